Context: an optimization exercise on an open-source flow, tuned for small area. The choices shown serve that exercise and are no tape-out recipe.
RTL that was checked went through simulation tests only; none was proved equivalent to the original.
The runs stand in the order in which they began. Some may have run side by side, so a run need not build on the results above it, and the first need not be the original design.
Not every run is shown, and edits may drop behaviour that the tests do not exercise.
The RTL of run 12 was laid out without a check of its function.
Power and IR drop assume default switching activity.

`run.sh`:
```
#!/bin/bash
# synth_recipe.tcl (not shown) runs the flow's synth.tcl, then flattens the netlist and writes it again
# the make line also repeats each setting of config.mk as NAME=value (left out here)
make -C /OpenROAD-flow-scripts/flow DESIGN_CONFIG=/design/flow/config.mk WORK_HOME=/design/flow/orfs CLKGATE_MAP_FILE= SYNTH_SCRIPT=/design/flow/synth_recipe.tcl finish
```
`config.mk`:
```
export PLATFORM = sky130hd
export DESIGN_NAME = adxl345_reader
export DESIGN_NICKNAME = adxl345_reader
export VERILOG_FILES = /design/flow/design.v
export SDC_FILE = /design/flow/constraint.sdc
export NUM_CORES = 4
export LEC_CHECK = 0
export CAP_MARGIN = 20
export CORE_MARGIN = 2
export CORE_UTILIZATION = 40
export SLEW_MARGIN = 20
```
`constraint.sdc`:
```
create_clock -name core_clock -period 10.0 [get_ports {CLK}]
set_input_delay 2.0000 -clock core_clock [delete_from_list [all_inputs] [get_ports {CLK}]]
set_output_delay 2.0000 -clock core_clock [all_outputs]
set_load 0.01 [all_outputs]
```
`design.v`:
```
package adxl_pkg;
    typedef logic [7:0] byte_t;                         
    typedef logic [4-1:0] word_addr_t;      
    typedef logic [6-1:0] byte_idx_t;         
    typedef enum logic [2:0] {
        idle,        
        tx_len,      
        tx_ptr,      
        tx_read,     
        rx_data      
    } seq_state_t;
endpackage
`timescale 1ns/1ps
module adxl345_reader (
    input  logic                  CLK,
    input  logic                  RESET,
    input  adxl_pkg::word_addr_t  raddr,
    output logic [31:0]           rdata,
    input  logic [6:0]            i2c_address,
    input  logic                  interval_enable,
    input  logic [31:0]           interval_cycles,
    input  logic                  single_request,
    output logic                  single_done,
    output adxl_pkg::byte_t       m_axis_tdata,
    output logic [7:0]            m_axis_tuser,
    output logic                  m_axis_tvalid,
    output logic                  m_axis_tlast,
    input  logic                  m_axis_tready,
    input  adxl_pkg::byte_t       s_axis_tdata,
    input  logic                  s_axis_tvalid,
    input  logic                  s_axis_tlast,
    output logic                  s_axis_tready
);
    localparam int NB = 58;
    logic st_len, st_ptr, st_read, st_rx;
    logic busy, rx_fire;
    assign busy          = st_len | st_ptr | st_read | st_rx;
    assign m_axis_tvalid = st_len | st_ptr | st_read;
    assign m_axis_tlast  = st_ptr | st_read;
    assign m_axis_tdata  = {2'b00, st_read, st_read, st_read, 1'b0, st_read, st_len};
    assign s_axis_tready = st_rx;
    assign rx_fire       = st_rx & s_axis_tvalid;
    logic [19:0] count;
    logic        pending;
    logic        req;
    logic        single_q;
    logic        fire;
    assign fire = !busy && !req && (pending || (interval_enable && count == 20'd0));
    always_ff @(posedge CLK) begin
        if (RESET) begin
            req     <= 1'b0;
            pending <= 1'b0;
        end else begin
            req     <= fire;
            pending <= single_request | (pending & ~fire);
        end
    end
    always_ff @(posedge CLK) begin
        if (RESET) begin
            count <= '0;
        end else if (busy || !interval_enable || fire) begin
            count <= interval_cycles[19:0];
        end else if (count != 20'd0) begin
            count <= count - 20'd1;
        end
    end
    always_ff @(posedge CLK) begin
        if (fire) single_q <= pending;
    end
    always_ff @(posedge CLK) begin
        if (RESET) begin
            st_len  <= 1'b0;
            st_ptr  <= 1'b0;
            st_read <= 1'b0;
            st_rx   <= 1'b0;
        end else begin
            st_len  <= (!busy && req) | (st_len && !m_axis_tready);
            st_ptr  <= (st_len && m_axis_tready) | (st_ptr && !m_axis_tready);
            st_read <= (st_ptr && m_axis_tready) | (st_read && !m_axis_tready);
            st_rx   <= (st_read && m_axis_tready) | (st_rx && !(s_axis_tvalid && s_axis_tlast));
        end
    end
    always_ff @(posedge CLK) begin
        single_done <= !RESET && rx_fire && s_axis_tlast && single_q;
    end
    logic [6:0] addr_q;
    always_ff @(posedge CLK) begin
        if (!busy) addr_q <= i2c_address;
    end
    assign m_axis_tuser = {addr_q, st_read};
    logic [5:0] wp;        
    logic       wr;
    logic [7:0] wd;
    always_ff @(posedge CLK) begin
        if (st_read && m_axis_tready) wp <= 6'h3f;
        else if (rx_fire)             wp <= wp + 6'd1;
        wd <= s_axis_tdata;
        wr <= !RESET && rx_fire;
    end
    logic [5:0] hw;
    always_ff @(posedge CLK) begin
        if (RESET)                hw <= '0;
        else if (wr && wp == hw)  hw <= hw + 6'd1;
    end
    logic [7:0] mem [NB];
    for (genvar k = 0; k < NB; k++) begin : g_byte
        always_ff @(posedge CLK) begin
            if (wr && wp == 6'(k)) mem[k] <= wd;
        end
    end
    logic [3:0]  lane_ok;
    logic        w_lt, w_eq;
    logic [31:0] rd_n;
    assign w_lt = raddr < hw[5:2];
    assign w_eq = raddr == hw[5:2];
    for (genvar l = 0; l < 4; l++) begin : g_ok
        assign lane_ok[l] = !RESET && (w_lt || (w_eq && 2'(l) < hw[1:0]));
    end
    always_comb begin
        rd_n = '0;
        for (int k = 0; k < NB; k++) begin
            if (raddr == 4'(k / 4)) rd_n[8*(k%4) +: 8] = mem[k];
        end
        for (int l = 0; l < 4; l++) begin
            if (!lane_ok[l]) rd_n[8*l +: 8] = 8'h00;
        end
    end
    always_ff @(posedge CLK) begin
        rdata <= rd_n;
    end
endmodule
```
==> notes.md, run 1 <==
EDFF count, synth=472; fin crit period=4770 ps; worst hold path stage count=1; Worst Skew=13.4 ps; FF+latch count, synth=552; final setup fails=0; setup ws final=5230 ps; WS Path Type=input pin to flip-flop; initial antenna violation count=1; Post-Syn Instances=1537; Skew-Pair Late Insertion Delay=610 ps; starting density of the core=0.406; period utilisation layout=0.477; nets@finish=1686; max-slew violation count=0; Endpoint, Worst Hold=single_done; Vias=13785; global-route wire length before repair=86600 um; Critical Path Most Common Cell=buf_4; post-synthesis adder-cell area fraction=0.00685; drt pass-1 iters=6; R2R depth=7; final hold violation count=0; final WL=58600 um; Fillers=4751; cell area after synthesis=0.0219 mm2; post-synthesis mux area share=0.0387; placed cell areas=0.0235 mm2; RSZ-0062 raised after global routing=false; row count=85; top cell type's share of synthesized area=0.647; routability congestion estimate=0.849; fmax=0.210 GHz; htree depth=2; synth warn=2; slowest cell on the critical path=nor2_1; 1st-iter DRT viols=1462; Crit Path Max Fanout=57; CTS tree=done; drt wl/cell=24.9 um; chip width=238 um; worst endpoint data arrival time=5270 ps; ys flop type=edfxtp_1; height of the die=238 um; HP Start=single_q; worst endpoint required time=10500 ps; Final TNS setup=0 ps; pre-CTS WS=4620 ps; fraction of registers with async set/reset=0; post-layout util=0.466; CP Capture Type=flip-flop; vias in the first global route=13623; worst reg2reg path startpoint=count[0]; VDD IR max=143 uV; Worst Tran Pin Value=1050 ps; crit path cell chain=buf_4, buf_4, nand2b_1, nor2_1, a22oi_1, and3_1, a21oi_1; Hold Crit Class=flip-flop to flip-flop; outcome=finished clean; main area contributors after synthesis=edfxtp_1, dfxtp_1, nor2_1, o21ai_0, mux2i_1; Worst-path clk slew=60 ps; main combinational cell family by area after synthesis=compound AO/OA/AOI/OAI gates; Sink Count=552; post-cts resize count=0; Diodes inserted=0; post-synthesis xor/xnor area fraction=0.0104; TritonCTS buffer count=53; max_slew headroom=0.297; Bufs on Longest Clock Path=3; WHS=475 ps; Compound-Gate Fraction of Synth Area=0.121; Startpoint Class=input pin; total gr overflow=0; R2R Setup Slk=7120 ps; Max Cap Viol=0; number of routed nets with antenna violations=0; worst r2r dst=count[2]; Simple-Gate Fraction of Synth Area=0.0800; final HPWL from detailed placement=36600 um; share of the yosys chip area belonging to registers=0.720; Ports=110; largest net degree at the start of global routing=69; CORE AREA=0.0540 mm2; root buffer cell=clkbuf_16; area of the multi-input gates=0.00566 mm2; Via density=5.86; share of cells above drive strength 1=0.0977; Final Cell Area=0.0252 mm2; DRC=0; Yosys cell types=79; sequential standard cell area=0.0158 mm2; largest area contributor in the netlist=edfxtp_1; leakage power=8.02 nW; setup bufs post-CTS=0; die area=0.0567 mm2; synth-to-layout area growth=14.8%; Post-CTS Hold Buffers=0; crit-path max cell delay=970 ps; power density over the cells=191 mW/mm2; Buffers on Ports=94; post-synthesis average cell area=14.3 um2; gr usage total=0.206
==> metrics by stage <==
stage | instances | total power [mW]
after floorplan | 1539 | 2.78
after global placement | 2256 | 2.92
after detailed placement | 2256 | 2.93
after CTS | 2353 | 4.84
after global routing | 2354 | 4.96
final | 2354 | 4.81
==> cell usage after synthesis (all sizes together), types with 11 or more instances <==
library cell  count
edfxtp          472
nor2            135
o21ai            86
dfxtp            80
a21oi            79
nand2            77
clkbuf           55
buf              45
mux2i            42
o22ai            42
nand3            37
a22oi            30
mux2             26
nor3             23
xnor2            22
o2bb2ai          20
inv              16
a221oi           14
nand2b           13
nor2b            13
a31oi            12
ha               12
nor4             12
a211oi           11
a22o             11
==> placed cells by master, fill, tap and decap left out, drive strengths merged, types with 14 or more instances in the layout <==
master and count:
o22ai 42, nor2 135, buf 32, nand3 37
clkinv 14, xnor2 22, clkbuf 81, dfxtp 80
o2bb2ai 20, clkdlybuf4s50 90, o21ai 86, edfxtp 472
inv 18, a21oi 79, a221oi 14, mux2i 42
nor3 23, a22oi 30, mux2 26, nand2 77
==> sequential cells by signal, summed over array words and instances (netlist names), named ones only <==
register,flops
addr_q,7
count,20
hw,6
mem,464
pending,1
rdata,32
req,1
single_done,1
single_q,1
st_len,1
st_rx,1
wd,8
wp,6
wr,1
==> layout make-up <==
type                            count  area share
Tap cell                          696      0.0346
Clock buffer                       81      0.0614
Timing Repair Buffer              122      0.0451
Clock inverter                     16     0.00413
Inverter                           17     0.00254
Multi-Input combinational cell    870       0.225
Sequential cell                   552       0.627
==> per-layer routing <==
layer | vias to the layer above | GRT usage | share of wire | wire length, um
met5 | - | 0 | 0 | 0
met2 | 634 | 0.344 | 0.48 | 28400
met3 | 95 | 0.0416 | 0.079 | 4650
met4 | 0 | 0.0672 | 0.027 | 1600
li1 | 6153 | - | - | -
met1 | 6903 | 0.271 | 0.41 | 24000
==> logic make-up after synthesis <==
family                     count (synthesis)
AOI/OAI and AO/OA                        392
xor gates and xnor gates                  26
adders and majority gates                 12
buffers and inverters                    117
DFF                                      552
muxes                                     74
other                                      1
and+or+nand+nor                          363
==> worst max-delay path, delay by kind of cell <==
kind                   cells  cell delay [ps]
AND/OR/NAND/NOR            3             1720
buffers and inverters      2             1110
AO/OA/AOI/OAI              2              400
==> worst max path at each step <==
stage,slack [ps],startpoint,endpoint
2_1_floorplan,5520,raddr[0],rdata[11]
3_3_place_gp,4710,raddr[1],rdata[4]
3_5_place_dp,4620,raddr[1],rdata[4]
4_1_cts,5260,raddr[1],rdata[4]
5_1_grt,5070,raddr[1],rdata[4]
6_report,5230,raddr[1],rdata[4]
==> where the power goes <==
group          internal (mW)  total (mW)  switching, mW
Sequential              2.52        2.56         0.0375
Clock                   1.09        1.93          0.843
Combinational          0.116       0.327          0.210
Total                   3.72        4.81           1.09
==> run 2: changes to the inputs <==
--- a/design.v
+++ b/design.v
@@ -47,3 +47,4 @@
     logic        fire;
-    assign fire = !busy && !req && (pending || (interval_enable && count == 20'd0));
+    logic        rst_q;
+    assign fire = !busy && !req && (pending || (interval_enable && (rst_q || count == 20'd0)));
     always_ff @(posedge CLK) begin
@@ -58,7 +59,5 @@
     always_ff @(posedge CLK) begin
-        if (RESET) begin
-            count <= '0;
-        end else if (busy || !interval_enable || fire) begin
-            count <= interval_cycles[19:0];
-        end else if (count != 20'd0) begin
+        if (busy || !interval_enable || fire) begin
+            count <= interval_cycles[19:0];      
+        end else begin
             count <= count - 20'd1;
@@ -90,10 +89,17 @@
     assign m_axis_tuser = {addr_q, st_read};
+    logic [7:0] wd, wd2;
+    logic       wr, wr2;
     logic [5:0] wp;        
-    logic       wr;
-    logic [7:0] wd;
+    logic [5:0] wp_inc;
+    assign wp_inc = wp + 6'd1;
+    logic [3:0] raddr_q;
     always_ff @(posedge CLK) begin
-        if (st_read && m_axis_tready) wp <= 6'h3f;
-        else if (rx_fire)             wp <= wp + 6'd1;
-        wd <= s_axis_tdata;
-        wr <= !RESET && rx_fire;
+        wd      <= s_axis_tdata;
+        wd2     <= wd;
+        wr      <= !RESET && rx_fire;
+        wr2     <= wr;
+        rst_q   <= RESET;
+        raddr_q <= raddr;
+        if (st_len)   wp <= '0;
+        else if (wr2) wp <= wp_inc;
     end
@@ -101,4 +107,4 @@
     always_ff @(posedge CLK) begin
-        if (RESET)                hw <= '0;
-        else if (wr && wp == hw)  hw <= hw + 6'd1;
+        if (rst_q)                 hw <= '0;
+        else if (wr2 && wp == hw)  hw <= wp_inc;
     end
@@ -107,3 +113,3 @@
         always_ff @(posedge CLK) begin
-            if (wr && wp == 6'(k)) mem[k] <= wd;
+            if (wr2 && wp == 6'(k)) mem[k] <= wd2;
         end
@@ -112,20 +118,24 @@
     logic        w_lt, w_eq;
-    logic [31:0] rd_n;
-    assign w_lt = raddr < hw[5:2];
-    assign w_eq = raddr == hw[5:2];
+    assign w_lt = raddr_q < hw[5:2];
+    assign w_eq = raddr_q == hw[5:2];
     for (genvar l = 0; l < 4; l++) begin : g_ok
-        assign lane_ok[l] = !RESET && (w_lt || (w_eq && 2'(l) < hw[1:0]));
+        assign lane_ok[l] = !rst_q && (w_lt || (w_eq && 2'(l) < hw[1:0]));
     end
-    always_comb begin
-        rd_n = '0;
-        for (int k = 0; k < NB; k++) begin
-            if (raddr == 4'(k / 4)) rd_n[8*(k%4) +: 8] = mem[k];
-        end
-        for (int l = 0; l < 4; l++) begin
-            if (!lane_ok[l]) rd_n[8*l +: 8] = 8'h00;
+    logic [14:0] sel;
+    for (genvar w = 0; w < 15; w++) begin : g_sel
+        assign sel[w] = (raddr_q == 4'(w));
+    end
+    for (genvar l = 0; l < 4; l++) begin : g_out
+        for (genvar b = 0; b < 8; b++) begin : g_bit
+            logic [14:0] terms;
+            for (genvar w = 0; w < 15; w++) begin : g_t
+                if (4*w + l < NB) begin : g_y
+                    assign terms[w] = sel[w] & mem[4*w + l][b];
+                end else begin : g_n
+                    assign terms[w] = 1'b0;
+                end
+            end
+            assign rdata[8*l + b] = lane_ok[l] & (|terms);
         end
     end
-    always_ff @(posedge CLK) begin
-        rdata <= rd_n;
-    end
 endmodule
==> flow/run.sh (new file) <==
#!/bin/bash
# Layout flow: the standard flow (standard.sh) with an area-oriented ABC
# mapping in synthesis, the smallest buffer on the ports, and a clock tree
# of clkbuf_8 leaf buffers without dummy loads.
set -euo pipefail
W=$(pwd)
bash standard.sh \
  SYNTH_SCRIPT="$W/flow/synth.tcl" \
  BUFFER_PORTS_ARGS="-buffer_cell sky130_fd_sc_hd__buf_1" \
  CTS_ARGS="-sink_clustering_enable -repair_clock_nets -sink_clustering_size 16 -sink_clustering_max_diameter 100 -buf_list sky130_fd_sc_hd__clkbuf_8 -dont_use_dummy_load" \
  finish > "$W/standard.log" 2>&1
==> flow/synth.tcl (new file) <==
# The standard flow's synthesis script (synth_recipe.tcl) with one change: the final ABC
# technology mapping uses an area-oriented script instead of ORFS's speed
# script. Registers are mapped before ABC runs, so they are unchanged.
set area_abc $::env(OBJECTS_DIR)/area.abc
set fh [open $area_abc w]
puts $fh {&get -n; &st; &dch; &nf -a; &put; mfs2; &get -n; &st; &dch; &nf -a; &put}
close $fh
proc synth {args} { yosys synth -nofsm -noshare {*}$args }
proc abc {args} {
  global area_abc
  set i [lsearch -exact $args -script]
  if {$i >= 0} { set args [lreplace $args [expr {$i+1}] [expr {$i+1}] $area_abc] }
  set j [lsearch -exact $args -D]
  if {$j >= 0} { set args [lreplace $args $j [expr {$j+1}]] }
  yosys abc {*}$args
}
source $::env(SCRIPTS_DIR)/synth.tcl
# left out here: clear keep_hierarchy, flatten, clean up, hide names made inside functions, write 1_2_yosys.v
==> standard.sh (new file) <==
#!/bin/bash
# synth_recipe.tcl (not shown) runs the flow's synth.tcl, then flattens the netlist and writes it again
# the make line also repeats each setting of config.mk as NAME=value (left out here)
make -C /OpenROAD-flow-scripts/flow DESIGN_CONFIG=/design/flow/config.mk WORK_HOME=/design/flow/orfs CLKGATE_MAP_FILE= SYNTH_SCRIPT=/design/flow/synth_recipe.tcl "${@:-finish}"
removed: run.sh
==> notes.md, run 2 <==
outcome=finished clean; final setup fails=0 (unchanged); fin crit period=5940 ps (+1170 ps); sequential share of power=0.686 (+0.155); post-synthesis average cell area=17.8 um2 (+25%); FF+latch count, synth=534 (-3.3%); CTS tree=done; R2R depth=3 (-4); share of the yosys chip area belonging to registers=0.805 (+0.0854); drt pass-1 iters=9 (+3); synth warn=2 (unchanged); height of the die=223 um (-6.4%); most numerous cell in the Yosys netlist=edfxtp_1; Skew-Pair Late Insertion Delay=600 ps (about the same); Worst-path clk slew=100 ps (+40 ps); Diodes inserted=0 (unchanged); DRC=0 (unchanged); starting density of the core=0.404 (-0.00219); synth-to-layout area growth=9.68%; final WL=45800 um (-22%); worst reg2reg path startpoint=wr2; die area=0.0496 mm2 (-12%); Max Cap Viol=0 (unchanged); vias in the first global route=10621 (-22%); Final Cell Area=0.0210 mm2 (-17%); Clock Power Share=0.274 (-0.127); leakage power=6.30 nW (-21%); max-slew violation count=0 (unchanged); HP Start=wd[3]; worst endpoint required time=8000 ps (-2500 ps); routability congestion estimate=0.773 (-9.0%); largest area contributor in the netlist=edfxtp_1; max reg flops=464 (unchanged); most frequent cells in the layout=edfxtp_1, a222oi_1, buf_1; Internal Power=2.85 mW (-23%); cell area after synthesis=0.0191 mm2 (-13%); fraction of registers with async set/reset=0 (unchanged); htree depth=2 (unchanged); root buffer cell=clkbuf_8; Bufs on Longest Clock Path=3 (unchanged); CP Capture Type=output pin; Post-Syn Instances=1073 (-30%); Endpoint, Worst Hold=wd2[3]; Post-CTS Hold Buffers=0 (unchanged); drt wl/cell=25.0 um (+0.32%); worst hold path stage count=0 (-1); nets@finish=1289 (-24%); gr usage total=0.184 (-0.0224); Buffers on Ports=94 (unchanged); Compound-Gate Fraction of Synth Area=0.0995 (-0.0214); ys flop type=edfxtp_1; power density over the cells=173 mW/mm2 (-9.7%); worst endpoint data arrival time=3940 ps (-1330 ps); top cell type's share of synthesized area=0.740 (+0.0937); post-synthesis mux area share=0.0148 (-0.0239); chip width=223 um (-6.4%); RSZ-0062 raised after global routing=false; fmax=0.168 GHz (-20%); Via density=5.85 (about the same); Startpoint Class=flip-flop; Comb power frac=0.040 (-0.028); post-synthesis xor/xnor area fraction=0.0128 (+0.00242); row count=80 (-5.9%); placed cell areas=0.0204 mm2 (-13%); Ports=110 (unchanged); post-cts resize count=0 (unchanged); largest net degree at the start of global routing=59 (-14%); 1st-iter DRT viols=1203 (-18%); final hold violation count=0 (unchanged); Hold Crit Class=flip-flop to flip-flop; final HPWL from detailed placement=27500 um (-25%); EDFF count, synth=472 (unchanged); commonest non-fill, non-tap cell in the layout=edfxtp_1; Vias=10732 (-22%); number of routed nets with antenna violations=0 (unchanged); Sink Count=534 (-3.3%); max_slew headroom=0.231 (-0.0666); TritonCTS buffer count=39 (-26%); Switching Fraction=0.214 (-0.0122); Crit Path Max Fanout=10 (-82%); Final TNS setup=0 ps (unchanged); R2R Setup Slk=7300 ps (+180 ps); total gr overflow=0 (unchanged); initial antenna violation count=0 (-1); Worst Tran Pin Value=1150 ps (+105 ps); WS Path Type=flip-flop to output pin; Worst Skew=67.1 ps (+53.7 ps); period utilisation layout=0.594 (+0.117); main combinational cell family by area after synthesis=compound AO/OA/AOI/OAI gates; setup bufs post-CTS=0 (unchanged); commonest cells in the netlist=edfxtp_1, a222oi_1, nor2_1, dfxtp_1, nand2_1; worst r2r dst=mem[27][4]; CORE AREA=0.0474 mm2 (-12%); Simple-Gate Fraction of Synth Area=0.0550 (-0.0250); Yosys cell types=45 (-43%); main area contributors after synthesis=edfxtp_1, dfxtp_1, a222oi_1, nor2_1, a22oi_1; switching power total=777 uW (-29%); VDD IR max=99.0 uV (-31%); global-route wire length before repair=68200 um (-21%); largest reg by FF count=mem; largest registers=mem: 464 flops, count: 20 flops; share of cells above drive strength 1=0.0673 (-0.0304); post-synthesis adder-cell area fraction=0.00654 (-0.000315)
[run 2: how the worst max path moves through the flow]
stage / to / cells after the start / slack, ps / startpoint
detailed placement: rdata[1] / 8 / 4650 / raddr_q[0]
floorplan: rdata[5] / 5 / 4070 / raddr_q[2]
global route: rdata[1] / 8 / 3750 / raddr_q[0]
finish: rdata[1] / 8 / 4060 / raddr_q[0]
global placement: rdata[1] / 8 / 4300 / raddr_q[2]
CTS: rdata[1] / 8 / 3990 / raddr_q[0]
[run 2: area by class of cell]
type / count / area, um2
clock buffer: 39 / 537
sequential: 534 / 15400
tap: 615 / 769
inverter: 13 / 48.8
multi-input combinational: 519 / 3700
timing repair buffer: 114 / 503
fill: 4209 / 26400
[run 2: worst max-delay path: stages, from the launching register on]
cell and delay, ps:
dfxtp_1 570, clkinv_1 140, ha_1 220, o21ai_0 170
a211o_1 410, a21boi_1 800, a21boi_2 710, a31oi_1 150
buf_1 170
[run 2: power groups by stage]
stage | Sequential, mW | Clock, mW | Combinational (mW)
after floorplan | 2.52 | 0 | 0.0867
after global placement | 2.54 | 0 | 0.145
after detailed placement | 2.54 | 0 | 0.146
after CTS | 2.49 | 1.02 | 0.147
after global routing | 2.50 | 1.09 | 0.160
final | 2.49 | 0.992 | 0.146
[run 2: routing by layer]
metal,wire [um],track usage
met2,21900,0.297
met5,0,0
met3,3780,0.0372
met1,19300,0.258
met4,785,0.0409
[run 2: logic make-up after synthesis]
group	after synthesis
AO/OA/AOI/OAI	228
XOR/XNOR	28
adder cells (fa/ha/maj)	10
buffers and inverters	22
flip-flops	534
multiplexers	26
other	1
AND/OR/NAND/NOR	224
[run 2: through the flow]
| stage | utilization | hold WS (ps) | power, mW | instances | setup WS (ps) |
|---|---|---|---|---|---|
| 2_1_floorplan | - | 310 | 2.61 | 1075 | 4070 |
| 4_1_cts | 0.442 | 332 | 3.66 | 1834 | 3990 |
| 3_3_place_gp | 0.431 | 311 | 2.68 | 1795 | 4300 |
| 6_report | 0.443 | 329 | 3.63 | 1834 | 4060 |
| 5_1_grt | 0.443 | 336 | 3.75 | 1834 | 3750 |
| 3_5_place_dp | 0.431 | 312 | 2.69 | 1795 | 4650 |
==> run 3: changes to the inputs <==
==> flow/run.sh (replaced) <==
#!/bin/bash
# Layout flow: the standard flow (standard.sh) with
#  - an area-oriented ABC mapping in synthesis (flow/synth.tcl); registers are
#    mapped before ABC, so they are the standard synthesis's, and
#    match_names.py gives them the standard synthesis's instance names;
#  - the smallest buffer on the ports;
#  - a clock tree of clkbuf_8 leaf buffers without dummy loads.
set -euo pipefail
W=$(pwd)
R=$W/orfs/results/$FLOW_PLATFORM/adxl345_reader/base
KNOBS=(
  BUFFER_PORTS_ARGS="-buffer_cell sky130_fd_sc_hd__buf_1"
  CTS_ARGS="-sink_clustering_enable -repair_clock_nets -sink_clustering_size 16 -sink_clustering_max_diameter 100 -buf_list sky130_fd_sc_hd__clkbuf_8 -dont_use_dummy_load"
)
# standard synthesis, kept for its register names
bash standard.sh synth > "$W/std_synth.log" 2>&1
cp "$R/1_2_yosys.v" "$W/std_synth.v"
rm -f "$R/1_2_yosys.v" "$R/1_synth.odb" "$R/1_synth.sdc"
# area-oriented synthesis
bash standard.sh SYNTH_SCRIPT="$W/flow/synth.tcl" "${KNOBS[@]}" "$R/1_2_yosys.v" > "$W/area_synth.log" 2>&1
python3 "$W/flow/match_names.py" "$W/std_synth.v" "$R/1_2_yosys.v" > "$W/match_names.log" 2>&1
bash standard.sh SYNTH_SCRIPT="$W/flow/synth.tcl" "${KNOBS[@]}" finish > "$W/standard.log" 2>&1
==> flow/match_names.py (new file) <==
#!/usr/bin/env python3
"""Give the registers of a netlist the instance names the standard synthesis
gave them.

usage: match_names.py STANDARD.v NETLIST.v

Yosys names some registers after a running counter (_1657_ and so on), so a
synthesis with a different ABC script numbers them differently. Registers are
paired with the standard netlist's by the net on their Q pin, which is the
same in both. Any other identifier in NETLIST that already uses a wanted name
is renamed first. NETLIST is rewritten in place.
"""
import re
import sys

CELL = re.compile(r'^(\s*)(sky130_fd_sc_hd__\w+)\s+(\\\S+\s|[A-Za-z_]\w*)\s*\((.*?)\);',
                  re.M | re.S)
QPIN = re.compile(r'\.Q\(\s*(.*?)\s*\)\s*(?:,|$)', re.S)


def regs(text):
    out = {}
    for m in CELL.finditer(text):
        body = m.group(4)
        if '.CLK(' not in body:
            continue
        q = QPIN.search(body)
        if not q:
            continue
        out[q.group(1).strip()] = (m.group(3).strip(), m.group(2))
    return out


def main():
    std_text = open(sys.argv[1]).read()
    text = open(sys.argv[2]).read()
    std = regs(std_text)
    mine = regs(text)
    if set(std) != set(mine):
        sys.exit('register Q nets differ: %s' % sorted(set(std) ^ set(mine))[:10])
    renames = 0
    for qnet, (name, _cell) in mine.items():
        want = std[qnet][0]
        if name == want:
            continue
        if not re.fullmatch(r'[A-Za-z_]\w*', name) or not re.fullmatch(r'[A-Za-z_]\w*', want):
            sys.exit('cannot rename %s to %s' % (name, want))
        # free the wanted name
        if re.search(r'(?<![\w\\$])' + re.escape(want) + r'(?![\w$])', text):
            alt = want + 'r'
            while re.search(r'(?<![\w\\$])' + re.escape(alt) + r'(?![\w$])', text):
                alt += 'r'
            text = re.sub(r'(?<![\w\\$])' + re.escape(want) + r'(?![\w$])', alt, text)
            if name == want:
                name = alt
        text = re.sub(r'(?<![\w\\$])' + re.escape(name) + r'(?=\s*\()', want, text, count=1)
        renames += 1
    open(sys.argv[2], 'w').write(text)
    after = regs(text)
    bad = [q for q in std if after[q][0] != std[q][0] or after[q][1].rsplit('_', 1)[0] != std[q][1].rsplit('_', 1)[0]]
    if bad:
        sys.exit('registers still unpaired: %s' % bad[:10])
    print('match_names: %d registers, %d renamed' % (len(std), renames))


main()
==> notes.md, run 3 <==
outcome=finished clean; Yosys cell types=45 (unchanged); Post-Syn Instances=1073 (unchanged); commonest cells in the netlist=edfxtp_1, a222oi_1, nor2_1, dfxtp_1, nand2_1; Startpoint Class=flip-flop; HP Start=wd[0]; Skew-Pair Late Insertion Delay=630 ps (+30 ps); max reg flops=464 (unchanged); largest area contributor in the netlist=edfxtp_1; slowest cell on the critical path=a21boi_1; crit-path max cell delay=820 ps (+20 ps); height of the die=223 um (unchanged); Sink Count=534 (unchanged); ys flop type=edfxtp_1; global-route wire length before repair=67500 um (-1.1%); nets@finish=1289 (unchanged); fraction of registers with async set/reset=0 (unchanged); R2R Setup Slk=7310 ps (about the same); top cell type's share of synthesized area=0.740 (unchanged); Fillers=4216 (+0.17%); R2R depth=3 (unchanged); worst endpoint data arrival time=3670 ps (-270 ps); initial antenna violation count=0 (unchanged); chip width=223 um (unchanged); DRC=0 (unchanged); crit path cell chain=clkinv_1, ha_1, o21ai_0, a211o_1, a21boi_1, a21boi_0, buf_4, a31oi_1, buf_1; area of the multi-input gates=0.00369 mm2 (-0.27%); largest reg by FF count=mem; Ports=110 (unchanged); max_slew headroom=0.310 (+0.0792); post-synthesis average cell area=17.8 um2 (unchanged); post-cts resize count=0 (unchanged); largest net degree at the start of global routing=59 (unchanged); most numerous cell in the Yosys netlist=edfxtp_1; main area contributors after synthesis=edfxtp_1, dfxtp_1, a222oi_1, nor2_1, a22oi_1; Max Cap Viol=0 (unchanged); Endpoint, Worst Hold=wd2[0]; fin crit period=5670 ps (-270 ps); commonest non-fill, non-tap cell in the layout=edfxtp_1; Simple-Gate Fraction of Synth Area=0.0550 (unchanged); post-layout util=0.442 (about the same); die area=0.0496 mm2 (unchanged); Worst Tran Pin Value=1030 ps (-120 ps); WS Path Type=flip-flop to output pin; RSZ-0062 raised after global routing=false; gr usage total=0.183 (-0.000581); root buffer cell=clkbuf_8; sequential standard cell area=0.0154 mm2 (about the same); post-synthesis mux area share=0.0148 (unchanged); htree depth=2 (unchanged); share of cells above drive strength 1=0.0664 (-0.000820); Post-CTS Hold Buffers=0 (unchanged); main combinational cell family by area after synthesis=compound AO/OA/AOI/OAI gates; final HPWL from detailed placement=26200 um (-4.8%); CORE AREA=0.0474 mm2 (unchanged); worst r2r dst=mem[19][7]; 1st-iter DRT viols=1204 (+0.083%); Worst-path clk slew=90 ps (about the same); Buffers on Ports=94 (unchanged); Hold Crit Class=flip-flop to flip-flop; final WL=45500 um (-0.65%); vias in the first global route=10676 (+0.52%); CTS tree=done; Via density=5.84 (-0.27%); synth warn=2 (unchanged); Crit Path Max Fanout=10 (unchanged); FF+latch count, synth=534 (unchanged); drt wl/cell=24.8 um (-0.70%); Final TNS setup=0 ps (unchanged); post-synthesis xor/xnor area fraction=0.0128 (unchanged); Finished Layout Cells=1835 (+0.055%); drt pass-1 iters=8 (-1); most frequent cells in the layout=edfxtp_1, a222oi_1, buf_1; setup bufs post-CTS=0 (unchanged); Worst Skew=101 ps (+33.6 ps); total gr overflow=0 (unchanged); period utilisation layout=0.567 (-0.0270); final hold violation count=0 (unchanged); worst endpoint required time=8000 ps (about the same); share of the yosys chip area belonging to registers=0.805 (unchanged); CP Capture Type=output pin; post-synthesis adder-cell area fraction=0.00654 (unchanged); TritonCTS buffer count=39 (unchanged); largest registers=mem: 464 flops, count: 20 flops; worst hold path stage count=0 (unchanged); routability congestion estimate=0.780 (+0.97%); VDD IR max=79.0 uV (-20%); starting density of the core=0.404 (unchanged); final setup fails=0 (unchanged); Vias=10709 (-0.21%); Placed Cells=1795 (unchanged); Compound-Gate Fraction of Synth Area=0.0995 (unchanged); leakage power=6.30 nW (about the same); max-slew violation count=0 (unchanged); Bufs on Longest Clock Path=3 (unchanged); synth-to-layout area growth=9.63% (about the same); number of routed nets with antenna violations=0 (unchanged); worst reg2reg path startpoint=wr2; EDFF count, synth=472 (unchanged); cell area after synthesis=0.0191 mm2 (unchanged); fmax=0.176 GHz (+4.8%); power density over the cells=173 mW/mm2 (about the same); row count=80 (unchanged)
-- run 3: changes by cell type in the layout (fill, tap and decap cells not counted), sizes merged --
cell,before,now
diode,0,1
-- run 3: critical path, delay by kind of cell (launching register included) --
family	cells	cell delay [ps]
AO/OA/AOI/OAI	5	1760
flip-flops	1	570
buffers and inverters	3	540
adder cells (fa/ha/maj)	1	220
-- run 3: cells by family after synthesis --
group                      Yosys count
AOI/OAI and AO/OA                  228
xor gates and xnor gates            28
adders and majority gates           10
buffers and inverters               22
DFF                                534
muxes                               26
other                                1
and+or+nand+nor                    224
-- run 3: where the power goes --
| group | internal [mW] | leakage (nW) | total [mW] | switching, mW |
|---|---|---|---|---|
| combinational | 0.0561 | 1.25 | 0.148 | 0.0921 |
| clock | 0.352 | 0.280 | 0.994 | 0.642 |
| sequential | 2.44 | 4.77 | 2.48 | 0.0433 |
| total | 2.85 | 6.30 | 3.63 | 0.777 |
-- run 3: cell type report --
class | count | area share
sequential | 534 | 0.736
multi-input combinational | 519 | 0.176
tap | 615 | 0.0367
clock buffer | 39 | 0.0256
timing repair buffer | 114 | 0.0240
inverter | 13 | 0.00232
antenna | 1 | 0.000119
-- run 3: routing by layer --
metal | share of wire | routed length (um) | track usage
met1 | 0.42 | 18900 | 0.250
met4 | 0.025 | 1130 | 0.0530
met3 | 0.085 | 3870 | 0.0399
met2 | 0.47 | 21600 | 0.296
met5 | 0 | 0 | 0
-- run 3: worst max path at each step --
stage,startpoint,depth (start not counted),end,slack [ps]
floorplan,raddr_q[2],5,rdata[5],4070
global placement,raddr_q[0],9,rdata[5],4940
detailed placement,raddr_q[0],9,rdata[5],4910
CTS,raddr_q[0],9,rdata[5],4260
global route,raddr_q[0],9,rdata[5],4040
finish,raddr_q[0],9,rdata[5],4330
-- run 3: stage by stage --
step / total power [mW] / cell area (um2) / hold WS, ps / setup slack, ps
after global routing: 3.75 / 21000 / 327 / 4040
after floorplan: 2.61 / 19200 / 310 / 4070
after CTS: 3.66 / 21000 / 325 / 4260
after detailed placement: 2.69 / 20400 / 312 / 4910
after global placement: 2.68 / 20400 / 311 / 4940
final: 3.63 / 21000 / 316 / 4330
==> run 4: changes to the inputs <==
--- a/design.v
+++ b/design.v
@@ -34,8 +34,13 @@
     localparam int NB = 58;
+    logic tv, s1, s0;
     logic st_len, st_ptr, st_read, st_rx;
     logic busy, rx_fire;
-    assign busy          = st_len | st_ptr | st_read | st_rx;
-    assign m_axis_tvalid = st_len | st_ptr | st_read;
-    assign m_axis_tlast  = st_ptr | st_read;
-    assign m_axis_tdata  = {2'b00, st_read, st_read, st_read, 1'b0, st_read, st_len};
+    assign st_len        = tv & ~s0;
+    assign st_ptr        = tv & s0 & ~s1;
+    assign st_read       = tv & s1;
+    assign st_rx         = ~tv & s1;
+    assign busy          = tv | s1;
+    assign m_axis_tvalid = tv;
+    assign m_axis_tlast  = s0;
+    assign m_axis_tdata  = {2'b00, s1, s1, s1, 1'b0, s1, ~s0};
     assign s_axis_tready = st_rx;
@@ -70,11 +75,9 @@
         if (RESET) begin
-            st_len  <= 1'b0;
-            st_ptr  <= 1'b0;
-            st_read <= 1'b0;
-            st_rx   <= 1'b0;
+            tv <= 1'b0;
+            s1 <= 1'b0;
+            s0 <= 1'b0;
         end else begin
-            st_len  <= (!busy && req) | (st_len && !m_axis_tready);
-            st_ptr  <= (st_len && m_axis_tready) | (st_ptr && !m_axis_tready);
-            st_read <= (st_ptr && m_axis_tready) | (st_read && !m_axis_tready);
-            st_rx   <= (st_read && m_axis_tready) | (st_rx && !(s_axis_tvalid && s_axis_tlast));
+            tv <= (!busy && req) | (tv && !(st_read && m_axis_tready));
+            s0 <= tv && (s1 ? !m_axis_tready : (s0 || m_axis_tready));
+            s1 <= (st_ptr && m_axis_tready) | (s1 && !(rx_fire && s_axis_tlast));
         end
@@ -88,3 +91,3 @@
     end
-    assign m_axis_tuser = {addr_q, st_read};
+    assign m_axis_tuser = {addr_q, s1};
     logic [7:0] wd, wd2;
--- a/flow/run.sh
+++ b/flow/run.sh
@@ -12,3 +12,3 @@
   BUFFER_PORTS_ARGS="-buffer_cell sky130_fd_sc_hd__buf_1"
-  CTS_ARGS="-sink_clustering_enable -repair_clock_nets -sink_clustering_size 16 -sink_clustering_max_diameter 100 -buf_list sky130_fd_sc_hd__clkbuf_8 -dont_use_dummy_load"
+  CTS_ARGS="-sink_clustering_enable -repair_clock_nets -sink_clustering_size 18 -sink_clustering_max_diameter 100 -buf_list sky130_fd_sc_hd__clkbuf_8 -dont_use_dummy_load"
 )
--- a/flow/synth.tcl
+++ b/flow/synth.tcl
@@ -5,3 +5,3 @@
 set fh [open $area_abc w]
-puts $fh {&get -n; &st; &dch; &nf -a; &put; mfs2; &get -n; &st; &dch; &nf -a; &put}
+puts $fh {&get -n; &st; &dch; &nf -a; &put; mfs2; &get -n; &st; &dch; &nf -a; &put; mfs2; &get -n; &st; &dch; &nf -a; &put}
 close $fh
==> notes.md, run 4 <==
outcome=finished clean; most frequent cells in the layout=edfxtp_1, a222oi_1, buf_1; nets@finish=1282 (-0.54%); Ports=110 (unchanged); EDFF count, synth=472 (unchanged); worst hold path stage count=0 (unchanged); Vias=10749 (+0.37%); share of cells above drive strength 1=0.0677 (+0.00121); routability congestion estimate=0.772 (-0.99%); commonest cells in the netlist=edfxtp_1, a222oi_1, nor2_1, dfxtp_1, a22oi_1; chip width=222 um (-0.19%); global-route wire length before repair=67000 um (-0.78%); worst endpoint data arrival time=3810 ps (+140 ps); CTS tree=done; leakage power=6.24 nW (-0.90%); starting density of the core=0.402 (-0.00156); 1st-iter DRT viols=1097 (-8.9%); CORE AREA=0.0474 mm2 (unchanged); fin crit period=5810 ps (+145 ps); crit path cell chain=nand2b_1, nor2_2, buf_4, a22oi_1, nand4_1, a221oi_1, a31oi_1, buf_1; max_slew headroom=0.275 (-0.0345); die area=0.0494 mm2 (-0.38%); Diodes inserted=0 (-1); power density over the cells=171 mW/mm2 (-0.98%); TritonCTS buffer count=36 (-7.7%); total gr overflow=0 (unchanged); initial antenna violation count=0 (unchanged); FF+latch count, synth=533 (-0.19%); Fillers=4160 (-1.3%); Post-CTS Hold Buffers=0 (unchanged); vias in the first global route=10566 (-1.0%); Hold Crit Class=flip-flop to flip-flop; slowest cell on the critical path=nor2_2; HP Start=wd[0]; Crit Path Max Fanout=17 (+7); htree depth=2 (unchanged); worst setup path startpoint=raddr_q[3]; root buffer cell=clkbuf_8; main area contributors after synthesis=edfxtp_1, dfxtp_1, a222oi_1, nor2_1, a22oi_1; worst endpoint required time=8000 ps (about the same); Yosys cell types=44 (-2.2%); Bufs on Longest Clock Path=3 (unchanged); WS Path Type=flip-flop to output pin; Worst Tran Pin Value=1090 ps (+51.7 ps); row count=80 (unchanged); post-cts resize count=0 (unchanged); largest net degree at the start of global routing=59 (unchanged); RSZ-0062 raised after global routing=false; logic depth of the worst setup path including buffers=8 (-1); period utilisation layout=0.581 (+0.0145); Skew-Pair Late Insertion Delay=620 ps (about the same); final WL=45200 um (-0.80%); share of the yosys chip area belonging to registers=0.807 (+0.00207); worst reg2reg path startpoint=count[0]; largest area contributor in the netlist=edfxtp_1; synth warn=2 (unchanged); post-synthesis average cell area=17.9 um2 (+0.36%); largest reg by FF count=mem; Buffers on Ports=94 (unchanged); Via density=5.88 (+0.81%); final hold violation count=0 (unchanged); fmax=0.172 GHz (-2.5%); setup bufs post-CTS=0 (unchanged); number of routed nets with antenna violations=0 (unchanged); crit-path max cell delay=800 ps (-20 ps); synth-to-layout area growth=9.76%; Worst-path clk slew=110 ps (+20 ps); Worst Skew=84.1 ps (-16.6 ps); commonest non-fill, non-tap cell in the layout=edfxtp_1; worst path bufs/invs=2 (-1); Max Cap Viol=0 (unchanged); final setup fails=0 (unchanged); Post-Syn Instances=1065 (-0.75%); CP Capture Type=output pin; WHS=323 ps (+6.52 ps); final HPWL from detailed placement=26900 um (+2.9%); largest registers=mem: 464 flops, count: 20 flops; DRC=0 (unchanged); Sink Count=533 (-0.19%); drt wl/cell=24.7 um (-0.37%); fraction of registers with async set/reset=0 (unchanged); Startpoint Class=flip-flop; Crit path max-delay family=simple AND/OR/NAND/NOR gates; cell area after synthesis=0.0191 mm2 (-0.39%); max reg flops=464 (unchanged); Final TNS setup=0 ps (unchanged); R2R depth=8 (+5); ys flop type=edfxtp_1; most numerous cell in the Yosys netlist=edfxtp_1; max-slew violation count=0 (unchanged); drt pass-1 iters=8 (unchanged); top cell type's share of synthesized area=0.743 (+0.00287); VDD IR max=102 uV (+29%); gr usage total=0.180 (-0.00315); height of the die=222 um (-0.19%)
## run 4: layout make-up
| cell class | instances | area (um2) | share of cell area |
|---|---|---|---|
| Sequential cell | 533 | 15400 | 0.737 |
| Tap cell | 615 | 769 | 0.0368 |
| Clock buffer | 36 | 495 | 0.0237 |
| Inverter | 11 | 41.3 | 0.00197 |
| Multi-Input combinational cell | 515 | 3670 | 0.175 |
| Timing Repair Buffer | 117 | 538 | 0.0257 |
## run 4: logic make-up after synthesis
group                    synth area share
flip-flops                          0.807
AO/OA/AOI/OAI                       0.103
AND/OR/NAND/NOR                    0.0544
XOR/XNOR                           0.0106
multiplexers                       0.0128
buffers and inverters             0.00531
adder cells (fa/ha/maj)           0.00656
other                            0.000197
## run 4: where the power goes
group / total, mW / leakage, nW / switching (mW) / internal, mW
sequential: 2.48 / 4.76 / 0.0454 / 2.44
clock: 0.965 / 0.259 / 0.639 / 0.326
combinational: 0.135 / 1.22 / 0.0820 / 0.0529
total: 3.58 / 6.24 / 0.767 / 2.82
## run 4: final timing paths
path / endpoint / slack (ps)
hold / removal: wd2[0] / 320
setup / recovery: rdata[12] / 4190
hold reg to reg: wd2[0] / 320
setup reg to reg: count[18] / 7340
## run 4: layer usage
layer / wire, um / GRT usage / share of wire / vias to the layer above
met4: 975 / 0.0502 / 0.022 / 0
li1: - / - / - / 4767
met5: 0 / 0 / 0 / -
met1: 19100 / 0.249 / 0.42 / 5469
met2: 22100 / 0.300 / 0.49 / 447
met3: 3020 / 0.0254 / 0.067 / 66
## run 4: stage by stage
stage | cell area (um2) | std cells | utilization | setup slack (ps) | power (mW)
after detailed placement | 20400 | 1790 | 0.430 | 4870 | 2.67
final | 20900 | 1827 | 0.441 | 4190 | 3.58
after floorplan | 19100 | 1067 | - | 3990 | 2.59
after CTS | 20900 | 1826 | 0.440 | 4160 | 3.61
after global routing | 20900 | 1827 | 0.441 | 4030 | 3.70
after global placement | 20400 | 1790 | 0.430 | 4890 | 2.66
==> run 5: changes to the inputs <==
--- a/flow/run.sh
+++ b/flow/run.sh
@@ -12,3 +12,3 @@
   BUFFER_PORTS_ARGS="-buffer_cell sky130_fd_sc_hd__buf_1"
-  CTS_ARGS="-sink_clustering_enable -repair_clock_nets -sink_clustering_size 18 -sink_clustering_max_diameter 100 -buf_list sky130_fd_sc_hd__clkbuf_8 -dont_use_dummy_load"
+  CTS_ARGS="-sink_clustering_enable -repair_clock_nets -sink_clustering_size 20 -sink_clustering_max_diameter 60 -buf_list sky130_fd_sc_hd__clkbuf_8 -dont_use_dummy_load"
 )
==> notes.md, run 5 <==
Via density=5.86 (-0.34%); outcome=finished clean; crit-path max cell delay=780 ps (-20 ps); Worst-path clk slew=110 ps (about the same); global-route wire length before repair=67000 um (about the same); Finished Layout Cells=1829 (+0.11%); ys flop type=edfxtp_1; final hold violation count=0 (unchanged); max reg flops=464 (unchanged); number of routed nets with antenna violations=0 (unchanged); Max Cap Viol=0 (unchanged); power density over the cells=172 mW/mm2 (+0.39%); cell area after synthesis=0.0191 mm2 (unchanged); Hold Crit Class=flip-flop to flip-flop; gr usage total=0.181 (+0.000676); Skew-Pair Late Insertion Delay=660 ps (+40 ps); top cell type's share of synthesized area=0.743 (unchanged); fmax=0.172 GHz (+0.28%); Clock Power Share=0.273 (+0.003); final HPWL from detailed placement=26900 um (unchanged); Worst Tran Pin Value=1070 ps (-19.2 ps); drt pass-1 iters=6 (-2); htree depth=2 (unchanged); Startpoint Class=flip-flop; Switching Fraction=0.214 (-0.000567); most frequent cells in the layout=edfxtp_1, a222oi_1, buf_1; slowest cell on the critical path=nor2_2; EDFF count, synth=472 (unchanged); VDD IR max=103 uV (+1.4%); worst endpoint required time=8000 ps (about the same); vias in the first global route=10555 (-0.10%); share of the yosys chip area belonging to registers=0.807 (unchanged); FF+latch count, synth=533 (unchanged); root buffer cell=clkbuf_8; routability congestion estimate=0.772 (unchanged); largest registers=mem: 464 flops, count: 20 flops; Post-CTS Hold Buffers=0 (unchanged); CORE AREA=0.0474 mm2 (unchanged); largest area contributor in the netlist=edfxtp_1; chip width=222 um (unchanged); synth-to-layout area growth=9.91%; total gr overflow=0 (unchanged); Crit Path Max Fanout=17 (unchanged); Final TNS setup=0 ps (unchanged); 1st-iter DRT viols=1178 (+7.4%); drt wl/cell=24.6 um (-0.46%); synth warn=2 (unchanged); DRC=0 (unchanged); CTS tree=done; worst endpoint data arrival time=3800 ps (about the same); nets@finish=1284 (+0.16%); sequential share of power=0.689 (-0.004); largest reg by FF count=mem; most numerous cell in the Yosys netlist=edfxtp_1; final WL=45000 um (-0.35%); commonest non-fill, non-tap cell in the layout=edfxtp_1; fin crit period=5800 ps (-16.4 ps); Comb power frac=0.037 (about the same); leakage power=6.25 nW (+0.23%); initial antenna violation count=0 (unchanged); share of cells above drive strength 1=0.0692 (+0.00154); Bufs on Longest Clock Path=3 (unchanged); post-synthesis average cell area=17.9 um2 (unchanged); WS Path Type=flip-flop to output pin; Fillers=4169 (+0.22%); RSZ-0062 raised after global routing=false; Buffers on Ports=94 (unchanged); Diodes inserted=0 (unchanged); max-slew violation count=0 (unchanged); commonest cells in the netlist=edfxtp_1, a222oi_1, nor2_1, dfxtp_1, a22oi_1; crit path cell chain=nand2b_1, nor2_2, buf_4, a22oi_1, nand4_1, a221oi_1, a31oi_1, buf_1; starting density of the core=0.402 (unchanged); die area=0.0494 mm2 (unchanged); largest net degree at the start of global routing=59 (unchanged); Placed Cells=1790 (unchanged); TritonCTS buffer count=38 (+5.6%); max_slew headroom=0.288 (+0.0128); post-cts resize count=0 (unchanged); switching power total=769 uW (+0.26%); Ports=110 (unchanged); row count=80 (unchanged); main area contributors after synthesis=edfxtp_1, dfxtp_1, a222oi_1, nor2_1, a22oi_1; Yosys cell types=44 (unchanged); Vias=10724 (-0.23%); setup bufs post-CTS=0 (unchanged); final setup fails=0 (unchanged); CP Capture Type=output pin; Internal Power=2.83 mW (+0.60%); Sink Count=533 (unchanged); fraction of registers with async set/reset=0 (unchanged); Post-Syn Instances=1065 (unchanged); height of the die=222 um (unchanged); period utilisation layout=0.580 (-0.00164); Worst Skew=97.7 ps (+13.6 ps)
## run 5: cell counts after synthesis
Identical to the previous run, type by type.
## run 5: final cells by class
cell class | count | area, um2 | area share
Timing Repair Buffer | 117 | 538 | 0.0257
Clock buffer | 38 | 523 | 0.0250
Multi-Input combinational cell | 515 | 3670 | 0.175
Inverter | 11 | 41.3 | 0.00197
Sequential cell | 533 | 15400 | 0.736
Tap cell | 615 | 769 | 0.0367
## run 5: critical path: cells and delay by family (launching register included)
family,cells,cell delay [ps]
and+or+nand+nor,3,1190
DFF,1,730
AOI/OAI and AO/OA,3,620
buffers and inverters,2,610
## run 5: power by group through the flow
stage | Clock [mW] | Combinational, mW | Sequential, mW
2_1_floorplan | 0 | 0.0788 | 2.52
3_3_place_gp | 0 | 0.131 | 2.53
3_5_place_dp | 0 | 0.132 | 2.54
4_1_cts | 1.01 | 0.133 | 2.49
5_1_grt | 1.09 | 0.148 | 2.49
6_report | 0.984 | 0.135 | 2.48
## run 5: stage by stage
stage	area [um2]	util	hold WS, ps	total power [mW]	setup slack (ps)
3_5_place_dp	20400	0.430	313	2.67	4870
6_report	21000	0.442	262	3.60	4200
4_1_cts	20900	0.441	267	3.63	4100
2_1_floorplan	19100	-	310	2.59	3990
3_3_place_gp	20400	0.430	310	2.66	4890
5_1_grt	21000	0.442	258	3.72	4020
## run 5: worst paths after layout
path,slack (ps),cells past startpoint,to,startpoint
worst max-delay path,4200,8,rdata[12],raddr_q[3]
worst min-delay path,260,0,wd2[5],wd[5]
worst max register to register,7270,8,count[18],count[1]
worst min register to register,260,0,wd2[5],wd[5]
## run 5: cell families after synthesis
group	share of synthesized area
other cells	0.000197
fa+ha+maj	0.00656
xor+xnor	0.0106
compound gates	0.103
flops	0.807
mux	0.0128
simple gates	0.0544
buf+inv	0.00531
## run 5: layer usage
metal	wire (um)	GRT usage
met1	18800	0.247
met3	3200	0.0302
met2	21900	0.298
met4	1140	0.0546
met5	0	0
==> run 6: changes to the inputs <==
--- a/flow/run.sh
+++ b/flow/run.sh
@@ -12,3 +12,3 @@
   BUFFER_PORTS_ARGS="-buffer_cell sky130_fd_sc_hd__buf_1"
-  CTS_ARGS="-sink_clustering_enable -repair_clock_nets -sink_clustering_size 20 -sink_clustering_max_diameter 60 -buf_list sky130_fd_sc_hd__clkbuf_8 -dont_use_dummy_load"
+  CTS_ARGS="-sink_clustering_enable -repair_clock_nets -sink_clustering_size 14 -sink_clustering_max_diameter 80 -buf_list {sky130_fd_sc_hd__clkbuf_4 sky130_fd_sc_hd__clkbuf_8} -dont_use_dummy_load"
 )
==> notes.md, run 6 <==
most numerous cell in the Yosys netlist=edfxtp_1; slowest cell on the critical path=nor2_2; number of routed nets with antenna violations=0 (unchanged); die area=0.0494 mm2 (unchanged); ys flop type=edfxtp_1; worst path bufs/invs=2 (unchanged); VDD IR max=105 uV (+1.3%); post-cts resize count=0 (unchanged); Endpoint, Worst Hold=wd2[7]; Crit Path Max Fanout=17 (unchanged); synth warn=2 (unchanged); R2R depth=8 (unchanged); nets@finish=1290 (+0.47%); initial antenna violation count=0 (unchanged); Worst Tran Pin Value=1080 ps (+16.3 ps); Hold Crit Class=flip-flop to flip-flop; WS Path Type=flip-flop to output pin; worst endpoint data arrival time=3800 ps (about the same); WHS=330 ps (+68.8 ps); period utilisation layout=0.580 (about the same); crit path cell chain=nand2b_1, nor2_2, buf_4, a22oi_1, nand4_1, a221oi_1, a31oi_1, buf_1; worst hold path stage count=0 (unchanged); DRC=0 (unchanged); Diodes inserted=0 (unchanged); leakage power=6.30 nW (+0.69%); root buffer cell=clkbuf_8; Ports=110 (unchanged); share of cells above drive strength 1=0.0738 (+0.00458); worst r2r dst=count[18]; CTS tree=done; fin crit period=5800 ps (-1.27 ps); Via density=5.88 (+0.33%); CP Capture Type=output pin; final setup fails=0 (unchanged); main area contributors after synthesis=edfxtp_1, dfxtp_1, a222oi_1, nor2_1, a22oi_1; placed cell areas=0.0204 mm2 (unchanged); commonest non-fill, non-tap cell in the layout=edfxtp_1; fmax=0.173 GHz (about the same); final HPWL from detailed placement=26900 um (unchanged); FF+latch count, synth=533 (unchanged); gr usage total=0.182 (+0.00107); HP Start=wd[7]; Skew-Pair Late Insertion Delay=650 ps (about the same); RSZ-0062 raised after global routing=false; Max Cap Viol=0 (unchanged); most frequent cells in the layout=edfxtp_1, a222oi_1, buf_1; top cell type's share of synthesized area=0.743 (unchanged); largest registers=mem: 464 flops, count: 20 flops; chip width=222 um (unchanged); EDFF count, synth=472 (unchanged); post-synthesis average cell area=17.9 um2 (unchanged); max-slew violation count=0 (unchanged); synth-to-layout area growth=10.3%; commonest cells in the netlist=edfxtp_1, a222oi_1, nor2_1, dfxtp_1, a22oi_1; share of the yosys chip area belonging to registers=0.807 (unchanged); Final Cell Area=0.0210 mm2 (+0.39%); Bufs on Longest Clock Path=3 (unchanged); Vias=10795 (+0.66%); global-route wire length before repair=67400 um (+0.61%); Sink Count=533 (unchanged); drt pass-1 iters=9 (+3); cell area after synthesis=0.0191 mm2 (unchanged); worst setup path startpoint=raddr_q[3]; Post-Syn Instances=1065 (unchanged); worst reg2reg path startpoint=count[0]; Final TNS setup=0 ps (unchanged); outcome=finished clean; max_slew headroom=0.278 (-0.0101); worst endpoint required time=8000 ps (about the same); Total Power=3.66 mW (+1.8%); crit-path max cell delay=820 ps (+40 ps); fraction of registers with async set/reset=0 (unchanged); drt wl/cell=24.7 um (+0.21%); routability congestion estimate=0.772 (unchanged); max reg flops=464 (unchanged); starting density of the core=0.402 (unchanged); Worst-path clk slew=90 ps (-20 ps); power density over the cells=174 mW/mm2 (+1.4%); largest reg by FF count=mem; largest net degree at the start of global routing=59 (unchanged); Buffers on Ports=94 (unchanged); Post-CTS Hold Buffers=0 (unchanged); Worst Skew=90.5 ps (-7.13 ps); final WL=45200 um (+0.54%); setup bufs post-CTS=0 (unchanged); Yosys cell types=44 (unchanged); largest area contributor in the netlist=edfxtp_1; vias in the first global route=10644 (+0.84%); Crit path max-delay family=simple AND/OR/NAND/NOR gates; TritonCTS buffer count=44 (+16%); R2R Setup Slk=7330 ps (+60 ps); htree depth=2 (unchanged); height of the die=222 um (unchanged); CORE AREA=0.0474 mm2 (unchanged); Startpoint Class=flip-flop; 1st-iter DRT viols=1149 (-2.5%); total gr overflow=0 (unchanged); final hold violation count=0 (unchanged); row count=80 (unchanged)
==> run 6: changes by cell type in the layout (fill, tap and decap cells not counted) <==
cell,delta
clkbuf_8,+6
==> run 6: how the worst max path moves through the flow <==
| stage | depth (start not counted) | to | slack [ps] |
|---|---|---|---|
| floorplan | 5 | rdata[5] | 3990 |
| global placement | 7 | rdata[2] | 4890 |
| detailed placement | 7 | rdata[2] | 4870 |
| CTS | 8 | rdata[4] | 4120 |
| global route | 8 | rdata[12] | 4040 |
| finish | 8 | rdata[12] | 4200 |
==> run 6: routing by layer <==
metal | track usage | wire length [um] | up-vias
li1 | - | - | 4776
met1 | 0.247 | 19100 | 5481
met2 | 0.298 | 21800 | 449
met3 | 0.0264 | 3060 | 89
met4 | 0.0691 | 1350 | 0
met5 | 0 | 0 | -
==> run 6: layout make-up <==
| type | instances | area [um2] |
|---|---|---|
| clock buffers | 44 | 606 |
| fillers | 4162 | 26400 |
| inverters | 11 | 41.3 |
| multi-input cells | 515 | 3670 |
| flip-flops and latches | 533 | 15400 |
| well taps | 615 | 769 |
| repair buffers | 117 | 538 |
==> run 6: power by group <==
group | internal (mW) | switching [mW]
sequential | 2.44 | 0.0455
combinational | 0.0528 | 0.0820
clock | 0.394 | 0.655
total | 2.88 | 0.782
==> run 6: logic make-up after synthesis <==
logic type / after synthesis / synth area share
AND/OR/NAND/NOR: 221 / 0.0544
multiplexers: 22 / 0.0128
XOR/XNOR: 23 / 0.0106
AO/OA/AOI/OAI: 236 / 0.103
buffers and inverters: 19 / 0.00531
other: 1 / 0.000197
flip-flops: 533 / 0.807
adder cells (fa/ha/maj): 10 / 0.00656
==> run 6: worst reg2reg max path: cells and delay by family, from the launching register on <==
kind | cells | cell delay (ps)
and+or+nand+nor | 4 | 1590
DFF | 1 | 330
muxes | 1 | 290
adders and majority gates | 1 | 190
xor gates and xnor gates | 1 | 100
buffers and inverters | 1 | 90
==> run 6: metrics by stage <==
stage	instances	setup slack (ps)	utilization
final	1835	4200	0.444
after global routing	1835	4040	0.444
after CTS	1834	4120	0.443
after detailed placement	1790	4870	0.430
after global placement	1790	4890	0.430
after floorplan	1067	3990	-
==> run 7: changes to the inputs <==
--- a/flow/run.sh
+++ b/flow/run.sh
@@ -12,3 +12,3 @@
   BUFFER_PORTS_ARGS="-buffer_cell sky130_fd_sc_hd__buf_1"
-  CTS_ARGS="-sink_clustering_enable -repair_clock_nets -sink_clustering_size 14 -sink_clustering_max_diameter 80 -buf_list {sky130_fd_sc_hd__clkbuf_4 sky130_fd_sc_hd__clkbuf_8} -dont_use_dummy_load"
+  CTS_ARGS="-sink_clustering_enable -repair_clock_nets -sink_clustering_size 10 -sink_clustering_max_diameter 50 -buf_list sky130_fd_sc_hd__clkbuf_4 -dont_use_dummy_load"
 )
==> notes.md, run 7 <==
gr usage total=0.182 (+0.000565); Ports=110 (unchanged); commonest cells in the netlist=edfxtp_1, a222oi_1, nor2_1, dfxtp_1, a22oi_1; max_slew headroom=0.274 (-0.00453); leakage power=6.26 nW (-0.57%); R2R Setup Slk=7320 ps (about the same); Buffers on Ports=94 (unchanged); FF+latch count, synth=533 (unchanged); setup ws final=4070 ps (-138 ps); height of the die=222 um (unchanged); Crit Path Max Fanout=17 (unchanged); Max Cap Viol=0 (unchanged); final setup fails=0 (unchanged); initial antenna violation count=1 (+1); Startpoint Class=flip-flop; worst path bufs/invs=2 (unchanged); RSZ-0062 raised after global routing=false; setup bufs post-CTS=0 (unchanged); routability congestion estimate=0.772 (unchanged); worst endpoint required time=8000 ps (about the same); period utilisation layout=0.593 (+0.0138); largest net degree at the start of global routing=59 (unchanged); HP Start=wd[4]; synth-to-layout area growth=9.59%; VDD IR max=90.0 uV (-14%); power density over the cells=170 mW/mm2 (-2.5%); fin crit period=5940 ps (+138 ps); Worst-path clk slew=110 ps (+20 ps); post-cts resize count=0 (unchanged); top cell type's share of synthesized area=0.743 (unchanged); drt pass-1 iters=8 (-1); DRC=0 (unchanged); Worst Skew=144 ps (+53.0 ps); chip width=222 um (unchanged); commonest non-fill, non-tap cell in the layout=edfxtp_1; slowest cell on the critical path=nor2_2; fraction of registers with async set/reset=0 (unchanged); 1st-iter DRT viols=1231 (+7.1%); max-slew violation count=0 (unchanged); fmax=0.168 GHz (-2.3%); crit path cell chain=nand2b_1, nor2_2, buf_4, a22oi_1, nand4_1, a221oi_1, a31oi_1, buf_1; final HPWL from detailed placement=26900 um (unchanged); Vias=10879 (+0.78%); worst hold path stage count=0 (unchanged); die area=0.0494 mm2 (unchanged); Crit path max-delay family=simple AND/OR/NAND/NOR gates; Post-CTS Hold Buffers=0 (unchanged); Final TNS setup=0 ps (unchanged); Hold Crit Class=flip-flop to flip-flop; most frequent cells in the layout=edfxtp_1, a222oi_1, buf_1; drt wl/cell=24.4 um (-0.98%); worst endpoint data arrival time=3930 ps (+130 ps); global-route wire length before repair=67500 um (+0.27%); Sink Count=533 (unchanged); largest reg by FF count=mem; Endpoint, Worst Hold=wd2[4]; number of routed nets with antenna violations=0 (unchanged); CTS tree=done; post-synthesis average cell area=17.9 um2 (unchanged); synth warn=2 (unchanged); WS Path Type=flip-flop to output pin; share of the yosys chip area belonging to registers=0.807 (unchanged); Skew-Pair Late Insertion Delay=890 ps (+240 ps); final WL=45300 um (about the same); starting density of the core=0.402 (unchanged); Via density=5.87 (-0.25%); outcome=finished clean; most numerous cell in the Yosys netlist=edfxtp_1; TritonCTS buffer count=61 (+39%); worst reg2reg path startpoint=count[10]; EDFF count, synth=472 (unchanged); root buffer cell=clkbuf_4; nets@finish=1307 (+1.3%); CORE AREA=0.0474 mm2 (unchanged); share of cells above drive strength 1=0.0865 (+0.0127); largest registers=mem: 464 flops, count: 20 flops; vias in the first global route=10756 (+1.1%); main area contributors after synthesis=edfxtp_1, dfxtp_1, a222oi_1, nor2_1, a22oi_1; largest area contributor in the netlist=edfxtp_1; crit-path max cell delay=800 ps (-20 ps); cell area after synthesis=0.0191 mm2 (unchanged); final hold violation count=0 (unchanged); total gr overflow=0 (unchanged); max reg flops=464 (unchanged); R2R depth=6 (-2); WHS=321 ps (-9.36 ps); Yosys cell types=44 (unchanged); pre-CTS WS=4870 ps (unchanged); Worst Tran Pin Value=1090 ps (+6.79 ps); CP Capture Type=output pin; worst r2r dst=count[19]; Post-Syn Instances=1065 (unchanged); row count=80 (unchanged); ys flop type=edfxtp_1; Bufs on Longest Clock Path=3 (unchanged); htree depth=2 (unchanged)
[run 7: cell counts after synthesis]
Identical to the previous run, type by type.
[run 7: cell type report]
type,instances,area [um2]
well taps,615,769
flip-flops and latches,533,15400
inverters,11,41.3
clock buffers,61,458
fillers,4201,26500
multi-input cells,515,3670
diodes,2,5.00
repair buffers,117,538
[run 7: worst max path at each step]
stage	depth (start not counted)	slack [ps]	to	startpoint
4_1_cts	8	3950	rdata[4]	raddr_q[0]
3_3_place_gp	7	4890	rdata[2]	raddr_q[0]
5_1_grt	8	3800	rdata[12]	raddr_q[3]
3_5_place_dp	7	4870	rdata[2]	raddr_q[0]
6_report	8	4070	rdata[12]	raddr_q[3]
2_1_floorplan	5	3990	rdata[5]	raddr_q[2]
[run 7: metal layers]
layer,wire length [um],track usage
met3,3310,0.0331
met1,18900,0.247
met2,21700,0.298
met4,1350,0.0643
met5,0,0
[run 7: kinds of logic after synthesis]
group | count (synthesis) | share of synthesized area
muxes | 22 | 0.0128
other | 1 | 0.000197
adders and majority gates | 10 | 0.00656
xor gates and xnor gates | 23 | 0.0106
AOI/OAI and AO/OA | 236 | 0.103
and+or+nand+nor | 221 | 0.0544
DFF | 533 | 0.807
buffers and inverters | 19 | 0.00531
[run 7: report_power, final]
group          switching (mW)  total, mW  internal [mW]  leakage [nW]
Combinational          0.0817      0.135         0.0529          1.22
Clock                   0.655      0.934          0.278         0.281
Sequential             0.0455       2.48           2.44          4.76
[run 7: per-stage QoR]
step	utilization	area (um2)	power, mW	cells
floorplan	-	19100	2.59	1067
global placement	0.430	20400	2.66	1790
detailed placement	0.430	20400	2.67	1790
finish	0.441	20900	3.55	1854
global route	0.440	20900	3.68	1853
CTS	0.440	20900	3.58	1851
==> run 8: changes to the inputs <==
--- a/config.mk
+++ b/config.mk
@@ -10,2 +10,3 @@
 export CORE_UTILIZATION = 40
+export GPL_TIMING_DRIVEN = 0
 export SLEW_MARGIN = 20
==> notes.md, run 8 <==
fin crit period=6080 ps (+144 ps); number of routed nets with antenna violations=0 (unchanged); Buffers on Ports=94 (unchanged); commonest cells in the netlist=edfxtp_1, a222oi_1, nor2_1, dfxtp_1, a22oi_1; power density over the cells=167 mW/mm2 (-1.9%); switching power total=780 uW (-0.27%); Ports=110 (unchanged); Worst Tran Pin Value=1090 ps (+1.39 ps); most numerous cell in the Yosys netlist=edfxtp_1; htree depth=2 (unchanged); Vias=10947 (+0.63%); max-slew violation count=0 (unchanged); Yosys cell types=44 (unchanged); slowest cell on the critical path=a21boi_1; Placed Cells=1825 (+2.0%); routability congestion estimate=0.772 (about the same); max_slew headroom=0.270 (-0.00361); gr usage total=0.182 (about the same); synth-to-layout area growth=12.0%; outcome=finished clean; Finished Layout Cells=1887 (+1.8%); sequential share of power=0.694 (-0.005); CP Capture Type=output pin; fmax=0.165 GHz (-2.4%); Worst-path clk slew=100 ps (about the same); cell area after synthesis=0.0191 mm2 (unchanged); Max Cap Viol=0 (unchanged); Crit Path Max Fanout=11 (-6); Worst Skew=123 ps (-20.1 ps); CORE AREA=0.0474 mm2 (unchanged); largest reg by FF count=mem; Clock Power Share=0.261 (-0.002); Comb power frac=0.044 (+0.006); crit-path max cell delay=830 ps (+30 ps); largest registers=mem: 464 flops, count: 20 flops; TritonCTS buffer count=61 (unchanged); Final TNS setup=0 ps (unchanged); DRC=0 (unchanged); main area contributors after synthesis=edfxtp_1, dfxtp_1, a222oi_1, nor2_1, a22oi_1; 1st-iter DRT viols=1147 (-6.8%); CTS tree=done; RSZ-0062 raised after global routing=false; Final Cell Area=0.0214 mm2 (+2.2%); max reg flops=464 (unchanged); starting density of the core=0.402 (unchanged); Crit path max-delay family=compound AO/OA/AOI/OAI gates; final HPWL from detailed placement=29800 um (+11%); worst endpoint data arrival time=4080 ps (+150 ps); root buffer cell=clkbuf_4; largest net degree at the start of global routing=59 (unchanged); WS Path Type=flip-flop to output pin; vias in the first global route=10915 (+1.5%); drt wl/cell=24.0 um (-1.6%); period utilisation layout=0.608 (+0.0144); final setup fails=0 (unchanged); total gr overflow=0 (unchanged); FF+latch count, synth=533 (unchanged); crit path cell chain=ha_1, nand2_1, o21ai_0, a211o_1, a21boi_1, a21boi_1, buf_4, a31oi_1, buf_1; drt pass-1 iters=9 (+1); VDD IR max=81.0 uV (-10%); top cell type's share of synthesized area=0.743 (unchanged); height of the die=222 um (unchanged); Critical Path Most Common Cell=a21boi_1; leakage power=6.50 nW (+3.9%); Sink Count=533 (unchanged); ys flop type=edfxtp_1; Bufs on Longest Clock Path=3 (unchanged); global-route wire length before repair=67700 um (+0.24%); Startpoint Class=flip-flop; placed cell areas=0.0209 mm2 (+2.4%); share of the yosys chip area belonging to registers=0.807 (unchanged); final hold violation count=0 (unchanged); Switching Fraction=0.219 (-0.00117); post-cts resize count=0 (unchanged); worst path bufs/invs=2 (unchanged); worst endpoint required time=8000 ps (about the same); share of cells above drive strength 1=0.112 (+0.0252); setup bufs post-CTS=0 (unchanged); Hold Crit Class=flip-flop to flip-flop; fraction of registers with async set/reset=0 (unchanged); final WL=45300 um (+0.18%); initial antenna violation count=2 (+1); Fillers=4196 (-0.12%); commonest non-fill, non-tap cell in the layout=edfxtp_1; synth warn=2 (unchanged); EDFF count, synth=472 (unchanged); post-synthesis average cell area=17.9 um2 (unchanged); Skew-Pair Late Insertion Delay=850 ps (-40 ps); Post-Syn Instances=1065 (unchanged); die area=0.0494 mm2 (unchanged); largest area contributor in the netlist=edfxtp_1; chip width=222 um (unchanged); row count=80 (unchanged); Via density=5.80 (-1.1%); Post-CTS Hold Buffers=0 (unchanged); nets@finish=1341 (+2.6%); most frequent cells in the layout=edfxtp_1, a222oi_1, buf_1; Internal Power=2.78 mW (+0.41%)
==> run 8: cell count changes in the layout (fill, tap and decap cells not counted), moves of 2 or more <==
cell      delta
dfxtp_2      +5
buf_12       +3
dfxtp_4      -5
buf_4        +7
a21boi_1     +2
buf_2        +5
buf_16       +7
a21boi_0     -2
buf_6       +12
nor2_4       +4
nor2_2       -4
==> run 8: layout make-up <==
| class | instances | area [um2] | share of cell area |
|---|---|---|---|
| tap | 615 | 769 | 0.0360 |
| sequential | 533 | 15400 | 0.721 |
| timing repair buffer | 143 | 943 | 0.0442 |
| antenna | 1 | 2.50 | 0.000117 |
| buffer | 8 | 60.1 | 0.00281 |
| inverter | 11 | 41.3 | 0.00193 |
| clock buffer | 61 | 458 | 0.0214 |
| multi-input combinational | 515 | 3670 | 0.172 |
==> run 8: final timing paths <==
kind	slack, ps	start	end	depth (start not counted)
worst min-delay path	300	wd[7]	wd2[7]	0
worst max-delay path	3920	raddr_q[2]	rdata[0]	9
worst min register to register	300	wd[7]	wd2[7]	0
worst max register to register	7280	wr2	mem[30][3]	2
==> run 8: power by group through the flow <==
stage	Combinational, mW	Clock, mW	Sequential, mW
CTS	0.160	0.960	2.47
detailed placement	0.160	0	2.52
global placement	0.128	0	2.53
finish	0.158	0.930	2.47
global route	0.174	1.03	2.47
floorplan	0.0788	0	2.52
==> run 8: stage by stage <==
step,power [mW],hold WS [ps],util,worst slack [ps]
floorplan,2.59,310,-,3990
CTS,3.59,299,0.450,3820
detailed placement,2.68,313,0.440,4800
global placement,2.66,310,0.426,100
finish,3.56,305,0.450,3920
global route,3.68,306,0.450,3580
==> run 8: kinds of logic (layout without fill, tap and decap cells) <==
| logic type | count (synthesis) | in the layout | synth area share |
|---|---|---|---|
| AO/OA/AOI/OAI | 236 | 236 | 0.103 |
| buffers and inverters | 19 | 223 | 0.00531 |
| AND/OR/NAND/NOR | 221 | 221 | 0.0544 |
| flip-flops | 533 | 533 | 0.807 |
| multiplexers | 22 | 22 | 0.0128 |
| XOR/XNOR | 23 | 23 | 0.0106 |
| other | 1 | 4 | 0.000197 |
| adder cells (fa/ha/maj) | 10 | 10 | 0.00656 |
==> run 8: routing by layer <==
metal  track usage  part of all wire  vias to the layer above
met5             0                 0                        -
met4        0.0632             0.026                        0
met3        0.0308             0.069                       82
met2         0.303              0.49                      433
met1         0.243              0.42                     5517
li1              -                 -                     4915
==> run 9: changes to the inputs <==
--- a/config.mk
+++ b/config.mk
@@ -9,4 +9,3 @@
 export CORE_MARGIN = 2
-export CORE_UTILIZATION = 40
-export GPL_TIMING_DRIVEN = 0
+export CORE_UTILIZATION = 50
 export SLEW_MARGIN = 20
==> notes.md, run 9 <==
outcome=finished clean; largest registers=mem: 464 flops, count: 20 flops; largest net degree at the start of global routing=59 (unchanged); routability congestion estimate=0.794 (+2.8%); drt wl/cell=25.6 um (+6.4%); Clock Power Share=0.259 (-0.002); pre-CTS WS=4960 ps (+159 ps); total gr overflow=0 (unchanged); setup bufs post-CTS=0 (unchanged); Post-Syn Instances=1065 (unchanged); switching power total=766 uW (-1.9%); fmax=0.169 GHz (+2.7%); fraction of registers with async set/reset=0 (unchanged); worst endpoint data arrival time=3920 ps (-160 ps); max reg flops=464 (unchanged); drt pass-1 iters=6 (-3); share of cells above drive strength 1=0.0865 (-0.0252); vias in the first global route=10648 (-2.4%); commonest cells in the netlist=edfxtp_1, a222oi_1, nor2_1, dfxtp_1, a22oi_1; WS Path Type=flip-flop to output pin; Internal Power=2.76 mW (-0.60%); Skew-Pair Late Insertion Delay=800 ps (-50 ps); fin crit period=5920 ps (-162 ps); Worst Tran Pin Value=1070 ps (-22.5 ps); post-cts resize count=0 (unchanged); Post-CTS Hold Buffers=0 (unchanged); final WL=44700 um (-1.4%); Finished Layout Cells=1749 (-7.3%); Total Power=3.53 mW (-0.88%); Placed Cells=1688 (-7.5%); Vias=10790 (-1.4%); CORE AREA=0.0376 mm2 (-21%); RSZ-0062 raised after global routing=false; Worst Skew=53.1 ps (-70.4 ps); Worst setup endpoint=rdata[15]; DRC=0 (unchanged); worst endpoint required time=8000 ps (about the same); Worst-path clk slew=100 ps (about the same); R2R Setup Slk=7300 ps (+20 ps); power density over the cells=170 mW/mm2 (+2.1%); cell area after synthesis=0.0191 mm2 (unchanged); final setup fails=0 (unchanged); most numerous cell in the Yosys netlist=edfxtp_1; Buffers on Ports=94 (unchanged); Sink Count=533 (unchanged); Via density=6.17 (+6.3%); worst setup path startpoint=raddr_q[3]; chip width=199 um (-10%); synth warn=2 (unchanged); share of the yosys chip area belonging to registers=0.807 (unchanged); htree depth=2 (unchanged); post-synthesis average cell area=17.9 um2 (unchanged); worst reg2reg path startpoint=count[10]; gr usage total=0.230 (+0.0478); row count=71 (-11%); top cell type's share of synthesized area=0.743 (unchanged); die area=0.0397 mm2 (-20%); Switching Fraction=0.217 (-0.00219); R2R depth=6 (+4); Yosys cell types=44 (unchanged); global-route wire length before repair=66400 um (-1.9%); initial antenna violation count=1 (-1); Comb power frac=0.037 (-0.007); number of routed nets with antenna violations=0 (unchanged); Startpoint Class=flip-flop; EDFF count, synth=472 (unchanged); sequential share of power=0.704 (+0.010); nets@finish=1307 (-2.5%); CTS tree=done; Max Cap Viol=0 (unchanged); largest area contributor in the netlist=edfxtp_1; Bufs on Longest Clock Path=3 (unchanged); final hold violation count=0 (unchanged); 1st-iter DRT viols=1075 (-6.3%); Hold Crit Class=flip-flop to flip-flop; largest reg by FF count=mem; Ports=110 (unchanged); synth-to-layout area growth=8.76%; ys flop type=edfxtp_1; VDD IR max=91.1 uV (+13%); most frequent cells in the layout=edfxtp_1, a222oi_1, buf_1; TritonCTS buffer count=60 (-1.6%); root buffer cell=clkbuf_4; height of the die=199 um (-10%); setup ws final=4080 ps (+162 ps); starting density of the core=0.508 (+0.106); FF+latch count, synth=533 (unchanged); commonest non-fill, non-tap cell in the layout=edfxtp_1; max-slew violation count=0 (unchanged); worst r2r dst=count[5]; final HPWL from detailed placement=26600 um (-11%); period utilisation layout=0.592 (-0.0162); max_slew headroom=0.285 (+0.0150); Crit Path Max Fanout=17 (+6); CP Capture Type=output pin; Final TNS setup=0 ps (unchanged); main area contributors after synthesis=edfxtp_1, dfxtp_1, a222oi_1, nor2_1, a22oi_1; leakage power=6.25 nW (-3.9%)
-- run 9: cell counts after synthesis --
No cell type changed its count.
-- run 9: worst min path at each step --
stage          start      to  cells past startpoint
2_1_floorplan  wd[0]  wd2[0]                      0
3_3_place_gp   wd[2]  wd2[2]                      0
3_5_place_dp   wd[2]  wd2[2]                      0
4_1_cts        wd[0]  wd2[0]                      0
5_1_grt        wd[0]  wd2[0]                      0
6_report       wd[0]  wd2[0]                      0
-- run 9: layer usage --
layer	track usage	part of all wire
met1	0.322	0.42
met2	0.375	0.49
met3	0.0358	0.067
met4	0.0721	0.023
met5	0	0
-- run 9: cell families after synthesis --
group / count (synthesis) / share of synthesized area
DFF: 533 / 0.807
AOI/OAI and AO/OA: 236 / 0.103
and+or+nand+nor: 221 / 0.0544
xor gates and xnor gates: 23 / 0.0106
muxes: 22 / 0.0128
buffers and inverters: 19 / 0.00531
adders and majority gates: 10 / 0.00656
other: 1 / 0.000197
-- run 9: power groups by stage --
stage / Combinational, mW / Sequential (mW) / Clock, mW
2_1_floorplan: 0.0788 / 2.52 / 0
3_3_place_gp: 0.131 / 2.53 / 0
3_5_place_dp: 0.132 / 2.54 / 0
4_1_cts: 0.132 / 2.49 / 0.944
5_1_grt: 0.144 / 2.49 / 1.02
6_report: 0.131 / 2.48 / 0.914
-- run 9: layout make-up --
type	instances	area, um2
clock buffer	60	450
sequential	533	15400
timing repair buffer	118	533
multi-input combinational	515	3650
inverter	11	41.3
fill	3036	16800
antenna	1	2.50
tap	511	639
-- run 9: worst max-delay path, cell delays in order, from the launching register on --
cell,delay (ps)
dfxtp_1,710
nand2b_1,290
nor2_2,790
buf_4,410
a22oi_1,130
nand4_1,120
a221oi_1,70
a31oi_1,390
buf_1,190
-- run 9: stage by stage --
| step | util | cell area, um2 | hold WS (ps) |
|---|---|---|---|
| 2_1_floorplan | - | 19100 | 310 |
| 3_3_place_gp | 0.539 | 20300 | 310 |
| 3_5_place_dp | 0.539 | 20300 | 312 |
| 4_1_cts | 0.551 | 20700 | 332 |
| 5_1_grt | 0.552 | 20700 | 338 |
| 6_report | 0.552 | 20700 | 330 |
==> run 10: changes to the inputs <==
--- a/config.mk
+++ b/config.mk
@@ -9,3 +9,4 @@
 export CORE_MARGIN = 2
-export CORE_UTILIZATION = 50
+export CORE_UTILIZATION = 55
+export PLACE_DENSITY = 0.7
 export SLEW_MARGIN = 20
==> notes.md, run 10 <==
outcome=finished clean; largest area contributor in the netlist=edfxtp_1; top cell type's share of synthesized area=0.743 (unchanged); largest reg by FF count=mem; commonest non-fill, non-tap cell in the layout=edfxtp_1; Worst Skew=40.4 ps (-12.6 ps); ys flop type=edfxtp_1; VDD IR max=86.4 uV (-5.2%); HP Start=wd[6]; post-cts resize count=0 (unchanged); worst setup path startpoint=raddr_q[3]; Sink Count=533 (unchanged); number of routed nets with antenna violations=0 (unchanged); fmax=0.172 GHz (+1.7%); synth warn=2 (unchanged); share of cells above drive strength 1=0.0865 (unchanged); starting density of the core=0.555 (+0.0473); fraction of registers with async set/reset=0 (unchanged); Post-CTS Hold Buffers=0 (unchanged); max_slew headroom=0.263 (-0.0215); setup bufs post-CTS=0 (unchanged); Yosys cell types=44 (unchanged); Final TNS setup=0 ps (unchanged); initial antenna violation count=1 (unchanged); Hold Crit Class=flip-flop to flip-flop; final hold violation count=0 (unchanged); total gr overflow=0 (unchanged); area of the multi-input gates=0.00365 mm2 (-0.17%); nets@finish=1307 (unchanged); Ports=110 (unchanged); Worst Tran Pin Value=1100 ps (+32.1 ps); global-route wire length before repair=63700 um (-4.1%); vias in the first global route=10556 (-0.86%); most frequent cells in the layout=edfxtp_1, a222oi_1, buf_1; RSZ-0062 raised after global routing=false; 1st-iter DRT viols=1482 (+38%); die area=0.0362 mm2 (-8.9%); Post-Syn Instances=1065 (unchanged); largest net degree at the start of global routing=59 (unchanged); Max Cap Viol=0 (unchanged); worst endpoint data arrival time=3820 ps (-100 ps); post-synthesis average cell area=17.9 um2 (unchanged); max reg flops=464 (unchanged); final HPWL from detailed placement=25100 um (-5.6%); grt met3 use=0.0399 (+0.00415); CTS tree=done; Crit Path Max Fanout=17 (unchanged); Skew-Pair Late Insertion Delay=720 ps (-80 ps); GRT met1 Usage=0.343 (+0.0214); Worst-path clk slew=110 ps (about the same); Via density=6.43 (+4.2%); chip width=190 um (-4.6%); gr usage total=0.238 (+0.00773); DRC=0 (unchanged); R2R depth=6 (unchanged); leakage power=6.25 nW (about the same); commonest cells in the netlist=edfxtp_1, a222oi_1, nor2_1, dfxtp_1, a22oi_1; power density over the cells=170 mW/mm2 (about the same); slowest cell on the critical path=nor2_2; cell area after synthesis=0.0191 mm2 (unchanged); Vias=10881 (+0.84%); share of the yosys chip area belonging to registers=0.807 (unchanged); main area contributors after synthesis=edfxtp_1, dfxtp_1, a222oi_1, nor2_1, a22oi_1; final WL=42700 um (-4.5%); worst endpoint required time=8000 ps (about the same); CORE AREA=0.0344 mm2 (-8.5%); WS Path Type=flip-flop to output pin; final setup fails=0 (unchanged); WHS=331 ps (+0.951 ps); FF+latch count, synth=533 (unchanged); worst reg2reg path startpoint=count[16]; drt wl/cell=25.2 um (-1.3%); height of the die=190 um (-4.6%); EDFF count, synth=472 (unchanged); Bufs on Longest Clock Path=3 (unchanged); met2 usage=0.383 (+0.00830); crit-path max cell delay=830 ps (+40 ps); routability congestion estimate=0.803 (+1.1%); root buffer cell=clkbuf_4; fin crit period=5820 ps (-102 ps); Fillers=2571 (-15%); Most Crowded Layer GR=met2; crit path cell chain=nand2_1, nor2_2, buf_4, a222oi_1, nand4_1, a221oi_1, a31oi_1, buf_1; sequential standard cell area=0.0154 mm2 (about the same); worst hold path stage count=0 (unchanged); period utilisation layout=0.582 (-0.0102); most numerous cell in the Yosys netlist=edfxtp_1; Startpoint Class=flip-flop; max-slew violation count=0 (unchanged); drt pass-1 iters=9 (+3); TritonCTS buffer count=59 (-1.7%); Buffers on Ports=94 (unchanged); htree depth=2 (unchanged); row count=68 (-4.2%); largest registers=mem: 464 flops, count: 20 flops; CP Capture Type=output pin; synth-to-layout area growth=8.31%
-- run 10: per-layer routing --
metal / wire length (um) / vias up
met2: 20500 / 556
met5: 0 / -
li1: - / 4844
met4: 782 / 0
met1: 17500 / 5426
met3: 4000 / 55
-- run 10: kinds of logic after synthesis --
family,after synthesis,share of synthesized area
flops,533,0.807
other cells,1,0.000197
buf+inv,19,0.00531
compound gates,236,0.103
simple gates,221,0.0544
mux,22,0.0128
xor+xnor,23,0.0106
fa+ha+maj,10,0.00656
-- run 10: area by class of cell --
cell class / count / share of cell area
Clock buffer: 59 / 0.0214
Sequential cell: 533 / 0.746
Antenna cell: 1 / 0.000121
Multi-Input combinational cell: 515 / 0.177
Tap cell: 455 / 0.0276
Inverter: 11 / 0.00200
Timing Repair Buffer: 119 / 0.0262
-- run 10: metrics by stage --
| stage | power [mW] | utilization | setup slack (ps) | std cells | instance area, um2 |
|---|---|---|---|---|---|
| global route | 3.63 | 0.601 | 3990 | 1693 | 20700 |
| global placement | 2.66 | 0.588 | 5040 | 1633 | 20200 |
| detailed placement | 2.67 | 0.588 | 4960 | 1633 | 20200 |
| finish | 3.51 | 0.601 | 4180 | 1693 | 20700 |
| CTS | 3.53 | 0.601 | 4130 | 1692 | 20600 |
| floorplan | 2.59 | - | 3990 | 1067 | 19100 |
-- run 10: where the power goes --
group	total, mW	switching, mW	internal (mW)
registers	2.48	0.0423	2.44
logic	0.133	0.0810	0.0522
clock network	0.899	0.629	0.270
-- run 10: final timing paths --
check,end,slack [ps]
setup / recovery,rdata[15],4180
setup reg to reg,count[14],7360
hold reg to reg,wd2[6],330
hold / removal,wd2[6],330
-- run 10: critical path, delay by kind of cell, from the launching register on --
kind                   cells  cell delay (ps)
DFF                        1              670
AOI/OAI and AO/OA          3              570
buffers and inverters      2              580
and+or+nand+nor            3             1220
==> run 11: changes to the inputs <==
--- a/design.v
+++ b/design.v
@@ -12,2 +12,36 @@
 endpackage
+`timescale 1ns/1ps
+module adxl_host_read (
+    input  logic [3:0]   raddr_q,
+    input  logic [5:0]   hw,
+    input  logic         rst_q,
+    input  logic [463:0] mem_flat,      
+    output logic [31:0]  rdata
+);
+    localparam int NB = 58;
+    logic [3:0]  lane_ok;
+    logic        w_lt, w_eq;
+    assign w_lt = raddr_q < hw[5:2];
+    assign w_eq = raddr_q == hw[5:2];
+    for (genvar l = 0; l < 4; l++) begin : g_ok
+        assign lane_ok[l] = !rst_q && (w_lt || (w_eq && 2'(l) < hw[1:0]));
+    end
+    logic [14:0] sel;
+    for (genvar w = 0; w < 15; w++) begin : g_sel
+        assign sel[w] = (raddr_q == 4'(w));
+    end
+    for (genvar l = 0; l < 4; l++) begin : g_out
+        for (genvar b = 0; b < 8; b++) begin : g_bit
+            logic [14:0] terms;
+            for (genvar w = 0; w < 15; w++) begin : g_t
+                if (4*w + l < NB) begin : g_y
+                    assign terms[w] = sel[w] & mem_flat[8*(4*w + l) + b];
+                end else begin : g_n
+                    assign terms[w] = 1'b0;
+                end
+            end
+            assign rdata[8*l + b] = lane_ok[l] & (|terms);
+        end
+    end
+endmodule
 `timescale 1ns/1ps
@@ -119,26 +153,10 @@
     end
-    logic [3:0]  lane_ok;
-    logic        w_lt, w_eq;
-    assign w_lt = raddr_q < hw[5:2];
-    assign w_eq = raddr_q == hw[5:2];
-    for (genvar l = 0; l < 4; l++) begin : g_ok
-        assign lane_ok[l] = !rst_q && (w_lt || (w_eq && 2'(l) < hw[1:0]));
+    logic [8*NB-1:0] mem_flat;
+    for (genvar k = 0; k < NB; k++) begin : g_flat
+        assign mem_flat[8*k +: 8] = mem[k];
     end
-    logic [14:0] sel;
-    for (genvar w = 0; w < 15; w++) begin : g_sel
-        assign sel[w] = (raddr_q == 4'(w));
-    end
-    for (genvar l = 0; l < 4; l++) begin : g_out
-        for (genvar b = 0; b < 8; b++) begin : g_bit
-            logic [14:0] terms;
-            for (genvar w = 0; w < 15; w++) begin : g_t
-                if (4*w + l < NB) begin : g_y
-                    assign terms[w] = sel[w] & mem[4*w + l][b];
-                end else begin : g_n
-                    assign terms[w] = 1'b0;
-                end
-            end
-            assign rdata[8*l + b] = lane_ok[l] & (|terms);
-        end
-    end
+    adxl_host_read u_host (
+        .raddr_q(raddr_q), .hw(hw), .rst_q(rst_q),
+        .mem_flat(mem_flat), .rdata(rdata)
+    );
 endmodule
--- a/flow/run.sh
+++ b/flow/run.sh
@@ -2,3 +2,4 @@
 # Layout flow: the standard flow (standard.sh) with
-#  - an area-oriented ABC mapping in synthesis (flow/synth.tcl); registers are
+#  - a gate-level read multiplexer and an area-oriented ABC mapping in
+#    synthesis (flow/synth.tcl); registers are
 #    mapped before ABC, so they are the standard synthesis's, and
@@ -6,3 +7,3 @@
 #  - the smallest buffer on the ports;
-#  - a clock tree of clkbuf_8 leaf buffers without dummy loads.
+#  - a clock tree of small (clkbuf_4) leaf buffers without dummy loads.
 set -euo pipefail
==> flow/gen_rdmux.py (new file) <==
#!/usr/bin/env python3
"""Write a gate-level adxl_host_read (the bank's read multiplexer) to the file
given as argument. Same ports and function as rtl/adxl_host_read.sv; the
per-bit AND-OR is built from a222oi/a22oi, and3 and a31oi cells, and the
word decode and lane masks are left as plain logic for ABC to map.

Per output bit b of lane l, over the words w holding byte 4w+l (< 58):
  t_g  = a222oi of three (sel[w] & byte bit) terms (a22oi for a group of 2)
  u    = and3(t_0, t_1, t_2)
  bit  = a31oi(u, t_3, t_4, nok[l]) = ok[l] & !(t_0 & ... & t_4)
"""
import sys

NB = 58
P = 'sky130_fd_sc_hd__'
out = []
o = out.append
o('module adxl_host_read (')
o('    input  [3:0]   raddr_q,')
o('    input  [5:0]   hw,')
o('    input          rst_q,')
o('    input  [463:0] mem_flat,')
o('    output [31:0]  rdata')
o(');')
o('    wire [3:0] nok;')
o('    wire w_lt = raddr_q < hw[5:2];')
o('    wire w_eq = raddr_q == hw[5:2];')
for l in range(4):
    o('    assign nok[%d] = !(!rst_q && (w_lt || (w_eq && (2\'d%d < hw[1:0]))));' % (l, l))
o('    wire [14:0] sel;')
for w in range(15):
    o('    assign sel[%d] = (raddr_q == 4\'d%d);' % (w, w))
for l in range(4):
    for b in range(8):
        n = 'l%db%d' % (l, b)
        words = [w for w in range(15) if 4 * w + l < NB]
        groups = [words[i:i + 3] for i in range(0, len(words), 3)]
        assert len(groups) == 5
        ts = []
        for gi, g in enumerate(groups):
            t = '%s_t%d' % (n, gi)
            ts.append(t)
            o('    wire %s;' % t)
            pins = []
            for k, w in enumerate(g):
                a = 'ABC'[k]
                pins.append('.%s1(sel[%d])' % (a, w))
                pins.append('.%s2(mem_flat[%d])' % (a, 8 * (4 * w + l) + b))
            cell = 'a222oi_1' if len(g) == 3 else 'a22oi_1'
            o('    %s%s %s_g%d (%s, .Y(%s));' % (P, cell, n, gi, ', '.join(pins), t))
        o('    wire %s_u;' % n)
        o('    %sand3_1 %s_a (.A(%s), .B(%s), .C(%s), .X(%s_u));' % (P, n, ts[0], ts[1], ts[2], n))
        o('    %sa31oi_1 %s_o (.A1(%s_u), .A2(%s), .A3(%s), .B1(nok[%d]), .Y(rdata[%d]));'
          % (P, n, n, ts[3], ts[4], l, 8 * l + b))
o('endmodule')
open(sys.argv[1], 'w').write('\n'.join(out) + '\n')
--- a/flow/synth.tcl
+++ b/flow/synth.tcl
@@ -1,4 +1,12 @@
-# The standard flow's synthesis script (synth_recipe.tcl) with one change: the final ABC
-# technology mapping uses an area-oriented script instead of ORFS's speed
-# script. Registers are mapped before ABC runs, so they are unchanged.
+# The standard flow's synthesis script (synth_recipe.tcl) with two changes:
+#  - the module adxl_host_read (the bank's read multiplexer, no registers) is
+#    replaced, before synthesis, by the gate-level version gen_rdmux.py
+#    writes; it is flattened into the top like any other module;
+#  - the final ABC technology mapping uses an area-oriented script instead
+#    of ORFS's speed script.
+# Registers are mapped before ABC runs and none are in adxl_host_read, so
+# they are the standard synthesis's.
+set flow_dir [file dirname [file normalize [info script]]]
+set rdmux $::env(OBJECTS_DIR)/rdmux.v
+exec python3 $flow_dir/gen_rdmux.py $rdmux
 set area_abc $::env(OBJECTS_DIR)/area.abc
@@ -7,3 +15,12 @@
 close $fh
-proc synth {args} { yosys synth -nofsm -noshare {*}$args }
+set rdmux_read 0
+proc synth {args} {
+  global rdmux rdmux_read
+  if {!$rdmux_read} {
+    set rdmux_read 1
+    yosys read_verilog -overwrite $rdmux
+    yosys hierarchy -check -top $::env(DESIGN_NAME)
+  }
+  yosys synth -nofsm -noshare {*}$args
+}
 proc abc {args} {
==> notes.md, run 11 <==
FF+latch count, synth=533 (unchanged); final WL=42200 um (-1.2%); Crit Path Max Fanout=19 (+2); Yosys cell types=36 (-18%); max-slew violation count=0 (unchanged); fmax=0.172 GHz (+0.18%); post-synthesis average cell area=18.3 um2 (+2.1%); power density over the cells=171 mW/mm2 (+0.68%); Bufs on Longest Clock Path=3 (unchanged); share of cells above drive strength 1=0.0830 (-0.00351); Sink Count=533 (unchanged); most numerous cell in the Yosys netlist=edfxtp_1; drt pass-1 iters=12 (+3); Max Cap Viol=0 (unchanged); EDFF count, synth=472 (unchanged); largest area contributor in the netlist=edfxtp_1; gr usage total=0.235 (-0.00262); fin crit period=5800 ps (-10.7 ps); Worst-path clk slew=100 ps (about the same); ys flop type=edfxtp_1; WHS=324 ps (-6.84 ps); share of the yosys chip area belonging to registers=0.810 (+0.00287); max_slew headroom=0.280 (+0.0165); Placed Cells=1598 (-2.1%); root buffer cell=clkbuf_4; most frequent cells in the layout=edfxtp_1, a222oi_1, buf_1; CORE AREA=0.0343 mm2 (-0.25%); Worst Tran Pin Value=1070 ps (-26.6 ps); area of the multi-input gates=0.00358 mm2 (-1.8%); Worst Skew=95.0 ps (+54.6 ps); commonest non-fill, non-tap cell in the layout=edfxtp_1; largest registers=mem: 464 flops, count: 20 flops; Fillers=2540 (-1.2%); CTS tree=done; sequential standard cell area=0.0154 mm2 (about the same); htree depth=2 (unchanged); drt wl/cell=25.4 um (+0.68%); Vias=10725 (-1.4%); VDD IR max=102 uV (+18%); outcome=finished clean; largest reg by FF count=mem; max reg flops=464 (unchanged); Hold Crit Class=flip-flop to flip-flop; RSZ-0062 raised after global routing=false; commonest cells in the netlist=edfxtp_1, a222oi_1, nor2_1, dfxtp_1, and3_1; leakage power=6.18 nW (-1.0%); final setup fails=0 (unchanged); main area contributors after synthesis=edfxtp_1, a222oi_1, dfxtp_1, nor2_1, and3_1; Post-Syn Instances=1039 (-2.4%); WS Path Type=flip-flop to output pin; number of routed nets with antenna violations=0 (unchanged); fraction of registers with async set/reset=0 (unchanged); largest net degree at the start of global routing=59 (unchanged); nets@finish=1275 (-2.4%); die area=0.0361 mm2 (-0.35%); setup bufs post-CTS=0 (unchanged); TritonCTS buffer count=60 (+1.7%); Skew-Pair Late Insertion Delay=810 ps (+90 ps); starting density of the core=0.554 (-0.000594); Startpoint Class=flip-flop; routability congestion estimate=0.812 (+1.1%); final HPWL from detailed placement=24200 um (-3.9%); worst endpoint data arrival time=3800 ps (-20 ps); cell area after synthesis=0.0190 mm2 (-0.35%); Total Power=3.52 mW (+0.31%); height of the die=190 um (-0.17%); global-route wire length before repair=62800 um (-1.4%); total gr overflow=0 (unchanged); Via density=6.46 (+0.47%); Ports=110 (unchanged); Final TNS setup=0 ps (unchanged); top cell type's share of synthesized area=0.746 (+0.00264); initial antenna violation count=1 (unchanged); worst endpoint required time=8000 ps (about the same); Buffers on Ports=94 (unchanged); chip width=190 um (-0.17%); DRC=0 (unchanged); final hold violation count=0 (unchanged); post-cts resize count=0 (unchanged); synth warn=2 (unchanged); Finished Layout Cells=1661 (-1.9%); synth-to-layout area growth=8.30% (about the same); period utilisation layout=0.580 (-0.00107); row count=68 (unchanged); vias in the first global route=10580 (+0.23%); CP Capture Type=output pin; 1st-iter DRT viols=1620 (+9.3%); Post-CTS Hold Buffers=0 (unchanged)
## run 11: cell count changes after synthesis, moves of 16 or more
cell,delta
a22oi_1,-27
a221oi_1,-23
nand4_1,-16
a21oi_1,-19
a222oi_1,+45
and3_1,+28
## run 11: final cells by class
class                      instances  area share
clock buffer                      60      0.0219
antenna                            1    0.000122
tap                              455      0.0277
multi-input combinational        487       0.174
timing repair buffer             112      0.0249
sequential                       533       0.749
inverter                          13     0.00237
## run 11: kinds of logic after synthesis
| family | share of synthesized area |
|---|---|
| fa+ha+maj | 0.00658 |
| xor+xnor | 0.0115 |
| buf+inv | 0.00573 |
| flops | 0.810 |
| simple gates | 0.0528 |
| compound gates | 0.0997 |
| other cells | 0.000197 |
| mux | 0.0134 |
## run 11: report_power, final
part	internal (mW)	switching, mW
clock network	0.274	0.639
logic	0.0511	0.0861
registers	2.44	0.0361
## run 11: path summary, 6_finish.rpt
kind | from | end | slack, ps | depth (start not counted)
setup reg to reg | wr2 | mem[42][1] | 7250 | 2
setup / recovery | raddr_q[1] | rdata[24] | 4200 | 7
hold reg to reg | wd[7] | wd2[7] | 320 | 0
hold / removal | wd[7] | wd2[7] | 320 | 0
## run 11: worst max-delay path: stages (launching register included)
cell and delay (ps):
dfxtp_1 560, nand2_1 240, nor3_2 860, buf_4 460, a222oi_1 180, and3_1 250
a31oi_1 280, buf_1 190
## run 11: per-stage QoR
stage	util	worst slack (ps)	cell area, um2
floorplan	-	4630	19000
global placement	0.585	5140	20100
detailed placement	0.586	5090	20100
CTS	0.599	4210	20500
global route	0.600	4010	20600
finish	0.600	4200	20600
## run 11: routing by layer
metal	vias to the layer above	wire, um	track usage
met3	75	4520	0.0391
met5	-	0	0
met1	5285	16800	0.343
met4	0	1010	0.0772
met2	593	19900	0.367
li1	4772	-	-
==> run 12: changes to the inputs <==
--- a/design.v
+++ b/design.v
@@ -70,3 +70,3 @@
     logic st_len, st_ptr, st_read, st_rx;
-    logic busy, rx_fire;
+    logic busy, seq_idle, rx_fire;
     assign st_len        = tv & ~s0;
@@ -75,3 +75,4 @@
     assign st_rx         = ~tv & s1;
-    assign busy          = tv | s1;
+    assign busy          = tv | s1 | s0;      
+    assign seq_idle      = ~tv & ~s1;         
     assign m_axis_tvalid = tv;
@@ -83,3 +84,2 @@
     logic        pending;
-    logic        req;
     logic        single_q;
@@ -87,9 +87,7 @@
     logic        rst_q;
-    assign fire = !busy && !req && (pending || (interval_enable && (rst_q || count == 20'd0)));
+    assign fire = !busy && (pending || (interval_enable && (rst_q || count == 20'd0)));
     always_ff @(posedge CLK) begin
         if (RESET) begin
-            req     <= 1'b0;
             pending <= 1'b0;
         end else begin
-            req     <= fire;
             pending <= single_request | (pending & ~fire);
@@ -113,4 +111,4 @@
         end else begin
-            tv <= (!busy && req) | (tv && !(st_read && m_axis_tready));
-            s0 <= tv && (s1 ? !m_axis_tready : (s0 || m_axis_tready));
+            tv <= (seq_idle && s0) | (tv && !(st_read && m_axis_tready));
+            s0 <= fire || (tv && (s1 ? !m_axis_tready : (s0 || m_axis_tready)));
             s1 <= (st_ptr && m_axis_tready) | (s1 && !(rx_fire && s_axis_tlast));
@@ -123,3 +121,3 @@
     always_ff @(posedge CLK) begin
-        if (!busy) addr_q <= i2c_address;
+        if (seq_idle) addr_q <= i2c_address;
     end
==> notes.md, run 12 <==
outcome=finished clean; top cell type's share of synthesized area=0.748 (+0.00227); power density over the cells=171 mW/mm2 (about the same); FF+latch count, synth=532 (-0.19%); Bufs on Longest Clock Path=3 (unchanged); vias in the first global route=10557 (-0.22%); post-layout util=0.608 (+0.00788); slowest cell on the critical path=nor2_4; commonest cells in the netlist=edfxtp_1, a222oi_1, nor2_1, dfxtp_1, nand2_1; Ports=110 (unchanged); WS Path Type=flip-flop to output pin; cell area after synthesis=0.0189 mm2 (-0.30%); Crit path max-delay family=simple AND/OR/NAND/NOR gates; routability congestion estimate=0.827 (+1.9%); main area contributors after synthesis=edfxtp_1, a222oi_1, dfxtp_1, nor2_1, and3_1; metal2 WL=21000 um (+5.8%); height of the die=190 um (-0.15%); DRC=0 (unchanged); commonest non-fill, non-tap cell in the layout=edfxtp_1; total gr overflow=0 (unchanged); chip width=190 um (-0.15%); Post-Syn Instances=1054 (+1.4%); worst endpoint required time=8000 ps (about the same); period utilisation layout=0.533 (-0.0478); Vias=10817 (+0.86%); Worst-path clk slew=100 ps (about the same); TritonCTS buffer count=59 (-1.7%); Final TNS setup=0 ps (unchanged); final setup fails=0 (unchanged); number of routed nets with antenna violations=0 (unchanged); final hold violation count=0 (unchanged); die area=0.0360 mm2 (-0.29%); Startpoint Class=flip-flop; drt pass-1 iters=13 (+1); drt wl/cell=25.6 um (+0.93%); crit path cell chain=nand2b_1, nor2_4, a222oi_1, and3_1, a31oi_1, buf_1; share of the yosys chip area belonging to registers=0.811 (+0.00140); Yosys cell types=34 (-5.6%); gr usage total=0.237 (+0.00215); Via density=6.49 (+0.43%); Crit Path Max Fanout=32 (+13); Post-CTS Hold Buffers=0 (unchanged); Sink Count=532 (-0.19%); Metal-1 WL=17100 um (+1.7%); Skew-Pair Late Insertion Delay=750 ps (-60 ps); Max Cap Viol=0 (unchanged); largest reg by FF count=mem; synth warn=2 (unchanged); max reg flops=464 (unchanged); final HPWL from detailed placement=25000 um (+3.4%); max_slew headroom=0.331 (+0.0506); initial antenna violation count=1 (unchanged); CP Capture Type=output pin; worst endpoint data arrival time=3330 ps (-470 ps); leakage power=6.12 nW (-1.0%); CTS tree=done; synth-to-layout area growth=8.17%; post-cts resize count=0 (unchanged); nets@finish=1289 (+1.1%); 1st-iter DRT viols=1729 (+6.7%); fin crit period=5330 ps (-478 ps); CORE AREA=0.0337 mm2 (-1.7%); largest area contributor in the netlist=edfxtp_1; RSZ-0062 raised after global routing=false; share of cells above drive strength 1=0.0829 (-0.000133); Worst Tran Pin Value=1000 ps (-72.4 ps); fraction of registers with async set/reset=0 (unchanged); starting density of the core=0.562 (+0.00796); routed length on met3=3620 um (-20%); EDFF count, synth=472 (unchanged); max-slew violation count=0 (unchanged); root buffer cell=clkbuf_4; VDD IR max=90.7 uV (-11%); global-route wire length before repair=63600 um (+1.2%); crit-path max cell delay=800 ps (-60 ps); Buffers on Ports=94 (unchanged); Worst Skew=64.9 ps (-30.1 ps); worst path bufs/invs=1 (-1); uppermost layer routed=met4; largest registers=mem: 464 flops, count: 20 flops; row count=67 (-1.5%); most numerous cell in the Yosys netlist=edfxtp_1; final WL=42800 um (+1.4%); ys flop type=edfxtp_1; Hold Crit Class=flip-flop to flip-flop; post-synthesis average cell area=18.0 um2 (-1.7%); fmax=0.188 GHz (+9.0%); most frequent cells in the layout=edfxtp_1, a222oi_1, buf_1; setup bufs post-CTS=0 (unchanged); largest net degree at the start of global routing=59 (unchanged); htree depth=2 (unchanged)
==> run 12: changes by cell type after synthesis, moves of 5 or more <==
cell and change:
xnor2_1 +7, mux2_1 -19, nand2_1 +13, xor2_1 -5, o21ai_0 +19, nor3_1 -5, nor2_1 -5, nand3_1 +7
==> run 12: final timing paths <==
path / start / endpoint / slack, ps / cells after the start
setup / recovery: raddr_q[2] / rdata[2] / 4670 / 6
hold / removal: wd[4] / wd2[4] / 330 / 0
setup reg to reg: wr2 / mem[43][1] / 7200 / 2
hold reg to reg: wd[4] / wd2[4] / 330 / 0
==> run 12: where the power goes <==
part	internal (mW)	leakage [nW]	switching, mW
combinational	0.0490	1.09	0.0806
clock	0.270	0.271	0.627
sequential	2.43	4.75	0.0506
==> run 12: layout make-up <==
| cell class | count | area [um2] |
|---|---|---|
| diodes | 1 | 2.50 |
| clock buffers | 59 | 443 |
| fillers | 2494 | 13200 |
| inverters | 13 | 48.8 |
| multi-input cells | 503 | 3550 |
| flip-flops and latches | 532 | 15400 |
| well taps | 448 | 561 |
| repair buffers | 112 | 488 |
==> run 12: per-stage QoR <==
stage          cell area, um2  worst slack [ps]  instances  power (mW)  hold WS [ps]
2_1_floorplan           19000              4630       1056        2.59           310
3_3_place_gp            20000              5460       1608        2.66           310
3_5_place_dp            20000              5440       1608        2.66           312
4_1_cts                 20500              4650       1667        3.53           332
5_1_grt                 20500              4480       1668        3.62           338
6_report                20500              4670       1668        3.51           330
==> run 12: metal layers <==
metal | vias up | track usage
met4 | 0 | 0.0677
met3 | 73 | 0.0360
met1 | 5423 | 0.333
li1 | 4831 | -
met5 | - | 0
met2 | 490 | 0.392
==> run 12: cells by family after synthesis <==
group | synth area share
flops | 0.811
mux | 0.00211
compound gates | 0.105
simple gates | 0.0559
buf+inv | 0.00575
fa+ha+maj | 0.00660
other cells | 0.000198
xor+xnor | 0.0125
==> run 13: changes to the inputs <==
--- a/design.v
+++ b/design.v
@@ -95,7 +95,18 @@
     end
+    logic reload;
+    assign reload = busy || !interval_enable || fire;
     always_ff @(posedge CLK) begin
-        if (busy || !interval_enable || fire) begin
-            count <= interval_cycles[19:0];      
+        if (reload) begin
+            count[19:7] <= interval_cycles[19:7];
         end else begin
-            count <= count - 20'd1;
+            count[19:7] <= count[19:7] - 13'(count[6:0] == 7'd0);
+        end
+    end
+    always_ff @(posedge CLK) begin
+        if (st_rx || (!busy && reload)) begin
+            count[6:0] <= interval_cycles[6:0];
+        end else if (!busy) begin
+            count[6:0] <= count[6:0] - 7'd1;
+        end else if (seq_idle) begin
+            count[6:0] <= i2c_address;          
         end
@@ -119,7 +130,3 @@
     end
-    logic [6:0] addr_q;
-    always_ff @(posedge CLK) begin
-        if (seq_idle) addr_q <= i2c_address;
-    end
-    assign m_axis_tuser = {addr_q, s1};
+    assign m_axis_tuser = {count[6:0], s1};
     logic [7:0] wd, wd2;
==> notes.md, run 13 <==
switching power total=775 uW (+2.2%); final WL=42000 um (-1.8%); final hold violation count=0 (unchanged); worst path bufs/invs=4 (+3); crit-path max cell delay=800 ps (about the same); nets@finish=1284 (-0.39%); synth-to-layout area growth=7.79%; main area contributors after synthesis=edfxtp_1, a222oi_1, dfxtp_1, nor2_1, and3_1; placed cell areas=0.0199 mm2 (-0.66%); post-cts resize count=0 (unchanged); WHS=309 ps (-20.5 ps); Worst-path clk slew=110 ps (about the same); most numerous cell in the Yosys netlist=edfxtp_1; htree depth=2 (unchanged); power density over the cells=173 mW/mm2 (+0.95%); fraction of registers with async set/reset=0 (unchanged); final setup fails=0 (unchanged); largest registers=mem: 464 flops, count: 20 flops; Via density=6.51 (+0.38%); FF+latch count, synth=525 (-1.3%); starting density of the core=0.561 (-0.00141); Post-Syn Instances=1058 (+0.38%); worst endpoint required time=8000 ps (about the same); CP Capture Type=output pin; TritonCTS buffer count=60 (+1.7%); Worst Skew=88.9 ps (+24.0 ps); total gr overflow=0 (unchanged); row count=67 (unchanged); Post-CTS Hold Buffers=0 (unchanged); commonest non-fill, non-tap cell in the layout=edfxtp_1; drt wl/cell=25.3 um (-1.5%); routability congestion estimate=0.789 (-4.6%); Comb power frac=0.046 (+0.009); share of cells above drive strength 1=0.0808 (-0.00206); Yosys cell types=35 (+2.9%); cell area after synthesis=0.0189 mm2 (-0.25%); max reg flops=464 (unchanged); Internal Power=2.75 mW (-0.17%); gr usage total=0.236 (-0.00124); worst endpoint data arrival time=3490 ps (+160 ps); largest area contributor in the netlist=edfxtp_1; Max Cap Viol=0 (unchanged); vias in the first global route=10600 (+0.41%); Final Cell Area=0.0204 mm2 (-0.60%); sequential share of power=0.699 (-0.008); slowest cell on the critical path=a21oi_1; EDFF count, synth=472 (unchanged); drt pass-1 iters=9 (-4); Crit path max-delay family=compound AO/OA/AOI/OAI gates; Hold Crit Class=flip-flop to flip-flop; global-route wire length before repair=63200 um (-0.51%); RSZ-0062 raised after global routing=false; crit path cell chain=clkinv_1, ha_1, clkinv_1, a21oi_1, o21a_1, clkinv_1, nand2_1, a21oi_1, a31oi_1, buf_1; max-slew violation count=0 (unchanged); largest net degree at the start of global routing=59 (unchanged); Worst Tran Pin Value=1070 ps (+68.6 ps); Buffers on Ports=94 (unchanged); Ports=110 (unchanged); DRC=0 (unchanged); Switching Fraction=0.220 (+0.00406); final HPWL from detailed placement=24000 um (-3.9%); initial antenna violation count=1 (unchanged); post-synthesis average cell area=17.9 um2 (-0.63%); leakage power=6.05 nW (-1.0%); max_slew headroom=0.284 (-0.0468); period utilisation layout=0.549 (+0.0168); Startpoint Class=flip-flop; setup bufs post-CTS=0 (unchanged); most frequent cells in the layout=edfxtp_1, a222oi_1, buf_1; Critical Path Most Common Cell=clkinv_1; Crit Path Max Fanout=9 (-72%); height of the die=189 um (-0.12%); die area=0.0359 mm2 (-0.25%); outcome=finished clean; ys flop type=edfxtp_1; VDD IR max=86.1 uV (-5.0%); share of the yosys chip area belonging to registers=0.806 (-0.00537); number of routed nets with antenna violations=0 (unchanged); largest reg by FF count=mem; root buffer cell=clkbuf_4; CTS tree=done; synth warn=2 (unchanged); commonest cells in the netlist=edfxtp_1, a222oi_1, nor2_1, dfxtp_1, nand2_1; Vias=10819 (+0.018%); fin crit period=5490 ps (+168 ps); CORE AREA=0.0337 mm2 (unchanged); WS Path Type=flip-flop to output pin; fmax=0.182 GHz (-3.1%); Skew-Pair Late Insertion Delay=780 ps (+30 ps); Clock Power Share=0.255 (about the same); top cell type's share of synthesized area=0.750 (+0.00188); 1st-iter DRT viols=1437 (-17%); Final TNS setup=0 ps (unchanged); chip width=189 um (-0.12%); Bufs on Longest Clock Path=3 (unchanged); Sink Count=525 (-1.3%)
-- run 13: cell types whose count changed after synthesis, sizes merged, moves of 3 or more --
cell | previous run | this run
nor2 | 85 | 93
buf | 8 | 15
dfxtp | 60 | 53
mux2 | 0 | 7
nand3 | 16 | 9
a21oi | 9 | 13
nand2b | 3 | 7
nor4 | 8 | 4
o21ai | 23 | 19
a211oi | 2 | 5
-- run 13: power by group through the flow --
stage          registers (mW)  logic [mW]  clock network [mW]
3_3_place_gp             2.51       0.158                   0
5_1_grt                  2.47       0.178               0.991
6_report                 2.46       0.162               0.897
2_1_floorplan            2.49       0.113                   0
3_5_place_dp             2.51       0.161                   0
4_1_cts                  2.46       0.162               0.917
-- run 13: through the flow --
stage          worst slack, ps  power [mW]  cells  utilization
2_1_floorplan             4630        2.60   1060            -
3_3_place_gp              5330        2.67   1601        0.590
3_5_place_dp              5320        2.67   1601        0.590
4_1_cts                   4440        3.54   1661        0.604
5_1_grt                   4330        3.64   1662        0.605
6_report                  4510        3.52   1662        0.605
-- run 13: layout make-up --
cell class	count	area (um2)
sequential	525	15300
fill	2505	13300
multi-input combinational	505	3580
tap	448	561
timing repair buffer	108	458
clock buffer	60	450
inverter	15	56.3
antenna	1	2.50
-- run 13: cells by family after synthesis --
group | Yosys count | share of synthesized area
AO/OA/AOI/OAI | 238 | 0.107
XOR/XNOR | 23 | 0.0107
adder cells (fa/ha/maj) | 11 | 0.00728
buffers and inverters | 30 | 0.00894
flip-flops | 525 | 0.806
multiplexers | 9 | 0.00523
other | 1 | 0.000198
AND/OR/NAND/NOR | 221 | 0.0542
-- run 13: final timing paths --
path	startpoint	endpoint	slack [ps]	cells after the start
setup / recovery	raddr_q[0]	rdata[1]	4510	10
hold reg to reg	wr	wr2	310	0
setup reg to reg	count[10]	count[0]	6540	6
hold / removal	wr	wr2	310	0
-- run 13: routing by layer --
| layer | GRT usage | wire (um) | part of all wire | vias up |
|---|---|---|---|---|
| li1 | - | - | - | 4813 |
| met5 | 0 | 0 | 0 | - |
| met3 | 0.0469 | 3790 | 0.090 | 77 |
| met1 | 0.338 | 17200 | 0.41 | 5411 |
| met2 | 0.375 | 20000 | 0.48 | 518 |
| met4 | 0.0644 | 971 | 0.023 | 0 |
-- run 13: worst reg2reg max path: cells and delay by family, from the launching register on --
family | cells | cell delay, ps
compound gates | 2 | 660
flops | 1 | 360
mux | 1 | 410
simple gates | 3 | 1790
==> run 14: changes to the inputs <==
--- a/flow/run.sh
+++ b/flow/run.sh
@@ -13,3 +13,3 @@
   BUFFER_PORTS_ARGS="-buffer_cell sky130_fd_sc_hd__buf_1"
-  CTS_ARGS="-sink_clustering_enable -repair_clock_nets -sink_clustering_size 10 -sink_clustering_max_diameter 50 -buf_list sky130_fd_sc_hd__clkbuf_4 -dont_use_dummy_load"
+  CTS_ARGS="-sink_clustering_enable -repair_clock_nets -sink_clustering_size 11 -sink_clustering_max_diameter 45 -buf_list sky130_fd_sc_hd__clkbuf_4 -dont_use_dummy_load"
 )
--- a/config.mk
+++ b/config.mk
@@ -10,3 +10,3 @@
 export CORE_UTILIZATION = 55
-export PLACE_DENSITY = 0.7
+export PLACE_DENSITY = 0.6
 export SLEW_MARGIN = 20
==> notes.md, run 14 <==
Finished Layout Cells=1667 (+0.30%); Simple-Gate Fraction of Synth Area=0.0542 (unchanged); Placed Cells=1608 (+0.44%); sequential share of power=0.703 (+0.004); number of routed nets with antenna violations=0 (unchanged); height of the die=189 um (unchanged); placed cell areas=0.0199 mm2 (+0.21%); cell area after synthesis=0.0189 mm2 (unchanged); largest net degree at the start of global routing=59 (unchanged); Yosys cell types=35 (unchanged); Post-CTS Hold Buffers=0 (unchanged); 1st-iter DRT viols=1526 (+6.2%); DRC=0 (unchanged); Hold Crit Class=flip-flop to flip-flop; drt pass-1 iters=10 (+1); Vias=10703 (-1.1%); share of cells above drive strength 1=0.0829 (+0.00213); Worst-path clk slew=110 ps (about the same); vias in the first global route=10408 (-1.8%); synth-to-layout area growth=7.90%; FF+latch count, synth=525 (unchanged); Clock Power Share=0.251 (-0.004); Compound-Gate Fraction of Synth Area=0.107 (unchanged); row count=67 (unchanged); EDFF count, synth=472 (unchanged); TritonCTS buffer count=57 (-5.0%); starting density of the core=0.561 (unchanged); commonest non-fill, non-tap cell in the layout=edfxtp_1; ys flop type=edfxtp_1; outcome=finished clean; final HPWL from detailed placement=25600 um (+6.6%); most frequent cells in the layout=edfxtp_1, a222oi_1, buf_1; nets@finish=1289 (+0.39%); gr usage total=0.241 (+0.00528); Switching Fraction=0.220 (about the same); setup bufs post-CTS=0 (unchanged); routability congestion estimate=0.802 (+1.7%); most numerous cell in the Yosys netlist=edfxtp_1; RSZ-0062 raised after global routing=false; final hold violation count=0 (unchanged); max-slew violation count=0 (unchanged); final setup fails=0 (unchanged); largest reg by FF count=mem; max reg flops=464 (unchanged); initial antenna violation count=1 (unchanged); top cell type's share of synthesized area=0.750 (unchanged); Via density=6.42 (-1.4%); Comb power frac=0.046 (about the same); Sink Count=525 (unchanged); fmax=0.176 GHz (-3.3%); Buffers on Ports=94 (unchanged); final WL=42900 um (+2.2%); total gr overflow=0 (unchanged); die area=0.0359 mm2 (unchanged); Max Cap Viol=0 (unchanged); chip width=189 um (unchanged); Fillers=2589 (+3.4%); post-layout util=0.605 (+0.000631); CP Capture Type=output pin; fin crit period=5690 ps (+190 ps); Ports=110 (unchanged); global-route wire length before repair=64100 um (+1.4%); post-synthesis average cell area=17.9 um2 (unchanged); power density over the cells=172 mW/mm2 (-0.56%); Worst Skew=78.7 ps (-10.2 ps); Internal Power=2.73 mW (-0.43%); main combinational cell family by area after synthesis=compound AO/OA/AOI/OAI gates; drt wl/cell=25.7 um (+1.9%); fraction of registers with async set/reset=0 (unchanged); leakage power=6.08 nW (+0.46%); htree depth=2 (unchanged); Post-Syn Instances=1058 (unchanged); Total Power=3.50 mW (-0.46%); VDD IR max=139 uV (+61%); synth warn=2 (unchanged); worst endpoint required time=8000 ps (about the same); main area contributors after synthesis=edfxtp_1, a222oi_1, dfxtp_1, nor2_1, and3_1; Crit Path Max Fanout=17 (+8); Final TNS setup=0 ps (unchanged); Skew-Pair Late Insertion Delay=770 ps (about the same); Bufs on Longest Clock Path=3 (unchanged); switching power total=771 uW (-0.54%); largest area contributor in the netlist=edfxtp_1; post-synthesis mux area share=0.00523 (unchanged); share of the yosys chip area belonging to registers=0.806 (unchanged); WS Path Type=flip-flop to output pin; root buffer cell=clkbuf_4; largest registers=mem: 464 flops, count: 20 flops; post-synthesis adder-cell area fraction=0.00728 (unchanged); Startpoint Class=flip-flop; CTS tree=done; max_slew headroom=0.268 (-0.0160); Final Cell Area=0.0204 mm2 (+0.10%); worst endpoint data arrival time=3690 ps (+200 ps); CORE AREA=0.0337 mm2 (unchanged); post-cts resize count=0 (unchanged); period utilisation layout=0.569 (+0.0190); post-synthesis xor/xnor area fraction=0.0107 (unchanged); commonest cells in the netlist=edfxtp_1, a222oi_1, nor2_1, dfxtp_1, nand2_1; Worst Tran Pin Value=1100 ps (+27.9 ps)
-- run 14: cell counts after synthesis --
Identical to the previous run, type by type.
-- run 14: routing by layer --
layer  GRT usage  wire length, um
met5           0                0
met4      0.0686              990
met3      0.0335             2940
met2       0.394            20900
met1       0.345            18100
-- run 14: path summary, 6_finish.rpt --
kind	end	depth (start not counted)	slack, ps	startpoint
worst max register to register	count[5]	6	6470	count[10]
worst max-delay path	rdata[29]	7	4310	raddr_q[0]
worst min-delay path	wd2[5]	0	330	wd[5]
worst min register to register	wd2[5]	0	330	wd[5]
-- run 14: area by class of cell --
type	instances	area [um2]	share of cell area
Inverter	15	56.3	0.00276
Tap cell	448	561	0.0275
Sequential cell	525	15300	0.748
Antenna cell	1	2.50	0.000123
Clock buffer	57	428	0.0210
Multi-Input combinational cell	505	3570	0.175
Timing Repair Buffer	116	515	0.0253
-- run 14: power by group through the flow --
| stage | Combinational (mW) | Sequential (mW) | Clock (mW) |
|---|---|---|---|
| 6_report | 0.160 | 2.46 | 0.880 |
| 5_1_grt | 0.176 | 2.47 | 0.982 |
| 4_1_cts | 0.160 | 2.47 | 0.907 |
| 3_5_place_dp | 0.160 | 2.52 | 0 |
| 3_3_place_gp | 0.158 | 2.51 | 0 |
| 2_1_floorplan | 0.113 | 2.49 | 0 |
-- run 14: worst max-delay path, cell delays in order, from the launching register on --
cell	delay, ps
dfxtp_1	570
nand2_1	230
nor2_2	830
buf_4	400
a222oi_1	130
and3_1	290
a31oi_1	260
buf_1	190
-- run 14: metrics by stage --
step           setup WS (ps)  hold slack (ps)
5_1_grt                 4180              336
3_5_place_dp            5170              312
6_report                4310              330
4_1_cts                 4330              333
3_3_place_gp            5200              311
2_1_floorplan           4630              310
-- run 14: kinds of logic after synthesis --
kind of cell / after synthesis
xor gates and xnor gates: 23
adders and majority gates: 11
DFF: 525
AOI/OAI and AO/OA: 238
and+or+nand+nor: 221
buffers and inverters: 30
muxes: 9
other: 1
==> run 15: changes to the inputs <==
--- a/config.mk
+++ b/config.mk
@@ -9,4 +9,4 @@
 export CORE_MARGIN = 2
-export CORE_UTILIZATION = 55
-export PLACE_DENSITY = 0.6
+export CORE_UTILIZATION = 65
+export PLACE_DENSITY = 0.75
 export SLEW_MARGIN = 20
==> notes.md, run 15 <==
outcome=finished clean; synth warn=2 (unchanged); EDFF count, synth=472 (unchanged); routability congestion estimate=0.805 (+0.27%); vias in the first global route=10667 (+2.5%); Fillers=1868 (-28%); R2R Setup Slk=6580 ps (+110 ps); commonest cells in the netlist=edfxtp_1, a222oi_1, nor2_1, dfxtp_1, nand2_1; max reg flops=464 (unchanged); Ports=110 (unchanged); share of the yosys chip area belonging to registers=0.806 (unchanged); setup bufs post-CTS=0 (unchanged); Post-CTS Hold Buffers=0 (unchanged); die area=0.0305 mm2 (-15%); Endpoint, Worst Hold=wd2[3]; final HPWL from detailed placement=24400 um (-4.5%); HP Start=wd[3]; sequential standard cell area=0.0153 mm2 (about the same); DRC=0 (unchanged); most frequent cells in the layout=edfxtp_1, a222oi_1, buf_1; fmax=0.177 GHz (+0.68%); cell area after synthesis=0.0189 mm2 (unchanged); main area contributors after synthesis=edfxtp_1, a222oi_1, dfxtp_1, nor2_1, and3_1; initial antenna violation count=1 (unchanged); Skew-Pair Late Insertion Delay=730 ps (-40 ps); max_slew headroom=0.280 (+0.0126); height of the die=175 um (-7.8%); Post-Syn Instances=1058 (unchanged); worst setup path startpoint=raddr_q[3]; post-cts resize count=0 (unchanged); CORE AREA=0.0287 mm2 (-15%); R2R depth=6 (unchanged); VDD IR max=121 uV (-13%); top cell type's share of synthesized area=0.750 (unchanged); root buffer cell=clkbuf_4; Final TNS setup=0 ps (unchanged); nets@finish=1280 (-0.70%); Sink Count=525 (unchanged); 1st-iter DRT viols=1651 (+8.2%); commonest non-fill, non-tap cell in the layout=edfxtp_1; power density over the cells=171 mW/mm2 (-0.45%); Buffers on Ports=94 (unchanged); chip width=175 um (-7.8%); CP Capture Type=output pin; worst endpoint data arrival time=3650 ps (-40 ps); CTS tree=done; largest registers=mem: 464 flops, count: 20 flops; final WL=40600 um (-5.3%); area of the multi-input gates=0.00358 mm2 (+0.42%); largest reg by FF count=mem; most numerous cell in the Yosys netlist=edfxtp_1; share of cells above drive strength 1=0.0778 (-0.00517); worst endpoint required time=8000 ps (about the same); post-synthesis average cell area=17.9 um2 (unchanged); largest net degree at the start of global routing=59 (unchanged); Final Cell Area=0.0203 mm2 (-0.65%); worst hold path stage count=0 (unchanged); Worst Tran Pin Value=1080 ps (-18.9 ps); worst reg2reg path startpoint=count[10]; total gr overflow=0 (unchanged); Startpoint Class=flip-flop; Bufs on Longest Clock Path=3 (unchanged); number of routed nets with antenna violations=0 (unchanged); WS Path Type=flip-flop to output pin; FF+latch count, synth=525 (unchanged); Vias=10916 (+2.0%); leakage power=6.04 nW (-0.69%); drt wl/cell=25.5 um (-1.0%); max-slew violation count=0 (unchanged); final hold violation count=0 (unchanged); Worst-path clk slew=110 ps (about the same); ys flop type=edfxtp_1; Yosys cell types=35 (unchanged); Max Cap Viol=0 (unchanged); TritonCTS buffer count=54 (-5.3%); Crit Path Max Fanout=9 (-8); largest area contributor in the netlist=edfxtp_1; period utilisation layout=0.565 (-0.00386); starting density of the core=0.658 (+0.0976); RSZ-0062 raised after global routing=false; htree depth=2 (unchanged); gr usage total=0.269 (+0.0277); Hold Crit Class=flip-flop to flip-flop; synth-to-layout area growth=7.20%; final setup fails=0 (unchanged); Worst Skew=55.9 ps (-22.8 ps); placed cell areas=0.0198 mm2 (-0.53%); Via density=6.85 (+6.7%); fin crit period=5650 ps (-38.6 ps); row count=62 (-7.5%); drt pass-1 iters=10 (unchanged); fraction of registers with async set/reset=0 (unchanged); worst r2r dst=count[1]; global-route wire length before repair=61200 um (-4.6%)
[run 15: worst max-delay path by stage]
stage | endpoint | slack, ps
after floorplan | rdata[0] | 4630
after global placement | rdata[1] | 5130
after detailed placement | rdata[15] | 5210
after CTS | rdata[15] | 4400
after global routing | rdata[12] | 4230
final | rdata[12] | 4350
[run 15: cell families after synthesis]
logic type,Yosys count,synth area share
xor gates and xnor gates,23,0.0107
AOI/OAI and AO/OA,238,0.107
adders and majority gates,11,0.00728
and+or+nand+nor,221,0.0542
muxes,9,0.00523
buffers and inverters,30,0.00894
DFF,525,0.806
other,1,0.000198
[run 15: routing by layer]
| metal | GRT usage | part of all wire |
|---|---|---|
| met3 | 0.0492 | 0.11 |
| met4 | 0.105 | 0.032 |
| met5 | 0 | 0 |
| met2 | 0.423 | 0.47 |
| met1 | 0.383 | 0.38 |
[run 15: worst max-delay path: stages (launching register included)]
cell	delay, ps
dfxtp_1	660
ha_1	350
a211oi_1	240
o21a_1	180
clkinv_1	300
nand2_1	220
clkinv_1	390
a31oi_1	380
buf_1	190
[run 15: final cells by class]
class,count,share of cell area
Timing Repair Buffer,110,0.0233
Antenna cell,1,0.000124
Clock buffer,54,0.0200
Multi-Input combinational cell,505,0.177
Tap cell,384,0.0237
Inverter,15,0.00278
Sequential cell,525,0.753
[run 15: stage by stage]
| step | total power, mW | setup slack, ps | instances | hold WS (ps) | util |
|---|---|---|---|---|---|
| after floorplan | 2.60 | 4630 | 1060 | 310 | - |
| after global placement | 2.66 | 5130 | 1539 | 311 | 0.691 |
| after detailed placement | 2.67 | 5210 | 1539 | 312 | 0.691 |
| after CTS | 3.48 | 4400 | 1593 | 329 | 0.705 |
| after global routing | 3.57 | 4230 | 1594 | 334 | 0.706 |
| final | 3.47 | 4350 | 1594 | 327 | 0.706 |
[run 15: report_power, final]
group	switching [mW]	internal (mW)
Combinational	0.0946	0.0625
Sequential	0.0551	2.41
Clock	0.597	0.248
==> run 16: changes to the inputs <==
--- a/config.mk
+++ b/config.mk
@@ -9,4 +9,4 @@
 export CORE_MARGIN = 2
-export CORE_UTILIZATION = 65
-export PLACE_DENSITY = 0.75
+export CORE_UTILIZATION = 55
+export PLACE_DENSITY = 0.7
 export SLEW_MARGIN = 20
==> notes.md, run 16 <==
outcome=finished clean; worst endpoint data arrival time=3500 ps (-150 ps); number of routed nets with antenna violations=0 (unchanged); fin crit period=5500 ps (-142 ps); height of the die=189 um (+8.5%); WS Path Type=flip-flop to output pin; Total Power=3.51 mW (+1.1%); most numerous cell in the Yosys netlist=edfxtp_1; Vias=10769 (-1.3%); Worst Skew=77.6 ps (+21.7 ps); DRC=0 (unchanged); FF+latch count, synth=525 (unchanged); die area=0.0359 mm2 (+18%); RSZ-0062 raised after global routing=false; Comb power frac=0.046 (about the same); Worst Tran Pin Value=1060 ps (-22.8 ps); period utilisation layout=0.550 (-0.0142); Final TNS setup=0 ps (unchanged); largest registers=mem: 464 flops, count: 20 flops; CP Capture Type=output pin; max-slew violation count=0 (unchanged); drt pass-1 iters=9 (-1); 1st-iter DRT viols=1505 (-8.8%); Switching Fraction=0.221 (+0.00527); root buffer cell=clkbuf_4; max reg flops=464 (unchanged); worst setup path startpoint=raddr_q[2]; final WL=41900 um (+3.1%); Sink Count=525 (unchanged); max_slew headroom=0.293 (+0.0126); Skew-Pair Late Insertion Delay=820 ps (+90 ps); CTS tree=done; chip width=189 um (+8.5%); htree depth=2 (unchanged); crit path cell chain=nand2b_1, nor2_4, a222oi_1, and3_1, a31oi_1, buf_1; routability congestion estimate=0.789 (-1.9%); share of the yosys chip area belonging to registers=0.806 (unchanged); Post-Syn Instances=1058 (unchanged); final HPWL from detailed placement=24000 um (-1.8%); worst endpoint required time=8000 ps (about the same); main area contributors after synthesis=edfxtp_1, a222oi_1, dfxtp_1, nor2_1, and3_1; largest reg by FF count=mem; VDD IR max=96.8 uV (-20%); EDFF count, synth=472 (unchanged); nets@finish=1281 (+0.078%); post-cts resize count=0 (unchanged); initial antenna violation count=1 (unchanged); crit-path max cell delay=850 ps (+190 ps); Yosys cell types=35 (unchanged); Bufs on Longest Clock Path=3 (unchanged); most frequent cells in the layout=edfxtp_1, a222oi_1, buf_1; Startpoint Class=flip-flop; commonest non-fill, non-tap cell in the layout=edfxtp_1; R2R Setup Slk=6500 ps (-80 ps); Ports=110 (unchanged); top cell type's share of synthesized area=0.750 (unchanged); power density over the cells=172 mW/mm2 (+0.70%); largest net degree at the start of global routing=59 (unchanged); starting density of the core=0.561 (-0.0976); fraction of registers with async set/reset=0 (unchanged); Crit Path Max Fanout=32 (+23); ys flop type=edfxtp_1; commonest cells in the netlist=edfxtp_1, a222oi_1, nor2_1, dfxtp_1, nand2_1; largest area contributor in the netlist=edfxtp_1; R2R depth=6 (unchanged); total gr overflow=0 (unchanged); gr usage total=0.237 (-0.0325); worst r2r dst=count[0]; leakage power=6.04 nW (about the same); Via density=6.49 (-5.2%); setup bufs post-CTS=0 (unchanged); CORE AREA=0.0337 mm2 (+17%); TritonCTS buffer count=57 (+5.6%); Worst-path clk slew=100 ps (about the same); synth-to-layout area growth=7.67%; Post-CTS Hold Buffers=0 (unchanged); row count=67 (+8.1%); sequential share of power=0.702 (-0.009); Hold Crit Class=flip-flop to flip-flop; Worst setup endpoint=rdata[29]; cell area after synthesis=0.0189 mm2 (unchanged); worst reg2reg path startpoint=count[10]; final hold violation count=0 (unchanged); Max Cap Viol=0 (unchanged); vias in the first global route=10585 (-0.77%); drt wl/cell=25.2 um (-0.98%); post-synthesis average cell area=17.9 um2 (unchanged); slowest cell on the critical path=nor2_4; switching power total=773 uW (+3.6%); final setup fails=0 (unchanged); Internal Power=2.73 mW (+0.46%); fmax=0.182 GHz (+2.6%); synth warn=2 (unchanged); global-route wire length before repair=63000 um (+3.0%); Buffers on Ports=94 (unchanged); Clock Power Share=0.252 (+0.008); share of cells above drive strength 1=0.0785 (+0.000762)
==> run 16: cell types whose count changed in the layout (fill, tap and decap cells not counted), sizes merged <==
cell	previous run	this run
buf	110	108
clkbuf	54	57
==> run 16: area by class of cell <==
cell class	instances	area (um2)
Sequential cell	525	15300
Fill cell	2506	13400
Multi-Input combinational cell	505	3580
Tap cell	448	561
Timing Repair Buffer	108	458
Clock buffer	57	428
Inverter	15	56.3
Antenna cell	1	2.50
==> run 16: power groups by stage <==
| stage | logic (mW) | registers [mW] | clock network [mW] |
|---|---|---|---|
| 6_report | 0.162 | 2.46 | 0.882 |
| 5_1_grt | 0.178 | 2.47 | 0.972 |
| 3_5_place_dp | 0.161 | 2.51 | 0 |
| 3_3_place_gp | 0.158 | 2.51 | 0 |
| 2_1_floorplan | 0.113 | 2.49 | 0 |
| 4_1_cts | 0.162 | 2.46 | 0.903 |
==> run 16: worst max-delay path, delay by kind of cell (launching register included) <==
kind / cells / cell delay (ps)
simple gates: 3 / 1420
flops: 1 / 570
compound gates: 2 / 560
buf+inv: 1 / 200
==> run 16: worst min path at each step <==
stage | startpoint | endpoint | slack [ps] | cells past startpoint
after global routing | wr | wr2 | 330 | 0
after CTS | wd[1] | wd2[1] | 330 | 0
after global placement | wd[5] | wd2[5] | 310 | 0
after floorplan | wd[0] | wd2[0] | 310 | 0
final | wd[1] | wd2[1] | 320 | 0
after detailed placement | wd[2] | wd2[2] | 310 | 0
==> run 16: metrics by stage <==
stage	hold slack, ps	util	worst slack (ps)	cell area (um2)	cells
4_1_cts	330	0.603	4440	20300	1658
5_1_grt	329	0.604	4290	20300	1659
3_3_place_gp	314	0.590	5330	19900	1601
3_5_place_dp	312	0.590	5320	19900	1601
2_1_floorplan	310	-	4630	18900	1060
6_report	322	0.604	4500	20300	1659
==> run 16: kinds of logic after synthesis <==
group           Yosys count  synth area share
buf+inv                  30           0.00894
simple gates            221            0.0542
xor+xnor                 23            0.0107
flops                   525             0.806
compound gates          238             0.107
other cells               1          0.000198
fa+ha+maj                11           0.00728
mux                       9           0.00523
==> run 16: layer usage <==
metal  vias to the layer above  share of wire  GRT usage
li1                       4797              -          -
met5                         -              0          0
met4                         0          0.021     0.0620
met1                      5334           0.41      0.332
met3                        70          0.098     0.0562
met2                       568           0.48      0.377
==> run 17: changes to the inputs <==
--- a/flow/gen_rdmux.py
+++ b/flow/gen_rdmux.py
@@ -4,3 +4,4 @@
 per-bit AND-OR is built from a222oi/a22oi, and3 and a31oi cells, and the
-word decode and lane masks are left as plain logic for ABC to map.
+word predecode and lane masks are left as plain logic for ABC to map; the
+15 word selects are and2_4 cells, strong enough for their 16 or 32 loads.
 
@@ -29,5 +30,10 @@
     o('    assign nok[%d] = !(!rst_q && (w_lt || (w_eq && (2\'d%d < hw[1:0]))));' % (l, l))
+o('    wire [3:0] lo, hi;')
+for i in range(4):
+    o('    assign lo[%d] = (raddr_q[1:0] == 2\'d%d);' % (i, i))
+    o('    assign hi[%d] = (raddr_q[3:2] == 2\'d%d);' % (i, i))
+# each word select drives 16 or 32 cell inputs: a strong and2
 o('    wire [14:0] sel;')
 for w in range(15):
-    o('    assign sel[%d] = (raddr_q == 4\'d%d);' % (w, w))
+    o('    %sand2_4 sel_%d (.A(hi[%d]), .B(lo[%d]), .X(sel[%d]));' % (P, w, w >> 2, w & 3, w))
 for l in range(4):
==> notes.md, run 17 <==
worst endpoint data arrival time=3460 ps (-40 ps); main area contributors after synthesis=edfxtp_1, a222oi_1, dfxtp_1, nor2_1, and3_1; Post-CTS Hold Buffers=0 (unchanged); largest reg by FF count=mem; Placed Cells=1603 (+0.12%); Skew-Pair Late Insertion Delay=750 ps (-70 ps); EDFF count, synth=472 (unchanged); Ports=110 (unchanged); Worst Tran Pin Value=1090 ps (+34.3 ps); htree depth=2 (unchanged); DRC=0 (unchanged); final setup fails=0 (unchanged); ys flop type=edfxtp_1; post-synthesis average cell area=17.9 um2 (about the same); Most Crowded Layer GR=met2; nets@finish=1275 (-0.47%); Yosys cell types=40 (+14%); cell area after synthesis=0.0190 mm2 (+0.56%); height of the die=190 um (+0.27%); largest registers=mem: 464 flops, count: 20 flops; CORE AREA=0.0343 mm2 (+1.7%); Total Power=3.49 mW (-0.42%); Finished Layout Cells=1660 (+0.060%); GRT met1 Usage=0.329 (-0.00342); max_slew headroom=0.273 (-0.0203); fraction of registers with async set/reset=0 (unchanged); row count=68 (+1.5%); area of the multi-input gates=0.00362 mm2 (+0.94%); Crit Path Max Fanout=9 (-72%); HP Start=wd[0]; CP Capture Type=output pin; Final Cell Area=0.0203 mm2 (-0.25%); largest net degree at the start of global routing=59 (unchanged); drt pass-1 iters=11 (+2); die area=0.0361 mm2 (+0.55%); 1st-iter DRT viols=1659 (+10%); post-cts resize count=0 (unchanged); number of routed nets with antenna violations=0 (unchanged); Sink Count=525 (unchanged); worst endpoint required time=8000 ps (about the same); global-route wire length before repair=62400 um (-1.0%); Worst-path clk slew=110 ps (about the same); share of the yosys chip area belonging to registers=0.802 (-0.00451); worst hold path stage count=0 (unchanged); final HPWL from detailed placement=23800 um (-0.93%); initial antenna violation count=1 (unchanged); Fillers=2609 (+4.1%); starting density of the core=0.554 (-0.00652); commonest non-fill, non-tap cell in the layout=edfxtp_1; Post-Syn Instances=1064 (+0.57%); grt met3 use=0.0564 (+0.000284); worst r2r dst=count[15]; CTS tree=done; TritonCTS buffer count=56 (-1.8%); largest area contributor in the netlist=edfxtp_1; pre-CTS WS=5350 ps (+31.8 ps); R2R depth=10 (+4); fin crit period=5460 ps (-40.8 ps); final hold violation count=0 (unchanged); Endpoint, Worst Hold=wd2[0]; Via density=6.45 (-0.57%); worst reg2reg path startpoint=count[0]; chip width=190 um (+0.27%); synth warn=2 (unchanged); gr usage total=0.234 (-0.00251); top cell type's share of synthesized area=0.746 (-0.00420); Buffers on Ports=94 (unchanged); max reg flops=464 (unchanged); placed cell areas=0.0199 mm2 (-0.18%); fmax=0.183 GHz (+0.75%); period utilisation layout=0.546 (-0.00408); WS Path Type=flip-flop to output pin; most frequent cells in the layout=edfxtp_1, a222oi_1, buf_1; power density over the cells=172 mW/mm2 (-0.17%); routability congestion estimate=0.763 (-3.2%); RSZ-0062 raised after global routing=false; total gr overflow=0 (unchanged); root buffer cell=clkbuf_4; Worst Skew=48.6 ps (-29.1 ps); synth-to-layout area growth=6.80%; most numerous cell in the Yosys netlist=edfxtp_1; Max Cap Viol=0 (unchanged); met2 usage=0.367 (-0.00924); Final TNS setup=0 ps (unchanged); vias in the first global route=10558 (-0.26%); drt wl/cell=25.3 um (about the same); R2R Setup Slk=7050 ps (+550 ps); sequential standard cell area=0.0153 mm2 (about the same); Startpoint Class=flip-flop; VDD IR max=103 uV (+6.0%); share of cells above drive strength 1=0.0698 (-0.00874); FF+latch count, synth=525 (unchanged); Bufs on Longest Clock Path=3 (unchanged); leakage power=6.03 nW (about the same); final WL=41900 um (+0.15%); max-slew violation count=0 (unchanged); Hold Crit Class=flip-flop to flip-flop; Vias=10714 (-0.51%); setup bufs post-CTS=0 (unchanged); setup ws final=4540 ps (+40.8 ps); commonest cells in the netlist=edfxtp_1, a222oi_1, nor2_1, dfxtp_1, nand2_1; outcome=finished clean
run 17: power breakdown:
part	switching [mW]	internal (mW)	leakage (nW)
Sequential	0.0454	2.41	4.69
Combinational	0.103	0.0632	1.08
Clock	0.613	0.257	0.258
Total	0.761	2.73	6.03
run 17: area by class of cell:
class                   count  share of cell area
flip-flops and latches    525               0.752
repair buffers             97              0.0185
multi-input cells         510               0.178
clock buffers              56              0.0207
well taps                 455              0.0280
inverters                  16             0.00296
diodes                      1            0.000123
run 17: cell families (layout without fill, tap and decap cells):
kind of cell | Yosys count | in the layout | share of synthesized area
AND/OR/NAND/NOR | 224 | 224 | 0.0583
multiplexers | 11 | 11 | 0.00625
AO/OA/AOI/OAI | 238 | 238 | 0.107
buffers and inverters | 31 | 169 | 0.00909
flip-flops | 525 | 525 | 0.802
XOR/XNOR | 23 | 23 | 0.0106
other | 1 | 4 | 0.000197
adder cells (fa/ha/maj) | 11 | 11 | 0.00724
run 17: worst max path at each step:
stage          start   endpoint  slack (ps)
2_1_floorplan  hw[5]  rdata[16]        6110
3_3_place_gp   hw[5]  rdata[23]        5380
3_5_place_dp   hw[5]  rdata[17]        5350
4_1_cts        hw[5]  rdata[17]        4510
5_1_grt        hw[5]  rdata[19]        4340
6_report       hw[5]  rdata[17]        4540
run 17: stage by stage:
stage | utilization | hold WS [ps]
3_5_place_dp | 0.579 | 312
4_1_cts | 0.591 | 330
5_1_grt | 0.592 | 343
2_1_floorplan | - | 310
6_report | 0.592 | 329
3_3_place_gp | 0.579 | 312
run 17: routing by layer:
layer,up-vias,wire length (um)
met3,77,4660
met5,-,0
met2,591,19800
met4,0,1070
met1,5263,16400
li1,4783,-
run 17: worst max-delay path, stage by stage, from the launching register on:
cell,delay [ps]
dfxtp_1,390
clkinv_1,80
ha_1,280
a211oi_1,240
o21a_1,200
clkinv_1,270
nand2_1,300
o21ai_1,410
a31oi_1,350
buf_1,190
==> run 18: changes to the inputs <==
--- a/flow/run.sh
+++ b/flow/run.sh
@@ -13,3 +13,3 @@
   BUFFER_PORTS_ARGS="-buffer_cell sky130_fd_sc_hd__buf_1"
-  CTS_ARGS="-sink_clustering_enable -repair_clock_nets -sink_clustering_size 11 -sink_clustering_max_diameter 45 -buf_list sky130_fd_sc_hd__clkbuf_4 -dont_use_dummy_load"
+  CTS_ARGS="-sink_clustering_enable -repair_clock_nets -sink_clustering_size 11 -sink_clustering_max_diameter 45 -buf_list sky130_fd_sc_hd__clkbuf_4 -root_buf sky130_fd_sc_hd__clkbuf_8 -dont_use_dummy_load"
 )
==> notes.md, run 18 <==
setup bufs post-CTS=0 (unchanged); Buffers on Ports=94 (unchanged); post-cts resize count=0 (unchanged); global-route wire length before repair=62400 um (about the same); R2R depth=10 (unchanged); die area=0.0361 mm2 (unchanged); max reg flops=464 (unchanged); Vias=10702 (-0.11%); FF+latch count, synth=525 (unchanged); share of cells above drive strength 1=0.0698 (unchanged); commonest non-fill, non-tap cell in the layout=edfxtp_1; Crit Path Max Fanout=9 (unchanged); HP Start=wd[0]; Critical Path Most Common Cell=clkinv_1; worst path bufs/invs=3 (unchanged); Worst Skew=45.7 ps (-2.88 ps); max-slew violation count=0 (unchanged); Bufs on Longest Clock Path=3 (unchanged); GRT met1 Usage=0.328 (-0.000780); largest reg by FF count=mem; total gr overflow=0 (unchanged); power density over the cells=173 mW/mm2 (+0.69%); Startpoint Class=flip-flop; CTS tree=done; VDD IR max=102 uV (-0.67%); max_slew headroom=0.257 (-0.0161); Via density=6.45 (about the same); crit-path max cell delay=400 ps (about the same); row count=68 (unchanged); most frequent cells in the layout=edfxtp_1, a222oi_1, buf_1; Placed Cells=1603 (unchanged); Sink Count=525 (unchanged); worst endpoint required time=8000 ps (about the same); main area contributors after synthesis=edfxtp_1, a222oi_1, dfxtp_1, nor2_1, and3_1; slowest cell on the critical path=o21ai_1; fraction of registers with async set/reset=0 (unchanged); R2R Setup Slk=7050 ps (about the same); grt met3 use=0.0561 (-0.000369); largest registers=mem: 464 flops, count: 20 flops; synth-to-layout area growth=6.95%; CP Capture Type=output pin; cell area after synthesis=0.0190 mm2 (unchanged); nets@finish=1275 (unchanged); gr usage total=0.234 (about the same); final WL=42000 um (+0.16%); top cell type's share of synthesized area=0.746 (unchanged); routability congestion estimate=0.763 (unchanged); Fillers=2594 (-0.57%); root buffer cell=clkbuf_8; Max Cap Viol=0 (unchanged); Worst Tran Pin Value=1110 ps (+24.2 ps); synth warn=2 (unchanged); Hold Crit Class=flip-flop to flip-flop; final setup fails=0 (unchanged); pre-CTS WS=5350 ps (unchanged); DRC=0 (unchanged); met2 usage=0.367 (about the same); share of the yosys chip area belonging to registers=0.802 (unchanged); htree depth=2 (unchanged); fmax=0.188 GHz (+2.8%); Worst-path clk slew=110 ps (about the same); commonest cells in the netlist=edfxtp_1, a222oi_1, nor2_1, dfxtp_1, nand2_1; drt pass-1 iters=13 (+2); chip width=190 um (unchanged); final hold violation count=0 (unchanged); WS Path Type=flip-flop to output pin; worst r2r dst=count[15]; Endpoint, Worst Hold=wd2[0]; TritonCTS buffer count=56 (unchanged); RSZ-0062 raised after global routing=false; Post-CTS Hold Buffers=0 (unchanged); number of routed nets with antenna violations=0 (unchanged); Most Crowded Layer GR=met2; height of the die=190 um (unchanged); vias in the first global route=10541 (-0.16%); 1st-iter DRT viols=1628 (-1.9%); crit path cell chain=clkinv_1, ha_1, a211oi_1, o21a_1, clkinv_1, nand2_1, o21ai_1, a31oi_1, buf_1; worst hold path stage count=0 (unchanged); Final TNS setup=0 ps (unchanged); initial antenna violation count=0 (-1); Post-Syn Instances=1064 (unchanged); worst reg2reg path startpoint=count[0]; Crit path max-delay family=compound AO/OA/AOI/OAI gates; EDFF count, synth=472 (unchanged); Finished Layout Cells=1659 (-0.060%); most numerous cell in the Yosys netlist=edfxtp_1; CORE AREA=0.0343 mm2 (unchanged); Yosys cell types=40 (unchanged); largest net degree at the start of global routing=59 (unchanged); setup ws final=4690 ps (+149 ps); worst endpoint data arrival time=3310 ps (-150 ps); Skew-Pair Late Insertion Delay=590 ps (-160 ps); post-synthesis average cell area=17.9 um2 (unchanged); starting density of the core=0.554 (unchanged); Diodes inserted=0 (-1); fin crit period=5310 ps (-149 ps); ys flop type=edfxtp_1; leakage power=6.05 nW (+0.21%); outcome=finished clean; final HPWL from detailed placement=23800 um (unchanged); drt wl/cell=25.3 um (+0.22%); largest area contributor in the netlist=edfxtp_1; Ports=110 (unchanged); period utilisation layout=0.531 (-0.0149)
run 18: final cells by class:
type	count	area, um2	area share
sequential	525	15300	0.750
multi-input combinational	510	3620	0.178
tap	455	569	0.0280
clock buffer	56	452	0.0222
timing repair buffer	97	375	0.0185
inverter	16	60.1	0.00295
run 18: report_power, final:
group	switching, mW	internal, mW
clock	0.615	0.283
combinational	0.103	0.0632
sequential	0.0456	2.41
total	0.764	2.76
run 18: routing by layer:
layer | vias up | part of all wire
li1 | 4784 | -
met1 | 5252 | 0.39
met2 | 584 | 0.47
met3 | 82 | 0.11
met4 | 0 | 0.024
met5 | - | 0
run 18: worst register-to-register path: cells and delay by family, from the launching register on:
kind,cells,cell delay (ps)
and+or+nand+nor,4,1270
adders and majority gates,3,680
buffers and inverters,1,70
AOI/OAI and AO/OA,2,410
DFF,1,430
run 18: metrics by stage:
step | hold slack (ps) | cell area (um2) | power (mW) | util
floorplan | 310 | 19000 | 2.61 | -
global placement | 312 | 19900 | 2.67 | 0.579
detailed placement | 312 | 19900 | 2.67 | 0.579
CTS | 330 | 20300 | 3.55 | 0.592
global route | 343 | 20300 | 3.65 | 0.593
finish | 329 | 20300 | 3.52 | 0.593
run 18: logic make-up after synthesis:
kind of cell,after synthesis,synth area share
buffers and inverters,31,0.00909
multiplexers,11,0.00625
adder cells (fa/ha/maj),11,0.00724
AO/OA/AOI/OAI,238,0.107
other,1,0.000197
AND/OR/NAND/NOR,224,0.0583
flip-flops,525,0.802
XOR/XNOR,23,0.0106
run 18: worst max path at each step:
stage | from | end | slack [ps] | cells after the start
6_report | hw[5] | rdata[17] | 4690 | 9
3_5_place_dp | hw[5] | rdata[17] | 5350 | 9
5_1_grt | hw[5] | rdata[19] | 4530 | 9
4_1_cts | hw[5] | rdata[17] | 4680 | 9
2_1_floorplan | hw[5] | rdata[16] | 6110 | 8
3_3_place_gp | hw[5] | rdata[23] | 5380 | 9
==> run 19: changes to the inputs <==
--- a/flow/run.sh
+++ b/flow/run.sh
@@ -13,3 +13,3 @@
   BUFFER_PORTS_ARGS="-buffer_cell sky130_fd_sc_hd__buf_1"
-  CTS_ARGS="-sink_clustering_enable -repair_clock_nets -sink_clustering_size 11 -sink_clustering_max_diameter 45 -buf_list sky130_fd_sc_hd__clkbuf_4 -root_buf sky130_fd_sc_hd__clkbuf_8 -dont_use_dummy_load"
+  CTS_ARGS="-sink_clustering_enable -repair_clock_nets -sink_clustering_size 12 -sink_clustering_max_diameter 40 -buf_list sky130_fd_sc_hd__clkbuf_4 -dont_use_dummy_load"
 )
==> notes.md, run 19 <==
outcome=finished clean; WS Path Type=flip-flop to output pin; Buffers on Ports=94 (unchanged); max-slew violation count=0 (unchanged); max_slew headroom=0.274 (+0.0176); Sink Count=525 (unchanged); number of routed nets with antenna violations=0 (unchanged); Vias=10704 (+0.019%); Post-CTS Hold Buffers=0 (unchanged); Endpoint, Worst Hold=wd2[7]; share of cells above drive strength 1=0.0705 (+0.000772); root buffer cell=clkbuf_4; area of the multi-input gates=0.00362 mm2 (unchanged); Crit Path Max Fanout=9 (unchanged); period utilisation layout=0.544 (+0.0129); Total Power=3.49 mW (-0.79%); post-synthesis average cell area=17.9 um2 (unchanged); commonest cells in the netlist=edfxtp_1, a222oi_1, nor2_1, dfxtp_1, nand2_1; gr usage total=0.233 (-0.00133); FF+latch count, synth=525 (unchanged); Max Cap Viol=0 (unchanged); Worst Tran Pin Value=1090 ps (-26.3 ps); commonest non-fill, non-tap cell in the layout=edfxtp_1; setup ws final=4560 ps (-129 ps); Ports=110 (unchanged); final HPWL from detailed placement=23800 um (unchanged); CTS tree=done; Hold Crit Class=flip-flop to flip-flop; post-cts resize count=0 (unchanged); drt pass-1 iters=10 (-3); cell area after synthesis=0.0190 mm2 (unchanged); nets@finish=1276 (+0.078%); row count=68 (unchanged); Simple-Gate Fraction of Synth Area=0.0583 (unchanged); post-synthesis xor/xnor area fraction=0.0106 (unchanged); largest area contributor in the netlist=edfxtp_1; HP Start=wd[7]; worst reg2reg path startpoint=s1; Worst-path clk slew=120 ps (about the same); worst r2r dst=count[1]; Bufs on Longest Clock Path=3 (unchanged); 1st-iter DRT viols=1632 (+0.25%); top cell type's share of synthesized area=0.746 (unchanged); fraction of registers with async set/reset=0 (unchanged); TritonCTS buffer count=57 (+1.8%); vias in the first global route=10558 (+0.16%); R2R depth=6 (-4); Final TNS setup=0 ps (unchanged); DRC=0 (unchanged); Fillers=2610 (+0.62%); placed cell areas=0.0199 mm2 (unchanged); WHS=328 ps (-1.26 ps); starting density of the core=0.554 (unchanged); Worst Skew=85.6 ps (+39.9 ps); Via density=6.44 (-0.10%); synth-to-layout area growth=6.84%; R2R Setup Slk=7080 ps (+30 ps); setup bufs post-CTS=0 (unchanged); initial antenna violation count=1 (+1); final hold violation count=0 (unchanged); synth warn=2 (unchanged); pre-CTS WS=5350 ps (unchanged); CORE AREA=0.0343 mm2 (unchanged); htree depth=2 (unchanged); most numerous cell in the Yosys netlist=edfxtp_1; main area contributors after synthesis=edfxtp_1, a222oi_1, dfxtp_1, nor2_1, and3_1; fin crit period=5440 ps (+129 ps); global-route wire length before repair=62300 um (about the same); Yosys cell types=40 (unchanged); drt wl/cell=25.2 um (-0.52%); total gr overflow=0 (unchanged); Skew-Pair Late Insertion Delay=740 ps (+150 ps); RSZ-0062 raised after global routing=false; worst endpoint data arrival time=3440 ps (+130 ps); routability congestion estimate=0.763 (unchanged); max reg flops=464 (unchanged); worst endpoint required time=8000 ps (about the same); fmax=0.184 GHz (-2.4%); height of the die=190 um (unchanged); Post-Syn Instances=1064 (unchanged); most frequent cells in the layout=edfxtp_1, a222oi_1, buf_1; main combinational cell family by area after synthesis=compound AO/OA/AOI/OAI gates; largest net degree at the start of global routing=59 (unchanged); ys flop type=edfxtp_1; Final Cell Area=0.0203 mm2 (-0.10%); chip width=190 um (unchanged); post-synthesis mux area share=0.00625 (unchanged); largest reg by FF count=mem; VDD IR max=117 uV (+15%); Finished Layout Cells=1661 (+0.12%); Compound-Gate Fraction of Synth Area=0.107 (unchanged); post-synthesis adder-cell area fraction=0.00724 (unchanged); die area=0.0361 mm2 (unchanged); share of the yosys chip area belonging to registers=0.802 (unchanged); Placed Cells=1603 (unchanged); worst hold path stage count=0 (unchanged); final setup fails=0 (unchanged); CP Capture Type=output pin; EDFF count, synth=472 (unchanged); leakage power=6.04 nW (-0.14%); sequential standard cell area=0.0153 mm2 (unchanged); Startpoint Class=flip-flop; final WL=41800 um (-0.40%); power density over the cells=172 mW/mm2 (-0.68%); post-layout util=0.592 (-0.000620); largest registers=mem: 464 flops, count: 20 flops
[run 19: cell counts after synthesis]
Identical to the previous run, type by type.
[run 19: layout make-up]
class,count,share of cell area
Antenna cell,1,0.000123
Clock buffer,57,0.0211
Tap cell,455,0.0280
Inverter,16,0.00296
Timing Repair Buffer,97,0.0185
Sequential cell,525,0.751
Multi-Input combinational cell,510,0.178
[run 19: worst max-delay path: stages, from the launching register on]
cell	delay, ps
dfxtp_1	390
clkinv_1	80
ha_1	280
a211oi_1	240
o21a_1	200
clkinv_1	270
nand2_1	300
o21ai_1	400
a31oi_1	350
buf_1	190
[run 19: logic make-up (layout without fill, tap and decap cells)]
| group | after synthesis | count (layout) |
|---|---|---|
| compound gates | 238 | 238 |
| flops | 525 | 525 |
| fa+ha+maj | 11 | 11 |
| other cells | 1 | 4 |
| simple gates | 224 | 224 |
| mux | 11 | 11 |
| xor+xnor | 23 | 23 |
| buf+inv | 31 | 170 |
[run 19: layer usage]
layer,global-route usage,part of all wire,vias to the layer above
met1,0.325,0.39,5251
met2,0.370,0.47,596
met3,0.0561,0.11,72
met4,0.0656,0.022,0
li1,-,-,4785
met5,0,0,-
[run 19: worst max path at each step]
stage                endpoint  startpoint  slack (ps)
finish              rdata[17]       hw[5]        4560
global placement    rdata[23]       hw[5]        5380
detailed placement  rdata[17]       hw[5]        5350
CTS                 rdata[17]       hw[5]        4530
global route        rdata[19]       hw[5]        4370
floorplan           rdata[16]       hw[5]        6110
[run 19: power by group]
group          total [mW]  internal (mW)  switching, mW
clock network       0.871          0.261          0.611
registers            2.46           2.41         0.0454
logic               0.166         0.0632          0.103

re-timing with driven ports:
In the flow no input, the clock included, has a driving cell. The finished layouts below were timed again as built, in two steps. Step 1, drivers: a clkbuf_16 drives CLK and a buf_2 each remaining input, both assumed. Step 2 also shifts input and output timing later by t, the mid clock arrival at the registers, as if the neighbouring blocks saw the same clock. Slacks: ideal ports / drivers / drivers and shift; pairs: ideal ports / drivers.
run | t, ns | setup slack, ns | pins driven straight from the clock port
run 1 | 0.654 | 5.227 / 5.237 / 4.583 | 1
run 2 | 0.615 | 4.061 / 4.010 / 4.625 | 1
run 3 | 0.635 | 4.331 / 4.282 / 4.916 | 1
run 4 | 0.619 | 4.185 / 4.135 / 4.754 | 1
run 5 | 0.640 | 4.202 / 4.153 / 4.793 | 1
run 6 | 0.653 | 4.203 / 4.154 / 4.807 | 1
run 7 | 0.866 | 4.065 / 4.015 / 4.881 | 1
run 8 | 0.838 | 3.921 / 3.873 / 4.710 | 1
run 9 | 0.824 | 4.083 / 4.036 / 4.860 | 1
run 10 | 0.755 | 4.185 / 4.139 / 4.894 | 1
run 11 | 0.814 | 4.195 / 4.146 / 4.960 | 1
run 12 | 0.765 | 4.673 / 4.630 / 5.395 | 1
run 13 | 0.787 | 4.505 / 4.457 / 5.245 | 1
run 14 | 0.780 | 4.315 / 4.268 / 5.048 | 1
run 15 | 0.748 | 4.354 / 4.307 / 5.054 | 1
run 16 | 0.823 | 4.496 / 4.448 / 5.271 | 1
run 17 | 0.762 | 4.537 / 4.493 / 5.255 | 1
run 18 | 0.625 | 4.685 / 4.636 / 5.261 | 1
run 19 | 0.756 | 4.557 / 4.511 / 5.267 | 1
After both steps setup and hold are still met in every run listed. The setup slack of run 1, which loses most, moves by +0.010 ns with the drivers and by -0.644 ns with both steps.
